This design comes from an exercise in tuning for small area, a short achievable clock period and few clock cycles per item on the open sky130 flow, not from production work. Only simulation tests tie the RTL to the original design; equivalence was not proved. The runs stand in the order in which they began. Some may have run side by side, so a run need not build on the results above it, and the first need not be the original design. The series may have gaps, and a smaller design here may also do less where the tests do not look. Power is estimated from default activity; no workload was simulated.

$ cat run.sh
#!/bin/bash
# synth_recipe.tcl (not shown) runs the flow's synth.tcl, then flattens the netlist and writes it again
# the make line also repeats each setting of config.mk as NAME=value (left out here)
make -C /OpenROAD-flow-scripts/flow DESIGN_CONFIG=/design/flow/config.mk WORK_HOME=/design/flow/orfs CLKGATE_MAP_FILE= SYNTH_SCRIPT=/design/flow/synth_recipe.tcl finish
$ cat config.mk
export PLATFORM = sky130hd
export DESIGN_NAME = fm_phase_discriminator_decimating_unit
export DESIGN_NICKNAME = fm_phase_discriminator_decimating_unit
export VERILOG_FILES = /design/flow/design.v
export SDC_FILE = /design/flow/constraint.sdc
export NUM_CORES = 4
export LEC_CHECK = 0
export CAP_MARGIN = 20
export CORE_MARGIN = 2
export CORE_UTILIZATION = 40
export PLACE_DENSITY = 0.6
export SLEW_MARGIN = 20
$ cat constraint.sdc
create_clock -name core_clock -period 10.0 [get_ports {clock}]
set_input_delay 2.0000 -clock core_clock [delete_from_list [all_inputs] [get_ports {clock}]]
set_output_delay 2.0000 -clock core_clock [all_outputs]
set_load 0.01 [all_outputs]
$ cat design.v
module fmpd_front (
   input  logic                     clock,
   input  logic                     reset,
   input  logic                     req_valid,
   output logic                     req_ready,
   input  logic signed [15:0]       req_in_real,
   input  logic signed [15:0]       req_in_imag,
   output logic                     grp_valid,
   output logic signed [19:0]       grp_re,
   output logic signed [19:0]       grp_im,
   input  logic                     grp_ready
);
   localparam int FIRST_DECIMATION = 11;
   localparam int ACC_W            = 20;
   localparam int CNT1_W           = 4;
   logic signed [ACC_W-1:0] acc_re_ff, acc_re_in;
   logic signed [ACC_W-1:0] acc_im_ff, acc_im_in;
   logic [CNT1_W-1:0]       cnt_ff, cnt_in;
   logic signed [ACC_W-1:0] sum_re;
   logic signed [ACC_W-1:0] sum_im;
   logic                    accept;
   logic                    group_end;
   assign req_ready = grp_ready;
   assign accept    = req_valid && grp_ready;
   assign group_end = (cnt_ff == CNT1_W'(FIRST_DECIMATION - 1));
   always_comb begin
      sum_re    = acc_re_ff + req_in_real;
      sum_im    = acc_im_ff + req_in_imag;
      grp_valid = accept && group_end;
      grp_re    = sum_re;
      grp_im    = sum_im;
      acc_re_in = acc_re_ff;
      acc_im_in = acc_im_ff;
      cnt_in    = cnt_ff;
      if (accept) begin
         if (group_end) begin
            acc_re_in = '0;
            acc_im_in = '0;
            cnt_in    = '0;
         end else begin
            acc_re_in = sum_re;
            acc_im_in = sum_im;
            cnt_in    = cnt_ff + 1'b1;
         end
      end
   end
   always_ff @(posedge clock) begin
      if (reset) begin
         acc_re_ff <= '0;
         acc_im_ff <= '0;
         cnt_ff    <= '0;
      end else begin
         acc_re_ff <= acc_re_in;
         acc_im_ff <= acc_im_in;
         cnt_ff    <= cnt_in;
      end
   end
endmodule
module fmpd_queue (
   input  logic               clock,
   input  logic               reset,
   input  logic               push_valid,
   input  logic [39:0]        push_data,
   output logic               push_ready,
   output logic               pop_valid,
   output logic [39:0]        pop_data,
   input  logic               pop_ready
);
   logic [39:0] entry0_ff, entry1_ff;
   logic        wr_ptr_ff, wr_ptr_in;
   logic        rd_ptr_ff, rd_ptr_in;
   logic [1:0]  count_ff, count_in;
   logic        do_push;
   logic        do_pop;
   assign push_ready = (count_ff != 2'd2);
   assign do_push    = push_valid && push_ready;
   assign do_pop     = pop_valid && pop_ready;
   assign pop_valid  = (count_ff != 2'd0);
   assign pop_data   = rd_ptr_ff ? entry1_ff : entry0_ff;
   always_comb begin
      wr_ptr_in = do_push ? ~wr_ptr_ff : wr_ptr_ff;
      rd_ptr_in = do_pop ? ~rd_ptr_ff : rd_ptr_ff;
      count_in  = count_ff + {1'b0, do_push} - {1'b0, do_pop};
   end
   always_ff @(posedge clock) begin
      if (do_push && !wr_ptr_ff) entry0_ff <= push_data;
      if (do_push && wr_ptr_ff)  entry1_ff <= push_data;
   end
   always_ff @(posedge clock) begin
      if (reset) begin
         wr_ptr_ff <= 1'b0;
         rd_ptr_ff <= 1'b0;
         count_ff  <= 2'd0;
      end else begin
         wr_ptr_ff <= wr_ptr_in;
         rd_ptr_ff <= rd_ptr_in;
         count_ff  <= count_in;
      end
   end
endmodule
module fmpd_back (
   input  logic                         clock,
   input  logic                         reset,
   input  logic                         grp_valid,
   input  logic [39:0]                  grp_data,
   output logic                         grp_ready,
   input  logic                         fmt,
   output logic                         rsp_valid,
   input  logic                         rsp_ready,
   output logic signed [15:0]           rsp_phase_word
);
   localparam int SECOND_DECIMATION = 4;
   localparam int CORDIC_STEPS      = 16;
   localparam int OUT_W             = 16;
   localparam int CLAMP_W           = OUT_W + 1;
   localparam int ACC_W             = 20;
   localparam int CNT2_W            = 3;
   localparam int PROD_W            = 2 * ACC_W;
   localparam int SUMP_W            = PROD_W + 1;
   localparam int CORDIC_W          = SUMP_W + 2;
   localparam int Z_W               = 34;
   localparam int ROUND_SH          = 16;
   localparam int ANGLE_W           = Z_W - ROUND_SH;
   localparam int ASUM_W            = ANGLE_W + CNT2_W;
   localparam int AVG_SHIFT         = 2;
   localparam int STEP_W            = 4;
   localparam logic [2:0] ST_IDLE = 3'd0;
   localparam logic [2:0] ST_MUL  = 3'd1;
   localparam logic [2:0] ST_PREP = 3'd2;
   localparam logic [2:0] ST_ROT  = 3'd3;
   localparam logic [2:0] ST_ITER = 3'd4;
   localparam logic [2:0] ST_DONE = 3'd5;
   localparam logic [2:0] ST_OUT  = 3'd6;
   localparam logic       FMT_BYTE = 1'b1;
   localparam logic signed [Z_W-1:0]    PI_Z    = Z_W'(64'sd1 <<< 31);
   localparam logic signed [Z_W-1:0]    HALF_Z  = Z_W'(64'sd1 <<< (ROUND_SH - 1));
   localparam logic signed [ASUM_W-1:0] AVG_HI  = ASUM_W'(32768);
   localparam logic signed [ASUM_W-1:0] AVG_LO  = -21'sd32768;
   localparam logic [CLAMP_W-1:0]       HALF_C  = CLAMP_W'(32768);
   localparam logic [OUT_W-1:0]         Q15_MAX = OUT_W'(32767);
   logic [2:0]                   state_ff, state_in;
   logic signed [ACC_W-1:0]      cur_re_ff, cur_im_ff;
   logic signed [ACC_W-1:0]      last_re_ff, last_im_ff;
   logic signed [PROD_W-1:0]     p_rr_ff, p_ii_ff, p_ir_ff, p_ri_ff;
   logic signed [CORDIC_W-1:0]   x_ff, y_ff;
   logic signed [Z_W-1:0]        z_ff;
   logic                         zero_ff;
   logic [STEP_W-1:0]            step_ff;
   logic signed [ASUM_W-1:0]     asum_ff, asum_in;
   logic [CNT2_W-1:0]            cnt2_ff, cnt2_in;
   logic                         rsp_valid_ff, rsp_valid_in;
   logic signed [OUT_W-1:0]      rsp_word_ff;
   logic                         out_load;
   logic                         iter_last;
   logic                         avg_last;
   logic signed [SUMP_W-1:0]     pr_sum, pi_sum;
   logic signed [CORDIC_W-1:0]   dx, dy;
   logic signed [Z_W-1:0]        atan_z;
   logic signed [Z_W-1:0]        z_round;
   logic signed [ANGLE_W-1:0]    angle;
   logic signed [ASUM_W-1:0]     avg;
   logic [CLAMP_W-1:0]           clamp_v;
   logic [CLAMP_W-1:0]           offset_v;
   logic [CLAMP_W+7:0]           scaled;
   logic signed [OUT_W-1:0]      word;
   assign iter_last = (step_ff == STEP_W'(CORDIC_STEPS - 1));
   assign avg_last  = (cnt2_ff == CNT2_W'(SECOND_DECIMATION - 1));
   always_comb begin
      grp_ready = 1'b0;
      out_load  = 1'b0;
      case (state_ff)
         ST_IDLE: grp_ready = 1'b1;
         ST_OUT:  out_load  = !rsp_valid_ff || rsp_ready;
         default: ;
      endcase
   end
   always_comb begin
      state_in = state_ff;
      case (state_ff)
         ST_IDLE: if (grp_valid) state_in = ST_MUL;
         ST_MUL:  state_in = ST_PREP;
         ST_PREP: state_in = ST_ROT;
         ST_ROT:  state_in = ST_ITER;
         ST_ITER: if (iter_last) state_in = ST_DONE;
         ST_DONE: state_in = avg_last ? ST_OUT : ST_IDLE;
         ST_OUT:  if (out_load) state_in = ST_IDLE;
         default: state_in = ST_IDLE;
      endcase
   end
   always_comb begin
      pr_sum  = p_rr_ff + p_ii_ff;
      pi_sum  = p_ir_ff - p_ri_ff;
      dx      = y_ff >>> step_ff;
      dy      = x_ff >>> step_ff;
      case (step_ff)
         4'd0:  atan_z = Z_W'(32'h20000000);
         4'd1:  atan_z = Z_W'(32'h12E4051E);
         4'd2:  atan_z = Z_W'(32'h09FB385B);
         4'd3:  atan_z = Z_W'(32'h051111D4);
         4'd4:  atan_z = Z_W'(32'h028B0D43);
         4'd5:  atan_z = Z_W'(32'h0145D7E1);
         4'd6:  atan_z = Z_W'(32'h00A2F61E);
         4'd7:  atan_z = Z_W'(32'h00517C55);
         4'd8:  atan_z = Z_W'(32'h0028BE53);
         4'd9:  atan_z = Z_W'(32'h00145F2F);
         4'd10: atan_z = Z_W'(32'h000A2F98);
         4'd11: atan_z = Z_W'(32'h000517CC);
         4'd12: atan_z = Z_W'(32'h00028BE6);
         4'd13: atan_z = Z_W'(32'h000145F3);
         4'd14: atan_z = Z_W'(32'h0000A2FA);
         4'd15: atan_z = Z_W'(32'h0000517D);
         default: atan_z = '0;
      endcase
      z_round = z_ff + $signed(HALF_Z);
      angle   = zero_ff ? '0 : z_round[Z_W-1:ROUND_SH];
      asum_in = asum_ff;
      cnt2_in = cnt2_ff;
      if (state_ff == ST_DONE) begin
         asum_in = asum_ff + angle;
         cnt2_in = avg_last ? '0 : cnt2_ff + 1'b1;
      end else if (out_load) begin
         asum_in = '0;
      end
      avg = asum_ff >>> AVG_SHIFT;
      if (avg > $signed(AVG_HI)) begin
         clamp_v = CLAMP_W'(AVG_HI);
      end else if (avg < $signed(AVG_LO)) begin
         clamp_v = CLAMP_W'(AVG_LO);
      end else begin
         clamp_v = CLAMP_W'(avg);
      end
      offset_v = clamp_v + HALF_C;
      scaled   = {offset_v, 8'b0} - (CLAMP_W + 8)'(offset_v);
      case (fmt)
         FMT_BYTE: word = OUT_W'(scaled[CLAMP_W+6:CLAMP_W-1]);
         default:  word = (clamp_v == HALF_C) ? Q15_MAX : clamp_v[OUT_W-1:0];
      endcase
      if (out_load) begin
         rsp_valid_in = 1'b1;
      end else if (rsp_ready) begin
         rsp_valid_in = 1'b0;
      end else begin
         rsp_valid_in = rsp_valid_ff;
      end
   end
   always_ff @(posedge clock) begin
      case (state_ff)
         ST_IDLE: begin
            if (grp_valid) begin
               cur_re_ff <= grp_data[39:20];
               cur_im_ff <= grp_data[19:0];
            end
            step_ff <= '0;
         end
         ST_MUL: begin
            p_rr_ff <= cur_re_ff * last_re_ff;
            p_ii_ff <= cur_im_ff * last_im_ff;
            p_ir_ff <= cur_im_ff * last_re_ff;
            p_ri_ff <= cur_re_ff * last_im_ff;
         end
         ST_PREP: begin
            x_ff <= pr_sum;
            y_ff <= pi_sum;
         end
         ST_ROT: begin
            zero_ff <= (x_ff == '0) && (y_ff == '0);
            if (x_ff[CORDIC_W-1]) begin
               x_ff <= -x_ff;
               y_ff <= -y_ff;
               z_ff <= y_ff[CORDIC_W-1] ? -$signed(PI_Z) : $signed(PI_Z);
            end else begin
               z_ff <= '0;
            end
         end
         ST_ITER: begin
            step_ff <= step_ff + 1'b1;
            if (!y_ff[CORDIC_W-1] && (y_ff != '0)) begin
               x_ff <= x_ff + dx;
               y_ff <= y_ff - dy;
               z_ff <= z_ff + atan_z;
            end else begin
               x_ff <= x_ff - dx;
               y_ff <= y_ff + dy;
               z_ff <= z_ff - atan_z;
            end
         end
         default: ;
      endcase
      if (out_load) rsp_word_ff <= word;
   end
   always_ff @(posedge clock) begin
      if (reset) begin
         state_ff     <= ST_IDLE;
         last_re_ff   <= '0;
         last_im_ff   <= '0;
         asum_ff      <= '0;
         cnt2_ff      <= '0;
         rsp_valid_ff <= 1'b0;
      end else begin
         state_ff     <= state_in;
         asum_ff      <= asum_in;
         cnt2_ff      <= cnt2_in;
         rsp_valid_ff <= rsp_valid_in;
         if (state_ff == ST_MUL) begin
            last_re_ff <= cur_re_ff;
            last_im_ff <= cur_im_ff;
         end
      end
   end
   assign rsp_valid      = rsp_valid_ff;
   assign rsp_phase_word = rsp_word_ff;
endmodule
module fm_phase_discriminator_decimating_unit (
   input  logic               clock,
   input  logic               reset,
   input  logic               req_valid,
   output logic               req_ready,
   input  logic signed [15:0] req_in_real,
   input  logic signed [15:0] req_in_imag,
   output logic               rsp_valid,
   input  logic               rsp_ready,
   output logic signed [15:0] rsp_phase_word,
   input  logic               csr_valid,
   output logic               csr_ready,
   input  logic               csr_output_format
);
   logic               format_ff, format_in;
   logic               front_valid;
   logic signed [19:0] front_re, front_im;
   logic               back_valid;
   logic [39:0]        back_data;
   logic               front_ready;
   logic               back_ready;
   assign csr_ready = 1'b1;
   always_comb begin
      format_in = format_ff;
      if (csr_valid) format_in = csr_output_format;
   end
   always_ff @(posedge clock) begin
      if (reset) begin
         format_ff <= 1'b0;
      end else begin
         format_ff <= format_in;
      end
   end
   fmpd_front u_front (
      .clock       (clock),
      .reset       (reset),
      .req_valid   (req_valid),
      .req_ready   (req_ready),
      .req_in_real (req_in_real),
      .req_in_imag (req_in_imag),
      .grp_valid   (front_valid),
      .grp_re      (front_re),
      .grp_im      (front_im),
      .grp_ready   (front_ready)
   );
   fmpd_queue u_queue (
      .clock      (clock),
      .reset      (reset),
      .push_valid (front_valid),
      .push_data  ({front_re, front_im}),
      .push_ready (front_ready),
      .pop_valid  (back_valid),
      .pop_data   (back_data),
      .pop_ready  (back_ready)
   );
   fmpd_back u_back (
      .clock          (clock),
      .reset          (reset),
      .grp_valid      (back_valid),
      .grp_data       (back_data),
      .grp_ready      (back_ready),
      .fmt            (format_ff),
      .rsp_valid      (rsp_valid),
      .rsp_ready      (rsp_ready),
      .rsp_phase_word (rsp_phase_word)
   );
endmodule
==> results of run 1 <==
==> final cells by class <==
| cell class | count | area [um2] | share of cell area |
|---|---|---|---|
| Timing Repair Buffer | 220 | 1900 | 0.0174 |
| Multi-Input combinational cell | 8001 | 77500 | 0.712 |
| Tap cell | 3366 | 4210 | 0.0387 |
| Clock buffer | 104 | 2150 | 0.0198 |
| Sequential cell | 568 | 15600 | 0.143 |
| Inverter | 1902 | 7150 | 0.0657 |
| Antenna cell | 5 | 12.5 | 0.000115 |
| Clock inverter | 30 | 337 | 0.00309 |
==> logic make-up (layout without fill, tap and decap cells) <==
logic type | after synthesis | count (layout) | share of synthesized area
flops | 568 | 568 | 0.152
mux | 247 | 247 | 0.0364
other cells | 1 | 6 | 0.0000366
buf+inv | 2444 | 2256 | 0.0923
fa+ha+maj | 2397 | 2397 | 0.416
compound gates | 1597 | 1597 | 0.0994
simple gates | 3186 | 3186 | 0.154
xor+xnor | 573 | 573 | 0.0490
==> per-layer routing <==
metal | GRT usage | vias to the layer above | part of all wire
met1 | 0.323 | 39600 | 0.43
met4 | 0.0741 | 12 | 0.034
met2 | 0.385 | 2811 | 0.46
met3 | 0.0437 | 525 | 0.076
li1 | - | 34700 | -
met5 | 0 | - | 0.00028
==> placed cells by master, fill, tap and decap left out, types with 50 or more instances in the layout <==
cell	count
a211oi_1	53
a21o_1	176
a21oi_1	459
a22oi_1	100
a31oi_1	54
and2_1	913
and3_1	50
buf_4	157
clkbuf_16	79
clkdlybuf4s50_1	54
dfxtp_1	139
edfxtp_1	421
fa_1	1688
ha_1	709
inv_1	1893
mux2_2	80
mux2i_1	75
mux4_2	89
nand2_1	1113
nand2b_1	77
nand3_1	115
nor2_1	504
nor2b_1	52
nor3_1	118
o21a_1	73
o21ai_0	331
o21bai_1	65
xnor2_1	375
xor2_1	198
==> metrics by stage <==
| stage | worst slack (ps) | hold WS [ps] | cell area [um2] | std cells |
|---|---|---|---|---|
| 2_1_floorplan | 2470 | 407 | 102000 | 11000 |
| 3_3_place_gp | 1400 | 413 | 106000 | 14100 |
| 3_5_place_dp | 1410 | 436 | 106000 | 14100 |
| 4_1_cts | 1430 | 444 | 109000 | 14200 |
| 5_1_grt | 938 | 481 | 109000 | 14200 |
| 6_report | 1380 | 439 | 109000 | 14200 |
==> worst register-to-register path, stage by stage, from the launching register on <==
cell and delay (ps):
dfxtp_1 700, buf_4 370, buf_4 290, and2_1 180, fa_1 440, fa_1 530
inv_1 50, fa_1 480, inv_1 50, fa_1 470, ha_1 310, fa_1 480
inv_1 50, fa_1 500, inv_1 50, ha_1 360, nand3_1 110, or4_1 510
a31oi_1 180, o21ai_0 190, o41ai_1 800, o41ai_2 260, o311ai_0 620, a21oi_1 130
o21bai_1 190, xnor2_1 80
==> sequential cells by signal, indices dropped and copies added (netlist names), 16 cells and up <==
name and flops:
u_front.acc_re_ff 20, u_back.p_ii_ff 40, u_back.rsp_word_ff 16, u_back.p_ir_ff 40, u_back.z_ff 34, u_back.x_ff 43, u_back.cur_re_ff 20, u_back.last_re_ff 20
u_back.atan_z 30, u_back.p_rr_ff 40, u_back.y_ff 43, u_front.acc_im_ff 20, u_back.last_im_ff 20, u_queue.entry1_ff 40, u_queue.entry0_ff 40, u_back.cur_im_ff 20
u_back.asum_ff 21, u_back.p_ri_ff 40
==> cell usage after synthesis, types with 80 or more instances <==
master	number	area share
ha_1	709	0.087
a21oi_1	460	0.022
xnor2_1	375	0.032
mux2_2	80	0.0088
fa_1	1688	0.33
edfxtp_1	421	0.12
and2_1	914	0.056
o21ai_0	331	0.016
mux4_2	89	0.020
a22oi_1	100	0.0073
xor2_1	198	0.017
inv_1	1897	0.069
a21o_1	176	0.013
nand2_1	1115	0.041
nor3_1	119	0.0058
dfxtp_1	147	0.029
nor2_1	508	0.019
nand3_1	115	0.0056
clkbuf_1	457	0.017
==> path summary, 6_finish.rpt <==
| kind | endpoint | from | cells past startpoint |
|---|---|---|---|
| worst max-delay path | u_back.p_ii_ff[38] | u_back.last_im_ff[4] | 25 |
| worst min-delay path | u_back.cnt2_ff[2] | u_back.cnt2_ff[2] | 2 |
| worst max register to register | u_back.p_ii_ff[38] | u_back.last_im_ff[4] | 25 |
| worst min register to register | u_back.cnt2_ff[2] | u_back.cnt2_ff[2] | 2 |
==> results.txt, run 1 <==
- 13,200 — number of nets in the finished design
- no timing/DRC/antenna violations — status
- done — TritonCTS clock tree
- 6,168 — DR iter-0 viols
- 0 — Hold Fails Final Rpt
- 111 — number of unique standard cell types used by synthesis
- 0.116 GHz — peak clock frequency supported by timing
- 0 — gr ovfl total
- 0 — antenna-violating nets left
- 77,700 — total number of vias
- reg2reg — critical setup path kind
- 56.4 ps — Clock Skews
- 421 — Post-synth EDFFs
- no — unrepaired setup endpoints after global routing
- 0 — quantity of gates resized following cts
- 0.152 — post-synthesis sequential area ratio
- 9.31 um2 — Post-Syn Area per Cell
- reg2reg — type of the worst min-delay path
- 81,300 — number of global-route vias before repair
- 510 um — Die Span Y
- 0 — Post-CTS Setup Inserts
- 800 ps — crit-path max cell delay
- edfxtp_1 — flip-flop cell with the highest count after synthesis
- 0 — Slew Limit Fails
- 308,000 um — routed wire length
- 0.428 — Post-Route Utilization
- 0.182 — worst max-slew margin expressed relative to the limit
- 6 — detailed-router iteration count before antenna repair
- 21.7 um — WL/cell
- 11,000 — Post-Synthesis Cells
- 568 — number of flip-flops and latches in the synthesized netlist
- 0.238 — global routing usage summed across all routing layers
- 16 — Max FO, Critical Path
- 24,400 — Fillers
- 55 — Port Buffer Count
- clkbuf_16 — Clk Tree Root Cell
- 478,000 um — first-pass GRT wire length
- 57 — number of placed I/O pins
- 4 — warnings from Yosys
- 23 — initial antenna violation count
- fa_1 — cell mode on critical path
- 74 — Inserted Clock Buffers
- 1230 ps — pin slew with the least headroom to its limit
- 0 — final count of negative-setup-slack endpoints
- 0 ps — total negative slack
- 3 — number of levels in the clock H-tree
- 0 — final routed DRC violation total
- 3 — maximum clock insertion buffer count
- 60 ps — clock transition at the register clock pins on the worst setup and hold paths after CTS
- 102,000 um2 — Netlist Area Pre-Place
- 1380 ps — Worst R2R Setup Slack
- 13,400 — Net Count, Synth
- 0 — max-capacitance violation count
- 0.0499 — fraction of layout cells with a size suffix above 1
- 6.23% — relative area change from synthesis to final layout
- flip-flop — element type at the critical path start
- 6 — worst path bufs/invs
- 750 ps — clock latency of the later-clocked register in the worst-skew pair
- adder cells — cell family contributing the most delay on the critical path
- 244,000 um — HPWL after detailed placement
- 10,480 ps — required arrival time at the worst endpoint
- 0 — count of hold-fix buffers inserted at cts
- 9100 ps — data arrival time of the critical path
- flip-flop — endpoint class of the critical path
- 0.403 — Starting Density
- 0.862 — final period utilization
- 568 — number of sinks driven by the clock tree
- o41ai_1 — cell type of the slowest stage on the worst timing path
- 254,000 um2 — Floorplan Core Area
- 0 — async set-or-reset flop fraction in the synthesized netlist
- 185 — row cnt
- 260,000 um2 — die area
- 8620 ps — Tmin final
- 510 um — width of the die
- 5.47 — per-cell via count in the routed design
- 0.941 — placer's final routability congestion estimate
- 122 — pin count of the biggest net entering global routing
Testbench counts, summed over its fixed seeds: cycles 43,616, items 512.
Power of run 1 is not shown: the default activity estimate is doubtful for this run.
==> inputs of run 2 (changes only) <==
==> design.v (replaced) <==
module fmpd_front (
   input  logic               clock,
   input  logic               reset,
   input  logic               req_valid,
   output logic               req_ready,
   input  logic signed [15:0] req_in_real,
   input  logic signed [15:0] req_in_imag,
   input  logic               rsp_taken,
   output logic               g_load,
   output logic signed [19:0] g_re,
   output logic signed [19:0] g_im
);
   logic signed [19:0] acc_re_ff, acc_im_ff;
   logic [3:0]         cnt_ff, cnt_in;
   logic [1:0]         gcnt_ff, gcnt_in;
   logic               owed_ff, owed_in;
   logic               rdy_ff;
   logic               accept;
   logic               last;
   assign req_ready = rdy_ff;
   assign accept    = req_valid && rdy_ff;
   assign last      = (cnt_ff == 4'd10);
   assign g_re      = acc_re_ff + req_in_real;
   assign g_im      = acc_im_ff + req_in_imag;
   assign g_load    = accept && last;
   always_comb begin
      cnt_in  = cnt_ff;
      gcnt_in = gcnt_ff;
      if (accept) begin
         if (last) begin
            cnt_in  = 4'd0;
            gcnt_in = gcnt_ff + 2'd1;
         end else begin
            cnt_in  = cnt_ff + 4'd1;
         end
      end
      owed_in = owed_ff;
      if (rsp_taken) owed_in = 1'b0;
      if (g_load && gcnt_ff == 2'd3) owed_in = 1'b1;
   end
   always_ff @(posedge clock) begin
      if (reset || (accept && last)) begin
         acc_re_ff <= '0;
         acc_im_ff <= '0;
      end else if (accept) begin
         acc_re_ff <= g_re;
         acc_im_ff <= g_im;
      end
   end
   always_ff @(posedge clock) begin
      if (reset) begin
         cnt_ff  <= '0;
         gcnt_ff <= '0;
         owed_ff <= 1'b0;
         rdy_ff  <= 1'b1;
      end else begin
         cnt_ff  <= cnt_in;
         gcnt_ff <= gcnt_in;
         owed_ff <= owed_in;
         rdy_ff  <= !(owed_in && cnt_in == 4'd10 && gcnt_in == 2'd3);
      end
   end
endmodule
module fmpd_mul (
   input  logic               clock,
   input  logic               reset,
   input  logic               g_load,
   input  logic signed [19:0] g_re,
   input  logic signed [19:0] g_im,
   output logic               m_done,
   output logic               m_zero,
   output logic signed [38:0] m_pr,
   output logic signed [38:0] m_pq
);
   logic signed [19:0] g_re_ff, g_im_ff;
   logic [19:0]        p_re_ff, p_im_ff;
   logic               b_re_ff, b_im_ff;
   logic signed [20:0] a_re_ff, a_im_ff;
   logic               act_ff;
   logic [3:0]         cnt_ff;
   logic               pz_ff;
   logic               step;
   logic               g_zero;
   logic               r_one, r_two, r_neg;
   logic               i_one, i_two, i_neg, i_pos;
   logic [22:0]        s_rr, s_ii, s_ir, s_ri;
   logic [22:0]        sum_r, sum_i;
   logic [22:0]        gr1, gr2, gi1, gi2, ar, ai;
   assign gr1 = {{3{g_re_ff[19]}}, g_re_ff};
   assign gr2 = {{2{g_re_ff[19]}}, g_re_ff, 1'b0};
   assign gi1 = {{3{g_im_ff[19]}}, g_im_ff};
   assign gi2 = {{2{g_im_ff[19]}}, g_im_ff, 1'b0};
   assign ar  = {{2{a_re_ff[20]}}, a_re_ff};
   assign ai  = {{2{a_im_ff[20]}}, a_im_ff};
   assign step   = act_ff && (cnt_ff != 4'd10);
   assign m_done = act_ff && (cnt_ff == 4'd10);
   assign g_zero = (g_re_ff == '0) && (g_im_ff == '0);
   assign m_zero = pz_ff || g_zero;
   assign m_pr   = {a_re_ff[18:0], p_re_ff};
   assign m_pq   = {a_im_ff[18:0], p_im_ff};
   always_comb begin
      r_one = p_re_ff[0] ^ b_re_ff;
      r_two = (p_re_ff[1] && !p_re_ff[0] && !b_re_ff) || (!p_re_ff[1] && p_re_ff[0] && b_re_ff);
      r_neg = p_re_ff[1] && !(p_re_ff[0] && b_re_ff);
      i_one = p_im_ff[0] ^ b_im_ff;
      i_two = (p_im_ff[1] && !p_im_ff[0] && !b_im_ff) || (!p_im_ff[1] && p_im_ff[0] && b_im_ff);
      i_neg = p_im_ff[1] && !(p_im_ff[0] && b_im_ff);
      i_pos = !p_im_ff[1] && (p_im_ff[0] || b_im_ff);
      s_rr = ({23{r_one}} & gr1) | ({23{r_two}} & gr2);
      s_ii = ({23{i_one}} & gi1) | ({23{i_two}} & gi2);
      s_ir = ({23{r_one}} & gi1) | ({23{r_two}} & gi2);
      s_ri = ({23{i_one}} & gr1) | ({23{i_two}} & gr2);
      sum_r = ar + (s_rr ^ {23{r_neg}}) + (s_ii ^ {23{i_neg}}) + {22'd0, r_neg} + {22'd0, i_neg};
      sum_i = ai + (s_ir ^ {23{r_neg}}) + (s_ri ^ {23{i_pos}}) + {22'd0, r_neg} + {22'd0, i_pos};
   end
   always_ff @(posedge clock) begin
      if (g_load) begin
         g_re_ff <= g_re;
         g_im_ff <= g_im;
      end
      if (step) begin
         a_re_ff <= sum_r[22:2];
         a_im_ff <= sum_i[22:2];
         p_re_ff <= {sum_r[1:0], p_re_ff[19:2]};
         p_im_ff <= {sum_i[1:0], p_im_ff[19:2]};
         b_re_ff <= p_re_ff[1];
         b_im_ff <= p_im_ff[1];
      end else begin
         a_re_ff <= '0;
         a_im_ff <= '0;
         b_re_ff <= 1'b0;
         b_im_ff <= 1'b0;
         if (m_done) begin
            p_re_ff <= g_re_ff;
            p_im_ff <= g_im_ff;
         end
      end
   end
   always_ff @(posedge clock) begin
      if (reset) begin
         act_ff <= 1'b0;
         cnt_ff <= '0;
         pz_ff  <= 1'b1;
      end else begin
         if (g_load) begin
            act_ff <= 1'b1;
            cnt_ff <= '0;
         end else if (m_done) begin
            act_ff <= 1'b0;
         end else if (act_ff) begin
            cnt_ff <= cnt_ff + 4'd1;
         end
         if (m_done) pz_ff <= g_zero;
      end
   end
endmodule
module fmpd_back (
   input  logic               clock,
   input  logic               reset,
   input  logic               m_done,
   input  logic               m_zero,
   input  logic signed [38:0] m_pr,
   input  logic signed [38:0] m_pq,
   input  logic               fmt,
   output logic               rsp_valid,
   input  logic               rsp_ready,
   output logic signed [15:0] rsp_phase_word
);
   logic [39:0] x1_ff, y1_ff;
   logic [7:0]  d1_ff;
   logic        pre1_ff, act1_ff;
   logic [2:0]  k1_ff;
   logic        neg1_ff, zs1_ff, zero1_ff;
   logic        dir1, xsub1, ysub1, e1_last;
   logic [39:0] sy1, sx1, xa1, ya1, xn1, yn1;
   assign dir1    = !y1_ff[39] && (y1_ff != '0);
   assign xsub1   = pre1_ff ? y1_ff[39] : !dir1;
   assign ysub1   = pre1_ff ? y1_ff[39] : dir1;
   assign sy1     = $signed(y1_ff) >>> k1_ff;
   assign sx1     = $signed(x1_ff) >>> k1_ff;
   assign xa1     = pre1_ff ? 40'd0 : x1_ff;
   assign ya1     = pre1_ff ? 40'd0 : y1_ff;
   assign xn1     = xa1 + (sy1 ^ {40{xsub1}}) + {39'd0, xsub1};
   assign yn1     = ya1 + (sx1 ^ {40{ysub1}}) + {39'd0, ysub1};
   assign e1_last = act1_ff && !pre1_ff && (k1_ff == 3'd7);
   always_ff @(posedge clock) begin
      if (m_done) begin
         x1_ff    <= {m_pq[38], m_pq};
         y1_ff    <= {m_pr[38], m_pr};
         pre1_ff  <= 1'b1;
         k1_ff    <= '0;
         neg1_ff  <= m_pr[38];
         zs1_ff   <= !m_pq[38];
         zero1_ff <= m_zero;
      end else begin
         x1_ff    <= xn1;
         y1_ff    <= yn1;
         pre1_ff  <= 1'b0;
         k1_ff    <= pre1_ff ? 3'd0 : k1_ff + 3'd1;
      end
      d1_ff <= {dir1, d1_ff[7:1]};
   end
   always_ff @(posedge clock) begin
      if (reset) begin
         act1_ff <= 1'b0;
      end else if (m_done) begin
         act1_ff <= 1'b1;
      end else if (e1_last) begin
         act1_ff <= 1'b0;
      end
   end
   logic [38:0] x2_ff;
   logic [33:0] y2_ff;
   logic [32:0] z2_ff;
   logic [7:0]  d2_ff;
   logic [2:0]  k2_ff;
   logic        act2_ff, zero2_ff;
   logic        dir2, e2_last;
   logic [33:0] y2s;
   logic [38:0] x2s;
   logic [25:0] sy2;
   logic [30:0] sx2;
   logic [38:0] xn2;
   logic [33:0] yn2;
   logic [32:0] t1, t2, zn2, z_init;
   assign dir2    = !y2_ff[33] && (y2_ff != '0);
   assign y2s     = $signed(y2_ff) >>> k2_ff;
   assign x2s     = x2_ff >> k2_ff;
   assign sy2     = y2s[33:8];
   assign sx2     = x2s[38:8];
   assign xn2     = x2_ff + ({{13{sy2[25]}}, sy2} ^ {39{!dir2}}) + {38'd0, !dir2};
   assign yn2     = y2_ff + ({3'd0, sx2} ^ {34{dir2}}) + {33'd0, dir2};
   assign e2_last = act2_ff && (k2_ff == 3'd7);
   always_comb begin
      case (k2_ff)
         3'd0: t1 = 33'h040000000;
         3'd1: t1 = 33'h025C80A3C;
         3'd2: t1 = 33'h013F670B6;
         3'd3: t1 = 33'h00A2223A8;
         3'd4: t1 = 33'h005161A86;
         3'd5: t1 = 33'h0028BAFC2;
         3'd6: t1 = 33'h00145EC3C;
         default: t1 = 33'h000A2F8AA;
      endcase
      case (k2_ff)
         3'd0: t2 = 33'h000517CA6;
         3'd1: t2 = 33'h00028BE5E;
         3'd2: t2 = 33'h000145F30;
         3'd3: t2 = 33'h0000A2F98;
         3'd4: t2 = 33'h0000517CC;
         3'd5: t2 = 33'h000028BE6;
         3'd6: t2 = 33'h0000145F4;
         default: t2 = 33'h00000A2FA;
      endcase
      if (!d2_ff[0]) t1 = '0;
      if (!dir2) t2 = '0;
      zn2 = z2_ff + t1 + t2;
      if (!neg1_ff)     z_init = 33'h1B8F9ADE6;
      else if (zs1_ff)  z_init = 33'h038F9ADE6;
      else              z_init = 33'h138F9ADE6;
   end
   always_ff @(posedge clock) begin
      if (e1_last) begin
         x2_ff    <= xn1[38:0];
         y2_ff    <= yn1[33:0];
         z2_ff    <= z_init;
         d2_ff    <= {dir1, d1_ff[7:1]};
         k2_ff    <= '0;
         zero2_ff <= zero1_ff;
      end else begin
         x2_ff    <= xn2;
         y2_ff    <= yn2;
         z2_ff    <= zn2;
         d2_ff    <= {1'b0, d2_ff[7:1]};
         k2_ff    <= k2_ff + 3'd1;
      end
   end
   always_ff @(posedge clock) begin
      if (reset) begin
         act2_ff <= 1'b0;
      end else if (e1_last) begin
         act2_ff <= 1'b1;
      end else if (e2_last) begin
         act2_ff <= 1'b0;
      end
   end
   logic        ang_ev_ff, word_ev_ff;
   logic [1:0]  cnt2_ff;
   logic [18:0] asum_ff;
   logic [18:0] angle;
   logic        rsp_valid_ff;
   logic [15:0] rsp_word_ff;
   logic [16:0] m;
   logic        m_hi, m_lo;
   logic [15:0] word0;
   logic [7:0]  ua, ub;
   logic [8:0]  word1;
   logic [15:0] word;
   assign angle = zero2_ff ? 19'd0 : {{2{z2_ff[32]}}, z2_ff[32:16]};
   always_comb begin
      m     = asum_ff[18:2];
      m_hi  = !m[16] && m[15];
      m_lo  = m[16] && !m[15];
      word0 = m_hi ? 16'h7FFF : m_lo ? 16'h8000 : m[15:0];
      ua    = {!m[15], m[14:8]};
      ub    = m[7:0];
      word1 = {1'b0, ua} - {8'd0, (ua != 8'd0) && (ub <= ua)};
      if (m_hi) word1 = 9'd255;
      if (m_lo) word1 = 9'd0;
      word  = fmt ? {8'd0, word1[7:0]} : word0;
   end
   always_ff @(posedge clock) begin
      if (ang_ev_ff) asum_ff <= ((cnt2_ff == 2'd0) ? 19'd0 : asum_ff) + angle;
      if (word_ev_ff) rsp_word_ff <= word;
   end
   always_ff @(posedge clock) begin
      if (reset) begin
         ang_ev_ff    <= 1'b0;
         word_ev_ff   <= 1'b0;
         cnt2_ff      <= '0;
         rsp_valid_ff <= 1'b0;
      end else begin
         ang_ev_ff  <= e2_last;
         word_ev_ff <= ang_ev_ff && (cnt2_ff == 2'd3);
         if (ang_ev_ff) cnt2_ff <= cnt2_ff + 2'd1;
         if (word_ev_ff) begin
            rsp_valid_ff <= 1'b1;
         end else if (rsp_ready) begin
            rsp_valid_ff <= 1'b0;
         end
      end
   end
   assign rsp_valid      = rsp_valid_ff;
   assign rsp_phase_word = rsp_word_ff;
endmodule
module fm_phase_discriminator_decimating_unit (
   input  logic               clock,
   input  logic               reset,
   input  logic               req_valid,
   output logic               req_ready,
   input  logic signed [15:0] req_in_real,
   input  logic signed [15:0] req_in_imag,
   output logic               rsp_valid,
   input  logic               rsp_ready,
   output logic signed [15:0] rsp_phase_word,
   input  logic               csr_valid,
   output logic               csr_ready,
   input  logic               csr_output_format
);
   logic               format_ff;
   logic               g_load;
   logic signed [19:0] g_re, g_im;
   logic               m_done;
   logic               m_zero;
   logic signed [38:0] m_pr, m_pq;
   assign csr_ready = 1'b1;
   always_ff @(posedge clock) begin
      if (reset) begin
         format_ff <= 1'b0;
      end else if (csr_valid) begin
         format_ff <= csr_output_format;
      end
   end
   fmpd_front u_front (
      .clock       (clock),
      .reset       (reset),
      .req_valid   (req_valid),
      .req_ready   (req_ready),
      .req_in_real (req_in_real),
      .req_in_imag (req_in_imag),
      .rsp_taken   (rsp_valid && rsp_ready),
      .g_load      (g_load),
      .g_re        (g_re),
      .g_im        (g_im)
   );
   fmpd_mul u_mul (
      .clock  (clock),
      .reset  (reset),
      .g_load (g_load),
      .g_re   (g_re),
      .g_im   (g_im),
      .m_done (m_done),
      .m_zero (m_zero),
      .m_pr   (m_pr),
      .m_pq   (m_pq)
   );
   fmpd_back u_back (
      .clock          (clock),
      .reset          (reset),
      .m_done         (m_done),
      .m_zero         (m_zero),
      .m_pr           (m_pr),
      .m_pq           (m_pq),
      .fmt            (format_ff),
      .rsp_valid      (rsp_valid),
      .rsp_ready      (rsp_ready),
      .rsp_phase_word (rsp_phase_word)
   );
endmodule
==> results.txt, run 2 <==
- no timing/DRC/antenna violations — status
- 9,170 — Fillers, -62%
- 3 — maximum clock insertion buffer count, unchanged
- 173,000 um — first-pass GRT wire length, -64%
- 8.51 um2 — Post-Syn Area per Cell, -8.5%
- 55 — Port Buffer Count, unchanged
- flip-flop — element type at the critical path start
- 0 — final routed DRC violation total, unchanged
- 6890 ps — Tmin final, -1720 ps
- 19.9 um — WL/cell, -8.2%
- nor4_1 — cell type of the slowest stage on the worst timing path
- 57 — number of placed I/O pins, unchanged
- 2,840 — DR iter-0 viols, -54%
- no — unrepaired setup endpoints after global routing
- 84,400 um — HPWL after detailed placement, -65%
- flip-flop — endpoint class of the critical path
- 0 — Post-CTS Setup Inserts, unchanged
- 0 — final count of negative-setup-slack endpoints, unchanged
- 309 um — width of the die, -39%
- 51 — Inserted Clock Buffers, -31%
- 0 — gr ovfl total, unchanged
- dfxtp_1 17%, ha_1 10%, edfxtp_1 9.6%, xnor2_1 6.4%, mux2i_1 5.2% — cell types occupying the most area after synthesis
- 0.265 — post-synthesis sequential area ratio, +0.113
- 0 — quantity of gates resized following cts, unchanged
- 85 — number of unique standard cell types used by synthesis, -23%
- 710 ps — crit-path max cell delay, -90 ps
- 31,500 — total number of vias, -60%
- 494 x nand2_1, 360 x a21oi_1, 322 x nor2_1 — most frequent cells in the layout
- 0 ps — total negative slack, unchanged
- reg2reg — critical setup path kind
- buf_4 -> inv_1 -> buf_4 -> ha_1 -> nor4_1 -> o21ai_0 -> fa_1 -> inv_1 -> ha_1 -> a21o_1 -> a21oi_1 -> nor2_1 -> o21a_1 -> o41ai_1 -> o31ai_1 -> a21oi_1 -> o31ai_1 -> a311oi_1 -> o211ai_1 -> a31oi_1 -> xor2_1 -> mux2i_1 — cell breakdown of the critical path
- 432 — number of sinks driven by the clock tree, -24%
- 4,786 — Net Count, Synth, -64%
- reg2reg — type of the worst min-delay path
- 620 ps — clock latency of the later-clocked register in the worst-skew pair, -130 ps
- 0.145 GHz — peak clock frequency supported by timing, +25%
- 0 — Hold Fails Final Rpt, unchanged
- 0 — Slew Limit Fails, unchanged
- 80 — pin count of the biggest net entering global routing, -34%
- dfxtp_1 — library cell occupying the most area in the post-synthesis netlist
- u_back.x1_ff (40), u_back.y1_ff (40), u_back.x2_ff (39) — largest registers in the final layout
- 4 — warnings from Yosys, unchanged
- 0.689 — final period utilization, -0.172
- 0.294 — worst max-slew margin expressed relative to the limit, +0.112
- 4,368 — Post-Synthesis Cells, -60%
- 0.0561 — fraction of layout cells with a size suffix above 1, +0.00621
- 4 — worst path bufs/invs, -2
- 61 — Max FO, Critical Path, +45
- 0.941 — placer's final routability congestion estimate, about the same
- 5,595 — Post-Layout Cell Count, -61%
- 495 x nand2_1, 360 x a21oi_1, 323 x nor2_1 — top cells by instance count after synthesis
- 5.63 — per-cell via count in the routed design, +2.7%
- 0 — antenna-violating nets left, unchanged
- 21.4 ps — Clock Skews, -35.0 ps
- 309 um — Die Span Y, -39%
- 95,400 um2 — die area, -63%
- 0 — count of hold-fix buffers inserted at cts, unchanged
- 432 — number of flip-flops and latches in the synthesized netlist, -24%
- 91,900 um2 — Floorplan Core Area, -64%
- done — TritonCTS clock tree
- 0.169 — area fraction of the dominant cell type after synthesis, -0.161
- 4 — initial antenna violation count, -83%
- 0 — max-capacitance violation count, unchanged
- 112,000 um — routed wire length, -64%
- 2 — number of levels in the clock H-tree, -1
- 111 — row cnt, -40%
- 29,500 — number of global-route vias before repair, -64%
- 37,200 um2 — Netlist Area Pre-Place, -64%
- 1060 ps — pin slew with the least headroom to its limit, -168 ps
- 119 — Post-synth EDFFs, -72%
- nand2_1 — cell with the most instances after synthesis
- 10,470 ps — required arrival time at the worst endpoint, about the same
- compound AO/OA/AOI/OAI gates — cell family contributing the most delay on the critical path
- 0 — async set-or-reset flop fraction in the synthesized netlist, unchanged
- 6 — detailed-router iteration count before antenna repair, unchanged
- 60 ps — clock transition at the register clock pins on the worst setup and hold paths after CTS, about the same
- dfxtp_1 — flip-flop cell with the highest count after synthesis
- 0.230 — global routing usage summed across all routing layers, -0.00747
- nand2_1 — most common cell after layout, fill and taps aside
- 9.30% — relative area change from synthesis to final layout
- 4,725 — number of nets in the finished design, -64%
- 5,497 — cell total after placement, -61%
- clkbuf_16 — Clk Tree Root Cell
- 7370 ps — data arrival time of the critical path, -1730 ps
- 0.404 — Starting Density, +0.00156
run 2: logic make-up after synthesis:
| group | synth area share |
|---|---|
| AND/OR/NAND/NOR | 0.161 |
| AO/OA/AOI/OAI | 0.185 |
| XOR/XNOR | 0.107 |
| flip-flops | 0.265 |
| buffers and inverters | 0.0429 |
| adder cells (fa/ha/maj) | 0.143 |
| multiplexers | 0.0956 |
| other | 0.000101 |
run 2: path summary, 6_finish.rpt:
check | slack [ps] | start | cells after the start | end
worst min register to register | 350 | u_back.d1_ff[3] | 0 | u_back.d1_ff[2]
worst min-delay path | 350 | u_back.d1_ff[3] | 0 | u_back.d1_ff[2]
worst max register to register | 3110 | u_back.k2_ff[1] | 22 | u_back.z2_ff[31]
worst max-delay path | 3110 | u_back.k2_ff[1] | 22 | u_back.z2_ff[31]
run 2: area by class of cell:
type                            instances  area, um2  share of cell area
Multi-Input combinational cell       3516      25800               0.635
Sequential cell                       432       9850               0.242
Tap cell                             1243       1560              0.0383
Clock buffer                           65       1410              0.0347
Timing Repair Buffer                   92        828              0.0204
Inverter                              214        807              0.0199
Clock inverter                         31        377             0.00927
Antenna cell                            2       5.00            0.000123
run 2: stage by stage:
stage          area, um2  setup slack (ps)  utilization  hold slack [ps]
6_report           40600              3110        0.442              352
5_1_grt            40600              2470        0.442              358
4_1_cts            40600              3180        0.442              350
3_5_place_dp       38800              3260        0.423              337
3_3_place_gp       38800              3210        0.423              335
2_1_floorplan      37200              4220            -              331
run 2: metal layers:
layer | GRT usage | part of all wire
met3 | 0.0286 | 0.062
met5 | 0 | 0.00012
met4 | 0.0624 | 0.027
met1 | 0.335 | 0.47
met2 | 0.359 | 0.44
Testbench counts for the RTL of run 2, summed over its fixed seeds: cycles 22,776, items 512.
Power of run 2 is not shown: default switching activity piles up to over one toggle a cycle in this logic, so the estimate is an artifact.
==> inputs of run 3 (changes only) <==
--- a/config.mk
+++ b/config.mk
@@ -7,6 +7,7 @@
 export LEC_CHECK = 0
 export CAP_MARGIN = 20
 export CORE_MARGIN = 2
-export CORE_UTILIZATION = 40
-export PLACE_DENSITY = 0.6
+export CORE_UTILIZATION = 60
+export PLACE_DENSITY = 0.75
+export SETUP_SLACK_MARGIN = 5
 export SLEW_MARGIN = 20
==> results.txt, run 3 <==
- 5090 ps — Tmin final, -1810 ps
- 0 — max-capacitance violation count, unchanged
- 620 ps — clock latency of the later-clocked register in the worst-skew pair, about the same
- dfxtp_1 17%, ha_1 10%, edfxtp_1 9.6%, xnor2_1 6.4%, mux2i_1 5.2% — cell types occupying the most area after synthesis
- 22 — Worst Reg-to-Reg Cells, unchanged
- 6.32 — per-cell via count in the routed design, +12%
- yes — unrepaired setup endpoints after global routing
- 55 — Port Buffer Count, unchanged
- 0.320 — worst max-slew margin expressed relative to the limit, +0.0252
- 4910 ps — Setup WS post-layout, +1810 ps
- a311oi_4 — cell type of the slowest stage on the worst timing path
- 113,000 um — routed wire length, +1.5%
- 85 — number of unique standard cell types used by synthesis, unchanged
- u_back.y1_ff[27] — timing startpoint of the critical path
- 42,900 um2 — Layout Cell Area excl Fill, +5.7%
- 4,368 — Post-Synthesis Cells, unchanged
- 38,300 um2 — placed cell area, -1.4%
- 432 — number of flip-flops and latches in the synthesized netlist, unchanged
- dfxtp_1 — library cell occupying the most area in the post-synthesis netlist
- 33,400 — total number of vias, +6.1%
- 8 — detailed-router iteration count before antenna repair, +2
- 3460 ps — placement-stage worst setup slack, +198 ps
- 91 — row cnt, -18%
- 4 — warnings from Yosys, unchanged
- u_back.d1_ff[6] — hold path start
- done — TritonCTS clock tree
- 0 — Slew Limit Fails, unchanged
- compound AO/OA/AOI/OAI gates — cell family contributing the most delay on the critical path
- 0 — final routed DRC violation total, unchanged
- 37,200 um2 — Netlist Area Pre-Place, unchanged
- 0 — final count of negative-setup-slack endpoints, unchanged
- nand2_1 — most common cell after layout, fill and taps aside
- 0 ps — total negative slack, unchanged
- dfxtp_1 — flip-flop cell with the highest count after synthesis
- 21.4 um — WL/cell, +7.5%
- 82 — pin count of the biggest net entering global routing, +2.5%
- no timing/DRC/antenna violations — status
- 400 ps — crit-path max cell delay, -310 ps
- 0 — async set-or-reset flop fraction in the synthesized netlist, unchanged
- clkbuf_16 — Clk Tree Root Cell
- 253 um — Die Span Y, -18%
- 432 — number of sinks driven by the clock tree, unchanged
- 0 — Hold Fails Final Rpt, unchanged
- 3 — initial antenna violation count, -1
- 0 — antenna-violating nets left, unchanged
- 0.169 — area fraction of the dominant cell type after synthesis, unchanged
- 61,500 um2 — Floorplan Core Area, -33%
- 119 — Post-synth EDFFs, unchanged
- 64,000 um2 — die area, -33%
- 10,470 ps — required arrival time at the worst endpoint, about the same
- 1020 ps — pin slew with the least headroom to its limit, -37.7 ps
- 168,000 um — first-pass GRT wire length, -3.1%
- 3 — worst path bufs/invs, -1
- 0 — gr ovfl total, unchanged
- 0.509 — final period utilization, -0.181
- flip-flop — element type at the critical path start
- 0 — instance count along the most critical hold path, unchanged
- 0.970 — placer's final routability congestion estimate, +3.1%
- u_back.x1_ff (40), u_back.y1_ff (40), u_back.x2_ff (39) — largest registers in the final layout
- 17.2 ps — Clock Skews, -4.20 ps
- 6 — Max FO, Critical Path, -90%
- 4,872 — number of nets in the finished design, +3.1%
- 51 — Inserted Clock Buffers, unchanged
- 0.333 — global routing usage summed across all routing layers, +0.102
- 0.197 GHz — peak clock frequency supported by timing, +36%
- 0.605 — Starting Density, +0.200
- 3 — maximum clock insertion buffer count, unchanged
- 2 — number of levels in the clock H-tree, unchanged
- 495 x nand2_1, 360 x a21oi_1, 323 x nor2_1 — top cells by instance count after synthesis
- flip-flop — endpoint class of the critical path
- 0.125 — fraction of layout cells with a size suffix above 1, +0.0692
- 253 um — width of the die, -18%
- 30,300 — number of global-route vias before repair, +2.5%
- 5560 ps — data arrival time of the critical path, -1810 ps
- u_back.y1_ff[27] — reg-to-reg startpoint
- 22 — Critical Path Stages, unchanged
- 78,700 um — HPWL after detailed placement, -6.8%
- reg2reg — type of the worst min-delay path
- 4,786 — Net Count, Synth, unchanged
- nand2_1 — cell with the most instances after synthesis
- 8.51 um2 — Post-Syn Area per Cell, unchanged
- reg2reg — critical setup path kind
- 492 x nand2_1, 322 x a21oi_1, 320 x nor2_1 — most frequent cells in the layout
- nor4_1 -> nand4_1 -> buf_6 -> buf_6 -> nor4_4 -> or2_4 -> buf_12 -> xnor2_2 -> ha_1 -> nor2b_4 -> o21a_1 -> o21ai_2 -> a2111o_1 -> a211oi_2 -> a211o_1 -> a31o_4 -> a311oi_4 -> o21a_1 -> a31oi_4 -> a31oi_4 -> xor2_4 -> a21oi_2 — cell breakdown of the critical path
- 0.265 — post-synthesis sequential area ratio, unchanged
- 15.5% — relative area change from synthesis to final layout
- 60 ps — clock transition at the register clock pins on the worst setup and hold paths after CTS, about the same
- 353 ps — hold slack final, +0.756 ps
- 57 — number of placed I/O pins, unchanged
- 3,883 — DR iter-0 viols, +37%
-- run 3: metal layers --
metal	GRT usage	vias to the layer above	wire, um
li1	-	15700	-
met3	0.0669	313	11200
met5	0	-	9
met4	0.158	2	5930
met1	0.460	15800	46800
met2	0.499	1629	49300
-- run 3: kinds of logic (layout without fill, tap and decap cells) --
group,Yosys count,count (layout),share of synthesized area
simple gates,1302,1302,0.161
compound gates,1105,1105,0.185
xor+xnor,454,454,0.107
flops,432,432,0.265
buf+inv,420,544,0.0429
fa+ha+maj,382,382,0.143
mux,272,272,0.0956
other cells,1,2,0.000101
-- run 3: timing repair --
| item | 4_1_cts | 5_1_grt |
|---|---|---|
| endpoints found under the hold margin | 0 | 0 |
| resized for setup | 144 | 185 |
| hold buffers | 0 | 0 |
| setup buffers | 42 | 89 |
| cloned | 8 | 9 |
| pin swaps | 32 | 132 |
| endpoints found under the setup margin | 132 | 96 |
-- run 3: through the flow --
step,cells,util
after floorplan,4368,-
after global placement,5043,0.623
after detailed placement,5043,0.623
after CTS,5184,0.670
after global routing,5282,0.698
final,5283,0.698
-- run 3: worst paths after layout --
path | end | slack, ps
worst max-delay path | u_back.x2_ff[36] | 4910
worst min-delay path | u_back.d1_ff[5] | 350
worst max register to register | u_back.x2_ff[36] | 4910
worst min register to register | u_back.d1_ff[5] | 350
-- run 3: area by class of cell --
cell class              instances  area (um2)
clock buffers                  72        1430
multi-input cells            3516       27000
well taps                     790         988
clock inverters                19         178
inverters                     214         822
fillers                      4720       18500
diodes                          1        2.50
repair inverters                1        7.51
flip-flops and latches        432        9870
repair buffers                238        2620
Power of run 3 is left out for the same reason.
==> inputs of run 4 (changes only) <==
==> flow/run.sh (new file) <==
#!/bin/bash
set -euo pipefail
bash standard.sh SETUP_SLACK_MARGIN=7 finish > standard_flow.log 2>&1
==> standard.sh (new file) <==
#!/bin/bash
# synth_recipe.tcl (not shown) runs the flow's synth.tcl, then flattens the netlist and writes it again
# the make line also repeats each setting of config.mk as NAME=value (left out here)
make -C /OpenROAD-flow-scripts/flow DESIGN_CONFIG=/design/flow/config.mk WORK_HOME=/design/flow/orfs CLKGATE_MAP_FILE= SYNTH_SCRIPT=/design/flow/synth_recipe.tcl "${@:-finish}"
--- a/config.mk
+++ b/config.mk
@@ -7,7 +7,6 @@
 export LEC_CHECK = 0
 export CAP_MARGIN = 20
 export CORE_MARGIN = 2
-export CORE_UTILIZATION = 60
-export PLACE_DENSITY = 0.75
-export SETUP_SLACK_MARGIN = 5
+export CORE_UTILIZATION = 40
+export PLACE_DENSITY = 0.6
 export SLEW_MARGIN = 20
removed: run.sh
==> results.txt, run 4 <==
- no timing/DRC/antenna violations — status
- flip-flop — element type at the critical path start
- u_back.y1_ff[38] — Reg2Reg Capture Point
- 5550 ps — data arrival time of the critical path, about the same
- 20.7 um — WL/cell, -3.2%
- nand2_1 — most common cell after layout, fill and taps aside
- 0 ps — total negative slack, unchanged
- 82,000 um — HPWL after detailed placement, +4.2%
- 0.265 — post-synthesis sequential area ratio, unchanged
- 2 — number of levels in the clock H-tree, unchanged
- 7 — Max FO, Critical Path, +1
- 0 — Slew Limit Fails, unchanged
- 57 — number of placed I/O pins, unchanged
- reg2reg — critical setup path kind
- 111 — row cnt, +22%
- 0.169 — area fraction of the dominant cell type after synthesis, unchanged
- 0 — antenna-violating nets left, unchanged
- 34,100 — total number of vias, +2.0%
- 37,200 um2 — Netlist Area Pre-Place, unchanged
- 32,600 — number of global-route vias before repair, +7.9%
- 10,500 ps — required arrival time at the worst endpoint, +30 ps
- dfxtp_1 17%, ha_1 10%, edfxtp_1 9.6%, xnor2_1 6.4%, mux2i_1 5.2% — cell types occupying the most area after synthesis
- 95,400 um2 — die area, +49%
- yes — unrepaired setup endpoints after global routing
- reg2reg — type of the worst min-delay path
- 0 — final routed DRC violation total, unchanged
- flip-flop — endpoint class of the critical path
- 85 — number of unique standard cell types used by synthesis, unchanged
- 55 — Port Buffer Count, unchanged
- 0 — async set-or-reset flop fraction in the synthesized netlist, unchanged
- 17.8 ps — Clock Skews, +0.551 ps
- 75 — pin count of the biggest net entering global routing, -8.5%
- 0 — final count of negative-setup-slack endpoints, unchanged
- 51 — Inserted Clock Buffers, unchanged
- 882 ps — pin slew with the least headroom to its limit, -137 ps
- 4,786 — Net Count, Synth, unchanged
- 5.67 — per-cell via count in the routed design, -10%
- u_back.y1_ff[37] — timing startpoint of the critical path
- 309 um — width of the die, +22%
- 0 — Hold Fails Final Rpt, unchanged
- dfxtp_1 — flip-flop cell with the highest count after synthesis
- 0.252 — global routing usage summed across all routing layers, -0.0805
- 2,928 — DR iter-0 viols, -25%
- done — TritonCTS clock tree
- 630 ps — clock latency of the later-clocked register in the worst-skew pair, about the same
- dfxtp_1 — library cell occupying the most area in the post-synthesis netlist
- 0.277 — fraction of layout cells with a size suffix above 1, +0.151
- 5,131 — number of nets in the finished design, +5.3%
- 432 — number of flip-flops and latches in the synthesized netlist, unchanged
- 0.411 — worst max-slew margin expressed relative to the limit, +0.0916
- 8,201 — Fillers, +74%
- u_back.y1_ff[38] — end point of the critical path
- u_back.y1_ff[37] — reg-to-reg startpoint
- 70 ps — clock transition at the register clock pins on the worst setup and hold paths after CTS, about the same
- nand2_1 — cell with the most instances after synthesis
- 3 — maximum clock insertion buffer count, unchanged
- 4,368 — Post-Synthesis Cells, unchanged
- 0.889 — placer's final routability congestion estimate, -8.4%
- 119 — Post-synth EDFFs, unchanged
- 0 — max-capacitance violation count, unchanged
- 4 — warnings from Yosys, unchanged
- 0.404 — Starting Density, -0.200
- 432 — number of sinks driven by the clock tree, unchanged
- 5050 ps — Tmin final, -37.4 ps
- clkbuf_16 — Clk Tree Root Cell
- 6 — detailed-router iteration count before antenna repair, -2
- 4950 ps — Worst R2R Setup Slack, +40 ps
- 2 — initial antenna violation count, -1
- 125,000 um — routed wire length, +10%
- 91,900 um2 — Floorplan Core Area, +50%
- 25 — Worst Reg-to-Reg Cells, +14%
- 0.505 — final period utilization, -0.00374
- 495 x nand2_1, 360 x a21oi_1, 323 x nor2_1 — top cells by instance count after synthesis
- u_back.x1_ff (40), u_back.y1_ff (40), u_back.x2_ff (39) — largest registers in the final layout
- 309 um — Die Span Y, +22%
- 190,000 um — first-pass GRT wire length, +13%
- 0 — gr ovfl total, unchanged
- 32.9% — relative area change from synthesis to final layout
- 8.51 um2 — Post-Syn Area per Cell, unchanged
- 474 x nand2_1, 290 x dfxtp_1, 289 x nor2_1 — most frequent cells in the layout
- 0.198 GHz — peak clock frequency supported by timing, +0.74%
[run 4: changes by cell type in the layout (fill, tap and decap cells not counted), moves of 31 or more]
cell,previous run,this run
ha_1,288,243
clkdlybuf4s50_1,55,24
buf_6,13,102
xnor2_1,260,188
o21ai_2,11,43
a21oi_1,322,227
ha_4,12,53
nor2_1,320,289
a21oi_2,39,116
xnor2_2,9,59
o21ai_0,224,111
xor2_1,174,141
buf_4,130,285
o21ai_1,21,97
[run 4: cell families (layout without fill, tap and decap cells)]
| logic type | after synthesis | after routing | share of synthesized area |
|---|---|---|---|
| buffers and inverters | 420 | 802 | 0.0429 |
| and+or+nand+nor | 1302 | 1308 | 0.161 |
| adders and majority gates | 382 | 382 | 0.143 |
| DFF | 432 | 432 | 0.265 |
| muxes | 272 | 272 | 0.0956 |
| AOI/OAI and AO/OA | 1105 | 1105 | 0.185 |
| other | 1 | 3 | 0.000101 |
| xor gates and xnor gates | 454 | 454 | 0.107 |
[run 4: per-stage QoR]
| stage | instances | utilization | cell area, um2 | hold WS, ps | setup WS, ps |
|---|---|---|---|---|---|
| 4_1_cts | 5901 | 0.515 | 47400 | 348 | 5050 |
| 3_3_place_gp | 5490 | 0.436 | 40000 | 334 | 3720 |
| 3_5_place_dp | 5490 | 0.436 | 40000 | 335 | 3650 |
| 5_1_grt | 6000 | 0.537 | 49400 | 356 | 4800 |
| 6_report | 6001 | 0.537 | 49400 | 349 | 4950 |
| 2_1_floorplan | 4368 | - | 39000 | 331 | 5360 |
[run 4: repair_timing]
action | 4_1_cts | 5_1_grt
gates resized for setup | 621 | 286
gates cloned | 29 | 0
pin swaps | 312 | 232
endpoints found under the setup margin | 391 | 315
hold buffers | 0 | 0
setup buffers | 286 | 98
[run 4: worst max-delay path: stages, from the launching register on]
cell      delay (ps)
dfxtp_4          360
nor4_4           440
nand4_1          190
buf_4            170
buf_6            110
nor3_4           180
buf_6            140
nor2_4            40
mux2i_4          200
buf_12           180
buf_4            110
xor2_1           210
ha_2             340
inv_4             70
o31ai_4           80
o31ai_4          320
a31oi_4          160
a221oi_4         290
o21ai_2          120
a311o_1          350
nand2b_1         150
o311a_1          210
o21ai_2           80
a31oi_1          180
xor2_1           170
o21ai_1           70
[run 4: routing by layer]
layer  GRT usage  share of wire  vias up
li1            -              -    16200
met1       0.354           0.44    16500
met2       0.399           0.45     1123
met3      0.0292          0.063      254
met4      0.0931          0.040        0
met5           0              0        -
[run 4: final cells by class]
type	instances	area, um2	area share
sequential	432	9900	0.200
timing repair buffer	491	5040	0.102
tap	1243	1560	0.0315
timing repair inverter	1	8.76	0.000177
inverter	214	861	0.0174
clock inverter	34	418	0.00846
antenna	2	5.00	0.000101
multi-input combinational	3522	30300	0.612
clock buffer	62	1380	0.0279
[run 4: worst min-delay path by stage]
stage,from,to,depth (start not counted)
3_3_place_gp,u_back.d1_ff[7],u_back.d1_ff[6],0
2_1_floorplan,u_back.d1_ff[2],u_back.d1_ff[1],0
3_5_place_dp,u_back.d1_ff[5],u_back.d1_ff[4],0
6_report,u_back.d1_ff[5],u_back.d1_ff[4],0
5_1_grt,u_back.d1_ff[5],u_back.d1_ff[4],0
4_1_cts,u_back.d1_ff[5],u_back.d1_ff[4],0
Power of run 4 is left out for the same reason.
==> inputs of run 5 (changes only) <==
==> run.sh (new file) <==
#!/bin/bash
# synth_recipe.tcl (not shown) runs the flow's synth.tcl, then flattens the netlist and writes it again
# the make line also repeats each setting of config.mk as NAME=value (left out here)
make -C /OpenROAD-flow-scripts/flow DESIGN_CONFIG=/design/flow/config.mk WORK_HOME=/design/flow/orfs CLKGATE_MAP_FILE= SYNTH_SCRIPT=/design/flow/synth_recipe.tcl finish
--- a/config.mk
+++ b/config.mk
@@ -9,4 +9,5 @@
 export CORE_MARGIN = 2
 export CORE_UTILIZATION = 40
 export PLACE_DENSITY = 0.6
+export SETUP_SLACK_MARGIN = 5
 export SLEW_MARGIN = 20
removed: flow/run.sh
removed: standard.sh
==> results.txt, run 5 <==
- no timing/DRC/antenna violations — status
- 95,400 um2 — die area, unchanged
- 0.143 — share of synthesized cell area in full adder, half adder and majority cells, unchanged
- 0 ps — total negative slack, unchanged
- 18.0% — relative area change from synthesis to final layout
- u_back.x1_ff (40), u_back.y1_ff (40), u_back.x2_ff (39) — largest registers in the final layout
- 175,000 um — first-pass GRT wire length, -7.9%
- 0 — instance count along the most critical hold path, unchanged
- compound AO/OA/AOI/OAI gates — main combinational cell family by area after synthesis
- 30,300 — number of global-route vias before repair, -7.2%
- 0 — Hold Fails Final Rpt, unchanged
- 5030 ps — Setup WS post-layout, +84.0 ps
- 432 — number of flip-flops and latches in the synthesized netlist, unchanged
- 4,897 — number of nets in the finished design, -4.6%
- u_back.d1_ff[5] — hold path start
- u_back.y2_ff[30] — reg-to-reg startpoint
- 0.131 — fraction of layout cells with a size suffix above 1, -0.145
- nand2_1 — most common cell after layout, fill and taps aside
- 0.185 — post-synthesis compound-gate area fraction, unchanged
- 0.901 — placer's final routability congestion estimate, +1.4%
- 32,500 — total number of vias, -4.7%
- u_back.d1_ff[4] — endpoint with the worst hold slack
- dfxtp_1 — flip-flop cell with the highest count after synthesis
- 0.161 — synthesized-area fraction occupied by and/or/nand/nor cells, unchanged
- nand2_1 — cell with the most instances after synthesis
- 5.63 — per-cell via count in the routed design, -0.80%
- 10,490 ps — required arrival time at the worst endpoint, about the same
- yes — unrepaired setup endpoints after global routing
- 0 — Slew Limit Fails, unchanged
- 1080 ps — pin slew with the least headroom to its limit, +199 ps
- done — TritonCTS clock tree
- dfxtp_1 — library cell occupying the most area in the post-synthesis netlist
- 309 um — width of the die, unchanged
- 54 — Inserted Clock Buffers, +5.9%
- 0 — max-capacitance violation count, unchanged
- 3 — maximum clock insertion buffer count, unchanged
- 37,200 um2 — Netlist Area Pre-Place, unchanged
- 0.497 — final period utilization, -0.00840
- 115,000 um — routed wire length, -7.3%
- 0 — antenna-violating nets left, unchanged
- 4 — warnings from Yosys, unchanged
- 52,100 um — met1 layer wirelength in the final routing, -5.8%
- 7940 um — met3 wire length, +1.0%
- reg2reg — type of the worst min-delay path
- 4 — Max FO, Critical Path, -3
- 0 — Antenna Diode Count, -2
- 0 — final count of negative-setup-slack endpoints, unchanged
- dfxtp_1 17%, ha_1 10%, edfxtp_1 9.6%, xnor2_1 6.4%, mux2i_1 5.2% — cell types occupying the most area after synthesis
- reg2reg — critical setup path kind
- 309 um — Die Span Y, unchanged
- 4,786 — Net Count, Synth, unchanged
- 493 x nand2_1, 326 x a21oi_1, 320 x nor2_1 — most frequent cells in the layout
- 495 x nand2_1, 360 x a21oi_1, 323 x nor2_1 — top cells by instance count after synthesis
- 1 — initial antenna violation count, -1
- 4,368 — Post-Synthesis Cells, unchanged
- 0.169 — area fraction of the dominant cell type after synthesis, unchanged
- u_back.z2_ff[31] — Reg2Reg Capture Point
- 51,000 um — wire length on met2, -9.6%
- 81,700 um — HPWL after detailed placement, -0.35%
- 0.232 — global routing usage summed across all routing layers, -0.0206
- 2,691 — DR iter-0 viols, -8.1%
- 0.477 — Post-Route Utilization, -0.0604
- 38,900 um2 — placed cell area, -2.9%
- 0 — final routed DRC violation total, unchanged
- flip-flop — element type at the critical path start
- 8.51 um2 — Post-Syn Area per Cell, unchanged
- 91,900 um2 — Floorplan Core Area, unchanged
- 4970 ps — Tmin final, -84.0 ps
- 0.404 — Starting Density, unchanged
- 5030 ps — Worst R2R Setup Slack, +80 ps
- 8,838 — Fillers, +7.8%
- 70 ps — clock transition at the register clock pins on the worst setup and hold paths after CTS, about the same
- flip-flop — endpoint class of the critical path
- 3290 ps — placement-stage worst setup slack, -362 ps
- 0.279 — worst max-slew margin expressed relative to the limit, -0.132
- 0.201 GHz — peak clock frequency supported by timing, +1.7%
- 119 — Post-synth EDFFs, unchanged
- 20.0 um — WL/cell, -3.5%
- 43,900 um2 — Layout Cell Area excl Fill, -11%
- 0.265 — post-synthesis sequential area ratio, unchanged
- 57 — number of placed I/O pins, unchanged
- 85 — number of unique standard cell types used by synthesis, unchanged
- 0.0956 — share of cell area taken by muxes after synthesis, unchanged
- 0 — count of hold-fix buffers inserted at cts, unchanged
- 111 — row cnt, unchanged
- 45.6 ps — Clock Skews, +27.8 ps
- 5460 ps — data arrival time of the critical path, -90 ps
- met5 — highest layer used for signal routing
- 0 — async set-or-reset flop fraction in the synthesized netlist, unchanged
- 5 — detailed-router iteration count before antenna repair, -1
- 101 — pin count of the biggest net entering global routing, +35%
- 0 — gr ovfl total, unchanged
- 432 — number of sinks driven by the clock tree, unchanged
- 55 — Port Buffer Count, unchanged
- clkbuf_16 — Clk Tree Root Cell
- 650 ps — clock latency of the later-clocked register in the worst-skew pair, +20 ps
- 23 — Worst Reg-to-Reg Cells, -8.0%
- 0.107 — fraction of synthesized cell area in xor and xnor cells, unchanged
- 2 — number of levels in the clock H-tree, unchanged
-- run 5: cell count changes in the layout (fill, tap and decap cells not counted), moves of 32 or more --
cell | previous run | this run
buf_4 | 285 | 156
o21ai_0 | 111 | 233
a21oi_1 | 227 | 326
buf_6 | 102 | 9
a21oi_2 | 116 | 33
o21ai_1 | 97 | 15
xnor2_1 | 188 | 260
xnor2_2 | 59 | 11
ha_1 | 243 | 285
ha_4 | 53 | 13
o21ai_2 | 43 | 8
xor2_1 | 141 | 173
-- run 5: final cells by class --
cell class                      instances  area (um2)  share of cell area
Sequential cell                       432        9880               0.225
Clock inverter                         38         369             0.00841
Multi-Input combinational cell       3516       27000               0.617
Clock buffer                           64        1400              0.0319
Timing Repair inverter                  1        7.51            0.000171
Inverter                              214         828              0.0189
Timing Repair Buffer                  260        2780              0.0635
Tap cell                             1243        1560              0.0355
-- run 5: kinds of logic (layout without fill, tap and decap cells) --
logic type,Yosys count,in the layout
simple gates,1302,1302
fa+ha+maj,382,382
compound gates,1105,1105
xor+xnor,454,454
flops,432,432
other cells,1,1
mux,272,272
buf+inv,420,577
-- run 5: how the worst max path moves through the flow --
stage                     startpoint                to  slack [ps]  cells past startpoint
floorplan            u_back.k2_ff[1]  u_back.z2_ff[31]        4960                     24
global placement    u_back.y2_ff[24]  u_back.z2_ff[31]        3400                     22
detailed placement  u_back.y2_ff[24]  u_back.z2_ff[31]        3290                     22
CTS                  u_back.k2_ff[1]  u_back.z2_ff[31]        4980                     23
global route        u_back.y1_ff[37]  u_back.y1_ff[38]        4800                     24
finish              u_back.y2_ff[30]  u_back.z2_ff[31]        5030                     23
-- run 5: per-layer routing --
metal	global-route usage	up-vias
li1	-	15700
met3	0.0326	240
met2	0.358	1092
met5	0	-
met4	0.0785	2
met1	0.330	15400
-- run 5: critical path: stages, from the launching register on --
cell	delay, ps
dfxtp_4	360
nor4_4	350
nand4_1	230
o31ai_4	300
buf_12	150
clkinvlp_4	150
buf_6	160
o21ai_4	50
fa_1	410
inv_2	100
ha_4	190
a21o_1	170
a21oi_2	170
nor2_1	60
o21a_1	210
o41ai_4	310
o31ai_2	140
a21oi_2	270
o31ai_4	130
a311oi_4	290
o211ai_1	150
a31oi_1	230
xor2_1	170
mux2i_1	80
-- run 5: metrics by stage --
| step | hold WS (ps) | std cells |
|---|---|---|
| 4_1_cts | 350 | 5680 |
| 5_1_grt | 350 | 5768 |
| 3_5_place_dp | 336 | 5496 |
| 3_3_place_gp | 334 | 5496 |
| 6_report | 348 | 5768 |
| 2_1_floorplan | 331 | 4368 |
-- run 5: what timing repair did --
action / 4_1_cts / 5_1_grt
setup buffers: 70 / 81
gates resized for setup: 159 / 161
setup endpoints to repair: 158 / 89
pin swaps: 48 / 109
cloned: 12 / 7
Power of run 5 is not shown: the default activity estimate is doubtful for this run.
==> inputs of run 6 (changes only) <==
--- a/design.v
+++ b/design.v
@@ -74,7 +74,6 @@
 );
    logic signed [19:0] g_re_ff, g_im_ff;
    logic [19:0]        p_re_ff, p_im_ff;
-   logic               b_re_ff, b_im_ff;
    logic signed [20:0] a_re_ff, a_im_ff;
    logic               act_ff;
    logic [3:0]         cnt_ff;
@@ -82,6 +81,7 @@
    logic               step;
    logic               g_zero;
    logic               r_one, r_two, r_neg;
+   logic [2:0]         r_bits, i_bits;
    logic               i_one, i_two, i_neg, i_pos;
    logic [22:0]        s_rr, s_ii, s_ir, s_ri;
    logic [22:0]        sum_r, sum_i;
@@ -98,14 +98,9 @@
    assign m_zero = pz_ff || g_zero;
    assign m_pr   = {a_re_ff[18:0], p_re_ff};
    assign m_pq   = {a_im_ff[18:0], p_im_ff};
+   assign r_bits = step ? p_re_ff[3:1] : {(m_done ? g_re_ff[1:0] : p_re_ff[1:0]), 1'b0};
+   assign i_bits = step ? p_im_ff[3:1] : {(m_done ? g_im_ff[1:0] : p_im_ff[1:0]), 1'b0};
    always_comb begin
-      r_one = p_re_ff[0] ^ b_re_ff;
-      r_two = (p_re_ff[1] && !p_re_ff[0] && !b_re_ff) || (!p_re_ff[1] && p_re_ff[0] && b_re_ff);
-      r_neg = p_re_ff[1] && !(p_re_ff[0] && b_re_ff);
-      i_one = p_im_ff[0] ^ b_im_ff;
-      i_two = (p_im_ff[1] && !p_im_ff[0] && !b_im_ff) || (!p_im_ff[1] && p_im_ff[0] && b_im_ff);
-      i_neg = p_im_ff[1] && !(p_im_ff[0] && b_im_ff);
-      i_pos = !p_im_ff[1] && (p_im_ff[0] || b_im_ff);
       s_rr = ({23{r_one}} & gr1) | ({23{r_two}} & gr2);
       s_ii = ({23{i_one}} & gi1) | ({23{i_two}} & gi2);
       s_ir = ({23{r_one}} & gi1) | ({23{r_two}} & gi2);
@@ -118,18 +113,21 @@
          g_re_ff <= g_re;
          g_im_ff <= g_im;
       end
+      r_one <= r_bits[1] ^ r_bits[0];
+      r_two <= (r_bits[2] && !r_bits[1] && !r_bits[0]) || (!r_bits[2] && r_bits[1] && r_bits[0]);
+      r_neg <= r_bits[2] && !(r_bits[1] && r_bits[0]);
+      i_one <= i_bits[1] ^ i_bits[0];
+      i_two <= (i_bits[2] && !i_bits[1] && !i_bits[0]) || (!i_bits[2] && i_bits[1] && i_bits[0]);
+      i_neg <= i_bits[2] && !(i_bits[1] && i_bits[0]);
+      i_pos <= !i_bits[2] && (i_bits[1] || i_bits[0]);
       if (step) begin
          a_re_ff <= sum_r[22:2];
          a_im_ff <= sum_i[22:2];
          p_re_ff <= {sum_r[1:0], p_re_ff[19:2]};
          p_im_ff <= {sum_i[1:0], p_im_ff[19:2]};
-         b_re_ff <= p_re_ff[1];
-         b_im_ff <= p_im_ff[1];
       end else begin
          a_re_ff <= '0;
          a_im_ff <= '0;
-         b_re_ff <= 1'b0;
-         b_im_ff <= 1'b0;
          if (m_done) begin
             p_re_ff <= g_re_ff;
             p_im_ff <= g_im_ff;
@@ -166,27 +164,29 @@
    input  logic               rsp_ready,
    output logic signed [15:0] rsp_phase_word
 );
-   logic [39:0] x1_ff, y1_ff;
+   logic [39:0] x1_ff;
+   logic [38:0] y1_ff;
    logic [7:0]  d1_ff;
    logic        pre1_ff, act1_ff;
    logic [2:0]  k1_ff;
    logic        neg1_ff, zs1_ff, zero1_ff;
    logic        dir1, xsub1, ysub1, e1_last;
-   logic [39:0] sy1, sx1, xa1, ya1, xn1, yn1;
-   assign dir1    = !y1_ff[39] && (y1_ff != '0);
-   assign xsub1   = pre1_ff ? y1_ff[39] : !dir1;
-   assign ysub1   = pre1_ff ? y1_ff[39] : dir1;
+   logic [38:0] sy1, ya1, yn1;
+   logic [39:0] sx1, xa1, xn1;
+   assign dir1    = !y1_ff[38] && (y1_ff != '0);
+   assign xsub1   = pre1_ff ? y1_ff[38] : !dir1;
+   assign ysub1   = pre1_ff ? y1_ff[38] : dir1;
    assign sy1     = $signed(y1_ff) >>> k1_ff;
-   assign sx1     = $signed(x1_ff) >>> k1_ff;
+   assign sx1     = x1_ff >> k1_ff;
    assign xa1     = pre1_ff ? 40'd0 : x1_ff;
-   assign ya1     = pre1_ff ? 40'd0 : y1_ff;
-   assign xn1     = xa1 + (sy1 ^ {40{xsub1}}) + {39'd0, xsub1};
-   assign yn1     = ya1 + (sx1 ^ {40{ysub1}}) + {39'd0, ysub1};
+   assign ya1     = pre1_ff ? 39'd0 : y1_ff;
+   assign xn1     = xa1 + ({sy1[38], sy1} ^ {40{xsub1}}) + {39'd0, xsub1};
+   assign yn1     = ya1 + (sx1[38:0] ^ {39{ysub1}}) + {38'd0, ysub1};
    assign e1_last = act1_ff && !pre1_ff && (k1_ff == 3'd7);
    always_ff @(posedge clock) begin
       if (m_done) begin
          x1_ff    <= {m_pq[38], m_pq};
-         y1_ff    <= {m_pr[38], m_pr};
+         y1_ff    <= m_pr;
          pre1_ff  <= 1'b1;
          k1_ff    <= '0;
          neg1_ff  <= m_pr[38];
@@ -210,68 +210,33 @@
       end
    end
    logic [38:0] x2_ff;
-   logic [33:0] y2_ff;
-   logic [32:0] z2_ff;
-   logic [7:0]  d2_ff;
+   logic [32:0] y2_ff;
    logic [2:0]  k2_ff;
    logic        act2_ff, zero2_ff;
    logic        dir2, e2_last;
-   logic [33:0] y2s;
+   logic [32:0] y2s;
    logic [38:0] x2s;
-   logic [25:0] sy2;
+   logic [24:0] sy2;
    logic [30:0] sx2;
    logic [38:0] xn2;
-   logic [33:0] yn2;
-   logic [32:0] t1, t2, zn2, z_init;
-   assign dir2    = !y2_ff[33] && (y2_ff != '0);
+   logic [32:0] yn2;
+   assign dir2    = !y2_ff[32] && (y2_ff != '0);
    assign y2s     = $signed(y2_ff) >>> k2_ff;
    assign x2s     = x2_ff >> k2_ff;
-   assign sy2     = y2s[33:8];
+   assign sy2     = y2s[32:8];
    assign sx2     = x2s[38:8];
-   assign xn2     = x2_ff + ({{13{sy2[25]}}, sy2} ^ {39{!dir2}}) + {38'd0, !dir2};
-   assign yn2     = y2_ff + ({3'd0, sx2} ^ {34{dir2}}) + {33'd0, dir2};
+   assign xn2     = x2_ff + ({{14{sy2[24]}}, sy2} ^ {39{!dir2}}) + {38'd0, !dir2};
+   assign yn2     = y2_ff + ({2'd0, sx2} ^ {33{dir2}}) + {32'd0, dir2};
    assign e2_last = act2_ff && (k2_ff == 3'd7);
-   always_comb begin
-      case (k2_ff)
-         3'd0: t1 = 33'h040000000;
-         3'd1: t1 = 33'h025C80A3C;
-         3'd2: t1 = 33'h013F670B6;
-         3'd3: t1 = 33'h00A2223A8;
-         3'd4: t1 = 33'h005161A86;
-         3'd5: t1 = 33'h0028BAFC2;
-         3'd6: t1 = 33'h00145EC3C;
-         default: t1 = 33'h000A2F8AA;
-      endcase
-      case (k2_ff)
-         3'd0: t2 = 33'h000517CA6;
-         3'd1: t2 = 33'h00028BE5E;
-         3'd2: t2 = 33'h000145F30;
-         3'd3: t2 = 33'h0000A2F98;
-         3'd4: t2 = 33'h0000517CC;
-         3'd5: t2 = 33'h000028BE6;
-         3'd6: t2 = 33'h0000145F4;
-         default: t2 = 33'h00000A2FA;
-      endcase
-      if (!d2_ff[0]) t1 = '0;
-      if (!dir2) t2 = '0;
-      zn2 = z2_ff + t1 + t2;
-      if (!neg1_ff)     z_init = 33'h1B8F9ADE6;
-      else if (zs1_ff)  z_init = 33'h038F9ADE6;
-      else              z_init = 33'h138F9ADE6;
-   end
    always_ff @(posedge clock) begin
       if (e1_last) begin
          x2_ff    <= xn1[38:0];
-         y2_ff    <= yn1[33:0];
-         z2_ff    <= z_init;
-         d2_ff    <= {dir1, d1_ff[7:1]};
+         y2_ff    <= yn1[32:0];
          k2_ff    <= '0;
          zero2_ff <= zero1_ff;
       end else begin
          x2_ff    <= xn2;
          y2_ff    <= yn2;
-         z2_ff    <= zn2;
-         d2_ff    <= {1'b0, d2_ff[7:1]};
          k2_ff    <= k2_ff + 3'd1;
       end
    end
@@ -284,10 +249,73 @@
          act2_ff <= 1'b0;
       end
    end
-   logic        ang_ev_ff, word_ev_ff;
+   logic [8:0]  d2_ff;
+   logic        dz_ff, zl_ff, lastg_ff, e2_done_ff, word_ev_ff;
+   logic [2:0]  kz_ff;
    logic [1:0]  cnt2_ff;
-   logic [18:0] asum_ff;
-   logic [18:0] angle;
+   logic [34:0] z_ff, za, zb;
+   logic [30:0] zt;
+   logic [34:0] zc;
+   always_comb begin
+      case ({kz_ff, d2_ff[0], dz_ff})
+         5'b00000: zt = 31'h00000000;
+         5'b00001: zt = 31'h00517CA6;
+         5'b00010: zt = 31'h40000000;
+         5'b00011: zt = 31'h40517CA6;
+         5'b00100: zt = 31'h00000000;
+         5'b00101: zt = 31'h0028BE5E;
+         5'b00110: zt = 31'h25C80A3C;
+         5'b00111: zt = 31'h25F0C89A;
+         5'b01000: zt = 31'h00000000;
+         5'b01001: zt = 31'h00145F30;
+         5'b01010: zt = 31'h13F670B6;
+         5'b01011: zt = 31'h140ACFE6;
+         5'b01100: zt = 31'h00000000;
+         5'b01101: zt = 31'h000A2F98;
+         5'b01110: zt = 31'h0A2223A8;
+         5'b01111: zt = 31'h0A2C5340;
+         5'b10000: zt = 31'h00000000;
+         5'b10001: zt = 31'h000517CC;
+         5'b10010: zt = 31'h05161A86;
+         5'b10011: zt = 31'h051B3252;
+         5'b10100: zt = 31'h00000000;
+         5'b10101: zt = 31'h00028BE6;
+         5'b10110: zt = 31'h028BAFC2;
+         5'b10111: zt = 31'h028E3BA8;
+         5'b11000: zt = 31'h00000000;
+         5'b11001: zt = 31'h000145F4;
+         5'b11010: zt = 31'h0145EC3C;
+         5'b11011: zt = 31'h01473230;
+         5'b11100: zt = 31'h00000000;
+         5'b11101: zt = 31'h0000A2FA;
+         5'b11110: zt = 31'h00A2F8AA;
+         5'b11111: zt = 31'h00A39BA4;
+         default: zt = '0;
+      endcase
+      if (zero2_ff)     zc = '0;
+      else if (!neg1_ff) zc = 35'h7B8F9ADE6;
+      else if (zs1_ff)  zc = 35'h038F9ADE6;
+      else              zc = 35'h738F9ADE6;
+      za = z_ff;
+      zb = {4'd0, zt};
+      if (zl_ff) begin
+         za = {((cnt2_ff == 2'd0) ? 19'd0 : z_ff[34:16]), 16'd0};
+         zb = zc;
+      end
+   end
+   always_ff @(posedge clock) begin
+      if (e1_last) begin
+         d2_ff <= zero1_ff ? 9'd0 : {dir1, d1_ff[7:1], 1'b0};
+      end else begin
+         d2_ff <= {1'b0, d2_ff[8:1]};
+      end
+      dz_ff <= dir2 && act2_ff && !zero2_ff;
+      kz_ff <= k2_ff;
+      z_ff  <= za + zb;
+      if (zl_ff) begin
+         lastg_ff <= (cnt2_ff == 2'd3);
+      end
+   end
    logic        rsp_valid_ff;
    logic [15:0] rsp_word_ff;
    logic [16:0] m;
@@ -296,9 +324,8 @@
    logic [7:0]  ua, ub;
    logic [8:0]  word1;
    logic [15:0] word;
-   assign angle = zero2_ff ? 19'd0 : {{2{z2_ff[32]}}, z2_ff[32:16]};
    always_comb begin
-      m     = asum_ff[18:2];
+      m     = z_ff[34:18];
       m_hi  = !m[16] && m[15];
       m_lo  = m[16] && !m[15];
       word0 = m_hi ? 16'h7FFF : m_lo ? 16'h8000 : m[15:0];
@@ -310,19 +337,20 @@
       word  = fmt ? {8'd0, word1[7:0]} : word0;
    end
    always_ff @(posedge clock) begin
-      if (ang_ev_ff) asum_ff <= ((cnt2_ff == 2'd0) ? 19'd0 : asum_ff) + angle;
       if (word_ev_ff) rsp_word_ff <= word;
    end
    always_ff @(posedge clock) begin
       if (reset) begin
-         ang_ev_ff    <= 1'b0;
-         word_ev_ff   <= 1'b0;
+         zl_ff        <= 1'b0;
          cnt2_ff      <= '0;
+         e2_done_ff   <= 1'b0;
+         word_ev_ff   <= 1'b0;
          rsp_valid_ff <= 1'b0;
       end else begin
-         ang_ev_ff  <= e2_last;
-         word_ev_ff <= ang_ev_ff && (cnt2_ff == 2'd3);
-         if (ang_ev_ff) cnt2_ff <= cnt2_ff + 2'd1;
+         zl_ff      <= e1_last;
+         if (zl_ff) cnt2_ff <= cnt2_ff + 2'd1;
+         e2_done_ff <= e2_last;
+         word_ev_ff <= e2_done_ff && lastg_ff;
          if (word_ev_ff) begin
             rsp_valid_ff <= 1'b1;
          end else if (rsp_ready) begin
==> results.txt, run 6 <==
- 19.8 um — WL/cell, -1.1%
- 29,100 — number of global-route vias before repair, -3.9%
- 94 — number of unique standard cell types used by synthesis, +11%
- 0 — gr ovfl total, unchanged
- 10,470 ps — required arrival time at the worst endpoint, -20 ps
- flip-flop — element type at the critical path start
- 0.327 — worst max-slew margin expressed relative to the limit, +0.0477
- 57 — number of placed I/O pins, unchanged
- 78,200 um — HPWL after detailed placement, -4.4%
- 90,300 um2 — Floorplan Core Area, -1.8%
- 0 — antenna-violating nets left, unchanged
- 3,001 — DR iter-0 viols, +12%
- nand2_1 — cell with the most instances after synthesis
- 36,600 um2 — Netlist Area Pre-Place, -1.6%
- 0.340 — GRT met2 Usage, -0.0183
- 21 — Worst Reg-to-Reg Cells, -8.7%
- 6 — detailed-router iteration count before antenna repair, +1
- 12.5% — relative area change from synthesis to final layout
- 0.204 GHz — peak clock frequency supported by timing, +1.4%
- 1 — initial antenna violation count, unchanged
- dfxtp_1 — flip-flop cell with the highest count after synthesis
- nand2_1 — most common cell after layout, fill and taps aside
- 110 — row cnt, -0.90%
- 0.405 — Starting Density, +0.000632
- 7 — Max FO, Critical Path, +3
- 8,766 — Fillers, -0.81%
- 4,590 — number of nets in the finished design, -6.3%
- u_back.x1_ff — most flop-heavy register
- 0 — max-capacitance violation count, unchanged
- dfxtp_1 19%, ha_1 9.7%, edfxtp_1 8.3%, xnor2_1 7.2%, mux4_2 5.7% — cell types occupying the most area after synthesis
- 0.490 — final period utilization, -0.00664
- 0 — count of hold-fix buffers inserted at cts, unchanged
- 101 — Post-synth EDFFs, -15%
- 0.220 — global routing usage summed across all routing layers, -0.0116
- 93,900 um2 — die area, -1.6%
- 0 — final routed DRC violation total, unchanged
- 55 — Port Buffer Count, unchanged
- 0.191 — area fraction of the dominant cell type after synthesis, +0.0225
- 3 — maximum clock insertion buffer count, unchanged
- 31,300 — total number of vias, -3.6%
- 166,000 um — first-pass GRT wire length, -5.0%
- 450 — number of sinks driven by the clock tree, +4.2%
- 0 — final count of negative-setup-slack endpoints, unchanged
- 211 nW/um2 — ratio of total power to cell area
- 0.0240 — met3 Use GR, -0.00863
- no timing/DRC/antenna violations — status
- 60 ps — clock transition at the register clock pins on the worst setup and hold paths after CTS, about the same
- 4900 ps — Tmin final, -66.4 ps
- u_back.y1_ff[25] — reg-to-reg startpoint
- u_back.y1_ff[25] — timing startpoint of the critical path
- 511 x nand2_1, 355 x a21oi_1, 349 x dfxtp_1 — top cells by instance count after synthesis
- yes — unrepaired setup endpoints after global routing
- 8.61 um2 — Post-Syn Area per Cell, +1.1%
- flip-flop — endpoint class of the critical path
- 4 — warnings from Yosys, unchanged
- 5370 ps — data arrival time of the critical path, -90 ps
- u_back.y2_ff[21] — Reg2Reg Capture Point
- met2 — most used routing layer
- u_back.x1_ff (40), u_back.x2_ff (39), u_back.y1_ff (39) — largest registers in the final layout
- 40 — Largest register FFs
- 4,621 — Net Count, Synth, -3.4%
- done — TritonCTS clock tree
- 108,000 um — routed wire length, -6.7%
- 0 ps — total negative slack, unchanged
- 3710 ps — placement-stage worst setup slack, +424 ps
- 1010 ps — pin slew with the least headroom to its limit, -71.6 ps
- u_back.d1_ff[4] — hold path start
- 87 — pin count of the biggest net entering global routing, -14%
- 5100 ps — Setup WS post-layout, +66.4 ps
- reg2reg — critical setup path kind
- 306 um — width of the die, -0.82%
- reg2reg — type of the worst min-delay path
- 0.123 mV — peak ir drop on the vdd network
- 53 — Inserted Clock Buffers, -1.9%
- 24.4 ps — Clock Skews, -21.3 ps
- 0 — Hold Fails Final Rpt, unchanged
- 0 — async set-or-reset flop fraction in the synthesized netlist, unchanged
- 0.918 — placer's final routability congestion estimate, +1.9%
- 0.274 — post-synthesis sequential area ratio, +0.00935
- u_back.y2_ff[21] — end point of the critical path
- 630 ps — clock latency of the later-clocked register in the worst-skew pair, -20 ps
- 306 um — Die Span Y, -0.82%
- dfxtp_1 — library cell occupying the most area in the post-synthesis netlist
- 5.75 — per-cell via count in the routed design, +2.2%
- 4,248 — Post-Synthesis Cells, -2.7%
- 2 — number of levels in the clock H-tree, unchanged
- 0.323 — GR Layer Usage met1, -0.00714
- 5100 ps — Worst R2R Setup Slack, +70 ps
- 510 x nand2_1, 341 x a21oi_1, 336 x dfxtp_1 — most frequent cells in the layout
- 17.3 nW — Static Leakage
- 0.101 — fraction of layout cells with a size suffix above 1, -0.0301
- clkbuf_16 — Clk Tree Root Cell
- 450 — number of flip-flops and latches in the synthesized netlist, +4.2%
- 0 — Slew Limit Fails, unchanged
## run 6: cell types whose count changed after synthesis, sizes merged, moves of 22 or more
cell	before	now
inv	211	128
mux2i	196	144
clkbuf	156	181
xnor2	271	299
o21ai	259	291
mux4	63	92
ha	306	284
fa	74	51
dfxtp	313	349
xor2	183	131
a21o	100	132
nor2	323	263
## run 6: critical path: stages (launching register included)
cell and delay (ps):
dfxtp_1 360, nor4_2 310, nand4_1 210, or3_4 520
nor2b_4 180, mux2i_4 180, buf_12 170, buf_6 150
xnor2_1 130, ha_1 290, a21o_1 190, a21oi_1 140
nor2_1 50, nor2_1 150, o22ai_2 140, a31oi_4 310
o21ai_2 110, a31o_2 280, a21o_1 190, a41oi_2 240
xor2_2 290, o21ai_0 110
## run 6: stage by stage
stage	area [um2]	util	std cells	power, mW	hold slack (ps)
floorplan	36600	-	4248	5.45	331
global placement	38000	0.421	5279	6.42	335
detailed placement	38000	0.421	5279	6.41	337
CTS	40500	0.448	5408	8.53	346
global route	41200	0.456	5438	9.27	357
finish	41200	0.456	5439	8.70	348
## run 6: routing by layer
metal  part of all wire  routed length, um  up-vias
met1               0.47              50700    14800
li1                   -                  -    15200
met5                  0                  0        -
met3              0.065               7030      182
met4              0.031               3390        0
met2               0.43              46600     1105
## run 6: worst min-delay path by stage
stage	end	slack, ps	cells past startpoint
floorplan	u_back.d1_ff[1]	330	0
global placement	u_back.d1_ff[3]	340	0
detailed placement	u_back.d1_ff[3]	340	0
CTS	u_back.d1_ff[3]	350	0
global route	u_back.d1_ff[1]	360	0
finish	u_back.d1_ff[3]	350	0
## run 6: area by class of cell
type                            count  area [um2]  area share
Multi-Input combinational cell   3433       25700       0.625
Tap cell                         1176        1470      0.0358
Antenna cell                        1        2.50   0.0000608
Inverter                          133         518      0.0126
Timing Repair Buffer              146        1580      0.0385
Sequential cell                   450       10000       0.244
Clock inverter                     32         300     0.00730
Clock buffer                       68        1530      0.0371
## run 6: power by group
| part | total, mW | switching, mW | internal, mW |
|---|---|---|---|
| registers | 2.38 | 0.243 | 2.14 |
| clock network | 2.04 | 0.861 | 1.18 |
| logic | 4.28 | 2.40 | 1.88 |
| total | 8.70 | 3.51 | 5.20 |
## run 6: cells by family (layout without fill, tap and decap cells)
family / after synthesis / after routing / synth area share
flops: 450 / 450 / 0.274
fa+ha+maj: 337 / 337 / 0.126
xor+xnor: 430 / 430 / 0.103
compound gates: 1140 / 1140 / 0.195
mux: 248 / 248 / 0.100
simple gates: 1277 / 1277 / 0.164
buf+inv: 365 / 379 / 0.0382
other cells: 1 / 2 / 0.000103
## run 6: what timing repair did
item                                    4_1_cts  5_1_grt
setup buffers                                25       27
resized for setup                            60       89
cloned                                        4        3
pin swaps                                    18       53
endpoints found under the setup margin      111       73
Testbench counts for the RTL of run 6, summed over its fixed seeds: cycles 22,776, items 512.
==> inputs of run 7 (changes only) <==
--- a/design.v
+++ b/design.v
@@ -98,8 +98,8 @@
    assign m_zero = pz_ff || g_zero;
    assign m_pr   = {a_re_ff[18:0], p_re_ff};
    assign m_pq   = {a_im_ff[18:0], p_im_ff};
-   assign r_bits = step ? p_re_ff[3:1] : {(m_done ? g_re_ff[1:0] : p_re_ff[1:0]), 1'b0};
-   assign i_bits = step ? p_im_ff[3:1] : {(m_done ? g_im_ff[1:0] : p_im_ff[1:0]), 1'b0};
+   assign r_bits = step ? p_re_ff[3:1] : {g_re_ff[1:0], 1'b0};
+   assign i_bits = step ? p_im_ff[3:1] : {g_im_ff[1:0], 1'b0};
    always_comb begin
       s_rr = ({23{r_one}} & gr1) | ({23{r_two}} & gr2);
       s_ii = ({23{i_one}} & gi1) | ({23{i_two}} & gi2);
@@ -128,10 +128,8 @@
       end else begin
          a_re_ff <= '0;
          a_im_ff <= '0;
-         if (m_done) begin
-            p_re_ff <= g_re_ff;
-            p_im_ff <= g_im_ff;
-         end
+         p_re_ff <= g_re_ff;
+         p_im_ff <= g_im_ff;
       end
    end
    always_ff @(posedge clock) begin
@@ -164,28 +162,26 @@
    input  logic               rsp_ready,
    output logic signed [15:0] rsp_phase_word
 );
-   logic [39:0] x1_ff;
-   logic [38:0] y1_ff;
+   logic [38:0] x1_ff, y1_ff;
    logic [7:0]  d1_ff;
    logic        pre1_ff, act1_ff;
    logic [2:0]  k1_ff;
    logic        neg1_ff, zs1_ff, zero1_ff;
    logic        dir1, xsub1, ysub1, e1_last;
-   logic [38:0] sy1, ya1, yn1;
-   logic [39:0] sx1, xa1, xn1;
+   logic [38:0] sy1, ya1, yn1, sx1, xa1, xn1;
    assign dir1    = !y1_ff[38] && (y1_ff != '0);
    assign xsub1   = pre1_ff ? y1_ff[38] : !dir1;
    assign ysub1   = pre1_ff ? y1_ff[38] : dir1;
    assign sy1     = $signed(y1_ff) >>> k1_ff;
    assign sx1     = x1_ff >> k1_ff;
-   assign xa1     = pre1_ff ? 40'd0 : x1_ff;
+   assign xa1     = pre1_ff ? 39'd0 : x1_ff;
    assign ya1     = pre1_ff ? 39'd0 : y1_ff;
-   assign xn1     = xa1 + ({sy1[38], sy1} ^ {40{xsub1}}) + {39'd0, xsub1};
-   assign yn1     = ya1 + (sx1[38:0] ^ {39{ysub1}}) + {38'd0, ysub1};
+   assign xn1     = xa1 + (sy1 ^ {39{xsub1}}) + {38'd0, xsub1};
+   assign yn1     = ya1 + (sx1 ^ {39{ysub1}}) + {38'd0, ysub1};
    assign e1_last = act1_ff && !pre1_ff && (k1_ff == 3'd7);
    always_ff @(posedge clock) begin
       if (m_done) begin
-         x1_ff    <= {m_pq[38], m_pq};
+         x1_ff    <= m_pq;
          y1_ff    <= m_pr;
          pre1_ff  <= 1'b1;
          k1_ff    <= '0;
@@ -230,7 +226,7 @@
    assign e2_last = act2_ff && (k2_ff == 3'd7);
    always_ff @(posedge clock) begin
       if (e1_last) begin
-         x2_ff    <= xn1[38:0];
+         x2_ff    <= xn1;
          y2_ff    <= yn1[32:0];
          k2_ff    <= '0;
          zero2_ff <= zero1_ff;
@@ -249,72 +245,64 @@
          act2_ff <= 1'b0;
       end
    end
-   logic [8:0]  d2_ff;
-   logic        dz_ff, zl_ff, lastg_ff, e2_done_ff, word_ev_ff;
-   logic [2:0]  kz_ff;
+   logic        dg, dzg, dz_ff, act2d_ff, lastg_ff, e2_done_ff, word_ev_ff;
    logic [1:0]  cnt2_ff;
    logic [34:0] z_ff, za, zb;
    logic [30:0] zt;
    logic [34:0] zc;
+   assign dg  = act2_ff && !zero2_ff;
+   assign dzg = act2d_ff && !zero2_ff;
    always_comb begin
-      case ({kz_ff, d2_ff[0], dz_ff})
+      case ({k2_ff, d1_ff[0] && dg, dz_ff && dzg})
          5'b00000: zt = 31'h00000000;
-         5'b00001: zt = 31'h00517CA6;
+         5'b00001: zt = 31'h0000A2FA;
          5'b00010: zt = 31'h40000000;
-         5'b00011: zt = 31'h40517CA6;
+         5'b00011: zt = 31'h4000A2FA;
          5'b00100: zt = 31'h00000000;
-         5'b00101: zt = 31'h0028BE5E;
+         5'b00101: zt = 31'h00517CA6;
          5'b00110: zt = 31'h25C80A3C;
-         5'b00111: zt = 31'h25F0C89A;
+         5'b00111: zt = 31'h261986E2;
          5'b01000: zt = 31'h00000000;
-         5'b01001: zt = 31'h00145F30;
+         5'b01001: zt = 31'h0028BE5E;
          5'b01010: zt = 31'h13F670B6;
-         5'b01011: zt = 31'h140ACFE6;
+         5'b01011: zt = 31'h141F2F14;
          5'b01100: zt = 31'h00000000;
-         5'b01101: zt = 31'h000A2F98;
+         5'b01101: zt = 31'h00145F30;
          5'b01110: zt = 31'h0A2223A8;
-         5'b01111: zt = 31'h0A2C5340;
+         5'b01111: zt = 31'h0A3682D8;
          5'b10000: zt = 31'h00000000;
-         5'b10001: zt = 31'h000517CC;
+         5'b10001: zt = 31'h000A2F98;
          5'b10010: zt = 31'h05161A86;
-         5'b10011: zt = 31'h051B3252;
+         5'b10011: zt = 31'h05204A1E;
          5'b10100: zt = 31'h00000000;
-         5'b10101: zt = 31'h00028BE6;
+         5'b10101: zt = 31'h000517CC;
          5'b10110: zt = 31'h028BAFC2;
-         5'b10111: zt = 31'h028E3BA8;
+         5'b10111: zt = 31'h0290C78E;
          5'b11000: zt = 31'h00000000;
-         5'b11001: zt = 31'h000145F4;
+         5'b11001: zt = 31'h00028BE6;
          5'b11010: zt = 31'h0145EC3C;
-         5'b11011: zt = 31'h01473230;
+         5'b11011: zt = 31'h01487822;
          5'b11100: zt = 31'h00000000;
-         5'b11101: zt = 31'h0000A2FA;
+         5'b11101: zt = 31'h000145F4;
          5'b11110: zt = 31'h00A2F8AA;
-         5'b11111: zt = 31'h00A39BA4;
+         5'b11111: zt = 31'h00A43E9E;
          default: zt = '0;
       endcase
-      if (zero2_ff)     zc = '0;
+      if (zero1_ff)     zc = '0;
       else if (!neg1_ff) zc = 35'h7B8F9ADE6;
       else if (zs1_ff)  zc = 35'h038F9ADE6;
       else              zc = 35'h738F9ADE6;
       za = z_ff;
       zb = {4'd0, zt};
-      if (zl_ff) begin
+      if (e1_last) begin
          za = {((cnt2_ff == 2'd0) ? 19'd0 : z_ff[34:16]), 16'd0};
          zb = zc;
       end
    end
    always_ff @(posedge clock) begin
-      if (e1_last) begin
-         d2_ff <= zero1_ff ? 9'd0 : {dir1, d1_ff[7:1], 1'b0};
-      end else begin
-         d2_ff <= {1'b0, d2_ff[8:1]};
-      end
-      dz_ff <= dir2 && act2_ff && !zero2_ff;
-      kz_ff <= k2_ff;
       z_ff  <= za + zb;
-      if (zl_ff) begin
-         lastg_ff <= (cnt2_ff == 2'd3);
-      end
+      dz_ff <= dir2;
+      if (e1_last) lastg_ff <= (cnt2_ff == 2'd3);
    end
    logic        rsp_valid_ff;
    logic [15:0] rsp_word_ff;
@@ -341,14 +329,14 @@
    end
    always_ff @(posedge clock) begin
       if (reset) begin
-         zl_ff        <= 1'b0;
          cnt2_ff      <= '0;
+         act2d_ff     <= 1'b0;
          e2_done_ff   <= 1'b0;
          word_ev_ff   <= 1'b0;
          rsp_valid_ff <= 1'b0;
       end else begin
-         zl_ff      <= e1_last;
-         if (zl_ff) cnt2_ff <= cnt2_ff + 2'd1;
+         if (e1_last) cnt2_ff <= cnt2_ff + 2'd1;
+         act2d_ff   <= act2_ff;
          e2_done_ff <= e2_last;
          word_ev_ff <= e2_done_ff && lastg_ff;
          if (word_ev_ff) begin
==> results.txt, run 7 <==
- 10,470 ps — required arrival time at the worst endpoint, about the same
- 0 ps — total negative slack, unchanged
- 12.2% — relative area change from synthesis to final layout
- 0.254 — post-synthesis sequential area ratio, -0.0200
- 0.202 — area fraction of the dominant cell type after synthesis, +0.0105
- 0.906 — placer's final routability congestion estimate, -1.3%
- 0 — Hold Fails Final Rpt, unchanged
- no timing/DRC/antenna violations — status
- 2 — number of levels in the clock H-tree, unchanged
- 6 — detailed-router iteration count before antenna repair, unchanged
- 0 — antenna-violating nets left, unchanged
- 30,200 — total number of vias, -3.5%
- 89,800 um2 — die area, -4.4%
- 8.43 um2 — Post-Syn Area per Cell, -2.1%
- 3 — maximum clock insertion buffer count, unchanged
- 6270 um — met3 wire length, -11%
- 0 — Antenna Diode Count, -1
- clkbuf_16 — Clk Tree Root Cell
- 8,560 — Fillers, -2.3%
- dfxtp_1 20%, ha_1 10%, xnor2_1 7.4%, mux2i_1 6.4%, edfxtp_1 5.2% — cell types occupying the most area after synthesis
- u_back.x1_ff (39), u_back.x2_ff (39), u_back.y1_ff (39) — largest registers in the final layout
- 91 — number of unique standard cell types used by synthesis, -3.2%
- flip-flop — element type at the critical path start
- 300 um — Die Span Y, -2.2%
- 4 — warnings from Yosys, unchanged
- 108 — row cnt, -1.8%
- 61 — Post-synth EDFFs, -40%
- 39,200 um2 — Layout Cell Area excl Fill, -4.7%
- met5 — highest layer used for signal routing
- o31a_1 — cell type of the slowest stage on the worst timing path
- 78,700 um — HPWL after detailed placement, +0.69%
- 483 x nand2_1, 352 x dfxtp_1, 351 x a21oi_1 — top cells by instance count after synthesis
- 5310 ps — data arrival time of the critical path, -60 ps
- 77 — pin count of the biggest net entering global routing, -11%
- 60 ps — clock transition at the register clock pins on the worst setup and hold paths after CTS, about the same
- 86,800 um2 — Floorplan Core Area, -3.9%
- nand2_1 — most common cell after layout, fill and taps aside
- 36,400 um2 — placed cell area, -4.2%
- dfxtp_1 — flip-flop cell with the highest count after synthesis
- 0 — final routed DRC violation total, unchanged
- 49,800 um — met1 layer wirelength in the final routing, -1.8%
- 5 — initial antenna violation count, +4
- 0 — max-capacitance violation count, unchanged
- 0.178 mV — peak ir drop on the vdd network, +45%
- dfxtp_1 — library cell occupying the most area in the post-synthesis netlist
- 44.2 ps — Clock Skews, +19.8 ps
- 4 — Max FO, Critical Path, -3
- 4,484 — number of nets in the finished design, -2.3%
- 0.227 — global routing usage summed across all routing layers, +0.00691
- nand2_1 — cell with the most instances after synthesis
- 956 ps — pin slew with the least headroom to its limit, -53.3 ps
- 0 — final count of negative-setup-slack endpoints, unchanged
- 4,148 — Post-Synthesis Cells, -2.4%
- 0.485 — final period utilization, -0.00535
- 0.357 — worst max-slew margin expressed relative to the limit, +0.0297
- 35,000 um2 — Netlist Area Pre-Place, -4.4%
- 4,518 — Net Count, Synth, -2.2%
- 105,000 um — routed wire length, -2.4%
- nor4_1 -> nand4_1 -> o31a_1 -> a21boi_4 -> buf_12 -> buf_12 -> xor2_1 -> ha_1 -> a21oi_1 -> o21ai_1 -> a2111oi_4 -> o21ai_2 -> o21ai_4 -> a31oi_4 -> o21a_1 -> nor2_1 -> o21bai_1 -> a21oi_1 -> xor2_2 -> o21ai_0 — cell breakdown of the critical path
- 0 — async set-or-reset flop fraction in the synthesized netlist, unchanged
- 413 — number of flip-flops and latches in the synthesized netlist, -8.2%
- flip-flop — endpoint class of the critical path
- reg2reg — critical setup path kind
- done — TritonCTS clock tree
- 28,600 — number of global-route vias before repair, -1.7%
- 0 — gr ovfl total, unchanged
- 300 um — width of the die, -2.2%
- 5.68 — per-cell via count in the routed design, -1.2%
- 0.403 — Starting Density, -0.00209
- 0 — Slew Limit Fails, unchanged
- 610 ps — clock latency of the later-clocked register in the worst-skew pair, -20 ps
- 0 — count of hold-fix buffers inserted at cts, unchanged
- 0.206 GHz — peak clock frequency supported by timing, +1.1%
- 440 ps — crit-path max cell delay, -80 ps
- 49 — Inserted Clock Buffers, -7.5%
- 481 x nand2_1, 343 x a21oi_1, 343 x dfxtp_1 — most frequent cells in the layout
- 55 — Port Buffer Count, unchanged
- 2,394 — DR iter-0 viols, -20%
- 164,000 um — first-pass GRT wire length, -1.2%
- yes — unrepaired setup endpoints after global routing
- 16.6 nW — Static Leakage, -4.0%
- 46,500 um — wire length on met2, -0.21%
- 19.8 um — WL/cell, about the same
- 0.0881 — fraction of layout cells with a size suffix above 1, -0.0130
- 209 nW/um2 — ratio of total power to cell area, -1.3%
- 4850 ps — Tmin final, -53.5 ps
- 413 — number of sinks driven by the clock tree, -8.2%
- reg2reg — type of the worst min-delay path
- 57 — number of placed I/O pins, unchanged
## run 7: path summary, 6_finish.rpt
kind / start / cells past startpoint / slack (ps) / endpoint
worst max register to register: u_back.y1_ff[23] / 20 / 5150 / u_back.y1_ff[24]
worst max-delay path: u_back.y1_ff[23] / 20 / 5150 / u_back.y1_ff[24]
worst min register to register: u_back.d1_ff[4] / 0 / 320 / u_back.d1_ff[3]
worst min-delay path: u_back.d1_ff[4] / 0 / 320 / u_back.d1_ff[3]
## run 7: routing by layer
metal / up-vias / track usage
met2: 938 / 0.359
met1: 14300 / 0.331
li1: 14800 / -
met5: - / 0
met4: 4 / 0.0549
met3: 154 / 0.0222
## run 7: cells by family (layout without fill, tap and decap cells)
kind of cell / after synthesis / after routing / synth area share
AND/OR/NAND/NOR: 1223 / 1224 / 0.163
AO/OA/AOI/OAI: 1099 / 1099 / 0.201
XOR/XNOR: 445 / 445 / 0.111
flip-flops: 413 / 413 / 0.254
buffers and inverters: 340 / 346 / 0.0372
adder cells (fa/ha/maj): 334 / 334 / 0.130
multiplexers: 293 / 293 / 0.103
other: 1 / 1 / 0.000107
## run 7: layout make-up
type                            count  area (um2)  area share
Inverter                          121         477      0.0122
Tap cell                         1155        1450      0.0369
Sequential cell                   413        8900       0.227
Timing Repair Buffer              132        1360      0.0348
Timing Repair inverter              1        8.76    0.000223
Multi-Input combinational cell   3396       25300       0.645
Clock buffer                       71        1450      0.0370
Clock inverter                     21         272     0.00692
## run 7: through the flow
| stage | total power [mW] | std cells | hold WS (ps) | util | setup WS (ps) |
|---|---|---|---|---|---|
| final | 8.18 | 5310 | 322 | 0.452 | 5150 |
| after global routing | 8.76 | 5310 | 340 | 0.452 | 4930 |
| after CTS | 8.12 | 5285 | 325 | 0.446 | 4950 |
| after detailed placement | 6.08 | 5170 | 312 | 0.420 | 3910 |
| after global placement | 6.09 | 5170 | 312 | 0.420 | 3940 |
| after floorplan | 5.25 | 4148 | 310 | - | 5110 |
## run 7: where the power goes
group | internal [mW] | total, mW | switching (mW)
Combinational | 1.79 | 4.13 | 2.34
Clock | 1.16 | 1.94 | 0.774
Sequential | 1.93 | 2.11 | 0.184
## run 7: worst max-delay path: cells and delay by family (launching register included)
| kind | cells | cell delay, ps |
|---|---|---|
| xor gates and xnor gates | 2 | 490 |
| DFF | 1 | 330 |
| and+or+nand+nor | 3 | 700 |
| buffers and inverters | 2 | 230 |
| AOI/OAI and AO/OA | 12 | 2650 |
| adders and majority gates | 1 | 300 |
## run 7: what timing repair did
action | 4_1_cts | 5_1_grt
setup buffers | 20 | 24
gates cloned | 3 | 1
setup endpoints to repair | 84 | 68
resized for setup | 69 | 78
pin swaps | 12 | 21
Testbench counts for the RTL of run 7, summed over its fixed seeds: cycles 22,776, items 512.
==> inputs of run 8 (changes only) <==
--- a/design.v
+++ b/design.v
@@ -167,16 +167,23 @@
    logic        pre1_ff, act1_ff;
    logic [2:0]  k1_ff;
    logic        neg1_ff, zs1_ff, zero1_ff;
-   logic        dir1, xsub1, ysub1, e1_last;
+   logic        dir1, xsub1, xcin1, ysub1, c1, e1_last;
    logic [38:0] sy1, ya1, yn1, sx1, xa1, xn1;
-   assign dir1    = !y1_ff[38] && (y1_ff != '0);
-   assign xsub1   = pre1_ff ? y1_ff[38] : !dir1;
+   logic [7:0]  ones1;
+   always_comb begin
+      ones1[0] = 1'b1;
+      for (int i = 1; i < 8; i++) ones1[i] = ones1[i-1] && y1_ff[i-1];
+   end
+   assign c1      = ones1[k1_ff];
+   assign dir1    = !y1_ff[38];
+   assign xsub1   = y1_ff[38];
+   assign xcin1   = pre1_ff ? y1_ff[38] : (y1_ff[38] ^ c1);
    assign ysub1   = pre1_ff ? y1_ff[38] : dir1;
    assign sy1     = $signed(y1_ff) >>> k1_ff;
    assign sx1     = x1_ff >> k1_ff;
    assign xa1     = pre1_ff ? 39'd0 : x1_ff;
-   assign ya1     = pre1_ff ? 39'd0 : y1_ff;
-   assign xn1     = xa1 + (sy1 ^ {39{xsub1}}) + {38'd0, xsub1};
+   assign ya1     = pre1_ff ? {39{1'b1}} : y1_ff;
+   assign xn1     = xa1 + (sy1 ^ {39{xsub1}}) + {38'd0, xcin1};
    assign yn1     = ya1 + (sx1 ^ {39{ysub1}}) + {38'd0, ysub1};
    assign e1_last = act1_ff && !pre1_ff && (k1_ff == 3'd7);
    always_ff @(posedge clock) begin
@@ -209,19 +216,25 @@
    logic [32:0] y2_ff;
    logic [2:0]  k2_ff;
    logic        act2_ff, zero2_ff;
-   logic        dir2, e2_last;
+   logic        dir2, c2, e2_last;
    logic [32:0] y2s;
    logic [38:0] x2s;
    logic [24:0] sy2;
    logic [30:0] sx2;
    logic [38:0] xn2;
    logic [32:0] yn2;
-   assign dir2    = !y2_ff[32] && (y2_ff != '0);
+   logic [7:0]  ones2;
+   always_comb begin
+      ones2[0] = &y2_ff[7:0];
+      for (int i = 1; i < 8; i++) ones2[i] = ones2[i-1] && y2_ff[i+7];
+   end
+   assign c2      = ones2[k2_ff];
+   assign dir2    = !y2_ff[32];
    assign y2s     = $signed(y2_ff) >>> k2_ff;
    assign x2s     = x2_ff >> k2_ff;
    assign sy2     = y2s[32:8];
    assign sx2     = x2s[38:8];
-   assign xn2     = x2_ff + ({{14{sy2[24]}}, sy2} ^ {39{!dir2}}) + {38'd0, !dir2};
+   assign xn2     = x2_ff + ({{14{sy2[24]}}, sy2} ^ {39{y2_ff[32]}}) + {38'd0, y2_ff[32] ^ c2};
    assign yn2     = y2_ff + ({2'd0, sx2} ^ {33{dir2}}) + {32'd0, dir2};
    assign e2_last = act2_ff && (k2_ff == 3'd7);
    always_ff @(posedge clock) begin
==> results.txt, run 8 <==
- 295 um — Die Span Y, -1.5%
- 0 — gr ovfl total, unchanged
- 0 — Slew Limit Fails, unchanged
- 295 um — width of the die, -1.5%
- no timing/DRC/antenna violations — status
- 8.57 um2 — Post-Syn Area per Cell, +1.7%
- compound AO/OA/AOI/OAI gates — cell family contributing the most delay on the critical path
- 0.262 — post-synthesis sequential area ratio, +0.00808
- u_back.y1_ff[38] — end point of the critical path
- 0.260 — worst max-slew margin expressed relative to the limit, -0.0965
- 60 ps — clock transition at the register clock pins on the worst setup and hold paths after CTS, about the same
- u_back.pre1_ff — reg-to-reg startpoint
- 4840 ps — Tmin final, -6.37 ps
- 0 — Hold Fails Final Rpt, unchanged
- u_back.x1_ff (39), u_back.x2_ff (39), u_back.y1_ff (39) — largest registers in the final layout
- 1110 ps — pin slew with the least headroom to its limit, +154 ps
- 0.208 — area fraction of the dominant cell type after synthesis, +0.00641
- 38,200 um2 — Layout Cell Area excl Fill, -2.5%
- done — TritonCTS clock tree
- 87,000 um2 — die area, -3.0%
- nand2_1 — most common cell after layout, fill and taps aside
- 3,954 — Post-Synthesis Cells, -4.7%
- 0 — final routed DRC violation total, unchanged
- 12.9% — relative area change from synthesis to final layout
- dfxtp_1 21%, ha_1 9.9%, xnor2_1 8.3%, mux4_2 6.4%, nand2_1 5.6% — cell types occupying the most area after synthesis
- reg2reg — type of the worst min-delay path
- 27.1 ps — Clock Skews, -17.1 ps
- buf_12 -> clkinvlp_4 -> ha_2 -> buf_12 -> xnor2_1 -> fa_1 -> a21o_1 -> nand4_1 -> a211oi_1 -> o21ai_1 -> a31oi_4 -> o31ai_4 -> nor2_1 -> o41a_1 -> or4b_1 -> a31oi_2 -> xnor2_1 -> o21ai_1 — cell breakdown of the critical path
- 72,800 um — HPWL after detailed placement, -7.5%
- 33,900 um2 — Netlist Area Pre-Place, -3.1%
- or4b_1 — cell type of the slowest stage on the worst timing path
- 5 — detailed-router iteration count before antenna repair, -1
- 19.5 um — WL/cell, -1.5%
- 413 — number of flip-flops and latches in the synthesized netlist, unchanged
- 0.224 — global routing usage summed across all routing layers, -0.00340
- 2 — number of levels in the clock H-tree, unchanged
- 0 ps — total negative slack, unchanged
- 24,100 um2 — area taken by multi-input logic gates, -4.6%
- nand2_1 — cell with the most instances after synthesis
- 0 — async set-or-reset flop fraction in the synthesized netlist, unchanged
- 29,000 — total number of vias, -4.0%
- 27,200 — number of global-route vias before repair, -5.0%
- 155,000 um — first-pass GRT wire length, -5.6%
- 8910 um2 — Reg area, about the same
- 20 — Max FO, Critical Path, +16
- 110 — pin count of the biggest net entering global routing, +43%
- u_back.pre1_ff — timing startpoint of the critical path
- 0.207 GHz — peak clock frequency supported by timing, +0.13%
- 0.484 — final period utilization, -0.000637
- 1 — initial antenna violation count, -4
- 55 — Port Buffer Count, unchanged
- 4,313 — Net Count, Synth, -4.5%
- 83,800 um2 — Floorplan Core Area, -3.4%
- 500 ps — crit-path max cell delay, +60 ps
- 620 ps — clock latency of the later-clocked register in the worst-skew pair, about the same
- 0 — Antenna Diode Count, unchanged
- 0 — antenna-violating nets left, unchanged
- flip-flop — element type at the critical path start
- 10,450 ps — required arrival time at the worst endpoint, -20 ps
- 57 — number of placed I/O pins, unchanged
- u_back.y1_ff[38] — Reg2Reg Capture Point
- u_back.d1_ff[3] — hold path start
- 48 — Inserted Clock Buffers, -2.0%
- dfxtp_1 — library cell occupying the most area in the post-synthesis netlist
- 0.925 — placer's final routability congestion estimate, +2.2%
- 18 — Critical Path Stages, -10%
- 0.104 — fraction of layout cells with a size suffix above 1, +0.0160
- 0 — count of hold-fix buffers inserted at cts, unchanged
- reg2reg — critical setup path kind
- 61 — Post-synth EDFFs, unchanged
- 3 — maximum clock insertion buffer count, unchanged
- 5.65 — per-cell via count in the routed design, -0.51%
- 0.404 — Starting Density, +0.00125
- 2,350 — DR iter-0 viols, -1.8%
- 3 — worst path bufs/invs, +1
- 5160 ps — Worst R2R Setup Slack, about the same
- 0 — final count of negative-setup-slack endpoints, unchanged
- flip-flop — endpoint class of the critical path
- 5300 ps — data arrival time of the critical path, about the same
- dfxtp_1 — flip-flop cell with the highest count after synthesis
- 413 — number of sinks driven by the clock tree, unchanged
- 18 — Worst Reg-to-Reg Cells, -10%
- 35,300 um2 — placed cell area, -3.0%
- 502 x nand2_1, 342 x dfxtp_1, 326 x a21oi_1 — most frequent cells in the layout
- 106 — row cnt, -1.9%
- 0 — max-capacitance violation count, unchanged
- yes — unrepaired setup endpoints after global routing
- 505 x nand2_1, 352 x dfxtp_1, 332 x a21oi_1 — top cells by instance count after synthesis
- 81 — number of unique standard cell types used by synthesis, -11%
- clkbuf_16 — Clk Tree Root Cell
- 8,134 — Fillers, -5.0%
- 4 — warnings from Yosys, unchanged
- 4,307 — number of nets in the finished design, -3.9%
- 99,900 um — routed wire length, -4.9%
## run 8: cell count changes after synthesis, sizes merged, moves of 15 or more
cell,change
nor2b,-38
xnor2,+28
a21o,-20
mux4,+44
a21oi,-22
nor3,-27
xor2,-20
or2,+39
nand2,+22
nor4,-21
o21bai,-15
mux2i,-79
## run 8: cell type report
class,instances,share of cell area
multi-input cells,3220,0.631
flip-flops and latches,413,0.233
repair buffers,145,0.0429
well taps,1134,0.0371
clock buffers,65,0.0357
inverters,120,0.0127
clock inverters,25,0.00762
## run 8: per-layer routing
metal / share of wire / wire length, um / track usage
met1: 0.46 / 46100 / 0.322
met2: 0.43 / 43000 / 0.340
met3: 0.073 / 7250 / 0.0352
met4: 0.035 / 3530 / 0.0740
met5: 0.00013 / 13 / 0
## run 8: cells by family (layout without fill, tap and decap cells)
logic type,Yosys count,count (layout),share of synthesized area
compound gates,1020,1020,0.186
xor+xnor,453,453,0.117
fa+ha+maj,323,323,0.131
buf+inv,322,355,0.0359
flops,413,413,0.262
mux,251,251,0.110
other cells,1,1,0.000111
simple gates,1171,1172,0.158
## run 8: how the worst min path moves through the flow
stage	end	slack [ps]	cells past startpoint
floorplan	u_back.d1_ff[0]	310	0
global placement	u_back.d1_ff[2]	310	0
detailed placement	u_back.d1_ff[2]	310	0
CTS	u_back.d1_ff[2]	330	0
global route	u_back.d1_ff[2]	330	0
finish	u_back.d1_ff[2]	320	0
## run 8: what timing repair did
| action | 4_1_cts | 5_1_grt |
|---|---|---|
| resized for setup | 49 | 80 |
| cloned | 2 | 8 |
| setup buffers | 18 | 36 |
| hold endpoints to repair | 0 | 0 |
| pin swaps | 2 | 13 |
| endpoints found under the setup margin | 90 | 50 |
## run 8: through the flow
step	instances	utilization	setup WS [ps]	hold WS, ps
finish	5122	0.456	5160	325
global placement	4968	0.422	3870	311
CTS	5078	0.446	4900	325
detailed placement	4968	0.422	3780	312
floorplan	3954	-	5000	310
global route	5122	0.456	4950	333
Testbench counts for the RTL of run 8, summed over its fixed seeds: cycles 22,776, items 512.
Power of run 8 is not shown: default switching activity piles up to over one toggle a cycle in this logic, so the estimate is an artifact.
==> inputs of run 9 (changes only) <==
==> flow/run.sh (new file) <==
#!/bin/bash
set -euo pipefail
bash standard.sh SETUP_SLACK_MARGIN=6 finish > standard_flow.log 2>&1
==> standard.sh (new file) <==
#!/bin/bash
# synth_recipe.tcl (not shown) runs the flow's synth.tcl, then flattens the netlist and writes it again
# the make line also repeats each setting of config.mk as NAME=value (left out here)
make -C /OpenROAD-flow-scripts/flow DESIGN_CONFIG=/design/flow/config.mk WORK_HOME=/design/flow/orfs CLKGATE_MAP_FILE= SYNTH_SCRIPT=/design/flow/synth_recipe.tcl "${@:-finish}"
--- a/config.mk
+++ b/config.mk
@@ -9,5 +9,4 @@
 export CORE_MARGIN = 2
 export CORE_UTILIZATION = 40
 export PLACE_DENSITY = 0.6
-export SETUP_SLACK_MARGIN = 5
 export SLEW_MARGIN = 20
removed: run.sh
==> results.txt, run 9 <==
- 0.237 — fraction of layout cells with a size suffix above 1, +0.133
- 0.262 — post-synthesis sequential area ratio, unchanged
- 3,954 — Post-Synthesis Cells, unchanged
- yes — unrepaired setup endpoints after global routing
- 4,313 — Net Count, Synth, unchanged
- 483 x nand2_1, 342 x dfxtp_1, 294 x xnor2_1 — most frequent cells in the layout
- 81 — number of unique standard cell types used by synthesis, unchanged
- 0 — final count of negative-setup-slack endpoints, unchanged
- dfxtp_1 — library cell occupying the most area in the post-synthesis netlist
- 0.216 GHz — peak clock frequency supported by timing, +4.6%
- done — TritonCTS clock tree
- dfxtp_1 — flip-flop cell with the highest count after synthesis
- 0 — final routed DRC violation total, unchanged
- 0 — Hold Fails Final Rpt, unchanged
- 550 ps — crit-path max cell delay, +50 ps
- 2 — number of levels in the clock H-tree, unchanged
- 111,000 um — routed wire length, +11%
- nand2_1 — most common cell after layout, fill and taps aside
- 3 — maximum clock insertion buffer count, unchanged
- mux4_2 — cell type of the slowest stage on the worst timing path
- 0.208 — area fraction of the dominant cell type after synthesis, unchanged
- flip-flop — endpoint class of the critical path
- 5,371 — Post-Layout Cell Count, +4.9%
- 49 — Inserted Clock Buffers, +2.1%
- u_back.x1_ff (39), u_back.x2_ff (39), u_back.y1_ff (39) — largest registers in the final layout
- 0 — gr ovfl total, unchanged
- 0.245 — global routing usage summed across all routing layers, +0.0210
- dfxtp_1 21%, ha_1 9.9%, xnor2_1 8.3%, mux4_2 6.4%, nand2_1 5.6% — cell types occupying the most area after synthesis
- 295 um — width of the die, unchanged
- 7,538 — Fillers, -7.3%
- 0 ps — total negative slack, unchanged
- 0.463 — final period utilization, -0.0214
- 4,557 — number of nets in the finished design, +5.8%
- 4 — warnings from Yosys, unchanged
- 29,400 — number of global-route vias before repair, +8.0%
- nand2_1 — cell with the most instances after synthesis
- 83,800 um2 — Floorplan Core Area, unchanged
- 0.404 — Starting Density, unchanged
- 5.73 — per-cell via count in the routed design, +1.3%
- 57 — number of placed I/O pins, unchanged
- 8.57 um2 — Post-Syn Area per Cell, unchanged
- 33,900 um2 — Netlist Area Pre-Place, unchanged
- 106 — row cnt, unchanged
- 72 — pin count of the biggest net entering global routing, -35%
- 7 — Max FO, Critical Path, -65%
- no timing/DRC/antenna violations — status
- 3 — initial antenna violation count, +2
- 28.0% — relative area change from synthesis to final layout
- 0.469 — worst max-slew margin expressed relative to the limit, +0.209
- 5 — detailed-router iteration count before antenna repair, unchanged
- 74,200 um — HPWL after detailed placement, +2.0%
- buf_6 -> buf_12 -> buf_8 -> buf_4 -> mux4_2 -> mux2i_1 -> xor2_1 -> ha_1 -> nand2_1 -> o21bai_1 -> a21o_1 -> nor2_2 -> a31oi_4 -> o31ai_4 -> nor2_2 -> o41a_1 -> or4b_4 -> a31oi_4 -> xnor2_1 -> o21ai_1 — cell breakdown of the critical path
- 796 ps — pin slew with the least headroom to its limit, -314 ps
- flip-flop — element type at the critical path start
- 28.2 ps — Clock Skews, +1.10 ps
- 0 — Slew Limit Fails, unchanged
- 60 ps — clock transition at the register clock pins on the worst setup and hold paths after CTS, about the same
- 61 — Post-synth EDFFs, unchanged
- 0.915 — placer's final routability congestion estimate, -1.1%
- 4,972 — cell total after placement, +0.081%
- 0 — antenna-violating nets left, unchanged
- 413 — number of sinks driven by the clock tree, unchanged
- 0 — count of hold-fix buffers inserted at cts, unchanged
- 10,470 ps — required arrival time at the worst endpoint, +20 ps
- compound AO/OA/AOI/OAI gates — cell family contributing the most delay on the critical path
- 4630 ps — Tmin final, -214 ps
- 620 ps — clock latency of the later-clocked register in the worst-skew pair, about the same
- 55 — Port Buffer Count, unchanged
- 0 — max-capacitance violation count, unchanged
- 413 — number of flip-flops and latches in the synthesized netlist, unchanged
- reg2reg — critical setup path kind
- 5100 ps — data arrival time of the critical path, -200 ps
- 2,890 — DR iter-0 viols, +23%
- reg2reg — type of the worst min-delay path
- 168,000 um — first-pass GRT wire length, +8.8%
- 20.7 um — WL/cell, +6.1%
- 30,800 — total number of vias, +6.2%
- 295 um — Die Span Y, unchanged
- 505 x nand2_1, 352 x dfxtp_1, 332 x a21oi_1 — top cells by instance count after synthesis
- 4 — worst path bufs/invs, +1
- clkbuf_16 — Clk Tree Root Cell
- 0 — async set-or-reset flop fraction in the synthesized netlist, unchanged
- 87,000 um2 — die area, unchanged
- 0 — Antenna Diode Count, unchanged
run 9: cell count changes in the layout (fill, tap and decap cells not counted), moves of 28 or more:
cell | previous run | this run
buf_4 | 59 | 216
a21oi_1 | 326 | 253
o21ai_0 | 222 | 152
a21oi_2 | 6 | 71
buf_6 | 5 | 62
o21ai_1 | 24 | 65
ha_1 | 261 | 229
xnor2_1 | 322 | 294
run 9: cells by family after synthesis:
| kind of cell | count (synthesis) | share of synthesized area |
|---|---|---|
| other | 1 | 0.000111 |
| muxes | 251 | 0.110 |
| AOI/OAI and AO/OA | 1020 | 0.186 |
| DFF | 413 | 0.262 |
| adders and majority gates | 323 | 0.131 |
| xor gates and xnor gates | 453 | 0.117 |
| and+or+nand+nor | 1171 | 0.158 |
| buffers and inverters | 322 | 0.0359 |
run 9: through the flow:
stage                     setup slack [ps]  utilization  hold WS [ps]  area [um2]
after global placement                4150        0.425           311       35600
after global routing                  5230        0.517           340       43400
final                                 5370        0.517           327       43400
after CTS                             5550        0.493           327       41300
after detailed placement              4070        0.425           316       35600
after floorplan                       5540            -           310       34400
run 9: cell type report:
type,instances,area (um2),share of cell area
Tap cell,1134,1420,0.0327
Clock buffer,61,1320,0.0305
Clock inverter,29,422,0.00973
Timing Repair Buffer,391,4300,0.0992
Inverter,120,519,0.0120
Timing Repair inverter,3,18.8,0.000433
Sequential cell,413,8910,0.205
Multi-Input combinational cell,3220,26400,0.610
run 9: worst paths after layout:
| check | startpoint | to | depth (start not counted) | slack (ps) |
|---|---|---|---|---|
| max | u_back.k1_ff[0] | u_back.y1_ff[38] | 20 | 5370 |
| min | u_back.d1_ff[3] | u_back.d1_ff[2] | 0 | 330 |
| max reg2reg | u_back.k1_ff[0] | u_back.y1_ff[38] | 20 | 5370 |
| min reg2reg | u_back.d1_ff[3] | u_back.d1_ff[2] | 0 | 330 |
run 9: timing repair:
action,CTS,global route
setup endpoints to repair,250,224
cloned,25,2
pin swaps,237,231
resized for setup,373,303
setup buffers,191,91
run 9: metal layers:
layer | vias to the layer above | global-route usage | wire length [um]
li1 | 14600 | - | -
met1 | 14700 | 0.338 | 48400
met2 | 1237 | 0.391 | 50300
met3 | 247 | 0.0386 | 8560
met4 | 2 | 0.0766 | 3820
met5 | - | 0 | 12
Power of run 9 is left out for the same reason.
==> inputs of run 10 (changes only) <==
==> flow/run.sh (replaced) <==
#!/bin/bash
set -euo pipefail
bash standard.sh SETUP_SLACK_MARGIN=5.5 finish > standard_flow.log 2>&1
==> results.txt, run 10 <==
- 0 — Antenna Diode Count, unchanged
- 40,200 um2 — Layout Cell Area excl Fill, -7.3%
- 83,800 um2 — Floorplan Core Area, unchanged
- 5,234 — Post-Layout Cell Count, -2.6%
- 102 — pin count of the biggest net entering global routing, +42%
- 8910 um2 — Reg area, about the same
- 295 um — Die Span Y, unchanged
- 50 — Inserted Clock Buffers, +2.0%
- 0 — gr ovfl total, unchanged
- no timing/DRC/antenna violations — status
- 22.1 ps — Clock Skews, -6.13 ps
- 499 x nand2_1, 341 x dfxtp_1, 315 x xnor2_1 — most frequent cells in the layout
- dfxtp_1 — flip-flop cell with the highest count after synthesis
- 20.2 um — WL/cell, -2.5%
- 4,419 — number of nets in the finished design, -3.0%
- 4,970 — cell total after placement, -0.040%
- 413 — number of flip-flops and latches in the synthesized netlist, unchanged
- 33,900 um2 — Netlist Area Pre-Place, unchanged
- 87,000 um2 — die area, unchanged
- 0 ps — total negative slack, unchanged
- 3,954 — Post-Synthesis Cells, unchanged
- 0.404 — Starting Density, unchanged
- 5040 ps — data arrival time of the critical path, -60 ps
- 5.70 — per-cell via count in the routed design, -0.39%
- 0.291 — worst max-slew margin expressed relative to the limit, -0.179
- nand2_1 — cell with the most instances after synthesis
- reg2reg — critical setup path kind
- 8,036 — Fillers, +6.6%
- 0.208 — area fraction of the dominant cell type after synthesis, unchanged
- 2,685 — DR iter-0 viols, -7.1%
- 0 — antenna-violating nets left, unchanged
- 8 — detailed-router iteration count before antenna repair, +3
- 0 — Slew Limit Fails, unchanged
- 57 — number of placed I/O pins, unchanged
- 0.262 — post-synthesis sequential area ratio, unchanged
- 81 — number of unique standard cell types used by synthesis, unchanged
- 8.57 um2 — Post-Syn Area per Cell, unchanged
- 413 — number of sinks driven by the clock tree, unchanged
- 18.7% — relative area change from synthesis to final layout
- 55 — Port Buffer Count, unchanged
- clkbuf_16 — Clk Tree Root Cell
- 35,400 um2 — placed cell area, -0.67%
- dfxtp_1 21%, ha_1 9.9%, xnor2_1 8.3%, mux4_2 6.4%, nand2_1 5.6% — cell types occupying the most area after synthesis
- done — TritonCTS clock tree
- 0.926 — placer's final routability congestion estimate, +1.1%
- 73,700 um — HPWL after detailed placement, -0.72%
- 0 — final routed DRC violation total, unchanged
- 295 um — width of the die, unchanged
- 61 — Post-synth EDFFs, unchanged
- 0.218 GHz — peak clock frequency supported by timing, +0.93%
- 2 — number of levels in the clock H-tree, unchanged
- 4580 ps — Tmin final, -42.7 ps
- reg2reg — type of the worst min-delay path
- 0.160 — fraction of layout cells with a size suffix above 1, -0.0777
- u_back.x1_ff (39), u_back.x2_ff (39), u_back.y1_ff (39) — largest registers in the final layout
- 28,300 — number of global-route vias before repair, -3.6%
- 106,000 um — routed wire length, -5.0%
- 0 — max-capacitance violation count, unchanged
- nand2_1 — most common cell after layout, fill and taps aside
- dfxtp_1 — library cell occupying the most area in the post-synthesis netlist
- 8 — Max FO, Critical Path, +1
- 0 — initial antenna violation count, -3
- 1060 ps — pin slew with the least headroom to its limit, +268 ps
- 0 — Hold Fails Final Rpt, unchanged
- 505 x nand2_1, 352 x dfxtp_1, 332 x a21oi_1 — top cells by instance count after synthesis
- 3 — maximum clock insertion buffer count, unchanged
- 24,900 um2 — area taken by multi-input logic gates, -6.0%
- 10,460 ps — required arrival time at the worst endpoint, about the same
- yes — unrepaired setup endpoints after global routing
- 0 — async set-or-reset flop fraction in the synthesized netlist, unchanged
- flip-flop — element type at the critical path start
- 0 — final count of negative-setup-slack endpoints, unchanged
- flip-flop — endpoint class of the critical path
- 4 — warnings from Yosys, unchanged
- 0.232 — global routing usage summed across all routing layers, -0.0130
- 29,800 — total number of vias, -2.9%
- 159,000 um — first-pass GRT wire length, -5.3%
- 106 — row cnt, unchanged
- 60 ps — clock transition at the register clock pins on the worst setup and hold paths after CTS, about the same
- 0.458 — final period utilization, -0.00427
- 4,313 — Net Count, Synth, unchanged
- 610 ps — clock latency of the later-clocked register in the worst-skew pair, about the same
[run 10: cell counts after synthesis]
Identical to the previous run, type by type.
[run 10: layer usage]
layer  GRT usage  share of wire
met5     0.00665        0.00074
met4      0.0878          0.039
met3      0.0521          0.081
met2       0.361           0.44
met1       0.312           0.44
[run 10: logic make-up (layout without fill, tap and decap cells)]
logic type | count (synthesis) | after routing | share of synthesized area
xor+xnor | 453 | 453 | 0.117
mux | 251 | 251 | 0.110
simple gates | 1171 | 1172 | 0.158
buf+inv | 322 | 467 | 0.0359
flops | 413 | 413 | 0.262
compound gates | 1020 | 1020 | 0.186
other cells | 1 | 1 | 0.000111
fa+ha+maj | 323 | 323 | 0.131
[run 10: through the flow]
stage | hold WS, ps | worst slack (ps) | util
floorplan | 310 | 5480 | -
CTS | 327 | 5390 | 0.460
global route | 328 | 5240 | 0.480
finish | 326 | 5420 | 0.480
global placement | 311 | 3890 | 0.422
detailed placement | 312 | 3850 | 0.422
[run 10: final timing paths]
path,from,endpoint,slack [ps],cells after the start
setup reg to reg,u_back.k1_ff[0],u_back.y1_ff[38],5420,18
hold reg to reg,u_back.d1_ff[6],u_back.d1_ff[5],330,0
setup / recovery,u_back.k1_ff[0],u_back.y1_ff[38],5420,18
hold / removal,u_back.d1_ff[6],u_back.d1_ff[5],330,0
[run 10: area by class of cell]
type	count	share of cell area
Timing Repair inverter	1	0.000218
Tap cell	1134	0.0353
Sequential cell	413	0.222
Timing Repair Buffer	254	0.0702
Clock buffer	70	0.0363
Inverter	120	0.0128
Multi-Input combinational cell	3220	0.618
Clock inverter	22	0.00529
[run 10: what timing repair did]
action	in CTS	in global routing
hold buffers	0	0
gates cloned	12	9
gates resized for setup	144	178
setup buffers	67	84
pin swaps	53	130
setup endpoints to repair	155	94
[run 10: worst max-delay path: stages (launching register included)]
cell and delay (ps):
dfxtp_4 470, buf_6 130, buf_6 100, mux4_2 520
mux2i_2 190, xor2_1 190, ha_1 270, a21o_1 160
a21o_1 170, a211o_1 310, a31oi_4 200, a31oi_4 140
o31ai_4 220, nor2_2 100, o41a_1 370, or4b_1 490
a31oi_1 210, xnor2_1 140, o21ai_1 70
Power of run 10 is left out for the same reason.
==> inputs of run 11 (changes only) <==
==> run.sh (new file) <==
#!/bin/bash
# synth_recipe.tcl (not shown) runs the flow's synth.tcl, then flattens the netlist and writes it again
# the make line also repeats each setting of config.mk as NAME=value (left out here)
make -C /OpenROAD-flow-scripts/flow DESIGN_CONFIG=/design/flow/config.mk WORK_HOME=/design/flow/orfs CLKGATE_MAP_FILE= SYNTH_SCRIPT=/design/flow/synth_recipe.tcl finish
--- a/config.mk
+++ b/config.mk
@@ -8,5 +8,8 @@
 export CAP_MARGIN = 20
 export CORE_MARGIN = 2
 export CORE_UTILIZATION = 40
+export CTS_CLUSTER_DIAMETER = 70
+export CTS_CLUSTER_SIZE = 30
 export PLACE_DENSITY = 0.6
+export SETUP_SLACK_MARGIN = 5
 export SLEW_MARGIN = 20
removed: flow/run.sh
removed: standard.sh
==> results.txt, run 11 <==
- u_back.d1_ff[2] — hold path start
- nand2_1 — most common cell after layout, fill and taps aside
- done — TritonCTS clock tree
- 0.262 — post-synthesis sequential area ratio, unchanged
- u_back.pre1_ff — reg-to-reg startpoint
- flip-flop — endpoint class of the critical path
- 35.7 ps — Clock Skews, +13.6 ps
- 0.223 — global routing usage summed across all routing layers, -0.00862
- 590 ps — clock latency of the later-clocked register in the worst-skew pair, -20 ps
- 5350 ps — data arrival time of the critical path, +310 ps
- 72,800 um — HPWL after detailed placement, -1.3%
- 0.925 — placer's final routability congestion estimate, about the same
- 81 — number of unique standard cell types used by synthesis, unchanged
- 154,000 um — first-pass GRT wire length, -3.2%
- 0.208 — area fraction of the dominant cell type after synthesis, unchanged
- 110 — pin count of the biggest net entering global routing, +7.8%
- 2,324 — DR iter-0 viols, -13%
- 57 — number of placed I/O pins, unchanged
- flip-flop — element type at the critical path start
- 0 — count of hold-fix buffers inserted at cts, unchanged
- 0.0994 — fraction of layout cells with a size suffix above 1, -0.0603
- 106 — row cnt, unchanged
- reg2reg — critical setup path kind
- 0 — final count of negative-setup-slack endpoints, unchanged
- 99,200 um — routed wire length, -6.0%
- nand2_1 — cell with the most instances after synthesis
- 33,900 um2 — Netlist Area Pre-Place, unchanged
- 90 ps — clock transition at the register clock pins on the worst setup and hold paths after CTS, +30 ps
- 413 — number of sinks driven by the clock tree, unchanged
- 28,700 — total number of vias, -3.7%
- 0 ps — total negative slack, unchanged
- 295 um — Die Span Y, unchanged
- 0.206 GHz — peak clock frequency supported by timing, -5.8%
- 0 — gr ovfl total, unchanged
- 3 — maximum clock insertion buffer count, unchanged
- 4,313 — Net Count, Synth, unchanged
- 0 — Antenna Diode Count, unchanged
- 0.286 — worst max-slew margin expressed relative to the limit, -0.00455
- 0.486 — final period utilization, +0.0281
- 20 — Max FO, Critical Path, +12
- 2 — number of levels in the clock H-tree, unchanged
- 0.404 — Starting Density, unchanged
- 0 — max-capacitance violation count, unchanged
- 0 — final routed DRC violation total, unchanged
- 5.64 — per-cell via count in the routed design, -1.1%
- 4860 ps — Tmin final, +281 ps
- 4,294 — number of nets in the finished design, -2.8%
- 6 — detailed-router iteration count before antenna repair, -2
- dfxtp_1 21%, ha_1 9.9%, xnor2_1 8.3%, mux4_2 6.4%, nand2_1 5.6% — cell types occupying the most area after synthesis
- 503 x nand2_1, 342 x dfxtp_1, 326 x a21oi_1 — most frequent cells in the layout
- yes — unrepaired setup endpoints after global routing
- 10,480 ps — required arrival time at the worst endpoint, +20 ps
- 0 — Hold Fails Final Rpt, unchanged
- 19.5 um — WL/cell, -3.4%
- 27,100 — number of global-route vias before repair, -4.3%
- 8,149 — Fillers, +1.4%
- 55 — Port Buffer Count, unchanged
- u_back.x1_ff (39), u_back.x2_ff (39), u_back.y1_ff (39) — largest registers in the final layout
- 505 x nand2_1, 352 x dfxtp_1, 332 x a21oi_1 — top cells by instance count after synthesis
- u_back.pre1_ff — timing startpoint of the critical path
- 0 — antenna-violating nets left, unchanged
- 1 — initial antenna violation count, +1
- 295 um — width of the die, unchanged
- 3,954 — Post-Synthesis Cells, unchanged
- dfxtp_1 — flip-flop cell with the highest count after synthesis
- reg2reg — type of the worst min-delay path
- 11.8% — relative area change from synthesis to final layout
- 8.57 um2 — Post-Syn Area per Cell, unchanged
- 0 — async set-or-reset flop fraction in the synthesized netlist, unchanged
- dfxtp_1 — library cell occupying the most area in the post-synthesis netlist
- 35 — Inserted Clock Buffers, -30%
- 87,000 um2 — die area, unchanged
- 61 — Post-synth EDFFs, unchanged
- no timing/DRC/antenna violations — status
- 0 — Slew Limit Fails, unchanged
- 1070 ps — pin slew with the least headroom to its limit, +6.82 ps
- clkbuf_16 — Clk Tree Root Cell
- 83,800 um2 — Floorplan Core Area, unchanged
- 413 — number of flip-flops and latches in the synthesized netlist, unchanged
- 4 — warnings from Yosys, unchanged
[run 11: cell counts after synthesis]
Identical to the previous run, type by type.
[run 11: repair_timing]
| item | CTS | global route |
|---|---|---|
| setup buffers | 18 | 36 |
| setup endpoints to repair | 90 | 46 |
| resized for setup | 54 | 73 |
| cloned | 4 | 6 |
| pin swaps | 2 | 12 |
[run 11: final timing paths]
path	endpoint	slack, ps	cells past startpoint
hold / removal	u_back.d1_ff[1]	330	0
setup / recovery	u_back.z_ff[34]	5140	20
setup reg to reg	u_back.z_ff[34]	5140	20
hold reg to reg	u_back.d1_ff[1]	330	0
[run 11: cell families (layout without fill, tap and decap cells)]
logic type | count (synthesis) | count (layout) | synth area share
mux | 251 | 251 | 0.110
simple gates | 1171 | 1172 | 0.158
xor+xnor | 453 | 453 | 0.117
fa+ha+maj | 323 | 323 | 0.131
other cells | 1 | 1 | 0.000111
flops | 413 | 413 | 0.262
compound gates | 1020 | 1020 | 0.186
buf+inv | 322 | 329 | 0.0359
[run 11: cell type report]
class | instances | area (um2) | share of cell area
flip-flops and latches | 413 | 8910 | 0.235
repair buffers | 145 | 1650 | 0.0436
multi-input cells | 3220 | 24100 | 0.637
clock inverters | 23 | 352 | 0.00928
well taps | 1134 | 1420 | 0.0375
clock buffers | 41 | 940 | 0.0248
inverters | 120 | 487 | 0.0128
[run 11: through the flow]
step	std cells	hold slack (ps)	cell area (um2)	utilization	worst slack, ps
after floorplan	3954	310	33900	-	5000
after global placement	4968	311	35300	0.422	3870
after detailed placement	4968	312	35300	0.422	3780
after CTS	5054	329	37100	0.443	4870
after global routing	5096	337	37900	0.452	4880
final	5096	328	37900	0.452	5140
[run 11: layer usage]
metal	part of all wire	vias to the layer above	GRT usage	routed length [um]
li1	-	14000	-	-
met4	0.034	2	0.0701	3410
met2	0.43	973	0.339	42700
met5	0.00013	-	0	13
met3	0.070	186	0.0368	6990
met1	0.46	13500	0.321	46100
[run 11: worst max-delay path, stage by stage (launching register included)]
cell and delay (ps):
dfxtp_4 430, buf_12 180, clkinvlp_4 210, nand3_4 230
buf_4 190, nand2_1 190, o21bai_1 260, a31oi_1 80
ha_2 380, and4_1 260, nand3_1 110, o31ai_2 240
o21bai_1 180, nor2_1 90, or4b_1 610, a31oi_4 210
a41oi_2 190, a2111oi_2 330, nor2_1 110, o21ai_1 180
xnor2_1 90
Power of run 11 is left out for the same reason.

[port drivers added, routing unchanged]
Ports are ideal in the flow. The routed layouts listed here were re-timed in OpenROAD. Step 1: set_driving_cell puts a clkbuf_16 on clock and a buf_2 on each other input, an assumption about the parent block. Step 2 moves the port delays by t, midway between the first and last clock arrival at a register: inputs arrive t later, outputs are due t later. That takes back most of the time a late clock gives input paths. Three values: ideal, step 1, step 2; two values: the first two.
run | t (ns) | setup slack, ns | worst setup path after step 2 | slew at the worst register clock pin (ns) | pins driven straight from the clock port
run 1 | 0.819 | 1.382 / 1.382 / 1.382 | register to register | 0.07 / 0.07 | 1
run 2 | 0.679 | 3.105 / 3.105 / 3.105 | register to register | 0.07 / 0.07 | 1
run 3 | 0.676 | 4.912 / 4.912 / 4.622 | input to register | 0.07 / 0.07 | 1
run 4 | 0.695 | 4.949 / 4.949 / 4.949 | register to register | 0.07 / 0.07 | 1
run 5 | 0.692 | 5.033 / 5.033 / 4.574 | input to register | 0.07 / 0.07 | 1
run 6 | 0.691 | 5.100 / 5.100 / 4.594 | input to register | 0.07 / 0.07 | 1
run 7 | 0.653 | 5.153 / 5.153 / 4.638 | input to register | 0.07 / 0.07 | 1
run 8 | 0.668 | 5.159 / 5.159 / 4.586 | input to register | 0.07 / 0.07 | 1
run 9 | 0.671 | 5.374 / 5.374 / 5.279 | input to register | 0.07 / 0.07 | 1
run 10 | 0.667 | 5.416 / 5.416 / 4.989 | input to register | 0.07 / 0.07 | 1
run 11 | 0.641 | 5.136 / 5.136 / 4.580 | input to register | 0.11 / 0.11 | 1
After both steps setup and hold are still met in every run listed. The setup slack of run 8, which loses most, moves by 0.000 ns with the drivers and by -0.573 ns with both steps.
